This design comes from an exercise in tuning for small area on the open sky130 flow, not from production work.
The RTL was checked by simulation tests, not by an equivalence proof against the original design.
The runs stand in the order in which they began. Some may have run side by side, so a run need not build on the results above it, and the first need not be the original design.
The series may have gaps, and a smaller design here may also do less where the tests do not look.
Power and IR drop assume default switching activity. The flow treats the clock pin as an ideal source, which a real chip does not have.

[flow/run.sh]
#!/bin/bash
# synth_recipe.tcl (not shown) runs the flow's synth.tcl, then flattens the netlist and writes it again
# the make line also repeats each setting of config.mk as NAME=value (left out here)
make -C /OpenROAD-flow-scripts/flow DESIGN_CONFIG=/design/flow/config.mk WORK_HOME=/design/flow/orfs CLKGATE_MAP_FILE= SYNTH_SCRIPT=/design/flow/synth_recipe.tcl finish
[flow/config.mk]
export PLATFORM = sky130hd
export DESIGN_NAME = mem_block
export DESIGN_NICKNAME = mem_block
export VERILOG_FILES = /design/flow/design.v
export SDC_FILE = /design/flow/constraint.sdc
export NUM_CORES = 4
export LEC_CHECK = 0
export CAP_MARGIN = 20
export CORE_MARGIN = 2
export CORE_UTILIZATION = 40
export SLEW_MARGIN = 20
[flow/constraint.sdc]
create_clock -name core_clock -period 8.0 [get_ports {clk}]
set_input_delay 1.6000 -clock core_clock [delete_from_list [all_inputs] [get_ports {clk}]]
set_output_delay 1.6000 -clock core_clock [all_outputs]
set_load 0.01 [all_outputs]
[flow/design.v]
package mem_pkg;
  localparam int OP_W   = 1;
  localparam int ID_W   = 4;
  localparam int ADDR_W = 8;
  localparam int DATA_W = 16;
  localparam int PKT_W  = OP_W + 2 * ID_W + ADDR_W + DATA_W;
  localparam logic OP_WRITE = 1'b1;
  localparam logic OP_READ  = 1'b0;
  typedef struct packed {
    logic              op;
    logic [ID_W-1:0]   src;
    logic [ID_W-1:0]   dest;
    logic [ADDR_W-1:0] addr;
    logic [DATA_W-1:0] data;
  } pkt_t;
  function automatic pkt_t make_resp(input logic [ID_W-1:0]   node,
                                     input logic [ID_W-1:0]   req_src,
                                     input logic [ADDR_W-1:0] addr,
                                     input logic [DATA_W-1:0] data);
    pkt_t p;
    p.op   = OP_READ;
    p.src  = node;
    p.dest = req_src;
    p.addr = addr;
    p.data = data;
    make_resp = p;
  endfunction
endpackage
import mem_pkg::*;
module mem_array #(
  parameter int DEPTH = 256
) (
  input  logic              clk,
  input  logic              rst_n,
  input  logic              we,
  input  logic [ADDR_W-1:0] waddr,
  input  logic [DATA_W-1:0] wdata,
  input  logic [ADDR_W-1:0] raddr,
  output logic [DATA_W-1:0] rdata
);
  logic [DATA_W-1:0] words [DEPTH];
  for (genvar g = 0; g < DEPTH; g++) begin : g_word
    always_ff @(posedge clk or negedge rst_n) begin
      if (!rst_n) begin
        words[g] <= '0;
      end else if (we && (waddr == ADDR_W'(g))) begin
        words[g] <= wdata;
      end
    end
  end
  always_comb begin
    rdata = '0;
    for (int i = 0; i < DEPTH; i++) begin
      if (raddr == ADDR_W'(i)) rdata = words[i];
    end
    if (we && (waddr == raddr)) rdata = wdata;
  end
endmodule
import mem_pkg::*;
module mem_block #(
  parameter logic [ID_W-1:0] NODE_ID = 4'd0,
  parameter int              DEPTH   = 256,
  parameter int              PKT_W   = 33
) (
  input  logic             clk,
  input  logic             rst_n,
  input  logic             in_valid,
  output logic             in_ready,
  input  logic [PKT_W-1:0] in_pkt,
  output logic             out_valid,
  input  logic             out_ready,
  output logic [PKT_W-1:0] out_pkt,
  output logic             bad_dest
);
  mem_pkg::pkt_t              req_p0;
  logic              accept_p0;
  logic              hit_p0;
  logic              wr_p0;
  logic              rd_p0;
  logic [DATA_W-1:0] rdata_p0;
  mem_pkg::pkt_t              resp_p0;
  mem_pkg::pkt_t              resp_p1;
  logic              vld_p1;
  logic              bad_q;
  assign req_p0    = in_pkt;
  assign in_ready  = !vld_p1 || out_ready;
  assign accept_p0 = in_valid && in_ready;
  assign hit_p0    = (req_p0.dest == NODE_ID);
  assign wr_p0     = accept_p0 && hit_p0 && (req_p0.op == OP_WRITE);
  assign rd_p0     = accept_p0 && hit_p0 && (req_p0.op == OP_READ);
  mem_array #(
    .DEPTH (DEPTH)
  ) u_array (
    .clk   (clk),
    .rst_n (rst_n),
    .we    (wr_p0),
    .waddr (req_p0.addr),
    .wdata (req_p0.data),
    .raddr (req_p0.addr),
    .rdata (rdata_p0)
  );
  assign resp_p0 = {OP_READ, NODE_ID, req_p0.src, req_p0.addr, rdata_p0};
  always_ff @(posedge clk or negedge rst_n) begin
    if (!rst_n) begin
      vld_p1  <= 1'b0;
      resp_p1 <= '0;
    end else if (rd_p0) begin
      vld_p1  <= 1'b1;
      resp_p1 <= resp_p0;
    end else if (vld_p1 && out_ready) begin
      vld_p1  <= 1'b0;
    end
  end
  always_ff @(posedge clk or negedge rst_n) begin
    if (!rst_n) begin
      bad_q <= 1'b0;
    end else if (accept_p0 && !hit_p0) begin
      bad_q <= 1'b1;
    end
  end
  assign out_valid = vld_p1;
  assign out_pkt   = resp_p1;
  assign bad_dest  = bad_q;
endmodule
==> results_dict.tcl, run 1 <==
set metrics [dict create \
    drt-pass1-iter-count 19 \
    synth_top_cell_area_share_pct 54.7 \
    total_power_mw 45.2 \
    overflow 0 \
    final_layout_size_suffix_gt1_share_pct 38.7 \
    path_max_fanout 73 \
    antenna_found_initial 92 \
    synth.most_common_cell "mux2_2" \
    pin_count 73 \
    postCtsHoldBufs 0 \
    cts_buffers 436 \
    synth-seq-cells 4126 \
    period_needed_ps 6840 \
    clock-root-buffer "clkbuf_16" \
    synth.yosys.seq_area_share_pct 54.7 \
    synthMuxAreaShare_pct 25.3 \
    startpoint_type "input port" \
    die_h_um 691 \
    numPortBuffers 67 \
    die-area_um2 477000 \
    arrival_ps 7800 \
    syn_avg_cell_area_um2 12.6 \
    synth_xor_area_share_pct 0 \
    viasPerCell 6.79 \
    hold_path.class "input port to asynchronous set/reset pin" \
    rows 252 \
    dp_slack_ps 622 \
    drt_iter0_markers 22500 \
    worst_pin_slew_ps 1400 \
    grt_pass1_vias 139000 \
    post-route-period-util_pct 85.5 \
    hold_viol 0 \
    num-fill-cells 42800 \
    post_cts_buffers 0 \
    slew_headroom_pct 5.95 \
    drv_slew 0 \
    cts_tree "built" \
    vias 146000 \
    clock_latency_ps 1080 \
    synth_comb_area_leader "multiplexers" \
    max_freq_mhz 146 \
    synth_edf_count 0 \
    synth_cell_types 102 \
    syn_area_um2 189000 \
    fin_ws_ps 1160 \
    cts.clk_slew.worst_paths_ps 60 \
    routed_wirelength_mm 833 \
    drv_cap 0 \
    setup_viol 0 \
    finalClockSkew_ps 107 \
    peakVddDrop_uv 192 \
    cts_buffer_depth 4 \
    synth_compound_area_share_pct 11.9 \
    nNetsFinal 14900 \
    fp.coreArea_um2 470000 \
    wl_per_cell_um 38.7 \
    worstSetupPathType "input port to flip-flop" \
    whs_ps 455 \
    yosys.area_share.simple_pct 4.77 \
    setup.worst_path.end_class "flip-flop" \
    post-route-util_pct 45.5 \
    status "finished clean" \
    cts_resized 0 \
    required_ps 8960 \
    grt_pass1_wl_mm 1150 \
    yosys.area_share.adder_pct 0 \
    yosys_warnings 3 \
    start_util_pct 40.1 \
    cts.sinks 4126 \
    htreeDepth 5 \
    die_w_um 691 \
    tns_ps 0 \
    dp_hpwl_mm 546 \
    synth_cells 15000 \
    drc_errors 0 \
    async_flop_share_pct 100 \
    p_leak_nw 102 \
    syn2layout_area_growth_pct 13.3 \
    synth_top_cells_by_count "mux2_2 (4152), dfrtp_1 (4126), clkbuf_1 (762)" \
    synthTopCellsByArea "dfrtp_1 (55%), mux2_2 (25%), o22ai_1 (2.1%), a22oi_1 (1.8%), a21oi_1 (1.5%)" \
    yosysTopAreaCell "dfrtp_1" \
    rsz0062_at_grt "false" \
    synth-main-ff-cell "dfrtp_1" \
    final_area_um2 214000 \
    globalplace.congestion 1.02 \
    p_per_area_nw_per_um2 211 \
    layoutNonFillerInstCount 21500 \
    dpl-instance-area_um2 199000 \
    grt_start_max_net_pins 177 \
    ant_nets 0 \
    grt.total_usage_pct 33.8 \
    dp.cells 20700 \
]
layer usage:
metal,up-vias,track usage (%),routed length (µm)
met3,2661,12.8,111000
met4,44,21.3,63100
li1,55800,-,-
met1,76900,43.9,317000
met2,10700,47.1,341000
met5,-,0,338
logic make-up (layout without fill, tap and decap cells):
group	after synthesis	in the layout
multiplexers	4243	4243
flip-flops	4126	4126
AO/OA/AOI/OAI	3310	3310
AND/OR/NAND/NOR	1897	1897
buffers and inverters	1434	1635
other	1	88
cell usage in the layout, fill, tap and decap left out, types with 26 or more instances in the layout:
cell,n
mux2i_1,85
a21o_1,29
dfrtp_1,4126
o41ai_1,51
buf_12,91
a2111oi_0,31
o22ai_1,635
or3_1,32
a222oi_1,77
o21ai_0,444
nand3_1,124
diode_2,83
o2111ai_1,42
a22o_1,73
nor2_2,44
mux2_2,4152
o22a_1,34
clkbuf_1,110
a22oi_1,463
o221ai_1,92
a221oi_1,122
a221o_1,30
a31oi_1,143
a211oi_1,87
clkbuf_8,122
nor2b_1,39
nor2_1,662
nor4_1,43
o211ai_1,66
nand2_1,501
clkinv_2,61
and3_1,26
o31ai_1,52
a21oi_1,584
clkdlybuf4s50_1,42
clkbuf_16,438
nor3_2,32
nor3_1,148
buf_4,682
nand4_1,33
sequential cells by signal, summed over array words and instances (netlist names):
signal / flops
u_array.words: 4096
vld_p1: 1
bad_q: 1
resp_p1: 28
where the power goes:
group | switching, mW | total (mW) | internal (mW)
registers | 0.0586 | 21.0 | 20.9
clock network | 9.07 | 21.0 | 11.9
logic | 2.58 | 3.17 | 0.588
worst max-delay path: stages:
cell and delay, ps:
buf_8 440, buf_4 520, nor2b_4 590, buf_4 430, nand2_1 580, o21ai_0 480, o21ai_0 280, o31ai_1 210
a21oi_1 260, nor3_1 880, nand3_1 600, a211o_1 530, a31oi_1 170
final cells by class:
cell class | count | area, µm² | area share [%]
multi-input combinational | 9455 | 80200 | 37.5
inverter | 5 | 21.3 | 0.00995
clock buffer | 669 | 13000 | 6.10
tap | 6223 | 7790 | 3.64
sequential | 4126 | 103000 | 48.3
antenna | 83 | 208 | 0.0971
timing repair buffer | 845 | 7770 | 3.63
clock inverter | 116 | 1600 | 0.747
final timing paths:
kind	start	endpoint	slack (ps)	cells after the start
worst max-delay path	in_pkt[18]	resp_p1[0]$_DFFE_PN0P_	1160	13
worst min-delay path	rst_n	u_array.words[3][5]$_DFFE_PN0P_	460	1
worst max register to register	u_array.words[1][4]$_DFFE_PN0P_	resp_p1[4]$_DFFE_PN0P_	3260	11
worst min register to register	resp_p1[26]$_DFFE_PN0P_	resp_p1[26]$_DFFE_PN0P_	470	2
max in group asynchronous	rst_n	u_array.words[222][10]$_DFFE_PN0P_	5240	3
min in group core_clock	resp_p1[26]$_DFFE_PN0P_	resp_p1[26]$_DFFE_PN0P_	470	2
==> inputs of run 2 (changes only) <==
--- a/flow/design.v
+++ b/flow/design.v
@@ -33,27 +33,45 @@
   input  logic              clk,
   input  logic              rst_n,
   input  logic              we,
-  input  logic [ADDR_W-1:0] waddr,
+  input  logic [ADDR_W-1:0] addr,
   input  logic [DATA_W-1:0] wdata,
-  input  logic [ADDR_W-1:0] raddr,
   output logic [DATA_W-1:0] rdata
 );
-  logic [DATA_W-1:0] words [DEPTH];
+  localparam int LO_W = ADDR_W / 2;
+  localparam int HI_W = ADDR_W - LO_W;
+  logic [DATA_W-1:0]       words [DEPTH];
+  logic [DEPTH-1:0]        valid;
+  logic [DEPTH-1:0]        sel;
+  logic [(1<<HI_W)-1:0]    hi;
+  logic [(1<<HI_W)-1:0]    hi_we;
+  logic [(1<<LO_W)-1:0]    lo;
+  always_comb begin
+    for (int j = 0; j < (1 << HI_W); j++) begin
+      hi[j]    = (addr[ADDR_W-1:LO_W] == HI_W'(j));
+      hi_we[j] = hi[j] && we;
+    end
+    for (int j = 0; j < (1 << LO_W); j++) lo[j] = (addr[LO_W-1:0] == LO_W'(j));
+  end
   for (genvar g = 0; g < DEPTH; g++) begin : g_word
+    logic wen;
+    assign wen    = hi_we[g >> LO_W] && lo[g % (1 << LO_W)];
+    assign sel[g] = hi[g >> LO_W] && lo[g % (1 << LO_W)] && valid[g];
     always_ff @(posedge clk or negedge rst_n) begin
       if (!rst_n) begin
-        words[g] <= '0;
-      end else if (we && (waddr == ADDR_W'(g))) begin
-        words[g] <= wdata;
+        valid[g] <= 1'b0;
+      end else if (wen) begin
+        valid[g] <= 1'b1;
       end
+    end
+    always_ff @(posedge clk) begin
+      if (wen) words[g] <= wdata;
     end
   end
   always_comb begin
     rdata = '0;
     for (int i = 0; i < DEPTH; i++) begin
-      if (raddr == ADDR_W'(i)) rdata = words[i];
+      rdata = rdata | (words[i] & {DATA_W{sel[i]}});
     end
-    if (we && (waddr == raddr)) rdata = wdata;
   end
 endmodule
 import mem_pkg::*;
@@ -72,16 +90,17 @@
   output logic [PKT_W-1:0] out_pkt,
   output logic             bad_dest
 );
-  mem_pkg::pkt_t              req_p0;
+  mem_pkg::pkt_t     req_p0;
   logic              accept_p0;
   logic              hit_p0;
   logic              wr_p0;
   logic              rd_p0;
   logic [DATA_W-1:0] rdata_p0;
-  mem_pkg::pkt_t              resp_p0;
-  mem_pkg::pkt_t              resp_p1;
   logic              vld_p1;
   logic              bad_q;
+  logic [ID_W-1:0]   src_p1;
+  logic [ADDR_W-1:0] addr_p1;
+  logic [DATA_W-1:0] data_p1;
   assign req_p0    = in_pkt;
   assign in_ready  = !vld_p1 || out_ready;
   assign accept_p0 = in_valid && in_ready;
@@ -94,21 +113,22 @@
     .clk   (clk),
     .rst_n (rst_n),
     .we    (wr_p0),
-    .waddr (req_p0.addr),
+    .addr  (req_p0.addr),
     .wdata (req_p0.data),
-    .raddr (req_p0.addr),
     .rdata (rdata_p0)
   );
-  assign resp_p0 = {OP_READ, NODE_ID, req_p0.src, req_p0.addr, rdata_p0};
   always_ff @(posedge clk or negedge rst_n) begin
     if (!rst_n) begin
-      vld_p1  <= 1'b0;
-      resp_p1 <= '0;
-    end else if (rd_p0) begin
-      vld_p1  <= 1'b1;
-      resp_p1 <= resp_p0;
-    end else if (vld_p1 && out_ready) begin
-      vld_p1  <= 1'b0;
+      vld_p1 <= 1'b0;
+    end else begin
+      vld_p1 <= rd_p0 || (vld_p1 && !out_ready);
+    end
+  end
+  always_ff @(posedge clk) begin
+    if (in_ready) begin
+      src_p1  <= req_p0.src;
+      addr_p1 <= req_p0.addr;
+      data_p1 <= rdata_p0;
     end
   end
   always_ff @(posedge clk or negedge rst_n) begin
@@ -119,6 +139,6 @@
     end
   end
   assign out_valid = vld_p1;
-  assign out_pkt   = resp_p1;
+  assign out_pkt   = {OP_READ, NODE_ID, src_p1, addr_p1, data_p1};
   assign bad_dest  = bad_q;
 endmodule
--- a/flow/config.mk
+++ b/flow/config.mk
@@ -5,7 +5,7 @@
 export SDC_FILE = /design/flow/constraint.sdc
 export NUM_CORES = 4
 export LEC_CHECK = 0
-export CAP_MARGIN = 20
+export CAP_MARGIN = 30
 export CORE_MARGIN = 2
 export CORE_UTILIZATION = 40
-export SLEW_MARGIN = 20
+export SLEW_MARGIN = 30
==> run 2 against run 1 <==
Still clean on timing, DRC and antenna. Critical path depth decreased by 3. Clock power decreased by 4%. Maximum frequency increased by 5.7%. Register-to-register slack improved by 450 ps. Setup slack improved by 370 ps. Flip-flop and latch count increased by 256. Cell count decreased by 29%. Power increased by 2.0%. Critical endpoint is now data_p1[3]$_DFFE_PN_. Largest cell class unchanged. Largest power group unchanged.
==> results_dict.tcl, run 2 <==
set metrics [dict create \
    synth_top_cells_by_count "edfxtp_1 (4124), a22oi_1 (904), nand4_1 (579)" \
    final_area_um2 186000 \
    r2r_start "u_array.valid[89]$_DFFE_PN0P_" \
    post-route-util_pct 46.6 \
    grt_pass1_wl_mm 971 \
    p_leak_nw 62.3 \
    final_common_cell "edfxtp_1" \
    slew_headroom_pct 15.9 \
    regMostFlops "u_array.words" \
    dp_hpwl_mm 457 \
    drt_iter0_markers 27100 \
    die_w_um 638 \
    worstSetupPathType "input port to flip-flop" \
    vias 111000 \
    whs_ps 459 \
    dr_wl_met3_mm 134 \
    htreeDepth 5 \
    synth-seq-cells 4382 \
    overflow 0 \
    async_flop_share_pct 5.89 \
    yosys_warnings 3 \
    cp_slowest_cell "nor4_2" \
    startpoint "in_pkt[22]" \
    rows 232 \
    clock-root-buffer "clkbuf_16" \
    hold_viol 0 \
    synth_edf_count 4124 \
    drv_slew 0 \
    grt.total_usage_pct 36.1 \
    drc_errors 0 \
    cts.sinks 4382 \
    max_freq_mhz 155 \
    grt_pass1_vias 100000 \
    viasPerCell 7.22 \
    synth_top_cell_area_share_pct 77.1 \
    synthTopCellsByArea "edfxtp_1 (77%), a22oi_1 (4.2%), dfrtp_1 (4.0%), a22o_1 (2.6%), nand4_1 (2.3%)" \
    worst_path_most_repeated_cell "buf_4" \
    post-route-period-util_pct 80.9 \
    antenna_found_initial 69 \
    ant_nets 0 \
    synth_cells 9125 \
    synth-main-ff-cell "edfxtp_1" \
    start_util_pct 40.2 \
    arrival_ps 7250 \
    die-area_um2 407000 \
    status "finished clean" \
    syn2layout_area_growth_pct 15.9 \
    largest_reg_flops 4096 \
    mostFrequentLayoutCells "edfxtp_1 (4124), a22oi_1 (904), buf_4 (627), nand4_1 (579), a22o_1 (484)" \
    setup.worst_path.end_class "flip-flop" \
    syn_avg_cell_area_um2 17.6 \
    cts_buffers 429 \
    wl_per_cell_um 49.4 \
    yosysTopAreaCell "edfxtp_1" \
    met2_wirelength_mm 310 \
    top_layer "met5" \
    path_max_fanout 16 \
    routed_wirelength_mm 757 \
    setup_viol 0 \
    dpl-instance-area_um2 172000 \
    worst_pin_slew_ps 1250 \
    clock_latency_ps 1060 \
    syn_area_um2 161000 \
    nNetsFinal 9674 \
    drt-pass1-iter-count 9 \
    cts_tree "built" \
    rsz0062_at_grt "false" \
    cts_buffer_depth 4 \
    min_from "u_array.valid[150]$_DFFE_PN0P_" \
    crit_path_cell_trace "clkdlybuf4s50_1 > buf_4 > or4bb_2 > buf_4 > a21oi_1 > nor4_1 > nand4_1 > nor4_2 > buf_4 > nand4_1" \
    final_layout_size_suffix_gt1_share_pct 19.7 \
    reg.largest.list "u_array.words: 4096 flops, u_array.valid: 256 flops, data_p1: 16 flops" \
    period_needed_ps 6470 \
    grt_start_max_net_pins 187 \
    pin_count 73 \
    wl_met1_mm 248 \
    tns_ps 0 \
    numPortBuffers 67 \
    hold_path.class "flip-flop to flip-flop" \
    die_h_um 638 \
    synth.most_common_cell "edfxtp_1" \
    post_cts_buffers 0 \
    cts.clk_slew.worst_paths_ps 70 \
    synth.yosys.seq_area_share_pct 81.1 \
    finalClockSkew_ps 123 \
    postCtsHoldBufs 0 \
    globalplace.congestion 1.01 \
    drv_cap 0 \
    slowest_delay_ps 1160 \
    synth_cell_types 51 \
    p_per_area_nw_per_um2 247 \
    num-fill-cells 33500 \
    cts_resized 0 \
    startpoint_type "input port" \
    required_ps 8780 \
    peakVddDrop_uv 198 \
    fp.coreArea_um2 400000 \
]
-- run 2: cell count changes after synthesis, moves of 411 or more --
cell | previous run | this run
dfrtp_1 | 4126 | 258
o22ai_1 | 636 | 18
o21ai_0 | 448 | 12
nor2_1 | 716 | 276
a22oi_1 | 463 | 904
a22o_1 | 73 | 484
edfxtp_1 | 0 | 4124
nand4_1 | 33 | 579
mux2_2 | 4152 | 0
a21oi_1 | 584 | 21
-- run 2: cell type report --
cell class	instances	area [µm²]	area share, %
flip-flops and latches	4382	130000	70.0
multi-input cells	4089	29200	15.7
clock buffers	565	11500	6.18
well taps	5265	6590	3.54
repair buffers	735	6240	3.35
clock inverters	234	2270	1.22
diodes	51	128	0.0685
-- run 2: layer usage --
metal	global-route usage [%]	up-vias
li1	-	38900
met1	45.1	56200
met2	50.1	12800
met3	15.5	2803
met4	25.5	34
met5	0	-
-- run 2: worst paths after layout --
| path | end | slack [ps] | depth (start not counted) |
|---|---|---|---|
| worst max-delay path | data_p1[3]$_DFFE_PN_ | 1530 | 10 |
| worst min-delay path | u_array.valid[150]$_DFFE_PN0P_ | 460 | 1 |
| worst max register to register | data_p1[3]$_DFFE_PN_ | 3710 | 7 |
| worst min register to register | u_array.valid[150]$_DFFE_PN0P_ | 460 | 1 |
| max in group asynchronous | u_array.valid[157]$_DFFE_PN0P_ | 6160 | 3 |
| min in group asynchronous | u_array.valid[131]$_DFFE_PN0P_ | 480 | 1 |
-- run 2: through the flow --
stage | std cells | total power, mW | setup slack, ps
after floorplan | 9129 | 25.7 | 3250
after global placement | 14400 | 26.3 | -184
after detailed placement | 14500 | 26.3 | 899
after CTS | 15300 | 45.8 | 1910
after global routing | 15300 | 46.8 | 1750
final | 15300 | 46.1 | 1530
-- run 2: logic make-up (layout without fill, tap and decap cells) --
logic type / count (synthesis) / in the layout / synth area share (%)
AO/OA/AOI/OAI: 1880 / 1880 / 9.45
buffers and inverters: 658 / 1534 / 1.67
flip-flops: 4382 / 4382 / 81.1
other: 1 / 56 / 0.00233
AND/OR/NAND/NOR: 2204 / 2204 / 7.81
-- run 2: critical path: cells and delay by family --
kind            cells  cell delay [ps]
simple gates        5             3390
buf+inv             4             2050
compound gates      1              130
-- run 2: power by group --
part | internal (mW) | switching (mW)
Clock | 11.1 | 9.10
Combinational | 0.0892 | 0.655
Sequential | 25.1 | 0.0186
==> inputs of run 3 (changes only) <==
--- a/flow/config.mk
+++ b/flow/config.mk
@@ -7,5 +7,8 @@
 export LEC_CHECK = 0
 export CAP_MARGIN = 30
 export CORE_MARGIN = 2
-export CORE_UTILIZATION = 40
+export CORE_UTILIZATION = 55
+export CTS_BUF_LIST = sky130_fd_sc_hd__clkbuf_4 sky130_fd_sc_hd__clkbuf_8
+export CTS_CLUSTER_SIZE = 25
+export PLACE_DENSITY = 0.65
 export SLEW_MARGIN = 30
==> run 3 against run 2 <==
Wire length shrank 4.3%. Final area shrank 1.0%. Clock-buffer cell count grew 414. Die area shrank 27%. Sequential power is essentially flat. Highest routed layer unchanged. Clock skew shrank 74 ps.
==> results_dict.tcl, run 3 <==
set metrics [dict create \
    status "finished clean" \
    grt_start_max_net_pins 191 \
    drv_slew 0 \
    cp_top_family "simple AND/OR/NAND/NOR gates" \
    dp.cells 13100 \
    syn_avg_cell_area_um2 17.6 \
    regMostFlops "u_array.words" \
    cts_buffer_depth 4 \
    slew_headroom_pct 17.3 \
    path_buf_inv 3 \
    mostFrequentLayoutCells "edfxtp_1 (4124), a22oi_1 (904), clkbuf_8 (710), buf_4 (635), nand4_1 (579)" \
    cts.clk_slew.worst_paths_ps 60 \
    clock_latency_ps 1300 \
    path_max_fanout 25 \
    num-fill-cells 20400 \
    reg.largest.list "u_array.words: 4096 flops, u_array.valid: 256 flops, data_p1: 16 flops" \
    syn_area_um2 161000 \
    synth.yosys.seq_area_share_pct 81.1 \
    worst_pin_slew_ps 1240 \
    routed_wirelength_mm 725 \
    worstSetupPathType "input port to flip-flop" \
    setup.worst_path.end_class "flip-flop" \
    cts_resized 0 \
    post-route-util_pct 63.4 \
    grt.total_usage_pct 48.2 \
    async_flop_share_pct 5.89 \
    peakVddDrop_uv 203 \
    wl_per_cell_um 50.3 \
    final_common_cell "edfxtp_1" \
    htreeDepth 6 \
    grt_pass1_vias 102000 \
    p_per_area_nw_per_um2 242 \
    die_h_um 545 \
    postCtsHoldBufs 0 \
    startpoint_type "input port" \
    synth_edf_count 4124 \
    period_needed_ps 6510 \
    start_util_pct 55.3 \
    rows 198 \
    pin_count 73 \
    die-area_um2 297000 \
    slowest_delay_ps 1100 \
    numPortBuffers 67 \
    final_layout_size_suffix_gt1_share_pct 23.6 \
    p_leak_nw 62.8 \
    yosysTopAreaCell "edfxtp_1" \
    setup_viol 0 \
    synth_cell_types 51 \
    synth.most_common_cell "edfxtp_1" \
    required_ps 8910 \
    tns_ps 0 \
    total_power_mw 44.7 \
    grt_pass1_wl_mm 934 \
    dp_hpwl_mm 432 \
    synth_cells 9125 \
    synth_top_cells_by_count "edfxtp_1 (4124), a22oi_1 (904), nand4_1 (579)" \
    ant_nets 0 \
    die_w_um 545 \
    cts_tree "built" \
    rsz0062_at_grt "false" \
    finalClockSkew_ps 49.5 \
    cts_buffers 677 \
    cts.sinks 4382 \
    fp.coreArea_um2 291000 \
    multi_input_comb_area_um2 29100 \
    nNetsFinal 9942 \
    largest_reg_flops 4096 \
    antenna_found_initial 69 \
    worst_path_most_repeated_cell "buf_4" \
    max_freq_mhz 154 \
    post_cts_buffers 0 \
    seqCellArea_um2 130000 \
    clock-root-buffer "clkbuf_8" \
    overflow 0 \
    cp_slowest_cell "clkdlybuf4s50_1" \
    drt_iter0_markers 28100 \
    yosys_warnings 3 \
    synthTopCellsByArea "edfxtp_1 (77%), a22oi_1 (4.2%), dfrtp_1 (4.0%), a22o_1 (2.6%), nand4_1 (2.3%)" \
    viasPerCell 7.85 \
    drc_errors 0 \
    synth_top_cell_area_share_pct 77.1 \
    syn2layout_area_growth_pct 14.6 \
    arrival_ps 7410 \
    hold_path.class "input port to asynchronous set/reset pin" \
    crit_path_cell_trace "clkdlybuf4s50_1 > and4b_2 > and3_1 > buf_4 > a2111oi_2 > nand3_1 > or4_1 > nor4_2 > buf_4 > nand4_1" \
    vias 113000 \
    synth-main-ff-cell "edfxtp_1" \
    post-route-period-util_pct 81.3 \
    drv_cap 0 \
    hold_viol 0 \
    synth-seq-cells 4382 \
    drt-pass1-iter-count 13 \
    globalplace.congestion 1.00 \
    layoutNonFillerInstCount 14400 \
]
[run 3: cell counts after synthesis]
Identical to the previous run, type by type.
[run 3: worst register-to-register path: stages, from the launching register on]
cell and delay (ps):
dfrtp_1 370, and3_1 140, buf_4 320, a2111oi_2 960, nand3_1 140, or4_1 720
nor4_2 860, buf_4 390, nand4_1 340
[run 3: kinds of logic after synthesis]
| group | count (synthesis) | share of synthesized area (%) |
|---|---|---|
| flops | 4382 | 81.1 |
| simple gates | 2204 | 7.81 |
| compound gates | 1880 | 9.45 |
| buf+inv | 658 | 1.67 |
| other cells | 1 | 0.00233 |
[run 3: layer usage]
layer / GRT usage [%] / part of all wire [%] / vias to the layer above
li1: - / - / 39600
met1: 58.9 / 30 / 55100
met2: 64.0 / 39 / 14800
met3: 25.9 / 21 / 3680
met4: 36.2 / 9.9 / 60
met5: 1.44 / 0.076 / -
[run 3: final timing paths]
check	from	end	slack [ps]	depth (start not counted)
max in group asynchronous	rst_n	u_array.valid[76]$_DFFE_PN0P_	6180	3
min in group core_clock	u_array.valid[252]$_DFFE_PN0P_	u_array.valid[252]$_DFFE_PN0P_	460	1
min reg2reg	u_array.valid[252]$_DFFE_PN0P_	u_array.valid[252]$_DFFE_PN0P_	460	1
max	in_pkt[20]	data_p1[11]$_DFFE_PN_	1490	10
max reg2reg	u_array.valid[233]$_DFFE_PN0P_	data_p1[11]$_DFFE_PN_	3370	8
min	rst_n	u_array.valid[56]$_DFFE_PN0P_	190	1
[run 3: final cells by class]
class | count | share of cell area (%)
Sequential cell | 4382 | 70.7
Multi-Input combinational cell | 4089 | 15.8
Clock buffer | 979 | 6.39
Timing Repair Buffer | 755 | 3.55
Tap cell | 3900 | 2.65
Clock inverter | 237 | 0.824
Antenna cell | 67 | 0.0910
[run 3: through the flow]
stage	hold WS (ps)	cell area, µm²	worst slack, ps
after detailed placement	445	170000	668
after floorplan	430	161000	3250
after global placement	441	170000	23.0
final	195	184000	1490
after global routing	219	184000	1720
after CTS	220	184000	1960
[run 3: power by group]
group | internal (mW) | total [mW] | switching [mW]
Sequential | 25.1 | 25.1 | 0.0155
Combinational | 0.0956 | 0.732 | 0.636
Clock | 9.78 | 18.8 | 9.04
==> inputs of run 4 (changes only) <==
--- a/flow/design.v
+++ b/flow/design.v
@@ -67,12 +67,31 @@
       if (wen) words[g] <= wdata;
     end
   end
+  localparam int NG = (DEPTH + 2) / 3;
+  logic [DATA_W-1:0] grp_n [NG];
+  for (genvar k = 0; k < NG; k++) begin : g_rd
+    for (genvar b = 0; b < DATA_W; b++) begin : g_bit
+      mem_aoi222 u_aoi (
+        .a0 (sel[3*k]),
+        .b0 (words[3*k][b]),
+        .a1 ((3*k+1 < DEPTH) ? sel[3*k+1] : 1'b0),
+        .b1 ((3*k+1 < DEPTH) ? words[3*k+1][b] : 1'b0),
+        .a2 ((3*k+2 < DEPTH) ? sel[3*k+2] : 1'b0),
+        .b2 ((3*k+2 < DEPTH) ? words[3*k+2][b] : 1'b0),
+        .y  (grp_n[k][b])
+      );
+    end
+  end
   always_comb begin
     rdata = '0;
-    for (int i = 0; i < DEPTH; i++) begin
-      rdata = rdata | (words[i] & {DATA_W{sel[i]}});
-    end
+    for (int k = 0; k < NG; k++) rdata = rdata | ~grp_n[k];
   end
+endmodule
+module mem_aoi222 (
+  input  logic a0, b0, a1, b1, a2, b2,
+  output logic y
+);
+  assign y = !((a0 && b0) || (a1 && b1) || (a2 && b2));
 endmodule
 import mem_pkg::*;
 module mem_block #(
--- a/flow/config.mk
+++ b/flow/config.mk
@@ -7,8 +7,11 @@
 export LEC_CHECK = 0
 export CAP_MARGIN = 30
 export CORE_MARGIN = 2
-export CORE_UTILIZATION = 55
-export CTS_BUF_LIST = sky130_fd_sc_hd__clkbuf_4 sky130_fd_sc_hd__clkbuf_8
+export CORE_UTILIZATION = 60
+export CTS_BUF_LIST = sky130_fd_sc_hd__clkbuf_16
+export CTS_CLUSTER_DIAMETER = 80
 export CTS_CLUSTER_SIZE = 25
-export PLACE_DENSITY = 0.65
+export PLACE_DENSITY = 0.68
 export SLEW_MARGIN = 30
+export SYNTH_HIERARCHICAL = 1
+export SYNTH_MINIMUM_KEEP_SIZE = 0
==> run 4 against run 3 <==
Critical path depth is 1 higher. Synthesized area is 5.0% lower. Power is 17% lower. Largest power group unchanged. Maximum frequency is 2.9% higher. Global-route usage is 15 points lower. Via count is 24% lower. Largest cell class unchanged. Critical path type unchanged. Still clean on timing, DRC and antenna.
==> results_dict.tcl, run 4 <==
set metrics [dict create \
    setup_viol 0 \
    synth_cell_types 35 \
    synth.yosys.seq_area_share_pct 85.3 \
    syn_area_um2 153000 \
    routed_wirelength_mm 430 \
    cts.clk_slew.worst_paths_ps 100 \
    htreeDepth 4 \
    clock_latency_ps 940 \
    cts_buffer_depth 3 \
    clock-root-buffer "clkbuf_16" \
    total_power_mw 37.2 \
    p_switching_mw 7.45 \
    startpoint "in_pkt[18]" \
    synthTopCellsByArea "edfxtp_1 (81%), a222oi_1 (9.0%), dfrtp_1 (4.2%), nand4_1 (1.4%), o21bai_1 (1.2%)" \
    grt_pass1_wl_mm 599 \
    reg2reg_slack_ps 3550 \
    final_common_cell "edfxtp_1" \
    yosys_warnings 11 \
    cts_resized 0 \
    hold_viol 0 \
    async_flop_share_pct 5.89 \
    status "finished clean" \
    synth-seq-cells 4382 \
    ant_nets 0 \
    overflow 0 \
    post-route-util_pct 65.8 \
    synth.most_common_cell "edfxtp_1" \
    drt_iter0_markers 21800 \
    globalplace.congestion 0.903 \
    drc_errors 0 \
    start_util_pct 60.2 \
    max_freq_mhz 158 \
    peakVddDrop_uv 226 \
    wl_per_cell_um 37.8 \
    drv_slew 0 \
    numPortBuffers 67 \
    cts.sinks 4382 \
    die_h_um 509 \
    sw_frac_of_total_pct 20.0 \
    grt_pass1_vias 79100 \
    setup.worst_path.end_class "flip-flop" \
    sequentialPowerShare_pct 67.4 \
    synth_top_cells_by_count "edfxtp_1 (4124), a222oi_1 (1376), nand4_1 (353)" \
    fin_ws_ps 1670 \
    dp_slack_ps 891 \
    pin_count 73 \
    rows 185 \
    p_comb_share_pct 1.9 \
    startpoint_type "input port" \
    post-route-period-util_pct 79.1 \
    finalClockSkew_ps 50.7 \
    pwr-share-clk_pct 30.6 \
    die_w_um 509 \
    reg.largest.list "u_array.words: 4096 flops, u_array.valid: 256 flops, data_p1: 16 flops" \
    final_area_um2 167000 \
    synth_top_cell_area_share_pct 81.1 \
    period_needed_ps 6330 \
    vias 85600 \
    worst_pin_slew_ps 1140 \
    cts_tree "built" \
    hold_path.class "flip-flop to flip-flop" \
    synth_cells 7218 \
    worstSetupPathType "input port to flip-flop" \
    grt_start_max_net_pins 195 \
    die-area_um2 259000 \
    largest_reg_flops 4096 \
    drt-pass1-iter-count 13 \
    viasPerCell 7.52 \
    r2r_start "vld_p1$_DFF_PN0_" \
    antenna_found_initial 37 \
    rsz0062_at_grt "false" \
    required_ps 8660 \
    tns_ps 0 \
    dp_hpwl_mm 264 \
    fp.coreArea_um2 254000 \
    grt.total_usage_pct 32.8 \
    p_per_area_nw_per_um2 223 \
    yosysTopAreaCell "edfxtp_1" \
    regMostFlops "u_array.words" \
    min_from "u_array.valid[10]$_DFFE_PN0P_" \
    synth_edf_count 4124 \
    path_max_fanout 16 \
    postCtsHoldBufs 0 \
    arrival_ps 6990 \
    p_leak_nw 53.4 \
    nNetsFinal 7866 \
    cts_buffers 196 \
    drv_cap 0 \
    syn_avg_cell_area_um2 21.2 \
    syn2layout_area_growth_pct 9.21 \
    post_cts_buffers 0 \
    slew_headroom_pct 24.2 \
    final_layout_size_suffix_gt1_share_pct 9.36 \
    dpl-instance-area_um2 161000 \
    mostFrequentLayoutCells "edfxtp_1 (4124), a222oi_1 (1376), buf_4 (389), nand4_1 (353), dfrtp_1 (258)" \
    synth-main-ff-cell "edfxtp_1" \
    internal_power_mw 29.8 \
]
run 4: cells by family after synthesis:
group,after synthesis,synth area share (%)
AOI/OAI and AO/OA,1618,10.2
other,2,0.00492
buffers and inverters,137,0.430
and+or+nand+nor,1079,4.05
DFF,4382,85.3
run 4: final cells by class:
| class | count | area [µm²] |
|---|---|---|
| Sequential cell | 4382 | 130000 |
| Fill cell | 16600 | 86900 |
| Multi-Input combinational cell | 2766 | 22300 |
| Clock buffer | 198 | 4950 |
| Tap cell | 3366 | 4210 |
| Timing Repair Buffer | 483 | 4100 |
| Clock inverter | 169 | 886 |
| Antenna cell | 27 | 67.6 |
run 4: critical path, cell delays in order:
cell and delay, ps:
clkdlybuf4s50_1 670, nand2_1 400, nor2_2 270, buf_4 320, and3_1 450, a222oi_1 980
nand4_1 540, nor4_1 660, buf_4 270, nand4_1 220, or4_1 590
run 4: stage by stage:
step / cells / hold slack (ps)
finish: 11400 / 472
global route: 11400 / 487
CTS: 11400 / 470
detailed placement: 11000 / 446
global placement: 11000 / 438
floorplan: 7285 / 424
run 4: final timing paths:
| path | end | depth (start not counted) |
|---|---|---|
| worst max-delay path | data_p1[14]$_DFFE_PN_ | 11 |
| worst min-delay path | u_array.valid[10]$_DFFE_PN0P_ | 1 |
| worst max register to register | u_array.words[226][9]$_DFFE_PP_ | 6 |
| worst min register to register | u_array.valid[10]$_DFFE_PN0P_ | 1 |
| max in group asynchronous | u_array.valid[208]$_DFFE_PN0P_ | 3 |
| min in group asynchronous | u_array.valid[1]$_DFFE_PN0P_ | 1 |
run 4: power groups by stage:
stage	clock, mW	sequential, mW	combinational, mW
6_report	11.4	25.1	0.723
5_1_grt	12.2	25.1	0.749
4_1_cts	11.5	25.1	0.708
3_5_place_dp	0	25.6	0.708
3_3_place_gp	0	25.6	0.678
2_1_floorplan	0	25.6	0.0764
run 4: layer usage:
layer | GRT usage (%) | part of all wire [%]
met2 | 48.2 | 45
met3 | 7.85 | 14
met5 | 0 | 0.022
met4 | 13.1 | 4.5
met1 | 48.2 | 36
run 4: per-module statistics from Yosys, one instance, submodules excluded, excerpt:
module,cells,cell area [µm²],flops+latches,copies in the design
mem_aoi222,1,10.0,0,1376
mem_block,43,985,30,1
==> inputs of run 5 (changes only) <==
--- a/flow/config.mk
+++ b/flow/config.mk
@@ -7,11 +7,11 @@
 export LEC_CHECK = 0
 export CAP_MARGIN = 30
 export CORE_MARGIN = 2
-export CORE_UTILIZATION = 60
+export CORE_UTILIZATION = 70
 export CTS_BUF_LIST = sky130_fd_sc_hd__clkbuf_16
 export CTS_CLUSTER_DIAMETER = 80
-export CTS_CLUSTER_SIZE = 25
-export PLACE_DENSITY = 0.68
+export CTS_CLUSTER_SIZE = 20
+export PLACE_DENSITY = 0.76
 export SLEW_MARGIN = 30
 export SYNTH_HIERARCHICAL = 1
 export SYNTH_MINIMUM_KEEP_SIZE = 0
==> run 5 against run 4 <==
Combinational power is 4.3% higher. Die area down 14%. Register-to-register slack got worse by 40 ps. Via count increased by 3.3%. Synthesized cell count unchanged. Now fails the layout checks on antenna violations. Largest cell class unchanged.
==> results_dict.tcl, run 5 <==
set metrics [dict create \
    status "complete, but fails checks" \
    so_faults "antenna violations" \
    post-route-period-util_pct 83.4 \
    htreeDepth 4 \
    worst_pin_slew_ps 1210 \
    layoutNonFillerInstCount 11000 \
    hold_viol 0 \
    grt.total_usage_pct 38.5 \
    mostFrequentLayoutCells "edfxtp_1 (4124), a222oi_1 (1376), buf_4 (371), nand4_1 (353), dfrtp_1 (258)" \
    startpoint_type "input port" \
    synth-seq-cells 4382 \
    final_layout_size_suffix_gt1_share_pct 9.54 \
    fp.coreArea_um2 217000 \
    postCtsHoldBufs 0 \
    die-area_um2 222000 \
    die_w_um 471 \
    cts.clk_slew.worst_paths_ps 90 \
    ant_nets 1 \
    syn_avg_cell_area_um2 21.2 \
    cts_tree "built" \
    p_per_area_nw_per_um2 229 \
    p_leak_nw 54.1 \
    synth-main-ff-cell "edfxtp_1" \
    vias 88400 \
    yosysTopAreaCell "edfxtp_1" \
    dp_hpwl_mm 260 \
    dp.cells 10500 \
    rows 171 \
    rsz0062_at_grt "false" \
    setup_viol 0 \
    slew_headroom_pct 19.5 \
    cts_buffer_depth 3 \
    cts_buffers 238 \
    peakVddDrop_uv 270 \
    drt_iter0_markers 23600 \
    cts.sinks 4382 \
    synthTopCellsByArea "edfxtp_1 (81%), a222oi_1 (9.0%), dfrtp_1 (4.2%), nand4_1 (1.4%), o21bai_1 (1.2%)" \
    synth_cells 7218 \
    synth_top_cell_area_share_pct 81.1 \
    grt_start_max_net_pins 170 \
    multi_input_comb_area_um2 22300 \
    drc_errors 0 \
    pin_count 73 \
    arrival_ps 7340 \
    synth_edf_count 4124 \
    syn2layout_area_growth_pct 9.57 \
    overflow 0 \
    seqCellArea_um2 130000 \
    largest_reg_flops 4096 \
    synth.yosys.seq_area_share_pct 85.3 \
    wl_per_cell_um 39.3 \
    final_common_cell "edfxtp_1" \
    setup.worst_path.end_class "flip-flop" \
    cts_resized 0 \
    syn_area_um2 153000 \
    globalplace.congestion 0.951 \
    drv_slew 0 \
    grt_pass1_vias 81100 \
    async_flop_share_pct 5.89 \
    path_max_fanout 16 \
    hold_path.class "flip-flop to flip-flop" \
    synth.most_common_cell "edfxtp_1" \
    yosys_warnings 11 \
    whs_ps 469 \
    post_cts_buffers 0 \
    max_freq_mhz 150 \
    finalClockSkew_ps 33.0 \
    nNetsFinal 7891 \
    die_h_um 471 \
    reg.largest.list "u_array.words: 4096 flops, u_array.valid: 256 flops, data_p1: 16 flops" \
    viasPerCell 8.05 \
    synth_cell_types 35 \
    synth_top_cells_by_count "edfxtp_1 (4124), a222oi_1 (1376), nand4_1 (353)" \
    drt-pass1-iter-count 13 \
    routed_wirelength_mm 432 \
    clock-root-buffer "clkbuf_16" \
    grt_pass1_wl_mm 601 \
    num-fill-cells 11200 \
    required_ps 8670 \
    clock_latency_ps 940 \
    tns_ps 0 \
    numPortBuffers 67 \
    regMostFlops "u_array.words" \
    drv_cap 0 \
    worstSetupPathType "input port to flip-flop" \
    period_needed_ps 6670 \
    antenna_found_initial 46 \
    start_util_pct 70.4 \
]
## run 5: cell counts after synthesis
Identical to the previous run, type by type.
## run 5: where the power goes
part	switching (mW)	total [mW]	internal, mW
registers	0.0296	25.1	25.1
logic	0.650	0.754	0.104
clock network	6.94	12.4	5.49
total	7.62	38.3	30.6
## run 5: critical path, stage by stage
cell and delay, ps:
clkdlybuf4s50_1 610, buf_4 280, nand2b_1 330, nor2_2 240, buf_4 340, and3_1 490
a222oi_1 1010, nand4_1 590, nor4_1 1050, nand4_1 200, or4_1 590
## run 5: logic make-up after synthesis
| kind of cell | synth area share, % |
|---|---|
| compound gates | 10.2 |
| buf+inv | 0.430 |
| flops | 85.3 |
| other cells | 0.00492 |
| simple gates | 4.05 |
## run 5: layout make-up
cell class	instances	share of cell area, %
clock inverter	214	0.566
multi-input combinational	2766	13.3
antenna	67	0.100
timing repair buffer	466	2.41
clock buffer	241	3.60
tap	2854	2.13
sequential	4382	77.9
## run 5: per-module statistics from Yosys (local to each module, per instance), excerpt
| module | cells inside | flip-flops and latches |
|---|---|---|
| mem_aoi222 | 1 | 0 |
| mem_block | 43 | 30 |
## run 5: worst paths after layout
path                                           startpoint                       endpoint  slack, ps  cells past startpoint
max                                            in_pkt[19]          data_p1[14]$_DFFE_PN_       1330                     11
min                         u_array.valid[14]$_DFFE_PN0P_  u_array.valid[14]$_DFFE_PN0P_        470                      1
max reg2reg                u_array.valid[132]$_DFFE_PN0P_          data_p1[14]$_DFFE_PN_       3510                      6
min reg2reg                 u_array.valid[14]$_DFFE_PN0P_  u_array.valid[14]$_DFFE_PN0P_        470                      1
max in group asynchronous                           rst_n  u_array.valid[93]$_DFFE_PN0P_       6110                      2
min in group asynchronous                           rst_n   u_array.valid[7]$_DFFE_PN0P_        580                      1
## run 5: stage by stage
stage	cell area, µm²	power [mW]	setup slack, ps	util [%]
after CTS	167000	38.2	1770	77.0
after global placement	160000	26.3	876	73.7
final	167000	38.3	1330	77.1
after detailed placement	160000	26.3	802	73.8
after global routing	167000	39.0	1640	77.1
after floorplan	153000	25.7	3370	-
## run 5: routing by layer
layer / track usage, % / routed length, µm / vias up
met1: 54.4 / 144000 / 44400
met2: 56.0 / 194000 / 8584
met5: 0 / 209 / -
li1: - / - / 34300
met4: 20.9 / 27100 / 32
met3: 10.1 / 67200 / 1152
==> inputs of run 6 (changes only) <==
--- a/flow/design.v
+++ b/flow/design.v
@@ -39,52 +39,75 @@
 );
   localparam int LO_W = ADDR_W / 2;
   localparam int HI_W = ADDR_W - LO_W;
+  localparam int NG   = (DEPTH + 2) / 3;
   logic [DATA_W-1:0]       words [DEPTH];
   logic [DEPTH-1:0]        valid;
-  logic [DEPTH-1:0]        sel;
+  logic [DEPTH-1:0]        dec;
   logic [(1<<HI_W)-1:0]    hi;
-  logic [(1<<HI_W)-1:0]    hi_we;
   logic [(1<<LO_W)-1:0]    lo;
+  logic [DATA_W-1:0]       wbus;
+  logic [DATA_W-1:0]       rraw;
+  logic                    vraw;
   always_comb begin
-    for (int j = 0; j < (1 << HI_W); j++) begin
-      hi[j]    = (addr[ADDR_W-1:LO_W] == HI_W'(j));
-      hi_we[j] = hi[j] && we;
-    end
+    for (int j = 0; j < (1 << HI_W); j++) hi[j] = (addr[ADDR_W-1:LO_W] == HI_W'(j));
     for (int j = 0; j < (1 << LO_W); j++) lo[j] = (addr[LO_W-1:0] == LO_W'(j));
   end
+  assign wbus = we ? wdata : rdata;
   for (genvar g = 0; g < DEPTH; g++) begin : g_word
-    logic wen;
-    assign wen    = hi_we[g >> LO_W] && lo[g % (1 << LO_W)];
-    assign sel[g] = hi[g >> LO_W] && lo[g % (1 << LO_W)] && valid[g];
+    assign dec[g] = hi[g >> LO_W] && lo[g % (1 << LO_W)];
     always_ff @(posedge clk or negedge rst_n) begin
       if (!rst_n) begin
         valid[g] <= 1'b0;
-      end else if (wen) begin
+      end else if (we && dec[g]) begin
         valid[g] <= 1'b1;
       end
     end
     always_ff @(posedge clk) begin
-      if (wen) words[g] <= wdata;
+      if (dec[g]) words[g] <= wbus;
     end
   end
-  localparam int NG = (DEPTH + 2) / 3;
-  logic [DATA_W-1:0] grp_n [NG];
+  logic [DATA_W:0] grp_n [NG];
   for (genvar k = 0; k < NG; k++) begin : g_rd
-    for (genvar b = 0; b < DATA_W; b++) begin : g_bit
-      mem_aoi222 u_aoi (
-        .a0 (sel[3*k]),
-        .b0 (words[3*k][b]),
-        .a1 ((3*k+1 < DEPTH) ? sel[3*k+1] : 1'b0),
-        .b1 ((3*k+1 < DEPTH) ? words[3*k+1][b] : 1'b0),
-        .a2 ((3*k+2 < DEPTH) ? sel[3*k+2] : 1'b0),
-        .b2 ((3*k+2 < DEPTH) ? words[3*k+2][b] : 1'b0),
-        .y  (grp_n[k][b])
-      );
+    for (genvar b = 0; b <= DATA_W; b++) begin : g_bit
+      logic w0, w1, w2;
+      if (b < DATA_W) begin : g_data
+        assign w0 = words[3*k][b];
+        assign w1 = words[(3*k+1 < DEPTH) ? 3*k+1 : 3*k][b];
+        assign w2 = words[(3*k+2 < DEPTH) ? 3*k+2 : 3*k][b];
+      end else begin : g_valid
+        assign w0 = valid[3*k];
+        assign w1 = valid[(3*k+1 < DEPTH) ? 3*k+1 : 3*k];
+        assign w2 = valid[(3*k+2 < DEPTH) ? 3*k+2 : 3*k];
+      end
+      if (3*k+2 < DEPTH) begin : g_3
+        mem_aoi222 u_aoi (
+          .a0 (dec[3*k]),   .b0 (w0),
+          .a1 (dec[3*k+1]), .b1 (w1),
+          .a2 (dec[3*k+2]), .b2 (w2),
+          .y  (grp_n[k][b])
+        );
+      end else if (3*k+1 < DEPTH) begin : g_2
+        mem_aoi22 u_aoi (
+          .a0 (dec[3*k]),   .b0 (w0),
+          .a1 (dec[3*k+1]), .b1 (w1),
+          .y  (grp_n[k][b])
+        );
+      end else begin : g_1
+        mem_nand2 u_nand (
+          .a0 (dec[3*k]), .b0 (w0),
+          .y  (grp_n[k][b])
+        );
+      end
     end
   end
   always_comb begin
-    rdata = '0;
-    for (int k = 0; k < NG; k++) rdata = rdata | ~grp_n[k];
+    rraw = '0;
+    vraw = 1'b0;
+    for (int k = 0; k < NG; k++) begin
+      rraw = rraw | ~grp_n[k][DATA_W-1:0];
+      vraw = vraw | !grp_n[k][DATA_W];
+    end
+    rdata = rraw & {DATA_W{vraw}};
   end
 endmodule
 module mem_aoi222 (
@@ -92,6 +115,18 @@
   output logic y
 );
   assign y = !((a0 && b0) || (a1 && b1) || (a2 && b2));
+endmodule
+module mem_aoi22 (
+  input  logic a0, b0, a1, b1,
+  output logic y
+);
+  assign y = !((a0 && b0) || (a1 && b1));
+endmodule
+module mem_nand2 (
+  input  logic a0, b0,
+  output logic y
+);
+  assign y = !(a0 && b0);
 endmodule
 import mem_pkg::*;
 module mem_block #(
--- a/flow/config.mk
+++ b/flow/config.mk
@@ -7,11 +7,11 @@
 export LEC_CHECK = 0
 export CAP_MARGIN = 30
 export CORE_MARGIN = 2
-export CORE_UTILIZATION = 70
+export CORE_UTILIZATION = 60
 export CTS_BUF_LIST = sky130_fd_sc_hd__clkbuf_16
 export CTS_CLUSTER_DIAMETER = 80
-export CTS_CLUSTER_SIZE = 20
-export PLACE_DENSITY = 0.76
+export CTS_CLUSTER_SIZE = 25
+export PLACE_DENSITY = 0.68
 export SLEW_MARGIN = 30
 export SYNTH_HIERARCHICAL = 1
 export SYNTH_MINIMUM_KEEP_SIZE = 0
==> run 6 against run 5 <==
Now clean on timing, DRC and antenna. Global-route usage shrank 8.7 points. Combinational power is 28% lower. Non-clock buffer count grew 242. Die area is 16% higher. Power is 4.0% lower. Sequential power is essentially flat. Final area is 1.6% higher. Clock skew is 36 ps higher. Register-to-register slack got worse by 300 ps. Cell count increased by 2.9%. Maximum frequency down 10%. Critical path type unchanged. Highest routed layer unchanged.
==> results_dict.tcl, run 6 <==
set metrics [dict create \
    status "finished clean" \
    reg2reg_slack_ps 3210 \
    period_needed_ps 7410 \
    required_ps 8440 \
    final_common_cell "edfxtp_1" \
    drt_iter0_markers 17200 \
    synth_cell_types 26 \
    synth_edf_count 4124 \
    syn2layout_area_growth_pct 11.9 \
    globalplace.congestion 0.927 \
    fp.coreArea_um2 251000 \
    yosys_warnings 11 \
    setup_viol 0 \
    cts_tree "built" \
    numPortBuffers 67 \
    ant_nets 0 \
    synth_top_cell_area_share_pct 81.6 \
    cts_buffers 198 \
    dp_hpwl_mm 247 \
    finalClockSkew_ps 68.8 \
    antenna_found_initial 8 \
    htreeDepth 4 \
    syn_area_um2 152000 \
    grt_start_max_net_pins 194 \
    post-route-util_pct 67.6 \
    synth-seq-cells 4382 \
    synthTopCellsByArea "edfxtp_1 (82%), a222oi_1 (9.5%), dfrtp_1 (4.3%), nand4_1 (1.6%), o21bai_1 (1.3%)" \
    setup.worst_path.end_class "flip-flop" \
    regMostFlops "u_array.words" \
    p_per_area_nw_per_um2 216 \
    cts.sinks 4382 \
    die_h_um 507 \
    synth.most_common_cell "edfxtp_1" \
    drv_slew 0 \
    peakVddDrop_uv 268 \
    yosys.area_share.adder_pct 0 \
    whs_ps 477 \
    yosys.area_share.simple_pct 3.00 \
    synthMuxAreaShare_pct 0 \
    worstSetupPathType "input port to flip-flop" \
    synth_top_cells_by_count "edfxtp_1 (4124), a222oi_1 (1445), nand4_1 (382)" \
    grt.total_usage_pct 29.7 \
    rsz0062_at_grt "false" \
    wl_per_cell_um 34.2 \
    slew_headroom_pct 26.6 \
    die-area_um2 257000 \
    final_area_um2 170000 \
    dp_slack_ps -194 \
    drt-pass1-iter-count 8 \
    vias 83700 \
    cts.clk_slew.worst_paths_ps 90 \
    pin_count 73 \
    p_leak_nw 56.9 \
    rows 184 \
    startpoint_type "input port" \
    arrival_ps 7860 \
    fin_ws_ps 585 \
    grt_pass1_vias 78100 \
    routed_wirelength_mm 387 \
    synth_compound_area_share_pct 10.9 \
    cts_buffer_depth 3 \
    final_layout_size_suffix_gt1_share_pct 15.0 \
    r2r_start "u_array.words[252][4]$_DFFE_PP_" \
    nNetsFinal 7915 \
    start_util_pct 60.4 \
    clock_latency_ps 920 \
    async_flop_share_pct 5.89 \
    mostFrequentLayoutCells "edfxtp_1 (4124), a222oi_1 (1445), buf_4 (578), nand4_1 (382)" \
    synth_comb_area_leader "compound AO/OA/AOI/OAI gates" \
    post_cts_buffers 0 \
    worst_pin_slew_ps 1090 \
    yosysTopAreaCell "edfxtp_1" \
    synth_cells 7067 \
    synth_xor_area_share_pct 0 \
    viasPerCell 7.40 \
    synth.yosys.seq_area_share_pct 85.8 \
    syn_avg_cell_area_um2 21.5 \
    path_max_fanout 124 \
    min_from "bad_q$_DFFE_PN0P_" \
    post-route-period-util_pct 92.7 \
    max_freq_mhz 135 \
    dpl-instance-area_um2 164000 \
    overflow 0 \
    rr_worst_depth 8 \
    die_w_um 507 \
    rr_endpoint "u_array.words[19][4]$_DFFE_PP_" \
    clock-root-buffer "clkbuf_16" \
    hold_path.class "flip-flop to flip-flop" \
    postCtsHoldBufs 0 \
    cts_resized 0 \
    drv_cap 0 \
    synth-main-ff-cell "edfxtp_1" \
    largest_reg_flops 4096 \
    reg.largest.list "u_array.words: 4096 flops, u_array.valid: 256 flops, data_p1: 16 flops" \
    hold_depth 1 \
    drc_errors 0 \
    hold_path_end "bad_q$_DFFE_PN0P_" \
    grt_pass1_wl_mm 559 \
    hold_viol 0 \
]
==> run 6: cell types whose count changed in the layout (fill, tap and decap cells not counted), sizes merged, moves of 19 or more <==
cell,change
a222oi,+69
clkbuf,-43
nand4,+29
buf,+226
and3,-256
diode,-65
inv,-153
nand2,+24
conb,-64
nor4,+19
==> run 6: area by class of cell <==
type | instances | area, µm²
diodes | 2 | 5.00
clock buffers | 198 | 4950
clock inverters | 78 | 786
fillers | 15800 | 81400
inverters | 1 | 3.75
multi-input cells | 2587 | 23500
flip-flops and latches | 4382 | 130000
well taps | 3348 | 4190
repair buffers | 708 | 6230
==> run 6: per-module statistics from Yosys (local to each module, per instance), excerpt <==
module | flops+latches | times used | cells inside
mem_nand2 | 0 | 17 | 1
mem_block | 30 | 1 | 43
mem_aoi222 | 0 | 1445 | 1
==> run 6: where the power goes <==
part	internal (mW)	switching, mW	total [mW]
Combinational	0.137	0.409	0.546
Sequential	24.8	0.0178	24.8
Clock	4.66	6.75	11.4
Total	29.6	7.17	36.7
==> run 6: routing by layer <==
layer	vias to the layer above	global-route usage (%)	routed length [µm]
li1	34200	-	-
met1	43600	45.3	154000
met2	5225	44.8	178000
met3	613	4.30	39100
met4	4	10.6	15900
met5	-	0	27
==> run 6: logic make-up (layout without fill, tap and decap cells) <==
group	count (synthesis)	after routing
AO/OA/AOI/OAI	1719	1719
buffers and inverters	102	985
flip-flops	4382	4382
other	1	7
AND/OR/NAND/NOR	863	863
==> run 6: worst max path at each step <==
stage	startpoint	to	slack [ps]	depth (start not counted)
3_5_place_dp	in_pkt[20]	u_array.words[211][13]$_DFFE_PP_	-190	14
6_report	in_pkt[20]	u_array.words[196][6]$_DFFE_PP_	590	13
2_1_floorplan	in_pkt[17]	u_array.words[0][10]$_DFFE_PP_	-290	10
3_3_place_gp	in_pkt[20]	u_array.words[210][13]$_DFFE_PP_	-40	14
5_1_grt	in_pkt[23]	u_array.words[24][13]$_DFFE_PP_	670	16
4_1_cts	in_pkt[20]	u_array.words[212][13]$_DFFE_PP_	750	14
==> run 6: stage by stage <==
stage | setup TNS [ps] | power, mW | cells
6_report | 0 | 36.7 | 11300
5_1_grt | 0 | 37.7 | 11300
4_1_cts | 0 | 36.9 | 11300
3_5_place_dp | -26600 | 25.8 | 11000
3_3_place_gp | -1790 | 25.8 | 11000
2_1_floorplan | -1090310 | 25.5 | 7071
==> run 6: worst max-delay path, cell delays in order <==
cell             delay [ps]
clkdlybuf4s50_1         860
nor2_1                  260
nand2_2                 730
nor2_4                  290
buf_4                   300
a222oi_1                440
nand4_1                 330
nor4_1                  890
buf_4                   260
nand4_1                 450
nor4_1                  720
o31ai_4                 170
buf_12                  210
==> inputs of run 7 (changes only) <==
--- a/flow/design.v
+++ b/flow/design.v
@@ -39,75 +39,68 @@
 );
   localparam int LO_W = ADDR_W / 2;
   localparam int HI_W = ADDR_W - LO_W;
-  localparam int NG   = (DEPTH + 2) / 3;
   logic [DATA_W-1:0]       words [DEPTH];
   logic [DEPTH-1:0]        valid;
-  logic [DEPTH-1:0]        dec;
+  logic [DEPTH-1:0]        sel;
   logic [(1<<HI_W)-1:0]    hi;
+  logic [(1<<HI_W)-1:0]    hi_we_n;
   logic [(1<<LO_W)-1:0]    lo;
-  logic [DATA_W-1:0]       wbus;
-  logic [DATA_W-1:0]       rraw;
-  logic                    vraw;
+  logic [(1<<LO_W)-1:0]    lo_n;
   always_comb begin
-    for (int j = 0; j < (1 << HI_W); j++) hi[j] = (addr[ADDR_W-1:LO_W] == HI_W'(j));
-    for (int j = 0; j < (1 << LO_W); j++) lo[j] = (addr[LO_W-1:0] == LO_W'(j));
+    for (int j = 0; j < (1 << HI_W); j++) begin
+      hi[j]      = (addr[ADDR_W-1:LO_W] == HI_W'(j));
+      hi_we_n[j] = !(hi[j] && we);
+    end
+    for (int j = 0; j < (1 << LO_W); j++) begin
+      lo[j]   = (addr[LO_W-1:0] == LO_W'(j));
+      lo_n[j] = !lo[j];
+    end
   end
-  assign wbus = we ? wdata : rdata;
   for (genvar g = 0; g < DEPTH; g++) begin : g_word
-    assign dec[g] = hi[g >> LO_W] && lo[g % (1 << LO_W)];
+    logic wen_lo, wen_hi;
+    mem_nor2 u_wen_lo (.a (hi_we_n[g >> LO_W]), .b (lo_n[g % (1 << LO_W)]), .y (wen_lo));
+    mem_nor2 u_wen_hi (.a (hi_we_n[g >> LO_W]), .b (lo_n[g % (1 << LO_W)]), .y (wen_hi));
+    assign sel[g] = hi[g >> LO_W] && lo[g % (1 << LO_W)] && valid[g];
     always_ff @(posedge clk or negedge rst_n) begin
       if (!rst_n) begin
         valid[g] <= 1'b0;
-      end else if (we && dec[g]) begin
+      end else if (wen_lo) begin
         valid[g] <= 1'b1;
       end
     end
     always_ff @(posedge clk) begin
-      if (dec[g]) words[g] <= wbus;
+      if (wen_lo) words[g][DATA_W/2-1:0]      <= wdata[DATA_W/2-1:0];
+      if (wen_hi) words[g][DATA_W-1:DATA_W/2] <= wdata[DATA_W-1:DATA_W/2];
     end
   end
-  logic [DATA_W:0] grp_n [NG];
+  localparam int NG = (DEPTH + 2) / 3;
+  logic [DATA_W-1:0] grp_n [NG];
   for (genvar k = 0; k < NG; k++) begin : g_rd
-    for (genvar b = 0; b <= DATA_W; b++) begin : g_bit
-      logic w0, w1, w2;
-      if (b < DATA_W) begin : g_data
-        assign w0 = words[3*k][b];
-        assign w1 = words[(3*k+1 < DEPTH) ? 3*k+1 : 3*k][b];
-        assign w2 = words[(3*k+2 < DEPTH) ? 3*k+2 : 3*k][b];
-      end else begin : g_valid
-        assign w0 = valid[3*k];
-        assign w1 = valid[(3*k+1 < DEPTH) ? 3*k+1 : 3*k];
-        assign w2 = valid[(3*k+2 < DEPTH) ? 3*k+2 : 3*k];
-      end
+    for (genvar b = 0; b < DATA_W; b++) begin : g_bit
       if (3*k+2 < DEPTH) begin : g_3
         mem_aoi222 u_aoi (
-          .a0 (dec[3*k]),   .b0 (w0),
-          .a1 (dec[3*k+1]), .b1 (w1),
-          .a2 (dec[3*k+2]), .b2 (w2),
+          .a0 (sel[3*k]),   .b0 (words[3*k][b]),
+          .a1 (sel[3*k+1]), .b1 (words[3*k+1][b]),
+          .a2 (sel[3*k+2]), .b2 (words[3*k+2][b]),
           .y  (grp_n[k][b])
         );
       end else if (3*k+1 < DEPTH) begin : g_2
         mem_aoi22 u_aoi (
-          .a0 (dec[3*k]),   .b0 (w0),
-          .a1 (dec[3*k+1]), .b1 (w1),
+          .a0 (sel[3*k]),   .b0 (words[3*k][b]),
+          .a1 (sel[3*k+1]), .b1 (words[3*k+1][b]),
           .y  (grp_n[k][b])
         );
       end else begin : g_1
         mem_nand2 u_nand (
-          .a0 (dec[3*k]), .b0 (w0),
+          .a0 (sel[3*k]), .b0 (words[3*k][b]),
           .y  (grp_n[k][b])
         );
       end
     end
   end
   always_comb begin
-    rraw = '0;
-    vraw = 1'b0;
-    for (int k = 0; k < NG; k++) begin
-      rraw = rraw | ~grp_n[k][DATA_W-1:0];
-      vraw = vraw | !grp_n[k][DATA_W];
-    end
-    rdata = rraw & {DATA_W{vraw}};
+    rdata = '0;
+    for (int k = 0; k < NG; k++) rdata = rdata | ~grp_n[k];
   end
 endmodule
 module mem_aoi222 (
@@ -127,6 +120,12 @@
   output logic y
 );
   assign y = !(a0 && b0);
+endmodule
+module mem_nor2 (
+  input  logic a, b,
+  output logic y
+);
+  assign y = !(a || b);
 endmodule
 import mem_pkg::*;
 module mem_block #(
==> run 7 against run 6 <==
First-iteration DRC count is 20% higher. Clock power hardly changed. Synthesized area is 0.52% higher. Combinational power is 23% higher. Cell count is 0.19% higher. Sequential share of layout area is 2.1 points higher.
==> results_dict.tcl, run 7 <==
set metrics [dict create \
    setup.worst_path.end_class "flip-flop" \
    cts_tree "built" \
    synth_top_cells_by_count "edfxtp_1 (4124), a222oi_1 (1360), nor2_1 (530)" \
    synth.most_common_cell "edfxtp_1" \
    start_util_pct 60.2 \
    overflow 0 \
    die-area_um2 258000 \
    antenna_found_initial 55 \
    final_common_cell "edfxtp_1" \
    whs_ps 464 \
    arrival_ps 7240 \
    pin_count 73 \
    yosys_warnings 11 \
    wl_per_cell_um 38.2 \
    largest_reg_flops 4096 \
    fin_ws_ps 1390 \
    final_layout_size_suffix_gt1_share_pct 9.20 \
    syn_area_um2 153000 \
    rows 185 \
    reg.largest.list "u_array.words: 4096 flops, u_array.valid: 256 flops, data_p1: 16 flops" \
    post_cts_buffers 0 \
    syn2layout_area_growth_pct 8.36 \
    worst_pin_slew_ps 1110 \
    drc_errors 0 \
    synth-main-ff-cell "edfxtp_1" \
    status "finished clean" \
    max_freq_mhz 151 \
    drv_cap 0 \
    postCtsHoldBufs 0 \
    slew_headroom_pct 25.7 \
    globalplace.congestion 0.931 \
    path_buf_inv 3 \
    tns_ps 0 \
    nNetsFinal 7795 \
    vias 85300 \
    path_max_fanout 16 \
    required_ps 8640 \
    p_per_area_nw_per_um2 225 \
    fp.coreArea_um2 253000 \
    dp_hpwl_mm 270 \
    cts_buffer_depth 3 \
    grt_pass1_vias 80300 \
    synth_cells 7369 \
    cp_slowest_cell "nor4_1" \
    period_needed_ps 6610 \
    startpoint_type "input port" \
    rsz0062_at_grt "false" \
    cts.clk_slew.worst_paths_ps 90 \
    ant_nets 0 \
    synthTopCellsByArea "edfxtp_1 (81%), a222oi_1 (8.9%), dfrtp_1 (4.2%), nand4_1 (1.4%), nor2_1 (1.3%)" \
    numPortBuffers 67 \
    htreeDepth 4 \
    die_h_um 508 \
    cp_top_family "simple AND/OR/NAND/NOR gates" \
    clock_latency_ps 910 \
    cts_resized 0 \
    drt-pass1-iter-count 13 \
    slowest_delay_ps 910 \
    drt_iter0_markers 20700 \
    yosysTopAreaCell "edfxtp_1" \
    crit_path_cell_trace "clkdlybuf4s50_1 > nand2_1 > nor2_4 > buf_4 > and3_1 > a222oi_1 > nand4_1 > nor4_1 > buf_4 > nand4_1 > or4_1" \
    routed_wirelength_mm 432 \
    synth_cell_types 22 \
    dpl-instance-area_um2 159000 \
    final_area_um2 165000 \
    finalClockSkew_ps 50.0 \
    viasPerCell 7.53 \
    clock-root-buffer "clkbuf_16" \
    worstSetupPathType "input port to flip-flop" \
    setup_viol 0 \
    synth-seq-cells 4382 \
    syn_avg_cell_area_um2 20.7 \
    async_flop_share_pct 5.89 \
    hold_viol 0 \
    mostFrequentLayoutCells "edfxtp_1 (4124), a222oi_1 (1360), nor2_1 (512), nand4_1 (352), dfrtp_1 (258)" \
    hold_path.class "flip-flop to flip-flop" \
    p_leak_nw 53.2 \
    synth_edf_count 4124 \
    grt_pass1_wl_mm 600 \
    peakVddDrop_uv 247 \
    die_w_um 508 \
    grt_start_max_net_pins 166 \
    synth_top_cell_area_share_pct 81.1 \
    dp_slack_ps 568 \
    cts_buffers 197 \
    regMostFlops "u_array.words" \
    post-route-util_pct 65.2 \
    synth.yosys.seq_area_share_pct 85.4 \
    grt.total_usage_pct 33.0 \
    cts.sinks 4382 \
    num-fill-cells 16600 \
    post-route-period-util_pct 82.6 \
    drv_slew 0 \
]
run 7: changes by cell type in the layout (fill, tap and decap cells not counted), sizes merged, moves of 30 or more:
cell    previous run  this run
buf              642       175
and3               0       256
o21bai           256         0
or2                0       256
nor2             276       530
inv               56       145
a222oi          1445      1360
nand4            382       352
run 7: per-module statistics from Yosys (local to each module, per instance), a selection:
module,cells inside,cell area (µm²),copies in the design
mem_aoi222,1,10.0,1360
mem_nor2,1,3.75,512
mem_block,43,985,1
mem_nand2,1,3.75,16
run 7: layer usage:
| metal | track usage (%) | part of all wire, % |
|---|---|---|
| met5 | 0 | 0.047 |
| met4 | 14.3 | 5.1 |
| met3 | 6.69 | 13 |
| met2 | 51.2 | 47 |
| met1 | 46.1 | 35 |
run 7: through the flow:
step | std cells | power [mW]
final | 11300 | 37.3
after global routing | 11300 | 38.1
after CTS | 11300 | 37.3
after detailed placement | 10900 | 26.2
after global placement | 10900 | 26.2
after floorplan | 7373 | 25.6
run 7: power breakdown:
part | switching [mW] | total [mW] | leakage, nW | internal (mW)
Combinational | 0.596 | 0.673 | 9.06 | 0.0769
Sequential | 0.00858 | 25.1 | 40.7 | 25.0
Clock | 6.75 | 11.5 | 3.39 | 4.80
Total | 7.35 | 37.3 | 53.2 | 29.9
run 7: layout make-up:
type | count | area, µm² | area share (%)
repair buffers | 225 | 2320 | 1.40
clock inverters | 166 | 890 | 0.538
well taps | 3366 | 4210 | 2.55
clock buffers | 203 | 5080 | 3.07
inverters | 16 | 72.6 | 0.0439
diodes | 31 | 77.6 | 0.0469
multi-input cells | 2936 | 22400 | 13.6
flip-flops and latches | 4382 | 130000 | 78.8
run 7: worst paths after layout:
kind | startpoint | end | slack, ps | cells past startpoint
worst max register to register | u_array.valid[15]$_DFFE_PN0P_ | data_p1[15]$_DFFE_PN_ | 3630 | 7
worst min register to register | u_array.valid[21]$_DFFE_PN0P_ | u_array.valid[21]$_DFFE_PN0P_ | 460 | 1
min in group asynchronous | rst_n | u_array.valid[97]$_DFFE_PN0P_ | 650 | 1
worst min-delay path | u_array.valid[21]$_DFFE_PN0P_ | u_array.valid[21]$_DFFE_PN0P_ | 460 | 1
worst max-delay path | in_pkt[18] | data_p1[15]$_DFFE_PN_ | 1390 | 11
max in group asynchronous | rst_n | u_array.valid[19]$_DFFE_PN0P_ | 5970 | 3
run 7: kinds of logic after synthesis:
family,after synthesis,synth area share (%)
compound gates,1362,8.93
flops,4382,85.4
simple gates,1569,5.55
buf+inv,55,0.148
other cells,1,0.00246
==> inputs of run 8 (changes only) <==
==> flow/flow/run.sh (new file) <==
#!/bin/bash
# The standard layout, except that clock tree synthesis adds no dummy
# loads (the other clock tree settings repeat config.mk's). Each tool's full
# output stays in the ORFS log folder under orfs/logs; this run's own output
# goes to standard.log.
set -euo pipefail
export CTS_ARGS="-sink_clustering_enable -repair_clock_nets -dont_use_dummy_load -sink_clustering_size 25 -sink_clustering_max_diameter 80 -buf_list sky130_fd_sc_hd__clkbuf_16"
bash standard.sh > standard.log 2>&1
==> flow/standard.sh (new file) <==
#!/bin/bash
# synth_recipe.tcl (not shown) runs the flow's synth.tcl, then flattens the netlist and writes it again
# the make line also repeats each setting of config.mk as NAME=value (left out here)
make -C /OpenROAD-flow-scripts/flow DESIGN_CONFIG=/design/flow/config.mk WORK_HOME=/design/flow/orfs CLKGATE_MAP_FILE= SYNTH_SCRIPT=/design/flow/synth_recipe.tcl "${@:-finish}"
removed: flow/run.sh
==> run 8 against run 7 <==
Synthesized area did not move. First-iteration DRC count rose by 1.4%. Critical path depth did not move. Setup slack got worse by 2.5 ps. Final area fell by 0.64%. Cell count fell by 1.5%. Clock power fell by 6%. Critical endpoint unchanged. Maximum frequency barely moved. Worst hold slack got worse by 0.76 ps. Utilization fell by 0.42 points.
==> results_dict.tcl, run 8 <==
set metrics [dict create \
    synth_cell_types 22 \
    period_needed_ps 6610 \
    status "finished clean" \
    yosysTopAreaCell "edfxtp_1" \
    post-route-period-util_pct 82.6 \
    p_comb_share_pct 1.8 \
    ant_nets 0 \
    synth.most_common_cell "edfxtp_1" \
    grt.total_usage_pct 32.9 \
    overflow 0 \
    cts_buffer_depth 3 \
    syn_area_um2 153000 \
    internal_power_mw 29.5 \
    cts.sinks 4382 \
    grt_start_max_net_pins 166 \
    p_leak_nw 52.2 \
    synth_top_cell_area_share_pct 81.1 \
    finalClockSkew_ps 103 \
    hold_path.class "flip-flop to flip-flop" \
    final_layout_size_suffix_gt1_share_pct 9.03 \
    reg.largest.list "u_array.words: 4096 flops, u_array.valid: 256 flops, data_p1: 16 flops" \
    setup.worst_path.end_class "flip-flop" \
    rr_endpoint "data_p1[3]$_DFFE_PN_" \
    num-fill-cells 16700 \
    p_per_area_nw_per_um2 222 \
    drc_errors 0 \
    async_flop_share_pct 5.89 \
    vias 85200 \
    yosys_warnings 11 \
    r2r_start "u_array.valid[234]$_DFFE_PN0P_" \
    cts_buffers 197 \
    globalplace.congestion 0.931 \
    rows 185 \
    syn_avg_cell_area_um2 20.7 \
    die-area_um2 258000 \
    max_freq_mhz 151 \
    grt_pass1_vias 80300 \
    htreeDepth 4 \
    synth-seq-cells 4382 \
    pin_count 73 \
    dp_slack_ps 568 \
    peakVddDrop_uv 242 \
    nNetsFinal 7794 \
    grt_pass1_wl_mm 599 \
    slowest_delay_ps 890 \
    drv_cap 0 \
    largest_reg_flops 4096 \
    worst_pin_slew_ps 1110 \
    drt_iter0_markers 21000 \
    cts_resized 0 \
    tns_ps 0 \
    rr_worst_depth 7 \
    worstSetupPathType "input port to flip-flop" \
    drv_slew 0 \
    arrival_ps 7210 \
    multi_input_comb_area_um2 22400 \
    post_cts_buffers 0 \
    required_ps 8600 \
    start_util_pct 60.2 \
    hold_viol 0 \
    min_from "u_array.valid[194]$_DFFE_PN0P_" \
    cts_tree "built" \
    viasPerCell 7.64 \
    hold_depth 1 \
    mostFrequentLayoutCells "edfxtp_1 (4124), a222oi_1 (1360), nor2_1 (511), nand4_1 (352), dfrtp_1 (258)" \
    die_h_um 508 \
    pwr-share-clk_pct 29.6 \
    clock-root-buffer "clkbuf_16" \
    dp_hpwl_mm 270 \
    slew_headroom_pct 26.1 \
    hold_path_end "u_array.valid[194]$_DFFE_PN0P_" \
    drt-pass1-iter-count 13 \
    p_switching_mw 7.03 \
    crit_path_cell_trace "clkdlybuf4s50_1 > nand2_1 > nor2_4 > buf_4 > and3_1 > a222oi_1 > nand4_1 > nor4_1 > buf_4 > nand4_1 > or4_1" \
    seqCellArea_um2 130000 \
    regMostFlops "u_array.words" \
    synth_cells 7369 \
    path_max_fanout 16 \
    wl_per_cell_um 38.7 \
    synth.yosys.seq_area_share_pct 85.4 \
    antenna_found_initial 50 \
    die_w_um 508 \
    sequentialPowerShare_pct 68.6 \
    startpoint_type "input port" \
    cp_slowest_cell "nor4_1" \
    final_common_cell "edfxtp_1" \
    postCtsHoldBufs 0 \
    fin_ws_ps 1390 \
    cts.clk_slew.worst_paths_ps 100 \
    syn2layout_area_growth_pct 7.66 \
    rsz0062_at_grt "false" \
    routed_wirelength_mm 432 \
    fp.coreArea_um2 253000 \
    numPortBuffers 67 \
    clock_latency_ps 880 \
    synth_top_cells_by_count "edfxtp_1 (4124), a222oi_1 (1360), nor2_1 (530)" \
    synth-main-ff-cell "edfxtp_1" \
    sw_frac_of_total_pct 19.2 \
    setup_viol 0 \
    reg2reg_slack_ps 3620 \
    synth_edf_count 4124 \
    synthTopCellsByArea "edfxtp_1 (81%), a222oi_1 (8.9%), dfrtp_1 (4.2%), nand4_1 (1.4%), nor2_1 (1.3%)" \
]
[run 8: cell counts after synthesis]
Identical to the previous run, type by type.
[run 8: layer usage]
layer | global-route usage (%) | vias up | share of wire, %
met1 | 45.9 | 43700 | 35
li1 | - | 33900 | -
met5 | 0 | - | 0.032
met2 | 51.2 | 6674 | 47
met3 | 6.87 | 886 | 13
met4 | 14.0 | 20 | 5.1
[run 8: logic make-up after synthesis]
logic type             count (synthesis)  share of synthesized area, %
buffers and inverters                 55                         0.148
and+or+nand+nor                     1569                          5.55
AOI/OAI and AO/OA                   1362                          8.93
DFF                                 4382                          85.4
other                                  1                       0.00246
[run 8: how the worst max path moves through the flow]
| stage | from | endpoint | slack, ps | depth (start not counted) |
|---|---|---|---|---|
| finish | in_pkt[18] | data_p1[15]$_DFFE_PN_ | 1390 | 11 |
| global route | in_pkt[18] | data_p1[15]$_DFFE_PN_ | 1440 | 11 |
| CTS | in_pkt[18] | data_p1[15]$_DFFE_PN_ | 1460 | 11 |
| detailed placement | in_pkt[18] | data_p1[15]$_DFFE_PN_ | 570 | 11 |
| global placement | in_pkt[17] | data_p1[10]$_DFFE_PN_ | 540 | 11 |
| floorplan | out_ready | u_array.words[0][0]$_DFFE_PP_ | 3390 | 6 |
[run 8: stage by stage]
| step | instance area (µm²) | util, % | cells | total power, mW | hold slack, ps |
|---|---|---|---|---|---|
| global placement | 159000 | 62.7 | 10900 | 26.2 | 440 |
| CTS | 164000 | 64.7 | 11100 | 36.6 | 463 |
| finish | 164000 | 64.8 | 11200 | 36.5 | 463 |
| detailed placement | 159000 | 62.8 | 10900 | 26.2 | 443 |
| floorplan | 153000 | - | 7373 | 25.6 | 430 |
| global route | 164000 | 64.8 | 11100 | 37.3 | 471 |
[run 8: cell type report]
type                    instances  area share [%]
clock buffers                 197            3.00
well taps                    3366            2.56
diodes                         31          0.0472
flip-flops and latches       4382            79.3
repair buffers                224            1.40
inverters                      16          0.0442
multi-input cells            2936            13.6
[run 8: worst max-delay path: cells and delay by family]
family | cells | cell delay (ps)
buffers and inverters | 3 | 1330
AOI/OAI and AO/OA | 1 | 760
and+or+nand+nor | 7 | 3460
[run 8: power groups by stage]
stage | Sequential [mW] | Clock [mW] | Combinational, mW
after detailed placement | 25.6 | 0 | 0.666
after global routing | 25.1 | 11.6 | 0.698
after global placement | 25.6 | 0 | 0.634
after floorplan | 25.6 | 0 | 0.0418
final | 25.1 | 10.8 | 0.672
after CTS | 25.1 | 10.9 | 0.663
[run 8: modules after synthesis (local to each module, per instance), a selection]
module      cell area, µm²  flops+latches  times used
mem_nor2              3.75              0         512
mem_nand2             3.75              0          16
mem_aoi222            10.0              0        1360
mem_block              985             30           1
==> inputs of run 9 (changes only) <==
==> flow/flow/run.sh (replaced) <==
#!/bin/bash
# The standard layout, except that clock tree synthesis adds no dummy
# loads (the other clock tree settings repeat config.mk's). Each tool's full
# output stays in the ORFS log folder under orfs/logs; this run's own output
# goes to standard.log.
set -euo pipefail
export CTS_ARGS="-sink_clustering_enable -repair_clock_nets -dont_use_dummy_load -sink_clustering_size 30 -sink_clustering_max_diameter 80 -buf_list sky130_fd_sc_hd__clkbuf_16"
bash standard.sh > standard.log 2>&1
--- a/flow/config.mk
+++ b/flow/config.mk
@@ -10,8 +10,8 @@
 export CORE_UTILIZATION = 60
 export CTS_BUF_LIST = sky130_fd_sc_hd__clkbuf_16
 export CTS_CLUSTER_DIAMETER = 80
-export CTS_CLUSTER_SIZE = 25
-export PLACE_DENSITY = 0.68
+export CTS_CLUSTER_SIZE = 30
+export PLACE_DENSITY = 0.8
 export SLEW_MARGIN = 30
 export SYNTH_HIERARCHICAL = 1
 export SYNTH_MINIMUM_KEEP_SIZE = 0
==> run 9 against run 8 <==
Clock power down 6%. First-iteration DRC count up 14%. Still clean on timing, DRC and antenna. Global-route usage down 1.3 points. Cell count down 0.23%. Largest power group unchanged. Setup slack worse by 210 ps. Die area unchanged.
==> results_dict.tcl, run 9 <==
set metrics [dict create \
    synth-seq-cells 4382 \
    syn_avg_cell_area_um2 20.7 \
    synth.most_common_cell "edfxtp_1" \
    sw_frac_of_total_pct 19.1 \
    hold_viol 0 \
    setup.worst_path.end_class "flip-flop" \
    cts_resized 0 \
    startpoint "in_pkt[18]" \
    post_cts_buffers 0 \
    period_needed_ps 6820 \
    syn2layout_area_growth_pct 7.09 \
    startpoint_type "input port" \
    syn_area_um2 153000 \
    r2r_start "u_array.valid[8]$_DFFE_PN0P_" \
    p_per_area_nw_per_um2 219 \
    status "finished clean" \
    drc_errors 0 \
    cts.clk_slew.worst_paths_ps 110 \
    yosys_warnings 11 \
    path_max_fanout 16 \
    max_freq_mhz 147 \
    post-route-util_pct 64.5 \
    seqCellArea_um2 130000 \
    regMostFlops "u_array.words" \
    grt_pass1_vias 80800 \
    min_from "u_array.valid[10]$_DFFE_PN0P_" \
    worstSetupPathType "input port to flip-flop" \
    rsz0062_at_grt "false" \
    antenna_found_initial 36 \
    overflow 0 \
    final_common_cell "edfxtp_1" \
    mostFrequentLayoutCells "edfxtp_1 (4124), a222oi_1 (1360), nor2_1 (513), nand4_1 (352), dfrtp_1 (258)" \
    p_leak_nw 51.8 \
    whs_ps 466 \
    drt_iter0_markers 24000 \
    die_h_um 508 \
    globalplace.congestion 0.967 \
    final_layout_size_suffix_gt1_share_pct 8.49 \
    drv_cap 0 \
    cts.sinks 4382 \
    cts_buffer_depth 3 \
    synth_cells 7369 \
    drv_slew 0 \
    hold_path.class "flip-flop to flip-flop" \
    fp.coreArea_um2 253000 \
    die-area_um2 258000 \
    start_util_pct 60.2 \
    die_w_um 508 \
    routed_wirelength_mm 418 \
    synth.yosys.seq_area_share_pct 85.4 \
    cts_buffers 169 \
    numPortBuffers 67 \
    p_switching_mw 6.85 \
    finalClockSkew_ps 109 \
    grt.total_usage_pct 31.6 \
    multi_input_comb_area_um2 22400 \
    viasPerCell 7.82 \
    nNetsFinal 7754 \
    required_ps 8610 \
    cts_tree "built" \
    setup_viol 0 \
    htreeDepth 4 \
    tns_ps 0 \
    largest_reg_flops 4096 \
    ant_nets 0 \
    reg.largest.list "u_array.words: 4096 flops, u_array.valid: 256 flops, data_p1: 16 flops" \
    vias 87000 \
    peakVddDrop_uv 270 \
    p_comb_share_pct 1.8 \
    pwr-share-clk_pct 28.1 \
    postCtsHoldBufs 0 \
    drt-pass1-iter-count 13 \
    post-route-period-util_pct 85.2 \
    slew_headroom_pct 19.5 \
    num-fill-cells 16000 \
    worst_pin_slew_ps 1210 \
    wl_per_cell_um 37.6 \
    clock-root-buffer "clkbuf_16" \
    pin_count 73 \
    synth-main-ff-cell "edfxtp_1" \
    rows 185 \
    arrival_ps 7430 \
    synth_top_cells_by_count "edfxtp_1 (4124), a222oi_1 (1360), nor2_1 (530)" \
    reg2reg_slack_ps 3540 \
    grt_start_max_net_pins 173 \
    sequentialPowerShare_pct 70.0 \
    clock_latency_ps 890 \
    synth_edf_count 4124 \
    synth_top_cell_area_share_pct 81.1 \
    async_flop_share_pct 5.89 \
    grt_pass1_wl_mm 583 \
    synthTopCellsByArea "edfxtp_1 (81%), a222oi_1 (8.9%), dfrtp_1 (4.2%), nand4_1 (1.4%), nor2_1 (1.3%)" \
    synth_cell_types 22 \
    yosysTopAreaCell "edfxtp_1" \
    dp_hpwl_mm 260 \
    internal_power_mw 28.9 \
]
-- run 9: cell types whose count changed in the layout (fill, tap and decap cells not counted), sizes merged --
| cell | change |
|---|---|
| diode | +14 |
| clkbuf | -28 |
| clkinv | -10 |
| inv | +10 |
| buf | -12 |
-- run 9: metal layers --
| metal | GRT usage (%) | vias to the layer above | part of all wire (%) |
|---|---|---|---|
| met1 | 43.9 | 43600 | 33 |
| met3 | 8.40 | 1084 | 16 |
| li1 | - | 33700 | - |
| met4 | 15.2 | 18 | 5.6 |
| met5 | 0.167 | - | 0.058 |
| met2 | 47.3 | 8577 | 45 |
-- run 9: power by group through the flow --
stage               Sequential, mW  Clock, mW  Combinational [mW]
floorplan                     25.6          0              0.0418
global placement              25.6          0               0.601
detailed placement            25.6          0               0.637
CTS                           25.1       10.0               0.635
global route                  25.1       10.8               0.674
finish                        25.1       10.1               0.653
-- run 9: cell type report --
type | count | share of cell area [%]
diodes | 45 | 0.0689
well taps | 3366 | 2.58
multi-input cells | 2936 | 13.7
repair buffers | 212 | 1.31
flip-flops and latches | 4382 | 79.7
inverters | 16 | 0.0367
clock buffers | 169 | 2.59
-- run 9: per-stage QoR --
stage                     instances  instance area, µm²  power (mW)  setup slack [ps]
after CTS                     11100              163000        35.7              1520
final                         11100              163000        35.8              1180
after global placement        10900              159000        26.2               784
after global routing          11100              163000        36.5              1400
after detailed placement      10900              159000        26.2               585
after floorplan                7373              153000        25.6              3390
-- run 9: cells by family (layout without fill, tap and decap cells) --
group | Yosys count | count (layout) | synth area share, %
other | 1 | 50 | 0.00246
DFF | 4382 | 4382 | 85.4
buffers and inverters | 55 | 397 | 0.148
and+or+nand+nor | 1569 | 1569 | 5.55
AOI/OAI and AO/OA | 1362 | 1362 | 8.93
-- run 9: Yosys stat by module (local to each module, per instance), a selection --
| module | flops+latches | cells inside |
|---|---|---|
| mem_block | 30 | 43 |
| mem_aoi222 | 0 | 1 |
| mem_nand2 | 0 | 1 |
| mem_nor2 | 0 | 1 |
-- run 9: final timing paths --
check | endpoint | cells after the start
setup reg to reg | data_p1[14]$_DFFE_PN_ | 7
min in group asynchronous | u_array.valid[88]$_DFFE_PN0P_ | 1
hold / removal | u_array.valid[10]$_DFFE_PN0P_ | 1
max in group asynchronous | u_array.valid[16]$_DFFE_PN0P_ | 2
hold reg to reg | u_array.valid[10]$_DFFE_PN0P_ | 1
setup / recovery | data_p1[14]$_DFFE_PN_ | 11
-- run 9: worst max-delay path: stages --
cell	delay, ps
clkdlybuf4s50_1	860
nand2b_1	460
nor3_4	190
buf_4	340
and3_1	530
a222oi_1	600
nand4_1	490
nor4_1	820
buf_4	260
nand4_1	440
or4_1	750
==> inputs of run 10 (changes only) <==
==> flow/flow/run.sh (replaced) <==
#!/bin/bash
# The standard layout, except that clock tree synthesis adds no dummy
# loads (the other clock tree settings repeat config.mk's) and the port
# buffers are the smallest buffer cell. Each tool's full output stays in the
# ORFS log folder under orfs/logs; this run's own output goes to standard.log.
set -euo pipefail
export CTS_ARGS="-sink_clustering_enable -repair_clock_nets -dont_use_dummy_load -sink_clustering_size 25 -sink_clustering_max_diameter 80 -buf_list sky130_fd_sc_hd__clkbuf_16"
export BUFFER_PORTS_ARGS="-buffer_cell sky130_fd_sc_hd__buf_1"
bash standard.sh > standard.log 2>&1
--- a/flow/config.mk
+++ b/flow/config.mk
@@ -10,7 +10,7 @@
 export CORE_UTILIZATION = 60
 export CTS_BUF_LIST = sky130_fd_sc_hd__clkbuf_16
 export CTS_CLUSTER_DIAMETER = 80
-export CTS_CLUSTER_SIZE = 30
+export CTS_CLUSTER_SIZE = 25
 export PLACE_DENSITY = 0.8
 export SLEW_MARGIN = 30
 export SYNTH_HIERARCHICAL = 1
==> run 10 against run 9 <==
The layout now fails its checks (antenna violations). Register-to-register slack worse by 30 ps. Maximum frequency grew 5.4%. Final area grew 0.32%. Flip-flop and latch count did not move. Die area is the same. First-iteration DRC count rose by 5.1%. Clock skew is 6.4 ps higher. Utilization rose by 0.21 points. Non-clock buffer count grew 22. Synthesized area unchanged. Clock-buffer cell count rose by 28. Clock power up 7%. Largest power group unchanged. Highest routed layer unchanged.
==> results_dict.tcl, run 10 <==
set metrics [dict create \
    postCtsHoldBufs 0 \
    syn_avg_cell_area_um2 20.7 \
    vias 88000 \
    ant_nets 1 \
    synthTopCellsByArea "edfxtp_1 (81%), a222oi_1 (8.9%), dfrtp_1 (4.2%), nand4_1 (1.4%), nor2_1 (1.3%)" \
    rsz0062_at_grt "false" \
    regMostFlops "u_array.words" \
    synthMuxAreaShare_pct 0 \
    grt_pass1_wl_mm 597 \
    drt_iter0_markers 25200 \
    routed_wirelength_mm 427 \
    yosys.area_share.adder_pct 0 \
    synth_cells 7369 \
    htreeDepth 4 \
    grt.busiest_layer "met2" \
    nNetsFinal 7804 \
    grt_pass1_vias 82400 \
    grt_use_met3_pct 8.93 \
    synth_top_cell_area_share_pct 81.1 \
    drc_errors 0 \
    synth.most_common_cell "edfxtp_1" \
    worst_pin_slew_ps 1170 \
    cts_buffers 197 \
    wl_per_cell_um 38.1 \
    pin_count 73 \
    post-route-util_pct 64.7 \
    die_h_um 508 \
    syn_area_um2 153000 \
    fp.coreArea_um2 253000 \
    largest_reg_flops 4096 \
    arrival_ps 7150 \
    grt_start_max_net_pins 187 \
    hold_path.class "flip-flop to flip-flop" \
    cts.clk_slew.worst_paths_ps 90 \
    synth_xor_area_share_pct 0 \
    whs_ps 463 \
    syn2layout_area_growth_pct 7.44 \
    clock_latency_ps 940 \
    yosys_warnings 11 \
    hold_viol 0 \
    synth.yosys.seq_area_share_pct 85.4 \
    numPortBuffers 67 \
    start_util_pct 60.2 \
    dp_hpwl_mm 266 \
    mostFrequentLayoutCells "edfxtp_1 (4124), a222oi_1 (1360), nor2_1 (509), nand4_1 (352), dfrtp_1 (258)" \
    die-area_um2 258000 \
    synth_top_cells_by_count "edfxtp_1 (4124), a222oi_1 (1360), nor2_1 (530)" \
    slew_headroom_pct 22.3 \
    async_flop_share_pct 5.89 \
    synth_edf_count 4124 \
    clock-root-buffer "clkbuf_16" \
    synth_cell_types 22 \
    tns_ps 0 \
    drv_cap 0 \
    path_max_fanout 16 \
    cts_buffer_depth 3 \
    final_layout_size_suffix_gt1_share_pct 9.23 \
    setup.worst_path.end_class "flip-flop" \
    so_faults "antenna violations" \
    met2_usage_pct 48.3 \
    post_cts_buffers 0 \
    synth-main-ff-cell "edfxtp_1" \
    startpoint_type "input port" \
    p_leak_nw 52.1 \
    overflow 0 \
    worstSetupPathType "input port to flip-flop" \
    max_freq_mhz 155 \
    dp.cells 10900 \
    required_ps 8680 \
    gr-usage-met1_pct 43.9 \
    post-route-period-util_pct 80.9 \
    cts_resized 0 \
    total_power_mw 36.5 \
    cts_tree "built" \
    setup_viol 0 \
    status "complete, but fails checks" \
    viasPerCell 7.87 \
    drt-pass1-iter-count 21 \
    rows 185 \
    antenna_found_initial 47 \
    final_common_cell "edfxtp_1" \
    yosysTopAreaCell "edfxtp_1" \
    globalplace.congestion 0.960 \
    p_per_area_nw_per_um2 223 \
    finalClockSkew_ps 115 \
    layoutNonFillerInstCount 11200 \
    yosys.area_share.simple_pct 5.55 \
    reg.largest.list "u_array.words: 4096 flops, u_array.valid: 256 flops, data_p1: 16 flops" \
    die_w_um 508 \
    synth-seq-cells 4382 \
    grt.total_usage_pct 32.4 \
    peakVddDrop_uv 242 \
    cts.sinks 4382 \
    synth_compound_area_share_pct 8.93 \
    synth_comb_area_leader "compound AO/OA/AOI/OAI gates" \
    drv_slew 0 \
    period_needed_ps 6470 \
]
## run 10: final timing paths
| path | startpoint | endpoint | slack [ps] | cells past startpoint |
|---|---|---|---|---|
| setup / recovery | in_pkt[16] | data_p1[10]$_DFFE_PN_ | 1530 | 10 |
| min in group asynchronous | rst_n | u_array.valid[105]$_DFFE_PN0P_ | 730 | 1 |
| max in group asynchronous | rst_n | u_array.valid[195]$_DFFE_PN0P_ | 5760 | 2 |
| hold / removal | u_array.valid[132]$_DFFE_PN0P_ | u_array.valid[132]$_DFFE_PN0P_ | 460 | 1 |
| setup reg to reg | u_array.valid[189]$_DFFE_PN0P_ | data_p1[10]$_DFFE_PN_ | 3510 | 6 |
| hold reg to reg | u_array.valid[132]$_DFFE_PN0P_ | u_array.valid[132]$_DFFE_PN0P_ | 460 | 1 |
## run 10: metrics by stage
step / worst slack, ps / instance area, µm²
detailed placement: 1100 / 159000
global placement: -506 / 158000
finish: 1530 / 164000
CTS: 2000 / 164000
global route: 1680 / 164000
floorplan: 3390 / 153000
## run 10: layout make-up
type | instances | area, µm²
Timing Repair Buffer | 234 | 1880
Clock buffer | 197 | 4930
Multi-Input combinational cell | 2936 | 22500
Tap cell | 3366 | 4210
Fill cell | 15900 | 89500
Antenna cell | 52 | 130
Inverter | 16 | 65.1
Sequential cell | 4382 | 130000
## run 10: modules after synthesis (local to each module, per instance), a selection
module	copies in the design	cell area, µm²
mem_nor2	512	3.75
mem_aoi222	1360	10.0
mem_block	1	985
mem_nand2	16	3.75
## run 10: per-layer routing
| metal | part of all wire (%) | vias up |
|---|---|---|
| li1 | - | 33900 |
| met1 | 32 | 43800 |
| met2 | 45 | 9024 |
| met3 | 16 | 1233 |
| met4 | 6.1 | 28 |
| met5 | 0.043 | - |
## run 10: cell families after synthesis
kind of cell           after synthesis
flip-flops                        4382
AND/OR/NAND/NOR                   1569
AO/OA/AOI/OAI                     1362
buffers and inverters               55
other                                1
## run 10: critical path, cell delays in order
cell,delay [ps]
buf_1,600
nand2b_1,470
nor2_4,290
buf_4,350
and3_1,450
a222oi_1,490
nand4_1,300
nor4_2,880
nand4_1,900
or4_1,760
## run 10: report_power, final
part | switching (mW) | total, mW | leakage (nW) | internal (mW)
registers | 0.00681 | 25.1 | 40.7 | 25.0
logic | 0.597 | 0.654 | 8.91 | 0.0570
clock network | 6.40 | 10.8 | 2.43 | 4.39
total | 7.00 | 36.5 | 52.1 | 29.5
==> inputs of run 11 (changes only) <==
==> flow/flow/run.sh (replaced) <==
#!/bin/bash
# The standard layout, except that clock tree synthesis adds no dummy
# loads (the other clock tree settings repeat config.mk's) and the port
# buffers are the smallest buffer cell. Each tool's full output stays in the
# ORFS log folder under orfs/logs; this run's own output goes to standard.log.
set -euo pipefail
export CTS_ARGS="-sink_clustering_enable -repair_clock_nets -dont_use_dummy_load -sink_clustering_size 30 -sink_clustering_max_diameter 80 -buf_list sky130_fd_sc_hd__clkbuf_16"
export BUFFER_PORTS_ARGS="-buffer_cell sky130_fd_sc_hd__buf_1"
bash standard.sh > standard.log 2>&1
--- a/flow/config.mk
+++ b/flow/config.mk
@@ -10,7 +10,7 @@
 export CORE_UTILIZATION = 60
 export CTS_BUF_LIST = sky130_fd_sc_hd__clkbuf_16
 export CTS_CLUSTER_DIAMETER = 80
-export CTS_CLUSTER_SIZE = 25
+export CTS_CLUSTER_SIZE = 30
 export PLACE_DENSITY = 0.8
 export SLEW_MARGIN = 30
 export SYNTH_HIERARCHICAL = 1
==> run 11 against run 10 <==
The run now finishes clean. Combinational power is 0.8% lower. Clock skew shrank 6.9 ps. Die area stayed put. Wire length decreased by 0.80%. Largest power group unchanged. Highest routed layer unchanged.
==> results_dict.tcl, run 11 <==
set metrics [dict create \
    overflow 0 \
    grt_pass1_wl_mm 593 \
    dp_hpwl_mm 266 \
    min_from "u_array.valid[192]$_DFFE_PN0P_" \
    setup.worst_path.end_class "flip-flop" \
    synth-main-ff-cell "edfxtp_1" \
    worst_pin_slew_ps 1120 \
    wl_per_cell_um 37.9 \
    grt_pass1_vias 81800 \
    die_w_um 508 \
    grt.total_usage_pct 32.1 \
    fin_ws_ps 1660 \
    worstSetupPathType "input port to flip-flop" \
    synth_edf_count 4124 \
    hold_viol 0 \
    post-route-period-util_pct 79.3 \
    ant_nets 0 \
    required_ps 8640 \
    synth_top_cell_area_share_pct 81.1 \
    slowest_delay_ps 990 \
    synthTopCellsByArea "edfxtp_1 (81%), a222oi_1 (8.9%), dfrtp_1 (4.2%), nand4_1 (1.4%), nor2_1 (1.3%)" \
    cts.clk_slew.worst_paths_ps 110 \
    drt_iter0_markers 24700 \
    synth_cell_types 22 \
    final_layout_size_suffix_gt1_share_pct 8.87 \
    globalplace.congestion 0.960 \
    max_freq_mhz 158 \
    dp_slack_ps 1100 \
    drv_slew 0 \
    cp_slowest_cell "a222oi_1" \
    async_flop_share_pct 5.89 \
    postCtsHoldBufs 0 \
    num-fill-cells 16000 \
    drt-pass1-iter-count 17 \
    rows 185 \
    routed_wirelength_mm 423 \
    cts_resized 0 \
    die_h_um 508 \
    drv_cap 0 \
    status "finished clean" \
    cts_buffers 170 \
    syn_avg_cell_area_um2 20.7 \
    slew_headroom_pct 25.2 \
    clock_latency_ps 910 \
    die-area_um2 258000 \
    cp-endpoint "data_p1[0]$_DFFE_PN_" \
    peakVddDrop_uv 244 \
    final_common_cell "edfxtp_1" \
    synth.yosys.seq_area_share_pct 85.4 \
    pin_count 73 \
    regMostFlops "u_array.words" \
    dp.cells 10900 \
    synth-seq-cells 4382 \
    rr_endpoint "data_p1[11]$_DFFE_PN_" \
    startpoint "in_pkt[16]" \
    cts_tree "built" \
    syn_area_um2 153000 \
    clock-root-buffer "clkbuf_16" \
    startpoint_type "input port" \
    cp.depth 11 \
    seqCellArea_um2 130000 \
    synth_cells 7369 \
    yosysTopAreaCell "edfxtp_1" \
    largest_reg_flops 4096 \
    path_buf_inv 3 \
    period_needed_ps 6340 \
    rr_worst_depth 7 \
    antenna_found_initial 42 \
    p_leak_nw 51.7 \
    syn2layout_area_growth_pct 6.96 \
    vias 88000 \
    viasPerCell 7.89 \
    reg.largest.list "u_array.words: 4096 flops, u_array.valid: 256 flops, data_p1: 16 flops" \
    fp.coreArea_um2 253000 \
    path_max_fanout 16 \
    post_cts_buffers 0 \
    synth.most_common_cell "edfxtp_1" \
    multi_input_comb_area_um2 22400 \
    nNetsFinal 7777 \
    reg2reg_slack_ps 3640 \
    setup_viol 0 \
    yosys_warnings 11 \
    drc_errors 0 \
    arrival_ps 6990 \
    rsz0062_at_grt "false" \
    hold_path.class "flip-flop to flip-flop" \
    crit_path_cell_trace "buf_1 > nand2b_1 > nor2_4 > buf_4 > and3_1 > a222oi_1 > nand4_1 > nor4_1 > buf_4 > nand4_1 > or4_1" \
    numPortBuffers 67 \
    layoutNonFillerInstCount 11200 \
    cp_top_family "simple AND/OR/NAND/NOR gates" \
    grt_start_max_net_pins 187 \
    htreeDepth 4 \
    cts.sinks 4382 \
    p_per_area_nw_per_um2 219 \
    cts_buffer_depth 3 \
    synth_top_cells_by_count "edfxtp_1 (4124), a222oi_1 (1360), nor2_1 (530)" \
    start_util_pct 60.2 \
    finalClockSkew_ps 108 \
    mostFrequentLayoutCells "edfxtp_1 (4124), a222oi_1 (1360), nor2_1 (512), nand4_1 (352), dfrtp_1 (258)" \
    r2r_start "u_array.valid[12]$_DFFE_PN0P_" \
]
-- run 11: cell counts after synthesis --
No cell type changed its count.
-- run 11: per-layer routing --
| metal | global-route usage, % | up-vias | part of all wire (%) |
|---|---|---|---|
| li1 | - | 33800 | - |
| met1 | 43.7 | 43900 | 32 |
| met2 | 48.2 | 9118 | 45 |
| met3 | 8.62 | 1185 | 16 |
| met4 | 16.9 | 20 | 6.1 |
| met5 | 0 | - | 0.030 |
-- run 11: worst min path at each step --
stage                                endpoint  slack (ps)  cells after the start
2_1_floorplan    u_array.valid[0]$_DFFE_PN0P_         430                      1
4_1_cts        u_array.valid[132]$_DFFE_PN0P_         470                      1
3_3_place_gp    u_array.valid[15]$_DFFE_PN0P_         440                      1
5_1_grt         u_array.valid[22]$_DFFE_PN0P_         480                      1
3_5_place_dp   u_array.valid[108]$_DFFE_PN0P_         440                      1
6_report       u_array.valid[192]$_DFFE_PN0P_         470                      1
-- run 11: kinds of logic after synthesis --
group,count (synthesis),share of synthesized area (%)
DFF,4382,85.4
and+or+nand+nor,1569,5.55
AOI/OAI and AO/OA,1362,8.93
buffers and inverters,55,0.148
other,1,0.00246
-- run 11: Yosys stat by module, one instance, submodules excluded, a selection --
module      times used  area, µm²
mem_block            1        985
mem_aoi222        1360       10.0
mem_nand2           16       3.75
mem_nor2           512       3.75
-- run 11: power by group --
group	internal [mW]	total (mW)	switching (mW)	leakage, nW
registers	25.1	25.1	0.00677	40.7
logic	0.0550	0.649	0.594	8.91
clock network	3.83	10.1	6.25	2.10
total	28.9	35.8	6.85	51.7
-- run 11: through the flow --
stage	hold slack [ps]	setup TNS, ps	util (%)	instance area, µm²	power (mW)
6_report	468	0	64.4	163000	35.8
5_1_grt	476	0	64.4	163000	36.5
4_1_cts	468	0	64.3	163000	35.7
3_5_place_dp	443	0	62.6	159000	26.2
3_3_place_gp	441	-1240	62.5	158000	26.2
2_1_floorplan	430	0	-	153000	25.6
-- run 11: area by class of cell --
type,count,area share [%]
Multi-Input combinational cell,2936,13.7
Sequential cell,4382,79.8
Inverter,16,0.0399
Clock buffer,170,2.61
Timing Repair Buffer,234,1.13
Tap cell,3366,2.58
Antenna cell,47,0.0721
==> inputs of run 12 (changes only) <==
==> flow/flow/run.sh (replaced) <==
#!/bin/bash
# The standard layout, except that clock tree synthesis adds no dummy
# loads (the other clock tree settings repeat config.mk's), the port buffers
# are the smallest buffer cell, and antenna repair after detailed routing may
# take more rounds. Each tool's full output stays in the ORFS log folder under
# orfs/logs; this run's own output goes to standard.log.
set -euo pipefail
export CTS_ARGS="-sink_clustering_enable -repair_clock_nets -dont_use_dummy_load -sink_clustering_size 30 -sink_clustering_max_diameter 80 -buf_list sky130_fd_sc_hd__clkbuf_16"
export BUFFER_PORTS_ARGS="-buffer_cell sky130_fd_sc_hd__buf_1"
export MAX_REPAIR_ANTENNAS_ITER_DRT=12
bash standard.sh > standard.log 2>&1
==> run 12 against run 11 <==
Register-to-register slack barely moved. Synthesized area unchanged. Critical endpoint unchanged. Cell count unchanged. Clock-buffer cell count stayed put.
==> results_dict.tcl, run 12 <==
set metrics [dict create \
    final_area_um2 163000 \
    viasPerCell 7.89 \
    slowest_delay_ps 990 \
    rsz0062_at_grt "false" \
    reg.largest.list "u_array.words: 4096 flops, u_array.valid: 256 flops, data_p1: 16 flops" \
    synth-seq-cells 4382 \
    setup_viol 0 \
    htreeDepth 4 \
    pin_count 73 \
    synth-main-ff-cell "edfxtp_1" \
    crit_path_cell_trace "buf_1 > nand2b_1 > nor2_4 > buf_4 > and3_1 > a222oi_1 > nand4_1 > nor4_1 > buf_4 > nand4_1 > or4_1" \
    slew_headroom_pct 25.2 \
    final_common_cell "edfxtp_1" \
    dp_slack_ps 1100 \
    cts.clk_slew.worst_paths_ps 110 \
    finalClockSkew_ps 108 \
    drv_slew 0 \
    grt_start_max_net_pins 187 \
    drc_errors 0 \
    async_flop_share_pct 5.89 \
    startpoint "in_pkt[16]" \
    synth_cells 7369 \
    startpoint_type "input port" \
    grt.total_usage_pct 32.1 \
    path_max_fanout 16 \
    num-fill-cells 16000 \
    synth_top_cells_by_count "edfxtp_1 (4124), a222oi_1 (1360), nor2_1 (530)" \
    syn_avg_cell_area_um2 20.7 \
    synth.most_common_cell "edfxtp_1" \
    r2r_start "u_array.valid[12]$_DFFE_PN0P_" \
    cp_slowest_cell "a222oi_1" \
    multi_input_comb_area_um2 22400 \
    yosysTopAreaCell "edfxtp_1" \
    hold_viol 0 \
    mostFrequentLayoutCells "edfxtp_1 (4124), a222oi_1 (1360), nor2_1 (512), nand4_1 (352), dfrtp_1 (258)" \
    p_leak_nw 51.7 \
    nNetsFinal 7777 \
    die_h_um 508 \
    rr_worst_depth 7 \
    post-route-period-util_pct 79.3 \
    synth_edf_count 4124 \
    ant_nets 0 \
    dp_hpwl_mm 266 \
    setup.worst_path.end_class "flip-flop" \
    hold_depth 1 \
    p_per_area_nw_per_um2 219 \
    path_buf_inv 3 \
    max_freq_mhz 158 \
    cp_top_family "simple AND/OR/NAND/NOR gates" \
    drv_cap 0 \
    final_layout_size_suffix_gt1_share_pct 8.87 \
    synth_cell_types 22 \
    dpl-instance-area_um2 159000 \
    overflow 0 \
    synth_top_cell_area_share_pct 81.1 \
    routed_wirelength_mm 423 \
    clock-root-buffer "clkbuf_16" \
    status "finished clean" \
    cts_tree "built" \
    period_needed_ps 6340 \
    die-area_um2 258000 \
    drt-pass1-iter-count 17 \
    peakVddDrop_uv 244 \
    seqCellArea_um2 130000 \
    globalplace.congestion 0.960 \
    start_util_pct 60.2 \
    cts_buffer_depth 3 \
    post-route-util_pct 64.4 \
    whs_ps 468 \
    fin_ws_ps 1660 \
    synthTopCellsByArea "edfxtp_1 (81%), a222oi_1 (8.9%), dfrtp_1 (4.2%), nand4_1 (1.4%), nor2_1 (1.3%)" \
    syn2layout_area_growth_pct 6.96 \
    reg2reg_slack_ps 3640 \
    clock_latency_ps 910 \
    yosys_warnings 11 \
    cp.depth 11 \
    drt_iter0_markers 24700 \
    cp-endpoint "data_p1[0]$_DFFE_PN_" \
    rr_endpoint "data_p1[11]$_DFFE_PN_" \
    grt_pass1_vias 81800 \
    cts.sinks 4382 \
    required_ps 8640 \
    rows 185 \
    largest_reg_flops 4096 \
    wl_per_cell_um 37.9 \
    grt_pass1_wl_mm 593 \
    arrival_ps 6990 \
    worstSetupPathType "input port to flip-flop" \
    postCtsHoldBufs 0 \
    antenna_found_initial 42 \
    die_w_um 508 \
    numPortBuffers 67 \
    syn_area_um2 153000 \
    worst_pin_slew_ps 1120 \
    vias 88000 \
    hold_path.class "flip-flop to flip-flop" \
    post_cts_buffers 0 \
    fp.coreArea_um2 253000 \
    regMostFlops "u_array.words" \
    cts_buffers 170 \
    cts_resized 0 \
    synth.yosys.seq_area_share_pct 85.4 \
]
## run 12: cell counts after synthesis
No cell type changed its count.
## run 12: how the worst min path moves through the flow
| stage | from | end | slack, ps |
|---|---|---|---|
| 2_1_floorplan | u_array.valid[0]$_DFFE_PN0P_ | u_array.valid[0]$_DFFE_PN0P_ | 430 |
| 3_3_place_gp | u_array.valid[15]$_DFFE_PN0P_ | u_array.valid[15]$_DFFE_PN0P_ | 440 |
| 3_5_place_dp | u_array.valid[108]$_DFFE_PN0P_ | u_array.valid[108]$_DFFE_PN0P_ | 440 |
| 4_1_cts | u_array.valid[132]$_DFFE_PN0P_ | u_array.valid[132]$_DFFE_PN0P_ | 470 |
| 5_1_grt | u_array.valid[22]$_DFFE_PN0P_ | u_array.valid[22]$_DFFE_PN0P_ | 480 |
| 6_report | u_array.valid[192]$_DFFE_PN0P_ | u_array.valid[192]$_DFFE_PN0P_ | 470 |
## run 12: logic make-up after synthesis
group / synth area share, %
other cells: 0.00246
flops: 85.4
compound gates: 8.93
simple gates: 5.55
buf+inv: 0.148
## run 12: worst register-to-register path, stage by stage, from the launching register on
cell and delay (ps):
dfrtp_1 390, and3_1 420, a222oi_1 620, nand4_1 440
nor4_1 760, buf_4 270, nand4_1 500, or4_1 690
## run 12: stage by stage
stage | std cells | setup TNS, ps | power [mW]
6_report | 11200 | 0 | 35.8
5_1_grt | 11100 | 0 | 36.5
4_1_cts | 11100 | 0 | 35.7
3_5_place_dp | 10900 | 0 | 26.2
3_3_place_gp | 10900 | -1240 | 26.2
2_1_floorplan | 7373 | 0 | 25.6
## run 12: metal layers
layer | global-route usage, % | wire length (µm) | vias up
met3 | 8.62 | 67900 | 1185
met2 | 48.2 | 192000 | 9118
li1 | - | - | 33800
met4 | 16.9 | 26000 | 20
met1 | 43.7 | 137000 | 43900
met5 | 0 | 127 | -
## run 12: report_power, final
| group | internal [mW] | switching (mW) | total (mW) |
|---|---|---|---|
| sequential | 25.1 | 0.00677 | 25.1 |
| combinational | 0.0550 | 0.594 | 0.649 |
| clock | 3.83 | 6.25 | 10.1 |
| total | 28.9 | 6.85 | 35.8 |
## run 12: Yosys stat by module, one instance, submodules excluded, a selection
module,copies in the design,flops+latches,cell area [µm²]
mem_nand2,16,0,3.75
mem_block,1,30,985
mem_aoi222,1360,0,10.0
mem_nor2,512,0,3.75
## run 12: area by class of cell
class / count / share of cell area (%)
Antenna cell: 47 / 0.0721
Multi-Input combinational cell: 2936 / 13.7
Sequential cell: 4382 / 79.8
Clock buffer: 170 / 2.61
Tap cell: 3366 / 2.58
Timing Repair Buffer: 234 / 1.13
Inverter: 16 / 0.0399
==> inputs of run 13 (changes only) <==
--- a/flow/design.v
+++ b/flow/design.v
@@ -148,42 +148,47 @@
   logic              hit_p0;
   logic              wr_p0;
   logic              rd_p0;
-  logic [DATA_W-1:0] rdata_p0;
   logic              vld_p1;
+  logic              wr_p1;
   logic              bad_q;
   logic [ID_W-1:0]   src_p1;
   logic [ADDR_W-1:0] addr_p1;
   logic [DATA_W-1:0] data_p1;
+  logic [DATA_W-1:0] rdata_p1;
   assign req_p0    = in_pkt;
   assign in_ready  = !vld_p1 || out_ready;
   assign accept_p0 = in_valid && in_ready;
   assign hit_p0    = (req_p0.dest == NODE_ID);
   assign wr_p0     = accept_p0 && hit_p0 && (req_p0.op == OP_WRITE);
   assign rd_p0     = accept_p0 && hit_p0 && (req_p0.op == OP_READ);
+  always_ff @(posedge clk or negedge rst_n) begin
+    if (!rst_n) begin
+      vld_p1 <= 1'b0;
+      wr_p1  <= 1'b0;
+    end else begin
+      vld_p1 <= rd_p0 || (vld_p1 && !out_ready);
+      wr_p1  <= wr_p0;
+    end
+  end
+  always_ff @(posedge clk) begin
+    if (in_ready) begin
+      src_p1  <= req_p0.src;
+      addr_p1 <= req_p0.addr;
+    end
+  end
+  always_ff @(posedge clk) begin
+    data_p1 <= req_p0.data;
+  end
   mem_array #(
     .DEPTH (DEPTH)
   ) u_array (
     .clk   (clk),
     .rst_n (rst_n),
-    .we    (wr_p0),
-    .addr  (req_p0.addr),
-    .wdata (req_p0.data),
-    .rdata (rdata_p0)
+    .we    (wr_p1),
+    .addr  (addr_p1),
+    .wdata (data_p1),
+    .rdata (rdata_p1)
   );
-  always_ff @(posedge clk or negedge rst_n) begin
-    if (!rst_n) begin
-      vld_p1 <= 1'b0;
-    end else begin
-      vld_p1 <= rd_p0 || (vld_p1 && !out_ready);
-    end
-  end
-  always_ff @(posedge clk) begin
-    if (in_ready) begin
-      src_p1  <= req_p0.src;
-      addr_p1 <= req_p0.addr;
-      data_p1 <= rdata_p0;
-    end
-  end
   always_ff @(posedge clk or negedge rst_n) begin
     if (!rst_n) begin
       bad_q <= 1'b0;
@@ -192,6 +197,6 @@
     end
   end
   assign out_valid = vld_p1;
-  assign out_pkt   = {OP_READ, NODE_ID, src_p1, addr_p1, data_p1};
+  assign out_pkt   = {OP_READ, NODE_ID, src_p1, addr_p1, rdata_p1};
   assign bad_dest  = bad_q;
 endmodule
==> run 13 against run 12 <==
The layout now fails its checks (negative setup slack). Worst hold slack better by 1.1 ps. Clock skew grew 33 ps. Die area about the same. Wire length decreased by 2.5%. Clock-buffer cell count increased by 1. Power hardly changed. Critical path depth decreased by 1. Highest routed layer unchanged.
==> results_dict.tcl, run 13 <==
set metrics [dict create \
    status "complete, but fails checks" \
    so_faults "negative setup slack" \
    max_freq_mhz 124 \
    post-route-period-util_pct 101 \
    die_h_um 508 \
    wl_per_cell_um 37.1 \
    p_per_area_nw_per_um2 220 \
    synth_compound_area_share_pct 8.94 \
    synth.yosys.seq_area_share_pct 85.4 \
    die-area_um2 258000 \
    final_layout_size_suffix_gt1_share_pct 8.50 \
    regMostFlops "u_array.words" \
    cts_tree "built" \
    worst_path_most_repeated_cell "nand4_1" \
    mostFrequentLayoutCells "edfxtp_1 (4108), a222oi_1 (1360), nor2_1 (517), nand4_1 (352), dfrtp_1 (259)" \
    cts_resized 1 \
    yosys.area_share.simple_pct 5.55 \
    hold_depth 1 \
    clock-root-buffer "clkbuf_16" \
    yosys.area_share.adder_pct 0 \
    synth.most_common_cell "edfxtp_1" \
    synth_cell_types 23 \
    grt_pass1_vias 81200 \
    slowest_delay_ps 960 \
    startpoint "addr_p1[3]$_DFFE_PN_" \
    final_area_um2 163000 \
    pin_count 73 \
    vias 86300 \
    syn_area_um2 152000 \
    setup_viol 1 \
    yosysTopAreaCell "edfxtp_1" \
    cts.clk_slew.worst_paths_ps 110 \
    finalClockSkew_ps 141 \
    die_w_um 508 \
    fin_ws_ps -54.7 \
    dpl-instance-area_um2 158000 \
    path_buf_inv 2 \
    viasPerCell 7.76 \
    final_common_cell "edfxtp_1" \
    synth-seq-cells 4383 \
    setup.worst_path.end_class "primary output" \
    largest_reg_flops 4096 \
    rsz0062_at_grt "false" \
    reg.largest.list "u_array.words: 4096 flops, u_array.valid: 256 flops, data_p1: 16 flops" \
    post-route-util_pct 64.3 \
    fp.coreArea_um2 253000 \
    crit_path_cell_trace "nand2b_1 > nor2_4 > buf_4 > and3_1 > a222oi_1 > nand4_1 > nor4_1 > nand4_1 > or4_1 > buf_1" \
    grt_start_max_net_pins 211 \
    cp_top_family "simple AND/OR/NAND/NOR gates" \
    drc_errors 0 \
    routed_wirelength_mm 412 \
    antenna_found_initial 45 \
    postCtsHoldBufs 0 \
    drt_iter0_markers 22500 \
    synth_top_cell_area_share_pct 80.9 \
    synth_xor_area_share_pct 0 \
    slew_headroom_pct 24.9 \
    arrival_ps 6450 \
    hold_path.class "flip-flop to flip-flop" \
    globalplace.congestion 0.925 \
    numPortBuffers 67 \
    dp.cells 10900 \
    overflow 0 \
    syn2layout_area_growth_pct 6.85 \
    cts_buffers 171 \
    syn_avg_cell_area_um2 20.7 \
    path_max_fanout 16 \
    start_util_pct 60.2 \
    tns_ps -54.7 \
    cts.sinks 4383 \
    synth_edf_count 4108 \
    synth_comb_area_leader "compound AO/OA/AOI/OAI gates" \
    dp_hpwl_mm 260 \
    worstSetupPathType "flip-flop to primary output" \
    r2r_start "addr_p1[0]$_DFFE_PN_" \
    rr_worst_depth 6 \
    grt.total_usage_pct 31.3 \
    ant_nets 0 \
    clock_latency_ps 910 \
    layoutNonFillerInstCount 11100 \
    htreeDepth 4 \
    p_leak_nw 51.5 \
    async_flop_share_pct 5.91 \
    dp_slack_ps 849 \
    min_from "u_array.valid[102]$_DFFE_PN0P_" \
    worst_pin_slew_ps 1130 \
    drv_cap 0 \
    required_ps 6400 \
    synthTopCellsByArea "edfxtp_1 (81%), a222oi_1 (8.9%), dfrtp_1 (4.3%), nand4_1 (1.4%), nor2_1 (1.3%)" \
    period_needed_ps 8050 \
    synth-main-ff-cell "edfxtp_1" \
    rows 185 \
    grt_pass1_wl_mm 579 \
    cp_slowest_cell "nor4_1" \
    nNetsFinal 7766 \
    synthMuxAreaShare_pct 0 \
    synth_top_cells_by_count "edfxtp_1 (4108), a222oi_1 (1360), nor2_1 (530)" \
    drv_slew 0 \
    cts_buffer_depth 3 \
    synth_cells 7370 \
    whs_ps 469 \
    num-fill-cells 16000 \
    hold_viol 0 \
    cp.depth 10 \
    drt-pass1-iter-count 10 \
    total_power_mw 35.8 \
    post_cts_buffers 0 \
    yosys_warnings 11 \
    startpoint_type "flip-flop" \
    peakVddDrop_uv 185 \
]
[run 13: cell count changes after synthesis, sizes merged]
| cell | previous run | this run |
|---|---|---|
| edfxtp | 4124 | 4108 |
| dfrtp | 258 | 259 |
| dfxtp | 0 | 16 |
[run 13: modules after synthesis, one instance, submodules excluded, excerpt]
module / copies in the design / flops+latches / cell area [µm²] / cells inside
mem_block: 1 / 31 / 850 / 44
mem_aoi222: 1360 / 0 / 10.0 / 1
mem_nand2: 16 / 0 / 3.75 / 1
mem_nor2: 512 / 0 / 3.75 / 1
[run 13: kinds of logic (layout without fill, tap and decap cells)]
| kind of cell | count (synthesis) | in the layout |
|---|---|---|
| and+or+nand+nor | 1569 | 1569 |
| buffers and inverters | 55 | 408 |
| other | 1 | 40 |
| DFF | 4383 | 4383 |
| AOI/OAI and AO/OA | 1362 | 1362 |
[run 13: final timing paths]
| kind | slack, ps | endpoint |
|---|---|---|
| setup / recovery | -50 | out_pkt[14] |
| hold / removal | 470 | u_array.valid[102]$_DFFE_PN0P_ |
| setup reg to reg | 3590 | u_array.words[25][7]$_DFFE_PP_ |
| hold reg to reg | 470 | u_array.valid[102]$_DFFE_PN0P_ |
| min in group asynchronous | 720 | u_array.valid[200]$_DFFE_PN0P_ |
| max in group asynchronous | 5650 | u_array.valid[228]$_DFFE_PN0P_ |
[run 13: cell type report]
cell class	count	area (µm²)	share of cell area, %
Sequential cell	4383	130000	79.9
Antenna cell	35	87.6	0.0538
Multi-Input combinational cell	2936	22300	13.7
Tap cell	3366	4210	2.59
Inverter	16	60.1	0.0369
Clock buffer	171	4280	2.63
Timing Repair Buffer	221	1720	1.06
[run 13: worst reg2reg max path, delay by kind of cell (launching register included)]
| kind | cells | cell delay (ps) |
|---|---|---|
| buffers and inverters | 3 | 1390 |
| flip-flops | 1 | 670 |
| AND/OR/NAND/NOR | 3 | 2000 |
[run 13: layer usage]
layer / global-route usage, % / wire, µm / vias to the layer above
li1: - / - / 33800
met1: 42.0 / 134000 / 43100
met2: 48.0 / 191000 / 8295
met3: 7.92 / 61700 / 1144
met4: 16.4 / 25100 / 24
met5: 0 / 172 / -
[run 13: report_power, final]
part | internal [mW] | switching [mW]
Sequential | 25.0 | 0.0737
Clock | 3.85 | 6.24
Combinational | 0.0539 | 0.514
Total | 28.9 | 6.83
==> inputs of run 14 (changes only) <==
--- a/flow/design.v
+++ b/flow/design.v
@@ -148,47 +148,42 @@
   logic              hit_p0;
   logic              wr_p0;
   logic              rd_p0;
+  logic [DATA_W-1:0] rdata_p0;
   logic              vld_p1;
-  logic              wr_p1;
   logic              bad_q;
   logic [ID_W-1:0]   src_p1;
   logic [ADDR_W-1:0] addr_p1;
   logic [DATA_W-1:0] data_p1;
-  logic [DATA_W-1:0] rdata_p1;
   assign req_p0    = in_pkt;
   assign in_ready  = !vld_p1 || out_ready;
   assign accept_p0 = in_valid && in_ready;
   assign hit_p0    = (req_p0.dest == NODE_ID);
   assign wr_p0     = accept_p0 && hit_p0 && (req_p0.op == OP_WRITE);
   assign rd_p0     = accept_p0 && hit_p0 && (req_p0.op == OP_READ);
+  mem_array #(
+    .DEPTH (DEPTH)
+  ) u_array (
+    .clk   (clk),
+    .rst_n (rst_n),
+    .we    (wr_p0),
+    .addr  (req_p0.addr),
+    .wdata (req_p0.data),
+    .rdata (rdata_p0)
+  );
   always_ff @(posedge clk or negedge rst_n) begin
     if (!rst_n) begin
       vld_p1 <= 1'b0;
-      wr_p1  <= 1'b0;
     end else begin
       vld_p1 <= rd_p0 || (vld_p1 && !out_ready);
-      wr_p1  <= wr_p0;
     end
   end
   always_ff @(posedge clk) begin
     if (in_ready) begin
       src_p1  <= req_p0.src;
       addr_p1 <= req_p0.addr;
+      data_p1 <= rdata_p0;
     end
   end
-  always_ff @(posedge clk) begin
-    data_p1 <= req_p0.data;
-  end
-  mem_array #(
-    .DEPTH (DEPTH)
-  ) u_array (
-    .clk   (clk),
-    .rst_n (rst_n),
-    .we    (wr_p1),
-    .addr  (addr_p1),
-    .wdata (data_p1),
-    .rdata (rdata_p1)
-  );
   always_ff @(posedge clk or negedge rst_n) begin
     if (!rst_n) begin
       bad_q <= 1'b0;
@@ -197,6 +192,6 @@
     end
   end
   assign out_valid = vld_p1;
-  assign out_pkt   = {OP_READ, NODE_ID, src_p1, addr_p1, rdata_p1};
+  assign out_pkt   = {OP_READ, NODE_ID, src_p1, addr_p1, data_p1};
   assign bad_dest  = bad_q;
 endmodule
==> flow/flow/run.sh (replaced) <==
#!/bin/bash
# The standard layout, except that clock tree synthesis adds no dummy
# loads (the other clock tree settings repeat config.mk's), the port buffers
# are the smallest buffer cell, and antenna repair after detailed routing may
# take more rounds. Each tool's full output stays in the ORFS log folder under
# orfs/logs; this run's own output goes to standard.log.
set -euo pipefail
export CTS_ARGS="-sink_clustering_enable -repair_clock_nets -dont_use_dummy_load -sink_clustering_size 30 -sink_clustering_max_diameter 90 -buf_list sky130_fd_sc_hd__clkbuf_16"
export BUFFER_PORTS_ARGS="-buffer_cell sky130_fd_sc_hd__buf_1"
export MAX_REPAIR_ANTENNAS_ITER_DRT=12
bash standard.sh > standard.log 2>&1
--- a/flow/config.mk
+++ b/flow/config.mk
@@ -9,7 +9,7 @@
 export CORE_MARGIN = 2
 export CORE_UTILIZATION = 60
 export CTS_BUF_LIST = sky130_fd_sc_hd__clkbuf_16
-export CTS_CLUSTER_DIAMETER = 80
+export CTS_CLUSTER_DIAMETER = 90
 export CTS_CLUSTER_SIZE = 30
 export PLACE_DENSITY = 0.8
 export SLEW_MARGIN = 30
==> run 14 against run 13 <==
The run now finishes clean. Wire length rose by 3.1%. Cell count rose by 0.20%. Synthesized area is essentially flat. Clock power barely moved. Setup slack better by 1700 ps. Flip-flop and latch count is 1 lower. Combinational power grew 15%. Largest power group unchanged. Maximum frequency increased by 27%. Sequential share of layout area is 0.096 points lower. Non-clock buffer count up 14.
==> results_dict.tcl, run 14 <==
set metrics [dict create \
    synth_xor_area_share_pct 0 \
    p_leak_nw 51.7 \
    path_max_fanout 16 \
    p_per_area_nw_per_um2 219 \
    vias 87900 \
    cts.sinks 4382 \
    post_cts_buffers 0 \
    mostFrequentLayoutCells "edfxtp_1 (4124), a222oi_1 (1360), nor2_1 (508), nand4_1 (352), dfrtp_1 (258)" \
    viasPerCell 7.89 \
    numPortBuffers 67 \
    syn2layout_area_growth_pct 6.94 \
    ant_nets 0 \
    clock_latency_ps 900 \
    nNetsFinal 7775 \
    synthTopCellsByArea "edfxtp_1 (81%), a222oi_1 (8.9%), dfrtp_1 (4.2%), nand4_1 (1.4%), nor2_1 (1.3%)" \
    cts_buffers 167 \
    reg2reg_slack_ps 3650 \
    required_ps 8650 \
    dp_hpwl_mm 266 \
    syn_avg_cell_area_um2 20.7 \
    hold_depth 1 \
    final_layout_size_suffix_gt1_share_pct 8.88 \
    arrival_ps 6990 \
    cts_buffer_depth 3 \
    async_flop_share_pct 5.89 \
    worst_pin_slew_ps 1150 \
    drv_slew 0 \
    tns_ps 0 \
    yosysTopAreaCell "edfxtp_1" \
    grt_start_max_net_pins 187 \
    grt.total_usage_pct 32.2 \
    synthMuxAreaShare_pct 0 \
    synth_cell_types 22 \
    drt-pass1-iter-count 13 \
    synth-main-ff-cell "edfxtp_1" \
    status "finished clean" \
    slew_headroom_pct 22.9 \
    hold_path.class "flip-flop to flip-flop" \
    syn_area_um2 153000 \
    globalplace.congestion 0.960 \
    wl_per_cell_um 38.1 \
    cts.clk_slew.worst_paths_ps 110 \
    finalClockSkew_ps 110 \
    fp.coreArea_um2 253000 \
    die_h_um 508 \
    synth.yosys.seq_area_share_pct 85.4 \
    drt_iter0_markers 24900 \
    peakVddDrop_uv 251 \
    max_freq_mhz 158 \
    postCtsHoldBufs 0 \
    htreeDepth 4 \
    yosys_warnings 11 \
    setup.worst_path.end_class "flip-flop" \
    synth_top_cells_by_count "edfxtp_1 (4124), a222oi_1 (1360), nor2_1 (530)" \
    startpoint_type "input port" \
    largest_reg_flops 4096 \
    die_w_um 508 \
    synth_cells 7369 \
    synth_edf_count 4124 \
    rows 185 \
    rsz0062_at_grt "false" \
    hold_viol 0 \
    yosys.area_share.adder_pct 0 \
    synth-seq-cells 4382 \
    cts_resized 0 \
    hold_path_end "u_array.valid[186]$_DFFE_PN0P_" \
    die-area_um2 258000 \
    post-route-util_pct 64.4 \
    worstSetupPathType "input port to flip-flop" \
    regMostFlops "u_array.words" \
    antenna_found_initial 45 \
    clock-root-buffer "clkbuf_16" \
    cts_tree "built" \
    routed_wirelength_mm 425 \
    synth.most_common_cell "edfxtp_1" \
    synth_top_cell_area_share_pct 81.1 \
    drv_cap 0 \
    r2r_start "u_array.valid[192]$_DFFE_PN0P_" \
    post-route-period-util_pct 79.2 \
    yosys.area_share.simple_pct 5.55 \
    setup_viol 0 \
    period_needed_ps 6340 \
    overflow 0 \
    whs_ps 470 \
    pin_count 73 \
    total_power_mw 35.7 \
    synth_comb_area_leader "compound AO/OA/AOI/OAI gates" \
    rr_worst_depth 6 \
    reg.largest.list "u_array.words: 4096 flops, u_array.valid: 256 flops, data_p1: 16 flops" \
    min_from "u_array.valid[186]$_DFFE_PN0P_" \
    synth_compound_area_share_pct 8.93 \
    start_util_pct 60.2 \
    grt_pass1_wl_mm 594 \
    final_common_cell "edfxtp_1" \
    drc_errors 0 \
    rr_endpoint "data_p1[10]$_DFFE_PN_" \
    grt_pass1_vias 81900 \
]
-- run 14: critical path: stages --
cell	delay [ps]
buf_1	580
nand2b_1	460
nor2_4	290
buf_4	350
and3_1	490
a222oi_1	970
nand4_1	450
nor4_1	410
buf_4	210
nand4_1	440
or4_1	670
-- run 14: kinds of logic (layout without fill, tap and decap cells) --
logic type             Yosys count  in the layout
AO/OA/AOI/OAI                 1362           1362
other                            1             53
flip-flops                    4382           4382
AND/OR/NAND/NOR               1569           1569
buffers and inverters           55            418
-- run 14: final cells by class --
cell class,instances,area (µm²)
diodes,48,120
clock buffers,167,4180
fillers,16000,90300
inverters,16,65.1
multi-input cells,2936,22400
flip-flops and latches,4382,130000
well taps,3366,4210
repair buffers,235,1890
-- run 14: report_power, final --
| group | total (mW) | internal (mW) | switching, mW |
|---|---|---|---|
| clock network | 9.99 | 3.76 | 6.22 |
| logic | 0.653 | 0.0576 | 0.595 |
| registers | 25.1 | 25.1 | 0.00678 |
-- run 14: how the worst max path moves through the flow --
stage                     from                             to  slack, ps  cells after the start
CTS                 in_pkt[18]          data_p1[11]$_DFFE_PN_       2000                     11
finish              in_pkt[16]           data_p1[0]$_DFFE_PN_       1660                     11
global placement    in_pkt[17]           data_p1[7]$_DFFE_PN_       -510                     10
global route        in_pkt[17]          data_p1[10]$_DFFE_PN_       1730                     10
floorplan            out_ready  u_array.words[0][0]$_DFFE_PP_       3390                      6
detailed placement  in_pkt[17]          data_p1[10]$_DFFE_PN_       1100                     12
-- run 14: per-module statistics from Yosys (local to each module, per instance), a selection --
module      flip-flops and latches  times used  area [µm²]
mem_block                       30           1         985
mem_aoi222                       0        1360        10.0
mem_nand2                        0          16        3.75
mem_nor2                         0         512        3.75
-- run 14: stage by stage --
step / cell area [µm²] / setup slack (ps) / cells
floorplan: 153000 / 3390 / 7373
global placement: 158000 / -506 / 10900
detailed placement: 159000 / 1100 / 10900
CTS: 163000 / 2000 / 11100
global route: 163000 / 1730 / 11100
finish: 163000 / 1660 / 11200
-- run 14: layer usage --
layer,vias to the layer above,GRT usage [%],part of all wire [%]
met5,-,0,0.044
met2,8953,48.1,45
met4,28,17.1,6.3
li1,33800,-,-
met3,1263,8.73,16
met1,43900,44.0,32
==> inputs of run 15 (changes only) <==
--- a/flow/design.v
+++ b/flow/design.v
@@ -148,42 +148,47 @@
   logic              hit_p0;
   logic              wr_p0;
   logic              rd_p0;
-  logic [DATA_W-1:0] rdata_p0;
   logic              vld_p1;
+  logic              wr_p1;
   logic              bad_q;
   logic [ID_W-1:0]   src_p1;
   logic [ADDR_W-1:0] addr_p1;
   logic [DATA_W-1:0] data_p1;
+  logic [DATA_W-1:0] rdata_p1;
   assign req_p0    = in_pkt;
   assign in_ready  = !vld_p1 || out_ready;
   assign accept_p0 = in_valid && in_ready;
   assign hit_p0    = (req_p0.dest == NODE_ID);
   assign wr_p0     = accept_p0 && hit_p0 && (req_p0.op == OP_WRITE);
   assign rd_p0     = accept_p0 && hit_p0 && (req_p0.op == OP_READ);
+  always_ff @(posedge clk or negedge rst_n) begin
+    if (!rst_n) begin
+      vld_p1 <= 1'b0;
+      wr_p1  <= 1'b0;
+    end else begin
+      vld_p1 <= rd_p0 || (vld_p1 && !out_ready);
+      wr_p1  <= wr_p0;
+    end
+  end
+  always_ff @(posedge clk) begin
+    if (in_ready) begin
+      src_p1  <= req_p0.src;
+      addr_p1 <= req_p0.addr;
+    end
+  end
+  always_ff @(posedge clk) begin
+    data_p1 <= req_p0.data;
+  end
   mem_array #(
     .DEPTH (DEPTH)
   ) u_array (
     .clk   (clk),
     .rst_n (rst_n),
-    .we    (wr_p0),
-    .addr  (req_p0.addr),
-    .wdata (req_p0.data),
-    .rdata (rdata_p0)
+    .we    (wr_p1),
+    .addr  (addr_p1),
+    .wdata (data_p1),
+    .rdata (rdata_p1)
   );
-  always_ff @(posedge clk or negedge rst_n) begin
-    if (!rst_n) begin
-      vld_p1 <= 1'b0;
-    end else begin
-      vld_p1 <= rd_p0 || (vld_p1 && !out_ready);
-    end
-  end
-  always_ff @(posedge clk) begin
-    if (in_ready) begin
-      src_p1  <= req_p0.src;
-      addr_p1 <= req_p0.addr;
-      data_p1 <= rdata_p0;
-    end
-  end
   always_ff @(posedge clk or negedge rst_n) begin
     if (!rst_n) begin
       bad_q <= 1'b0;
@@ -192,6 +197,6 @@
     end
   end
   assign out_valid = vld_p1;
-  assign out_pkt   = {OP_READ, NODE_ID, src_p1, addr_p1, data_p1};
+  assign out_pkt   = {OP_READ, NODE_ID, src_p1, addr_p1, rdata_p1};
   assign bad_dest  = bad_q;
 endmodule
--- a/flow/config.mk
+++ b/flow/config.mk
@@ -12,6 +12,7 @@
 export CTS_CLUSTER_DIAMETER = 90
 export CTS_CLUSTER_SIZE = 30
 export PLACE_DENSITY = 0.8
+export SETUP_SLACK_MARGIN = 0.25
 export SLEW_MARGIN = 30
 export SYNTH_HIERARCHICAL = 1
 export SYNTH_MINIMUM_KEEP_SIZE = 0
==> run 15 against run 14 <==
Still clean on timing, DRC and antenna. Clock power hardly changed. Setup slack worse by 1600 ps. Sequential share of layout area grew 0.10 points. Non-clock buffer count is 12 lower. Synthesized area is essentially flat. Critical endpoint is now out_pkt[1].
==> results_dict.tcl, run 15 <==
set metrics [dict create \
    yosys.area_share.simple_pct 5.55 \
    rr_worst_depth 6 \
    path_max_fanout 16 \
    cts.clk_slew.worst_paths_ps 110 \
    p_per_area_nw_per_um2 219 \
    drv_slew 0 \
    largest_reg_flops 4096 \
    top_layer "met5" \
    wl_met1_mm 134 \
    worstSetupPathType "flip-flop to primary output" \
    routed_wirelength_mm 413 \
    grt.total_usage_pct 31.4 \
    synth.yosys.seq_area_share_pct 85.4 \
    viasPerCell 7.79 \
    yosys.area_share.adder_pct 0 \
    die_w_um 508 \
    cp_top_family "simple AND/OR/NAND/NOR gates" \
    fp.coreArea_um2 253000 \
    required_ps 6400 \
    synth_comb_area_leader "compound AO/OA/AOI/OAI gates" \
    whs_ps 466 \
    grt_start_max_net_pins 211 \
    drc_errors 0 \
    slew_headroom_pct 25.2 \
    dr_wl_met3_mm 62.3 \
    slowest_delay_ps 860 \
    startpoint_type "flip-flop" \
    overflow 0 \
    r2r_start "addr_p1[0]$_DFFE_PN_" \
    synth_top_cell_area_share_pct 80.9 \
    synthTopCellsByArea "edfxtp_1 (81%), a222oi_1 (8.9%), dfrtp_1 (4.3%), nand4_1 (1.4%), nor2_1 (1.3%)" \
    peakVddDrop_uv 196 \
    grt_pass1_vias 81400 \
    status "finished clean" \
    tns_ps 0 \
    min_from "u_array.valid[241]$_DFFE_PN0P_" \
    reg2reg_slack_ps 3600 \
    ant_nets 0 \
    grt_pass1_wl_mm 579 \
    synth-seq-cells 4383 \
    setup_viol 0 \
    cts_buffers 167 \
    start_util_pct 60.2 \
    finalClockSkew_ps 144 \
    clock_latency_ps 880 \
    synth_compound_area_share_pct 8.94 \
    drt_iter0_markers 22400 \
    pin_count 73 \
    syn_avg_cell_area_um2 20.7 \
    numPortBuffers 67 \
    drt-pass1-iter-count 13 \
    hold_depth 1 \
    synth.most_common_cell "edfxtp_1" \
    hold_path_end "u_array.valid[241]$_DFFE_PN0P_" \
    mostFrequentLayoutCells "edfxtp_1 (4108), a222oi_1 (1360), nor2_1 (518), nand4_1 (352), dfrtp_1 (259)" \
    rsz0062_at_grt "true" \
    setup.worst_path.end_class "primary output" \
    synth_cell_types 23 \
    drv_cap 0 \
    hold_path.class "flip-flop to flip-flop" \
    p_leak_nw 51.5 \
    synth_cells 7370 \
    final_layout_size_suffix_gt1_share_pct 8.50 \
    num-fill-cells 16000 \
    globalplace.congestion 0.925 \
    period_needed_ps 7890 \
    met2_wirelength_mm 191 \
    max_freq_mhz 127 \
    crit_path_cell_trace "nand2_1 > nor2_4 > buf_12 > and3_1 > a222oi_1 > nand4_1 > nor4_1 > nand4_1 > or4_1 > buf_1" \
    hold_viol 0 \
    htreeDepth 4 \
    wl_per_cell_um 37.1 \
    antenna_found_initial 40 \
    nNetsFinal 7764 \
    worst_path_most_repeated_cell "nand4_1" \
    synthMuxAreaShare_pct 0 \
    final_common_cell "edfxtp_1" \
    synth_top_cells_by_count "edfxtp_1 (4108), a222oi_1 (1360), nor2_1 (530)" \
    postCtsHoldBufs 0 \
    arrival_ps 6290 \
    die_h_um 508 \
    rows 185 \
    rr_endpoint "u_array.words[74][2]$_DFFE_PP_" \
    async_flop_share_pct 5.91 \
    synth_edf_count 4108 \
    yosys_warnings 11 \
    multi_input_comb_area_um2 22400 \
    syn2layout_area_growth_pct 6.84 \
    worst_pin_slew_ps 1120 \
    path_buf_inv 2 \
    die-area_um2 258000 \
    synth-main-ff-cell "edfxtp_1" \
    cp_slowest_cell "nor4_1" \
    clock-root-buffer "clkbuf_16" \
    reg.largest.list "u_array.words: 4096 flops, u_array.valid: 256 flops, data_p1: 16 flops" \
    synth_xor_area_share_pct 0 \
    cts_tree "built" \
    syn_area_um2 152000 \
    cts.sinks 4383 \
    post-route-period-util_pct 98.7 \
    cts_buffer_depth 3 \
    seqCellArea_um2 130000 \
    vias 86700 \
    regMostFlops "u_array.words" \
    dp_hpwl_mm 260 \
    yosysTopAreaCell "edfxtp_1" \
]
==> run 15: changes by cell type in the layout (fill, tap and decap cells not counted), moves of 10 or more <==
cell / previous run / this run
edfxtp_1: 4124 / 4108
nor2_2: 13 / 3
dfxtp_4: 0 / 16
buf_4: 143 / 129
nor2_1: 508 / 518
clkbuf_4: 16 / 1
buf_1: 50 / 66
==> run 15: per-stage QoR <==
step | utilization, % | power [mW] | setup slack, ps | cell area [µm²] | cells
global placement | 62.4 | 26.1 | 844 | 158000 | 10900
detailed placement | 62.5 | 26.2 | 849 | 158000 | 10900
finish | 64.3 | 35.7 | 107 | 163000 | 11100
CTS | 64.1 | 35.6 | 171 | 163000 | 11100
global route | 64.2 | 36.4 | 198 | 163000 | 11100
floorplan | - | 25.8 | 3550 | 152000 | 7374
==> run 15: cells by family (layout without fill, tap and decap cells) <==
kind of cell | after synthesis | in the layout
flip-flops | 4383 | 4383
AND/OR/NAND/NOR | 1569 | 1569
AO/OA/AOI/OAI | 1362 | 1362
buffers and inverters | 55 | 406
other | 1 | 46
==> run 15: what timing repair did <==
item                                    CTS  global route
setup buffers                             0             0
gates resized for setup                   3             4
endpoints found under the setup margin    3             5
pin swaps                                 0             3
==> run 15: per-layer routing <==
layer	up-vias	GRT usage [%]
li1	33700	-
met1	43400	41.9
met2	8341	48.0
met3	1185	8.05
met4	20	16.7
met5	-	0
==> run 15: Yosys stat by module (local to each module, per instance), a selection <==
module	cell area (µm²)	cells inside	copies in the design
mem_block	850	44	1
mem_nor2	3.75	1	512
mem_nand2	3.75	1	16
mem_aoi222	10.0	1	1360
==> run 15: how the worst max path moves through the flow <==
stage	from	endpoint	depth (start not counted)
5_1_grt	addr_p1[2]$_DFFE_PN_	out_pkt[15]	11
6_report	addr_p1[0]$_DFFE_PN_	out_pkt[1]	10
2_1_floorplan	addr_p1[4]$_DFFE_PN_	out_pkt[0]	8
3_3_place_gp	addr_p1[2]$_DFFE_PN_	out_pkt[15]	11
4_1_cts	addr_p1[2]$_DFFE_PN_	out_pkt[15]	11
3_5_place_dp	addr_p1[2]$_DFFE_PN_	out_pkt[15]	11
==> run 15: layout make-up <==
cell class,instances,share of cell area [%]
antenna,41,0.0630
clock buffer,167,2.57
inverter,16,0.0369
multi-input combinational,2936,13.7
sequential,4383,79.9
tap,3366,2.59
timing repair buffer,223,1.09
==> run 15: power by group <==
part	total (mW)	switching, mW	internal [mW]
clock network	9.98	6.22	3.76
registers	25.1	0.0740	25.0
logic	0.573	0.517	0.0560
total	35.7	6.81	28.9

==> separate check: timing with driven ports <==
No port has a modelled driver above. Below, the same layouts with a new extraction and two added sets of constraints.
Step 1 sets driving cells, clkbuf_16 on the clock port and buf_2 on the other inputs (assumed; they add their load-dependent delay and slew).
Step 2 adds t to the input delays and takes it off the output delays; t is the mean of the earliest and latest rising clock arrival at the registers after step 1. Input paths then give back, and output paths get back, about the clock's delay inside the block.
a / b / c = ideal / step 1 / step 2; a / b = the first two.
run	t (ns)	setup slack, ns	worst register clock-pin slew, ns	worst data-port slew with drivers (ns)	pins driven straight from the clock port
run 1	1.162	1.160 / 1.242 / 0.081	0.07 / 0.07	0.09	1
run 2	1.127	1.529 / 1.624 / 0.498	0.07 / 0.07	0.08	1
run 3	1.396	1.494 / 1.575 / 0.179	0.07 / 0.07	0.06	1
run 4	1.004	1.675 / 1.625 / 0.621	0.11 / 0.11	0.16	1
run 5	1.018	1.331 / 1.394 / 0.376	0.09 / 0.09	0.19	1
run 6	0.981	0.585 / 0.651 / -0.330	0.11 / 0.11	0.17	1
run 7	0.976	1.394 / 1.451 / 0.474	0.10 / 0.10	0.10	1
run 8	0.935	1.392 / 1.464 / 0.528	0.10 / 0.10	0.10	1
run 9	0.944	1.183 / 1.246 / 0.302	0.11 / 0.11	0.06	1
run 10	0.971	1.532 / 1.583 / 0.613	0.10 / 0.10	0.05	1
run 11	0.963	1.657 / 1.728 / 0.766	0.11 / 0.11	0.05	1
run 12	0.963	1.657 / 1.728 / 0.766	0.11 / 0.11	0.05	1
run 13	0.944	-0.055 / -0.157 / 0.787	0.12 / 0.12	0.20	1
run 14	0.957	1.661 / 1.735 / 0.778	0.12 / 0.12	0.05	1
run 15	0.920	0.107 / 0.007 / 0.928	0.11 / 0.11	0.19	1
Met with ideal ports but missed after step 2: setup timing in run 6. The setup slack of run 3, which loses most, moves by +0.081 ns with the drivers and by -1.315 ns with both steps.
